Background: an optimization exercise with open tools, aiming at small area, a short achievable clock period and few clock cycles per item. Do not read the settings as production practice. Where RTL was checked, it was by simulation tests only, not by an equivalence proof against the original. Order is by start time. A run may have started before the one above it ended, and the first run may already hold edits. Some runs may be left out. An edit can pass the tests and still lose a function that they never use. For runs 9 to 11, only the layout was checked, not whether the RTL still works. No activity file was given, so power comes from the tool's default toggle rates.

[config.mk]
export PLATFORM = sky130hd
export DESIGN_NAME = merge_sort_tree
export DESIGN_NICKNAME = merge_sort_tree
export VERILOG_FILES = /design/flow/design.v
export SDC_FILE = /design/flow/constraint.sdc
export NUM_CORES = 4
export LEC_CHECK = 0
export CAP_MARGIN = 20
export CORE_MARGIN = 2
export CORE_UTILIZATION = 40
export SLEW_MARGIN = 20
[constraint.sdc]
create_clock -name core_clock -period 4.5 [get_ports {CLK}]
set_input_delay 0.9000 -clock core_clock [delete_from_list [all_inputs] [get_ports {CLK}]]
set_output_delay 0.9000 -clock core_clock [all_outputs]
set_load 0.01 [all_outputs]
[design.v]
package merge_sort_pkg;
  typedef struct packed {
    logic [32-1:0] key;
    logic [32-1:0] value;
  } record_t;
  typedef struct packed {
    logic [2-1:0] way;
    record_t                        rec;
  } in_beat_t;
endpackage
`timescale 1ns/1ps
module record_fifo #(
  parameter int DEPTH_LOG = 2
) (
  input  logic                    CLK,
  input  logic                    RST,
  input  logic                    i_enq,
  input  logic                    i_deq,
  input  merge_sort_pkg::record_t i_rec,
  output merge_sort_pkg::record_t o_head,
  output logic                    o_emp,
  output logic                    o_full
);
  localparam int DEPTH = 2 ** DEPTH_LOG;
  localparam int PTR_W = (DEPTH_LOG > 0) ? DEPTH_LOG : 1;
  localparam logic [PTR_W-1:0] LAST_PTR = PTR_W'(DEPTH - 1);
  localparam logic [DEPTH_LOG:0] FULL_CNT = (DEPTH_LOG + 1)'(DEPTH);
  logic [32+32-1:0] mem [0:DEPTH-1];
  logic [PTR_W-1:0]     head_ptr;
  logic [PTR_W-1:0]     tail_ptr;
  logic [DEPTH_LOG:0]   count;
  function automatic logic [PTR_W-1:0] ptr_inc(input logic [PTR_W-1:0] ptr);
    if (ptr == LAST_PTR) begin
      ptr_inc = '0;
    end else begin
      ptr_inc = ptr + 1'b1;
    end
  endfunction
  assign o_head = mem[head_ptr];
  assign o_emp  = (count == '0);
  assign o_full = (count == FULL_CNT);
  always_ff @(posedge CLK) begin
    if (i_enq) begin
      mem[tail_ptr] <= i_rec;
    end
  end
  always_ff @(posedge CLK) begin
    if (RST) begin
      head_ptr <= '0;
      tail_ptr <= '0;
      count    <= '0;
    end else begin
      if (i_enq) begin
        tail_ptr <= ptr_inc(tail_ptr);
      end
      if (i_deq) begin
        head_ptr <= ptr_inc(head_ptr);
      end
      case ({i_enq, i_deq})
        2'b10:   count <= count + 1'b1;
        2'b01:   count <= count - 1'b1;
        default: count <= count;
      endcase
    end
  end
endmodule
`timescale 1ns/1ps
module leaf_buffers (
  input  logic                                   CLK,
  input  logic                                   RST,
  input  logic                                   i_in_valid,
  input  merge_sort_pkg::in_beat_t               i_in_beat,
  input  logic [(1 << 2)-1:0]  i_deq,
  output wire [(1 << 2)*(32+32)-1:0] o_heads,
  output wire [(1 << 2)-1:0]   o_emp,
  output wire [(1 << 2)-1:0]   o_way_full
);
  localparam int NUM_WAYS = 1 << 2;
  localparam int REC_W    = 32 + 32;
  logic [NUM_WAYS-1:0] way_enq;
  merge_sort_pkg::record_t             beat_rec;
  assign beat_rec = i_in_beat.rec;
  always_comb begin
    way_enq = '0;
    way_enq[i_in_beat.way] = i_in_valid;
  end
  for (genvar w = 0; w < NUM_WAYS; w++) begin : g_way
    record_fifo u_way_fifo (
      .CLK    (CLK),
      .RST    (RST),
      .i_enq  (way_enq[w]),
      .i_deq  (i_deq[w]),
      .i_rec  (beat_rec),
      .o_head (o_heads[w*REC_W +: REC_W]),
      .o_emp  (o_emp[w]),
      .o_full (o_way_full[w])
    );
  end
endmodule
`timescale 1ns/1ps
module merge_node (
  input  logic                    CLK,
  input  logic                    RST,
  input  merge_sort_pkg::record_t i_head0,
  input  merge_sort_pkg::record_t i_head1,
  input  logic                    i_emp0,
  input  logic                    i_emp1,
  input  logic                    i_deq,
  output logic                    o_deq0,
  output logic                    o_deq1,
  output merge_sort_pkg::record_t o_head,
  output logic                    o_emp
);
  logic    fire;
  logic    take0;
  logic    out_full;
  merge_sort_pkg::record_t win_rec;
  assign fire = !i_emp0 && !i_emp1 && !out_full;
  assign take0 = (i_head0.key < i_head1.key);
  assign o_deq0  = fire && take0;
  assign o_deq1  = fire && !take0;
  assign win_rec = take0 ? i_head0 : i_head1;
  record_fifo u_out_fifo (
    .CLK    (CLK),
    .RST    (RST),
    .i_enq  (fire),
    .i_deq  (i_deq),
    .i_rec  (win_rec),
    .o_head (o_head),
    .o_emp  (o_emp),
    .o_full (out_full)
  );
endmodule
`timescale 1ns/1ps
module sorted_output (
  input  logic                    CLK,
  input  logic                    RST,
  input  merge_sort_pkg::record_t i_head,
  input  logic                    i_emp,
  input  logic                    i_out_full,
  output logic                    o_deq,
  output merge_sort_pkg::record_t o_out_rec,
  output logic                    o_out_valid
);
  logic have_out;
  assign o_deq = !i_emp && !i_out_full;
  always_ff @(posedge CLK) begin
    if (o_deq) begin
      o_out_rec <= i_head;
    end
  end
  always_ff @(posedge CLK) begin
    if (RST) begin
      o_out_valid <= 1'b0;
      have_out    <= 1'b0;
    end else begin
      o_out_valid <= o_deq;
      if (o_deq) begin
        have_out <= 1'b1;
      end
    end
  end
endmodule
`timescale 1ns/1ps
module merge_sort_tree (
  input  logic                                   CLK,
  input  logic                                   RST,
  input  logic                                   i_in_valid,
  input  logic [2+32+32-1:0] i_in_beat,
  output wire [(1 << 2)-1:0]   o_way_full,
  input  logic                                   i_out_full,
  output logic [32+32-1:0] o_out_rec,
  output logic                                   o_out_valid
);
  localparam int NUM_WAYS = 1 << 2;
  localparam int REC_W    = 32 + 32;
  wire [NUM_WAYS*REC_W-1:0] way_head;
  wire [NUM_WAYS-1:0]       way_emp;
  wire [NUM_WAYS-1:0]       way_deq;
  merge_sort_pkg::record_t a_head;
  logic    a_emp;
  logic    a_deq;
  merge_sort_pkg::record_t b_head;
  logic    b_emp;
  logic    b_deq;
  merge_sort_pkg::record_t root_head;
  logic    root_emp;
  logic    root_deq;
  leaf_buffers u_leaf_buffers (
    .CLK        (CLK),
    .RST        (RST),
    .i_in_valid (i_in_valid),
    .i_in_beat  (i_in_beat),
    .i_deq      (way_deq),
    .o_heads    (way_head),
    .o_emp      (way_emp),
    .o_way_full (o_way_full)
  );
  merge_node node_a (
    .CLK     (CLK),
    .RST     (RST),
    .i_head0 (way_head[0*REC_W +: REC_W]),
    .i_head1 (way_head[1*REC_W +: REC_W]),
    .i_emp0  (way_emp[0]),
    .i_emp1  (way_emp[1]),
    .i_deq   (a_deq),
    .o_deq0  (way_deq[0]),
    .o_deq1  (way_deq[1]),
    .o_head  (a_head),
    .o_emp   (a_emp)
  );
  merge_node node_b (
    .CLK     (CLK),
    .RST     (RST),
    .i_head0 (way_head[2*REC_W +: REC_W]),
    .i_head1 (way_head[3*REC_W +: REC_W]),
    .i_emp0  (way_emp[2]),
    .i_emp1  (way_emp[3]),
    .i_deq   (b_deq),
    .o_deq0  (way_deq[2]),
    .o_deq1  (way_deq[3]),
    .o_head  (b_head),
    .o_emp   (b_emp)
  );
  merge_node node_root (
    .CLK     (CLK),
    .RST     (RST),
    .i_head0 (a_head),
    .i_head1 (b_head),
    .i_emp0  (a_emp),
    .i_emp1  (b_emp),
    .i_deq   (root_deq),
    .o_deq0  (a_deq),
    .o_deq1  (b_deq),
    .o_head  (root_head),
    .o_emp   (root_emp)
  );
  sorted_output u_sorted_output (
    .CLK         (CLK),
    .RST         (RST),
    .i_head      (root_head),
    .i_emp       (root_emp),
    .i_out_full  (i_out_full),
    .o_deq       (root_deq),
    .o_out_rec   (o_out_rec),
    .o_out_valid (o_out_valid)
  );
endmodule
[run.sh]
#!/bin/bash
# synth_recipe.tcl (not shown) runs the flow's synth.tcl, then flattens the netlist and writes it again
# the make line also repeats each setting of config.mk as NAME=value (left out here)
make -C /OpenROAD-flow-scripts/flow DESIGN_CONFIG=/design/flow/config.mk WORK_HOME=/design/flow/orfs CLKGATE_MAP_FILE= SYNTH_SCRIPT=/design/flow/synth_recipe.tcl finish
==> results.json, run 1 <==
{
  "status": "timing/DRC/antenna clean",
  "cpMaxStageDelayCell": "mux4_2",
  "gp_congestion": 0.774,
  "num_rows": 158,
  "cpPeakStageDelay_ps": 540,
  "post-route-util_pct": 47.2,
  "synth_top_area_share_pct": 74.4,
  "cp-end-kind": "register",
  "synth_cells": 3338,
  "hpwl_mm": 112,
  "path_clk_slew_ps": 60,
  "crit_arrival_ps": 4940,
  "syn_to_final_growth_pct": 17.1,
  "synth_edf_count": 1856,
  "min_path_type": "reg2reg",
  "fin_setup_tns_ps": 0,
  "critPathRequiredTime_ps": 5030,
  "drtAntennaViolNets": 0,
  "grtUsageMet1_pct": 24.7,
  "r2r_slack_ps": 90,
  "gr-total-overflow": 0,
  "drt-pass1-iter-count": 5,
  "syn_area_um2": 75000,
  "die_w_um": 437,
  "worstPathCellList": "buf_4 -> buf_4 -> mux4_2 -> ha_1 -> a21oi_2 -> a21oi_1 -> buf_4 -> o311ai_1 -> o221ai_4 -> nor2_4 -> buf_4 -> buf_16 -> mux2_4",
  "finalClockSkew_ps": 48.9,
  "viasPerCell": 5.37,
  "fillerInstances": 15200,
  "synth_nets": 3551,
  "yosysUniqueCellTypes": 50,
  "critical_path.max_fanout": 27,
  "rsz0062_at_grt": "yes",
  "setup_viol": 0,
  "drive_gt1_share_pct": 29.6,
  "syn_avg_cell_area_um2": 22.5,
  "worst-path-buf-inv": 5,
  "ys_seq_area_share_pct": 76.0,
  "min_delay_path_depth": 2,
  "r2r_end": "node_a.u_out_fifo.mem[3][42]",
  "drt_wl_total_mm": 176,
  "p_leak_nw": 28.2,
  "critPathTopFamily": "compound AO/OA/AOI/OAI gates",
  "clk_latency_ps": 830,
  "reg2reg_depth": 13,
  "grt_max_degree": 61,
  "synth_area_leaders": "edfxtp_1, mux4_2, mux2_4, ha_1, dfxtp_1",
  "ios": 139,
  "ys_ff_latch": 1918,
  "achievable-frequency_mhz": 227,
  "cts_made_buffers": 195,
  "worstSetupStartpointType": "register",
  "hold_violations": 0,
  "die_h_um": 437,
  "vias": 34400,
  "coreArea_um2": 186000,
  "yosysWarnings": 3,
  "ctsHtreeMaxLevel": 4,
  "finalNetCount": 3974,
  "drc": 0,
  "gr-max-usage-layer": "met2",
  "grtUsageTotal_pct": 18.4,
  "cp_common_cell": "buf_4",
  "wire_per_inst_um": 27.5,
  "ctsLongestPathBuffers": 3,
  "drv_cap": 0,
  "portBuffers": 138,
  "ir_drop_uv": 304,
  "min_from": "node_a.u_out_fifo.head_ptr[1]",
  "grt_pass1_wl_mm": 254,
  "powerDensity_nw_per_um2": 415,
  "grt_pass1_vias": 35700,
  "cts.sinks": 1918,
  "async_flop_share_pct": 0,
  "root_buffer": "clkbuf_16",
  "initial_core_util_pct": 40.3,
  "slew_violations": 0,
  "antenna_found_initial": 13,
  "dieArea_um2": 191000,
  "fin_crit_sh_pct": 98.1,
  "worst-setup-path-type": "reg2reg",
  "tightest_slew_ps": 967,
  "synthFlopType": "edfxtp_1",
  "use_met3_pct": 2.77,
  "relSlewSlack_pct": 35.4,
  "period_needed_ps": 4410,
  "cts_tree": "built",
  "drt_iter0_markers": 3219,
  "synth_top_area_cell": "edfxtp_1",
  "grt_util_met2_pct": 31.8
}
[cells in the final DEF (no fill, tap or decap), drive strengths merged, types with 6 or more instances in the layout]
cell type      instances
xor2                  11
clkdlybuf4s50        137
a211oi                10
edfxtp              1856
clkinvlp               6
fa                     7
inv                  145
or3                    7
nand2                 41
a21oi                 52
and2                  16
nor3                  21
and3                   7
dfxtp                 62
clkbuf               244
o21ai                 19
ha                   136
nand4                 17
mux2i                  9
a32oi                  6
o311ai                 9
nor4                   6
bufinv                16
mux4                 448
clkinv                96
buf                  220
mux2                 195
nand3                 22
nor2                  69
[layout make-up]
cell class	instances	area [um2]	area share, %
repair buffers	360	3840	4.37
well taps	2480	3100	3.53
clock buffers	241	5190	5.91
diodes	1	2.50	0.00285
inverters	141	529	0.603
clock inverters	122	1090	1.24
flip-flops and latches	1918	57000	65.0
multi-input cells	1145	17000	19.4
[cells in the mapped netlist, drive strengths merged, types with 3 or more instances]
cell type / instances
edfxtp: 1856
mux4: 448
mux2: 195
inv: 140
ha: 136
clkbuf: 70
nor2: 69
buf: 64
dfxtp: 62
a21oi: 52
nand2: 41
nand3: 22
nor3: 21
o21ai: 19
nand4: 17
and2: 16
xor2: 11
a211oi: 10
mux2i: 9
o311ai: 9
and3: 7
fa: 7
or3: 7
a32oi: 6
nor4: 6
nor2b: 5
nor3b: 5
o211ai: 4
a221oi: 3
and4: 3
xnor2: 3
[registers in the layout, summed over array words and instances (netlist names), 8 cells and up, named ones only]
register,count
u_leaf_buffers.g_way.u_way_fifo.mem,1024
node_a.u_out_fifo.mem,256
node_b.u_out_fifo.mem,256
node_root.u_out_fifo.mem,256
u_sorted_output.o_out_rec,64
u_leaf_buffers.g_way.u_way_fifo.count,12
u_leaf_buffers.g_way.u_way_fifo.head_ptr,8
u_leaf_buffers.g_way.u_way_fifo.tail_ptr,8
[power by group]
part | switching, W | internal [W]
combinational | 0.000582 | 0.000389
sequential | 0.0000302 | 0.0197
clock | 0.00669 | 0.00910
total | 0.00731 | 0.0292
[worst max path at each step]
stage,startpoint,to,slack (ps),cells after the start
after detailed placement,register,u_leaf_buffers.g_way[2].u_way_fifo.count[2],-280,15
after global routing,register,u_leaf_buffers.g_way[1].u_way_fifo.count[2],-50,16
after floorplan,register,node_b.u_out_fifo.count[2],30,19
after global placement,register,u_leaf_buffers.g_way[3].u_way_fifo.count[2],-260,16
final,register,node_a.u_out_fifo.mem[3][42],90,13
after CTS,register,u_leaf_buffers.g_way[2].u_way_fifo.count[2],10,17
[worst reg2reg max path: cells and delay by family (launching register included)]
family	cells	cell delay, ps
adders and majority gates	1	350
DFF	1	430
AOI/OAI and AO/OA	4	1110
muxes	2	950
buffers and inverters	5	1020
and+or+nand+nor	1	240
[per-layer routing]
layer  vias to the layer above  part of all wire, %
li1                      14700                    -
met1                     18600                   43
met4                         2                  1.6
met2                       836                   51
met3                       216                  4.5
met5                         -               0.0074
[logic make-up (layout without fill, tap and decap cells)]
family / after synthesis / count (layout) / share of synthesized area (%)
DFF: 1918 / 1918 / 76.0
muxes: 652 / 652 / 17.2
buffers and inverters: 275 / 864 / 1.61
and+or+nand+nor: 223 / 223 / 1.49
adders and majority gates: 143 / 143 / 2.46
AOI/OAI and AO/OA: 113 / 113 / 1.02
xor gates and xnor gates: 14 / 14 / 0.164
other: 0 / 1 / 0
[metrics by stage]
stage	hold slack, ps	instance area [um2]	power [W]	cells	setup WS (ps)
floorplan	454	75000	0.0206	3338	28.3
global placement	457	81100	0.0210	6006	-256
detailed placement	480	81100	0.0210	6007	-276
CTS	468	87400	0.0368	6372	14.7
global route	515	87800	0.0376	6407	-47.0
finish	486	87800	0.0365	6408	85.0
[timing repair]
| item | CTS | global route |
|---|---|---|
| gates cloned | 0 | 3 |
| pin swaps | 2 | 12 |
| hold buffers | 0 | 0 |
| gates resized for setup | 4 | 13 |
| setup buffers | 2 | 33 |
| endpoints found under the setup margin | 285 | 15 |
| hold endpoints to repair | 0 | 0 |
Testbench counts, summed over its fixed seeds: cycles 27,111, items 24,565.
==> run 2, diff against run 1 <==
==> design.v (replaced) <==
package merge_sort_pkg;
  typedef struct packed {
    logic [32-1:0] key;
    logic [32-1:0] value;
  } record_t;
  typedef struct packed {
    logic [2-1:0] way;
    record_t                        rec;
  } in_beat_t;
endpackage
`timescale 1ns/1ps
module merge_sort_tree (
  input  logic                                   CLK,
  input  logic                                   RST,
  input  logic                                   i_in_valid,
  input  logic [2+32+32-1:0] i_in_beat,
  output wire [(1 << 2)-1:0]   o_way_full,
  input  logic                                   i_out_full,
  output logic [32+32-1:0] o_out_rec,
  output logic                                   o_out_valid
);
  localparam int KW    = 32;
  localparam int REC_W = 32 + 32;
  logic [REC_W-1:0] head [0:3];    
  logic [3:0]       hv;            
  logic [3:0]       sel;           
  logic             bef [0:3][0:3];  
  logic             full_prev;     
  wire [1:0]       in_way = i_in_beat[REC_W +: 2];
  wire [KW-1:0]    in_key = i_in_beat[REC_W-1 -: KW];
  wire [3:0]       we;
  wire             pop;
  logic [3:0]      in_bef;         
  logic            nb [0:3][0:3];  
  logic [3:0]      sel_nxt;
  assign pop = (&hv) & !full_prev;
  for (genvar w = 0; w < 4; w++) begin : g_we
    assign we[w] = i_in_valid && (in_way == w);
    assign o_way_full[w] = hv[w] && !(pop && sel[w]);
  end
  always_comb begin
    o_out_rec = '0;
    for (int w = 0; w < 4; w++) begin
      if (sel[w]) o_out_rec = o_out_rec | head[w];
    end
  end
  assign o_out_valid = pop;
  always_comb begin
    for (int j = 0; j < 4; j++) begin
      in_bef[j] = (in_key < head[j][REC_W-1 -: KW]) ||
                  ((in_key == head[j][REC_W-1 -: KW]) && (in_way > j));
    end
  end
  always_comb begin
    for (int i = 0; i < 4; i++) begin
      nb[i][i] = 1'b1;
      for (int j = i + 1; j < 4; j++) begin
        if (we[i])      nb[i][j] = in_bef[j];
        else if (we[j]) nb[i][j] = !in_bef[i];
        else            nb[i][j] = bef[i][j];
        nb[j][i] = !nb[i][j];
      end
    end
    for (int i = 0; i < 4; i++) begin
      sel_nxt[i] = 1'b1;
      for (int j = 0; j < 4; j++) begin
        if (j != i) sel_nxt[i] = sel_nxt[i] & nb[i][j];
      end
    end
  end
  always_ff @(posedge CLK) begin
    for (int w = 0; w < 4; w++) begin
      if (we[w]) head[w] <= i_in_beat[REC_W-1:0];
    end
    for (int i = 0; i < 4; i++) begin
      for (int j = i + 1; j < 4; j++) begin
        bef[i][j] <= nb[i][j];
      end
    end
    sel       <= sel_nxt;
    full_prev <= i_out_full;
  end
  always_ff @(posedge CLK) begin
    if (RST) begin
      hv <= '0;
    end else begin
      hv <= we | (hv & ~({4{pop}} & sel));
    end
  end
endmodule
--- a/config.mk
+++ b/config.mk
@@ -9,3 +9,5 @@
 export CORE_MARGIN = 2
-export CORE_UTILIZATION = 40
+export CORE_UTILIZATION = 60
+export CTS_BUF_LIST = sky130_fd_sc_hd__clkbuf_4 sky130_fd_sc_hd__clkbuf_8
+export SETUP_SLACK_MARGIN = 1.2
 export SLEW_MARGIN = 20
==> results.json, run 2 <==
{
  "finalNetCount": 1364,
  "ctsLongestPathBuffers": 3,
  "cts_made_buffers": 43,
  "viasPerCell": 5.82,
  "drt-pass1-iter-count": 5,
  "synth_cells": 997,
  "ys_seq_area_share_pct": 62.3,
  "post-place-cells": 1396,
  "worstSetupStartpointType": "input pin",
  "grtUsageMet1_pct": 35.0,
  "hold_violations": 0,
  "fin_setup_tns_ps": 0,
  "die_h_um": 150,
  "p_comb_share_pct": 18.3,
  "root_buffer": "clkbuf_8",
  "path_clk_slew_ps": 60,
  "grt_pass1_wl_mm": 44.4,
  "yosysWarnings": 4,
  "fin_crit_sh_pct": 71.3,
  "hpwl_mm": 19.0,
  "synthTopCellsByCount": "edfxtp_1, inv_1, a22oi_1",
  "p_leak_nw": 6.24,
  "post-route-util_pct": 73.9,
  "num_rows": 53,
  "cts_tree": "built",
  "grtUsageTotal_pct": 25.8,
  "synth_nets": 1194,
  "syn_avg_cell_area_um2": 12.9,
  "rsz0062_at_grt": "yes",
  "intPower_w": 0.00463,
  "largest_reg_flops": 256,
  "top_register": "head",
  "portBuffers": 138,
  "async_flop_share_pct": 0,
  "clkPwrFrac_pct": 33.5,
  "final_common_cell": "edfxtp_1",
  "dieArea_um2": 22500,
  "cts.sinks": 271,
  "ctsHtreeMaxLevel": 2,
  "yosysMostFrequentCell": "edfxtp_1",
  "syn_to_final_growth_pct": 21.2,
  "critical_path.max_fanout": 8,
  "hold_buffers": 0,
  "syn_area_um2": 12800,
  "p_sw_w": 0.00160,
  "tightest_slew_ps": 749,
  "grt_max_degree": 58,
  "synthFlopType": "edfxtp_1",
  "period_needed_ps": 3210,
  "use_met3_pct": 4.58,
  "yosysUniqueCellTypes": 54,
  "clk_latency_ps": 560,
  "top_regs": "head: 256 flops, bef: 6 flops",
  "status": "timing/DRC/antenna clean",
  "achievable-frequency_mhz": 312,
  "wire_per_inst_um": 19.8,
  "layoutNonFillerInstCount": 1474,
  "drt_wl_total_mm": 29.2,
  "worst-setup-path-type": "in2reg",
  "die_w_um": 150,
  "powerDensity_nw_per_um2": 401,
  "synth_edf_count": 256,
  "p_seq_share_pct": 48.1,
  "gr-max-usage-layer": "met2",
  "fillerInstances": 1426,
  "synth_area_leaders": "edfxtp_1, ha_1, a22oi_1, inv_1, nand2_1",
  "gp_congestion": 0.830,
  "vias": 8578,
  "grt_util_met2_pct": 42.8,
  "ys_ff_latch": 271,
  "grt_pass1_vias": 8491,
  "ir_drop_uv": 281,
  "final_cell_mix": "edfxtp_1, clkdlybuf4s50_1, inv_1",
  "drt_iter0_markers": 637,
  "min_path_type": "reg2reg",
  "gr-total-overflow": 0,
  "slew_violations": 0,
  "drtAntennaViolNets": 0,
  "drv_cap": 0,
  "critPathRequiredTime_ps": 5000,
  "synth_top_area_share_pct": 60.0,
  "setup_viol": 0,
  "relSlewSlack_pct": 50.0,
  "crit_arrival_ps": 3700,
  "ios": 139,
  "antenna_found_initial": 0,
  "swShare_pct": 25.7,
  "cp-end-kind": "register",
  "initial_core_util_pct": 61.0,
  "drive_gt1_share_pct": 9.43,
  "synth_top_area_cell": "edfxtp_1",
  "drc": 0,
  "coreArea_um2": 21000,
  "finalClockSkew_ps": 23.0
}
-- run 2: layout make-up --
cell class	count	area, um2	area share, %
timing repair buffer	154	1570	10.1
antenna	1	2.50	0.0161
clock buffer	66	783	5.04
tap	275	344	2.22
multi-input combinational	565	4250	27.4
clock inverter	10	86.3	0.556
sequential	271	8000	51.5
inverter	132	495	3.19
-- run 2: what timing repair did --
item	in CTS	in global routing
endpoints found under the setup margin	59	28
resized for setup	3	6
setup buffers	0	1
-- run 2: layer usage --
layer  vias up  wire length (um)
li1       4094                 -
met1      4131             12400
met2       309             14200
met3        44              1990
met5         -                 0
met4         0               595
-- run 2: metrics by stage --
stage / total power [W] / hold slack [ps] / area (um2) / setup slack [ps]
after floorplan: 0.00357 / 442 / 12800 / 1300
after global placement: 0.00415 / 457 / 14600 / 742
after detailed placement: 0.00417 / 463 / 14600 / 712
after CTS: 0.00625 / 479 / 15500 / 1190
after global routing: 0.00650 / 507 / 15500 / 1190
final: 0.00623 / 478 / 15500 / 1290
-- run 2: kinds of logic (layout without fill, tap and decap cells) --
family	count (synthesis)	in the layout	share of synthesized area [%]
and+or+nand+nor	193	193	6.97
other	0	1	0
buffers and inverters	161	362	4.72
DFF	271	271	62.3
AOI/OAI and AO/OA	245	245	13.6
adders and majority gates	127	127	12.4
-- run 2: critical path, cell delays in order --
cell	delay (ps)
clkdlybuf4s50_1	600
ha_1	420
nand4_1	180
nor4_1	620
o31ai_1	160
a32o_1	280
o22ai_1	180
o21bai_4	170
and3b_1	180
-- run 2: power by group through the flow --
stage	registers [W]	logic, W	clock network, W
after global placement	0.00305	0.00111	0
after detailed placement	0.00305	0.00112	0
final	0.00300	0.00114	0.00209
after CTS	0.00300	0.00112	0.00213
after global routing	0.00301	0.00125	0.00224
after floorplan	0.00299	0.000571	0
-- run 2: worst paths after layout --
kind	from	to	slack, ps	depth (start not counted)
hold reg to reg	bef[11]	bef[11]	480	2
setup / recovery	i_in_beat[62]	sel[0]	1290	9
setup reg to reg	head[0][62]	sel[0]	1980	9
hold / removal	bef[11]	bef[11]	480	2
Testbench counts for the RTL of run 2, summed over its fixed seeds: cycles 25,077, items 24,565.
==> run 3, diff against run 2 <==
--- a/config.mk
+++ b/config.mk
@@ -9,5 +9,3 @@
 export CORE_MARGIN = 2
-export CORE_UTILIZATION = 60
-export CTS_BUF_LIST = sky130_fd_sc_hd__clkbuf_4 sky130_fd_sc_hd__clkbuf_8
-export SETUP_SLACK_MARGIN = 1.2
+export CORE_UTILIZATION = 40
 export SLEW_MARGIN = 20
==> results.json, run 3 <==
{
  "p_sw_w": 0.00166,
  "seqCellArea_um2": 7990,
  "r2r_start": "head[0][63]",
  "p_seq_share_pct": 46.3,
  "cts.sinks": 271,
  "multi_input_area_um2": 4230,
  "worstSetupStartpointType": "input pin",
  "ios": 139,
  "synth_top_area_share_pct": 60.0,
  "synth_edf_count": 256,
  "grt_pass1_wl_mm": 48.1,
  "intPower_w": 0.00481,
  "synth_area_leaders": "edfxtp_1, ha_1, a22oi_1, inv_1, nand2_1",
  "crit_arrival_ps": 3980,
  "crit_start": "i_in_beat[62]",
  "yosysUniqueCellTypes": 54,
  "top_register": "head",
  "hold_slack_ps": 480,
  "setup_viol": 0,
  "post-place-cells": 1521,
  "cts_tree": "built",
  "ys_seq_area_share_pct": 62.3,
  "drv_cap": 0,
  "drt_wl_total_mm": 30.6,
  "clk_latency_ps": 550,
  "min_path_type": "reg2reg",
  "synthFlopType": "edfxtp_1",
  "swShare_pct": 25.6,
  "critical_path.max_fanout": 8,
  "min_from": "bef[11]",
  "fin_crit_sh_pct": 77.5,
  "achievable-frequency_mhz": 287,
  "hpwl_mm": 20.1,
  "power_w": 0.00647,
  "finalNetCount": 1347,
  "rsz0062_at_grt": "no",
  "hold_buffers": 0,
  "dpl_cell_area_um2": 14800,
  "layoutNonFillerInstCount": 1575,
  "drt-pass1-iter-count": 5,
  "yosysWarnings": 4,
  "worst-setup-path-type": "in2reg",
  "powerDensity_nw_per_um2": 411,
  "async_flop_share_pct": 0,
  "drive_gt1_share_pct": 6.73,
  "gr-total-overflow": 0,
  "cts_made_buffers": 29,
  "r2r_end": "sel[0]",
  "synth_top_area_cell": "edfxtp_1",
  "yosysMostFrequentCell": "edfxtp_1",
  "grt_pass1_vias": 8746,
  "die_h_um": 183,
  "final_common_cell": "edfxtp_1",
  "slew_violations": 0,
  "finalClockSkew_ps": 10.6,
  "path_clk_slew_ps": 70,
  "syn_area_um2": 12800,
  "ir_drop_uv": 309,
  "wire_per_inst_um": 19.4,
  "initial_core_util_pct": 40.6,
  "ys_ff_latch": 271,
  "worstPathCellList": "clkdlybuf4s50_1 -> ha_1 -> nand4_1 -> nor4_1 -> o31ai_1 -> a32o_1 -> o21ai_0 -> o21ai_0 -> and3b_1",
  "r2r_slack_ps": 1710,
  "synthTopCellsByCount": "edfxtp_1, inv_1, a22oi_1",
  "drt_iter0_markers": 516,
  "ctsHtreeMaxLevel": 1,
  "relSlewSlack_pct": 42.5,
  "min_delay_path_depth": 2,
  "p_comb_share_pct": 17.6,
  "synth_nets": 1194,
  "cts_setup_buffers": 0,
  "vias": 8335,
  "reg2reg_depth": 9,
  "die_w_um": 183,
  "drc": 0,
  "num_rows": 65,
  "p_leak_nw": 6.23,
  "hold_path_end": "bef[11]",
  "cp-end-kind": "register",
  "diodes": 0,
  "portBuffers": 138,
  "dieArea_um2": 33500,
  "syn_to_final_growth_pct": 22.7,
  "final_cell_mix": "edfxtp_1, clkdlybuf4s50_1, inv_1",
  "cpPeakStageDelay_ps": 800,
  "largest_reg_flops": 256,
  "tightest_slew_ps": 854,
  "drtAntennaViolNets": 0,
  "fin_setup_tns_ps": 0,
  "viasPerCell": 5.29,
  "grt_max_degree": 53,
  "syn_avg_cell_area_um2": 12.9,
  "postCtsResizedCells": 0,
  "grtUsageTotal_pct": 18.4,
  "design_area_um2": 15700,
  "hold_violations": 0,
  "top_regs": "head: 256 flops, bef: 6 flops",
  "critPathRequiredTime_ps": 4990,
  "coreArea_um2": 31600,
  "fillerInstances": 2806,
  "root_buffer": "clkbuf_16",
  "antenna_found_initial": 0,
  "status": "timing/DRC/antenna clean",
  "gp_congestion": 0.798,
  "clkPwrFrac_pct": 36.1,
  "synth_cells": 997,
  "cpMaxStageDelayCell": "nor4_1",
  "period_needed_ps": 3490,
  "ctsLongestPathBuffers": 3,
  "cp_common_cell": "o21ai_0"
}
-- run 3: cell families after synthesis --
kind of cell	count (synthesis)	share of synthesized area, %
AO/OA/AOI/OAI	245	13.6
adder cells (fa/ha/maj)	127	12.4
buffers and inverters	161	4.72
flip-flops	271	62.3
AND/OR/NAND/NOR	193	6.97
-- run 3: per-stage QoR --
stage	setup slack [ps]	util, %
6_report	1010	49.8
5_1_grt	928	49.8
4_1_cts	1060	49.8
3_5_place_dp	654	46.9
3_3_place_gp	657	46.9
2_1_floorplan	879	-
-- run 3: worst max-delay path by stage --
| stage | to | slack, ps | cells after the start |
|---|---|---|---|
| floorplan | sel[0] | 880 | 5 |
| global placement | sel[0] | 660 | 10 |
| detailed placement | sel[0] | 650 | 10 |
| CTS | o_out_rec[60] | 1060 | 4 |
| global route | sel[0] | 930 | 10 |
| finish | sel[0] | 1010 | 9 |
-- run 3: area by class of cell --
type	instances	share of cell area, %
clock inverter	22	1.28
inverter	132	3.15
clock buffer	32	4.69
tap	402	3.20
multi-input combinational	565	26.9
sequential	271	50.8
timing repair buffer	151	9.96
-- run 3: per-layer routing --
metal  share of wire, %  vias to the layer above  GRT usage [%]
met3                4.6                       51           2.96
met4                2.1                        0           4.67
met5                  0                        -              0
met1                 46                     4050           25.0
li1                   -                     4063              -
met2                 47                      171           30.8
-- run 3: worst max-delay path, delay by kind of cell --
kind                       cells  cell delay [ps]
and+or+nand+nor                3             1250
buffers and inverters          1              620
AOI/OAI and AO/OA              4              760
adders and majority gates      1              440
-- run 3: power groups by stage --
stage	clock (W)	sequential [W]	combinational (W)
after floorplan	0	0.00300	0.000571
final	0.00233	0.00299	0.00114
after CTS	0.00239	0.00299	0.00116
after global routing	0.00249	0.00301	0.00126
after detailed placement	0	0.00305	0.00115
after global placement	0	0.00304	0.00115
==> run 4, diff against run 3 <==
--- a/design.v
+++ b/design.v
@@ -35,2 +35,30 @@
   logic [3:0]      sel_nxt;
+  function automatic logic key_before(input logic [KW-1:0] a,
+                                      input logic [KW-1:0] b,
+                                      input logic          tie);
+    logic [31:0] g0, p0;
+    logic [15:0] g1, p1;
+    logic [7:0]  g2, p2;
+    logic [3:0]  g3, p3;
+    logic [1:0]  g4, p4;
+    g0 = ~a & b;
+    p0 = ~a | b;
+    for (int i = 0; i < 16; i++) begin
+      g1[i] = g0[2*i+1] | (p0[2*i+1] & g0[2*i]);
+      p1[i] = p0[2*i+1] & p0[2*i];
+    end
+    for (int i = 0; i < 8; i++) begin
+      g2[i] = g1[2*i+1] | (p1[2*i+1] & g1[2*i]);
+      p2[i] = p1[2*i+1] & p1[2*i];
+    end
+    for (int i = 0; i < 4; i++) begin
+      g3[i] = g2[2*i+1] | (p2[2*i+1] & g2[2*i]);
+      p3[i] = p2[2*i+1] & p2[2*i];
+    end
+    for (int i = 0; i < 2; i++) begin
+      g4[i] = g3[2*i+1] | (p3[2*i+1] & g3[2*i]);
+      p4[i] = p3[2*i+1] & p3[2*i];
+    end
+    key_before = g4[1] | (p4[1] & (g4[0] | (p4[0] & tie)));
+  endfunction
   assign pop = (&hv) & !full_prev;
@@ -49,4 +77,3 @@
     for (int j = 0; j < 4; j++) begin
-      in_bef[j] = (in_key < head[j][REC_W-1 -: KW]) ||
-                  ((in_key == head[j][REC_W-1 -: KW]) && (in_way > j));
+      in_bef[j] = key_before(in_key, head[j][REC_W-1 -: KW], in_way > j);
     end
==> flow/run.sh (new file) <==
#!/bin/bash
# The standard layout, with the port buffers made from plain buf_2 cells
# instead of the default delay buffer; every port still gets its buffer.
set -euo pipefail
bash standard.sh "BUFFER_PORTS_ARGS=-buffer_cell sky130_fd_sc_hd__buf_2" finish > flow_make.log 2>&1
==> standard.sh (new file) <==
#!/bin/bash
# synth_recipe.tcl (not shown) runs the flow's synth.tcl, then flattens the netlist and writes it again
# the make line also repeats each setting of config.mk as NAME=value (left out here)
make -C /OpenROAD-flow-scripts/flow DESIGN_CONFIG=/design/flow/config.mk WORK_HOME=/design/flow/orfs CLKGATE_MAP_FILE= SYNTH_SCRIPT=/design/flow/synth_recipe.tcl "${@:-finish}"
--- a/config.mk
+++ b/config.mk
@@ -9,3 +9,5 @@
 export CORE_MARGIN = 2
-export CORE_UTILIZATION = 40
+export CORE_UTILIZATION = 50
+export CTS_BUF_LIST = sky130_fd_sc_hd__clkbuf_4 sky130_fd_sc_hd__clkbuf_8
+export SETUP_SLACK_MARGIN = 1.0
 export SLEW_MARGIN = 20
removed: run.sh
==> results.json, run 4 <==
{
  "status": "timing/DRC/antenna clean",
  "setup_ws_ps": 1240,
  "wl_met3_mm": 2.06,
  "grt_pass1_vias": 8237,
  "cp_common_cell": "nor4b_1",
  "ctsHtreeMaxLevel": 2,
  "path_clk_slew_ps": 50,
  "highest_layer": "met5",
  "finalNetCount": 1131,
  "die_w_um": 157,
  "synth_top_area_share_pct": 65.5,
  "gr-total-overflow": 0,
  "critical_path.max_fanout": 7,
  "relSlewSlack_pct": 33.2,
  "cts_setup_buffers": 0,
  "seqCellArea_um2": 7990,
  "synthTopCellsByCount": "edfxtp_1, a22oi_1, inv_1",
  "r2r_end": "sel[0]",
  "grt_max_degree": 60,
  "rsz0062_at_grt": "no",
  "top_regs": "head: 256 flops, bef: 6 flops",
  "hold_path_end": "full_prev",
  "drt_iter0_markers": 620,
  "grt_pass1_wl_mm": 45.7,
  "period_needed_ps": 3260,
  "synth_nets": 963,
  "final_common_cell": "edfxtp_1",
  "drt-pass1-iter-count": 7,
  "cts.sinks": 271,
  "synth_cells": 893,
  "syn_area_um2": 11700,
  "fin_crit_sh_pct": 72.5,
  "multi_input_area_um2": 3300,
  "syn_avg_cell_area_um2": 13.1,
  "achievable-frequency_mhz": 307,
  "hold_violations": 0,
  "r2r_slack_ps": 1430,
  "drive_gt1_share_pct": 22.3,
  "powerDensity_nw_per_um2": 441,
  "wire_per_inst_um": 21.1,
  "yosysMostFrequentCell": "edfxtp_1",
  "tightest_slew_ps": 1000,
  "fin_setup_tns_ps": 0,
  "synth_top_area_cell": "edfxtp_1",
  "finalClockSkew_ps": 24.4,
  "r2r_start": "head[0][63]",
  "die_h_um": 157,
  "fillerInstances": 1959,
  "drtAntennaViolNets": 0,
  "top_register": "head",
  "synth_edf_count": 256,
  "ys_ff_latch": 271,
  "coreArea_um2": 23300,
  "clk_latency_ps": 560,
  "post-route-util_pct": 59.1,
  "cpPeakStageDelay_ps": 650,
  "ys_seq_area_share_pct": 68.1,
  "drv_cap": 0,
  "place_ws_ps": 659,
  "routed-wl-met2_mm": 14.3,
  "syn_to_final_growth_pct": 17.1,
  "ctsLongestPathBuffers": 3,
  "hold_slack_ps": 438,
  "vias": 8206,
  "antenna_found_initial": 3,
  "min_path_type": "in2reg",
  "slew_violations": 0,
  "num_rows": 56,
  "min_delay_path_depth": 1,
  "hpwl_mm": 18.6,
  "dieArea_um2": 24700,
  "worst-setup-path-type": "in2reg",
  "reg2reg_depth": 9,
  "viasPerCell": 5.81,
  "drc": 0,
  "cpMaxStageDelayCell": "nor4b_1",
  "p_leak_nw": 5.27,
  "ios": 139,
  "crit_arrival_ps": 3700,
  "hold_buffers": 0,
  "initial_core_util_pct": 50.4,
  "largest_reg_flops": 256,
  "root_buffer": "clkbuf_8",
  "setup_viol": 0,
  "synthFlopType": "edfxtp_1",
  "critPathRequiredTime_ps": 4940,
  "yosysWarnings": 4,
  "postCtsResizedCells": 0,
  "drt_wl_total_mm": 29.8,
  "min_from": "i_out_full",
  "async_flop_share_pct": 0,
  "cp-end-kind": "register",
  "grtUsageTotal_pct": 24.2,
  "synth_area_leaders": "edfxtp_1, a22oi_1, inv_1, nand2_1, dfxtp_1",
  "ir_drop_uv": 270,
  "cts_tree": "built",
  "gp_congestion": 0.872,
  "worstPathCellList": "buf_2 -> inv_1 -> a2bb2oi_1 -> o221ai_1 -> nor4b_1 -> nor4b_1 -> o2111ai_1 -> a32o_1 -> a41o_1 -> and3_1",
  "portBuffers": 138,
  "cts_made_buffers": 46,
  "yosysUniqueCellTypes": 57,
  "final_cell_mix": "edfxtp_1, a22oi_1, buf_2",
  "worstSetupStartpointType": "input pin",
  "met1_length_mm": 12.7
}
## run 4: cell types whose count changed in the layout (fill, tap and decap cells not counted), moves of 15 or more
| cell | delta |
|---|---|
| buf_2 | +138 |
| clkdlybuf4s50_1 | -138 |
| ha_1 | -127 |
| clkbuf_8 | +50 |
| inv_1 | -40 |
| clkbuf_16 | -29 |
| maj3_1 | +26 |
| a21oi_1 | -17 |
| clkbuf_4 | +17 |
| nand4_1 | -17 |
| nand2_1 | -16 |
| nand2b_1 | +16 |
| a222oi_1 | +15 |
## run 4: how the worst max path moves through the flow
stage | slack, ps | endpoint | startpoint | cells after the start
after detailed placement | 660 | sel[1] | i_in_beat[55] | 10
after floorplan | 1180 | sel[0] | i_in_valid | 7
after global routing | 1090 | sel[1] | i_in_beat[55] | 10
after global placement | 810 | sel[1] | i_in_beat[55] | 10
after CTS | 1210 | sel[1] | i_in_beat[55] | 10
final | 1240 | sel[1] | i_in_beat[55] | 10
## run 4: critical path, delay by kind of cell
kind                   cells  cell delay, ps
AO/OA/AOI/OAI              5            1160
buffers and inverters      2             370
AND/OR/NAND/NOR            3            1260
## run 4: per-layer routing
metal	global-route usage [%]	vias to the layer above
li1	-	3837
met5	0	-
met3	5.59	62
met2	39.6	285
met4	8.05	2
met1	32.0	4020
## run 4: layout make-up
cell class / count / share of cell area [%]
antenna: 2 / 0.0364
tap: 319 / 2.91
sequential: 271 / 58.2
timing repair buffer: 152 / 5.97
clock inverter: 11 / 0.464
multi-input combinational: 499 / 24.0
inverter: 91 / 2.49
clock buffer: 67 / 5.94
## run 4: metrics by stage
step | cell area [um2] | power, W | std cells
after floorplan | 11800 | 0.00356 | 893
after global placement | 12900 | 0.00398 | 1332
after detailed placement | 12900 | 0.00399 | 1332
after CTS | 13700 | 0.00611 | 1410
after global routing | 13700 | 0.00632 | 1411
final | 13700 | 0.00605 | 1412
## run 4: power breakdown
group / total, W / switching (W) / internal, W
sequential: 0.00303 / 0.000117 / 0.00291
combinational: 0.000908 / 0.000559 / 0.000349
clock: 0.00212 / 0.000958 / 0.00116
## run 4: cell families (layout without fill, tap and decap cells)
| logic type | Yosys count | count (layout) | share of synthesized area (%) |
|---|---|---|---|
| AOI/OAI and AO/OA | 290 | 290 | 18.2 |
| adders and majority gates | 29 | 29 | 2.51 |
| buffers and inverters | 123 | 321 | 3.94 |
| DFF | 271 | 271 | 68.1 |
| muxes | 1 | 1 | 0.128 |
| other | 0 | 2 | 0 |
| and+or+nand+nor | 179 | 179 | 7.14 |
Testbench counts for the RTL of run 4, summed over its fixed seeds: cycles 25,077, items 24,565.
==> run 5, diff against run 4 <==
==> flow/run.sh (replaced) <==
#!/bin/bash
# The standard layout, with the port buffers made from plain buf_1 cells
# instead of the default delay buffer; every port still gets its buffer.
set -euo pipefail
bash standard.sh "BUFFER_PORTS_ARGS=-buffer_cell sky130_fd_sc_hd__buf_1" finish > flow_make.log 2>&1
--- a/config.mk
+++ b/config.mk
@@ -9,5 +9,7 @@
 export CORE_MARGIN = 2
-export CORE_UTILIZATION = 50
-export CTS_BUF_LIST = sky130_fd_sc_hd__clkbuf_4 sky130_fd_sc_hd__clkbuf_8
-export SETUP_SLACK_MARGIN = 1.0
+export CORE_UTILIZATION = 65
+export CTS_BUF_LIST = sky130_fd_sc_hd__clkbuf_8
+export CTS_CLUSTER_DIAMETER = 60
+export CTS_CLUSTER_SIZE = 16
+export SETUP_SLACK_MARGIN = 1.9
 export SLEW_MARGIN = 20
==> results.json, run 5 <==
{
  "seqCellArea_um2": 8000,
  "status": "timing/DRC/antenna clean",
  "drt-pass1-iter-count": 8,
  "multi_input_area_um2": 3480,
  "drt_wl_total_mm": 30.8,
  "synthFlopType": "edfxtp_1",
  "min_path_type": "in2reg",
  "grt_pass1_vias": 8596,
  "yosysWarnings": 4,
  "async_flop_share_pct": 0,
  "top_register": "head",
  "worstSetupStartpointType": "input pin",
  "worst-path-buf-inv": 2,
  "synth_area_leaders": "edfxtp_1, a22oi_1, inv_1, nand2_1, dfxtp_1",
  "slew_violations": 0,
  "period_needed_ps": 2860,
  "crit_arrival_ps": 3320,
  "drive_gt1_share_pct": 12.6,
  "viasPerCell": 6.60,
  "relSlewSlack_pct": 29.3,
  "synthTopCellsByCount": "edfxtp_1, a22oi_1, inv_1",
  "synth_edf_count": 256,
  "critPathRequiredTime_ps": 4960,
  "crit_start": "i_in_beat[59]",
  "grtUsageTotal_pct": 31.9,
  "hold_buffers": 0,
  "drc": 0,
  "rsz0062_at_grt": "yes",
  "synth_nets": 963,
  "worst-setup-path-type": "in2reg",
  "coreArea_um2": 17800,
  "die_h_um": 138,
  "grt_pass1_wl_mm": 47.4,
  "drtAntennaViolNets": 0,
  "hpwl_mm": 17.9,
  "path_clk_slew_ps": 100,
  "synth_top_area_cell": "edfxtp_1",
  "fin_setup_tns_ps": 0,
  "p_leak_nw": 4.87,
  "die_w_um": 138,
  "drv_cap": 0,
  "tightest_slew_ps": 1060,
  "crit_end": "sel[0]",
  "finalClockSkew_ps": 17.6,
  "cp-end-kind": "register",
  "fin_crit_sh_pct": 63.5,
  "largest_reg_flops": 256,
  "yosysMostFrequentCell": "edfxtp_1",
  "ctsHtreeMaxLevel": 1,
  "syn_avg_cell_area_um2": 13.1,
  "initial_core_util_pct": 65.8,
  "ios": 139,
  "r2r_start": "head[0][43]",
  "synth_top_area_share_pct": 65.5,
  "portBuffers": 138,
  "hold_violations": 0,
  "top_regs": "head: 256 flops, bef: 6 flops",
  "syn_to_final_growth_pct": 15.8,
  "cts_tree": "built",
  "fillerInstances": 1141,
  "clk_latency_ps": 560,
  "drt_iter0_markers": 953,
  "met1_length_mm": 11.7,
  "gr-total-overflow": 0,
  "synth_compound_area_share_pct": 18.2,
  "cts.sinks": 271,
  "yosys.area_share.simple_pct": 7.14,
  "cpPeakStageDelay_ps": 440,
  "reg2reg_depth": 9,
  "synth_cells": 893,
  "dpl_cell_area_um2": 12600,
  "design_area_um2": 13600,
  "ys_ff_latch": 271,
  "worstPathCellList": "buf_2 -> a222oi_1 -> buf_4 -> o2111ai_4 -> or4_4 -> a2111o_1 -> and4_4 -> mux2_4 -> a21oi_4 -> and3b_1",
  "setup_viol": 0,
  "antenna_found_initial": 1,
  "critPathTopFamily": "compound AO/OA/AOI/OAI gates",
  "cts_made_buffers": 21,
  "num_rows": 49,
  "final_common_cell": "edfxtp_1",
  "cpMaxStageDelayCell": "or4_4",
  "syn_area_um2": 11700,
  "synthAdderAreaFrac_pct": 2.51,
  "highest_layer": "met4",
  "routed-wl-met2_mm": 15.2,
  "r2r_end": "sel[0]",
  "ir_drop_uv": 356,
  "synth_mux_area_share_pct": 0.128,
  "ctsLongestPathBuffers": 3,
  "path_depth": 10,
  "powerDensity_nw_per_um2": 397,
  "wl_met3_mm": 2.67,
  "grt_max_degree": 45,
  "achievable-frequency_mhz": 350,
  "gp_congestion": 0.939,
  "ys_seq_area_share_pct": 68.1,
  "vias": 8628,
  "wire_per_inst_um": 23.6,
  "final_cell_mix": "edfxtp_1, a22oi_1, buf_1",
  "yosysUniqueCellTypes": 57,
  "dieArea_um2": 19100,
  "critical_path.max_fanout": 11,
  "synth_comb_area_leader": "compound AO/OA/AOI/OAI gates",
  "synth-xor-area-share_pct": 0,
  "root_buffer": "clkbuf_8",
  "r2r_slack_ps": 1670,
  "finalNetCount": 1131
}
run 5: where the power goes:
group          switching, W  leakage (nW)  internal, W
sequential        0.0000836          2.48      0.00290
clock              0.000776         0.255     0.000577
combinational      0.000660          2.14     0.000392
total               0.00152          4.87      0.00387
run 5: stage by stage:
stage	utilization (%)	setup slack [ps]	total power [W]	std cells	hold slack, ps
2_1_floorplan	-	1420	0.00356	893	490
3_3_place_gp	70.4	980	0.00388	1235	514
3_5_place_dp	70.4	860	0.00391	1235	562
4_1_cts	75.2	1740	0.00537	1298	446
5_1_grt	76.2	1590	0.00560	1305	452
6_report	76.2	1640	0.00539	1307	476
run 5: timing repair:
item / CTS / global route
pin swaps: 14 / 9
gates resized for setup: 34 / 28
setup endpoints to repair: 78 / 15
setup buffers: 25 / 7
endpoints found under the hold margin: 0 / 0
run 5: area by class of cell:
type,count,share of cell area (%)
clock buffer,22,2.23
tap,229,2.11
sequential,271,58.9
multi-input combinational,499,25.6
clock inverter,16,0.893
inverter,91,2.60
timing repair buffer,177,7.69
antenna,2,0.0368
run 5: how the worst min path moves through the flow:
stage,startpoint,to,slack [ps],depth (start not counted)
2_1_floorplan,bef[11],bef[11],490,1
3_3_place_gp,bef[11],bef[11],510,1
3_5_place_dp,bef[11],bef[11],560,1
4_1_cts,i_out_full,full_prev,450,1
5_1_grt,i_out_full,full_prev,450,1
6_report,i_out_full,full_prev,480,1
run 5: cells by family after synthesis:
logic type,after synthesis
AOI/OAI and AO/OA,290
adders and majority gates,29
buffers and inverters,123
DFF,271
muxes,1
and+or+nand+nor,179
run 5: routing by layer:
layer / track usage (%) / up-vias
met5: 0 / -
met2: 51.5 / 470
li1: - / 3826
met1: 42.7 / 4230
met4: 13.4 / 0
met3: 6.93 / 102
==> run 6, diff against run 5 <==
--- a/config.mk
+++ b/config.mk
@@ -9,3 +9,3 @@
 export CORE_MARGIN = 2
-export CORE_UTILIZATION = 65
+export CORE_UTILIZATION = 55
 export CTS_BUF_LIST = sky130_fd_sc_hd__clkbuf_8
==> results.json, run 6 <==
{
  "status": "timing/DRC/antenna clean",
  "drt-pass1-iter-count": 5,
  "die_w_um": 150,
  "top_register": "head",
  "ys_ff_latch": 271,
  "hold_buffers": 0,
  "tightest_slew_ps": 732,
  "fin_setup_tns_ps": 0,
  "fin_crit_sh_pct": 63.2,
  "worst-path-buf-inv": 1,
  "drtAntennaViolNets": 0,
  "coreArea_um2": 21000,
  "synth_area_leaders": "edfxtp_1, a22oi_1, inv_1, nand2_1, dfxtp_1",
  "multi_input_area_um2": 3510,
  "yosysUniqueCellTypes": 57,
  "hpwl_mm": 18.0,
  "grt_max_degree": 53,
  "diodes": 0,
  "syn_avg_cell_area_um2": 13.1,
  "top_regs": "head: 256 flops, bef: 6 flops",
  "synth_nets": 963,
  "min_path_type": "in2reg",
  "powerDensity_nw_per_um2": 391,
  "ys_seq_area_share_pct": 68.1,
  "yosysWarnings": 4,
  "relSlewSlack_pct": 51.1,
  "achievable-frequency_mhz": 352,
  "ios": 139,
  "power_w": 0.00532,
  "finalNetCount": 1132,
  "viasPerCell": 6.01,
  "die_h_um": 150,
  "cts_tree": "built",
  "wire_per_inst_um": 21.1,
  "ctsLongestPathBuffers": 3,
  "yosysMostFrequentCell": "edfxtp_1",
  "ir_drop_uv": 305,
  "synth_top_area_share_pct": 65.5,
  "drive_gt1_share_pct": 14.7,
  "critical_path.max_fanout": 3,
  "vias": 8126,
  "slew_violations": 0,
  "synth_edf_count": 256,
  "final_cell_mix": "edfxtp_1, a22oi_1, buf_1",
  "worst-setup-path-type": "in2reg",
  "syn_to_final_growth_pct": 16.1,
  "r2r_slack_ps": 1660,
  "gp_congestion": 0.833,
  "cp-end-kind": "register",
  "post-route-util_pct": 65.0,
  "fillerInstances": 1647,
  "p_leak_nw": 4.86,
  "clk_latency_ps": 540,
  "seqCellArea_um2": 8000,
  "setup_viol": 0,
  "rsz0062_at_grt": "yes",
  "root_buffer": "clkbuf_8",
  "synthTopCellsByCount": "edfxtp_1, a22oi_1, inv_1",
  "antenna_found_initial": 0,
  "worstPathCellList": "buf_8 -> a222oi_1 -> o221ai_1 -> or4_1 -> a2111o_1 -> and4_4 -> mux2_4 -> a21oi_4 -> and3b_1",
  "syn_area_um2": 11700,
  "grt_pass1_vias": 7922,
  "cts.sinks": 271,
  "async_flop_share_pct": 0,
  "gr-total-overflow": 0,
  "num_rows": 53,
  "synth_top_area_cell": "edfxtp_1",
  "largest_reg_flops": 256,
  "synth_cells": 893,
  "path_clk_slew_ps": 100,
  "cpMaxStageDelayCell": "or4_1",
  "critPathRequiredTime_ps": 4940,
  "grtUsageTotal_pct": 25.4,
  "grt_pass1_wl_mm": 43.6,
  "drv_cap": 0,
  "cpPeakStageDelay_ps": 500,
  "ctsHtreeMaxLevel": 1,
  "synthFlopType": "edfxtp_1",
  "cts_made_buffers": 23,
  "drc": 0,
  "drt_wl_total_mm": 28.5,
  "period_needed_ps": 2840,
  "initial_core_util_pct": 56.0,
  "final_common_cell": "edfxtp_1",
  "dieArea_um2": 22500,
  "critPathTopFamily": "compound AO/OA/AOI/OAI gates",
  "worstSetupStartpointType": "input pin",
  "crit_arrival_ps": 3290,
  "hold_violations": 0,
  "finalClockSkew_ps": 18.9,
  "drt_iter0_markers": 625,
  "portBuffers": 138
}
[run 6: cells by family after synthesis]
group,synth area share [%]
muxes,0.128
and+or+nand+nor,7.14
DFF,68.1
AOI/OAI and AO/OA,18.2
buffers and inverters,3.94
adders and majority gates,2.51
[run 6: metal layers]
layer  global-route usage (%)  routed length, um
met5                        0                  0
met4                     6.18                433
met3                     5.06               2090
met2                     41.6              13800
met1                     35.2              12200
[run 6: repair_timing]
| action | CTS | global route |
|---|---|---|
| pin swaps | 21 | 6 |
| resized for setup | 69 | 33 |
| setup endpoints to repair | 78 | 54 |
| setup buffers | 20 | 4 |
[run 6: area by class of cell]
class                           instances  area share [%]
Tap cell                              275            2.53
Inverter                               91            2.59
Sequential cell                       271            58.8
Timing Repair Buffer                  176            7.17
Clock inverter                         16           0.661
Clock buffer                           25            2.53
Multi-Input combinational cell        499            25.8
[run 6: path summary, 6_finish.rpt]
check	depth (start not counted)	to	from
setup / recovery	9	sel[0]	i_in_beat[43]
hold / removal	1	full_prev	i_out_full
setup reg to reg	9	sel[0]	head[0][43]
hold reg to reg	1	bef[11]	bef[11]
[run 6: report_power, final]
group	leakage, nW	switching, W	internal [W]	total, W
Combinational	2.14	0.000626	0.000378	0.00100
Clock	0.243	0.000802	0.000531	0.00133
Sequential	2.48	0.0000793	0.00290	0.00298
[run 6: per-stage QoR]
step           instance area (um2)  hold WS, ps  std cells  setup slack [ps]
2_1_floorplan                11800          490        893              1420
3_3_place_gp                 12700          512       1288               874
3_5_place_dp                 12700          516       1288               784
4_1_cts                      13500          424       1349              1740
5_1_grt                      13600          453       1353              1590
6_report                     13600          445       1353              1660
==> run 7, diff against run 6 <==
==> flow/run.sh (replaced) <==
#!/bin/bash
# The standard layout with two changes to how it is made:
# - the port buffers are plain buf_1 cells instead of the default delay
#   buffer (every port still gets its buffer);
# - slow wide gates (4-input and/or stacks and similar) are added to the
#   platform's don't-use list, so synthesis and repair pick faster cells.
# The platform's own don't-use cells stay on the list.
set -euo pipefail
PLATFORM_DONT_USE="sky130_fd_sc_hd__probe_p_8 sky130_fd_sc_hd__probec_p_8 sky130_fd_sc_hd__lpflow_bleeder_1 sky130_fd_sc_hd__lpflow_clkbufkapwr_1 sky130_fd_sc_hd__lpflow_clkbufkapwr_16 sky130_fd_sc_hd__lpflow_clkbufkapwr_2 sky130_fd_sc_hd__lpflow_clkbufkapwr_4 sky130_fd_sc_hd__lpflow_clkbufkapwr_8 sky130_fd_sc_hd__lpflow_clkinvkapwr_1 sky130_fd_sc_hd__lpflow_clkinvkapwr_16 sky130_fd_sc_hd__lpflow_clkinvkapwr_2 sky130_fd_sc_hd__lpflow_clkinvkapwr_4 sky130_fd_sc_hd__lpflow_clkinvkapwr_8 sky130_fd_sc_hd__lpflow_decapkapwr_12 sky130_fd_sc_hd__lpflow_decapkapwr_3 sky130_fd_sc_hd__lpflow_decapkapwr_4 sky130_fd_sc_hd__lpflow_decapkapwr_6 sky130_fd_sc_hd__lpflow_decapkapwr_8 sky130_fd_sc_hd__lpflow_inputiso0n_1 sky130_fd_sc_hd__lpflow_inputiso0p_1 sky130_fd_sc_hd__lpflow_inputiso1n_1 sky130_fd_sc_hd__lpflow_inputiso1p_1 sky130_fd_sc_hd__lpflow_inputisolatch_1 sky130_fd_sc_hd__lpflow_isobufsrc_1 sky130_fd_sc_hd__lpflow_isobufsrc_16 sky130_fd_sc_hd__lpflow_isobufsrc_2 sky130_fd_sc_hd__lpflow_isobufsrc_4 sky130_fd_sc_hd__lpflow_isobufsrc_8 sky130_fd_sc_hd__lpflow_isobufsrckapwr_16 sky130_fd_sc_hd__lpflow_lsbuf_lh_hl_isowell_tap_1 sky130_fd_sc_hd__lpflow_lsbuf_lh_hl_isowell_tap_2 sky130_fd_sc_hd__lpflow_lsbuf_lh_hl_isowell_tap_4 sky130_fd_sc_hd__lpflow_lsbuf_lh_isowell_4 sky130_fd_sc_hd__lpflow_lsbuf_lh_isowell_tap_1 sky130_fd_sc_hd__lpflow_lsbuf_lh_isowell_tap_2 sky130_fd_sc_hd__lpflow_lsbuf_lh_isowell_tap_4"
SLOW_GATES="sky130_fd_sc_hd__a2111o_1 sky130_fd_sc_hd__a2111o_2 sky130_fd_sc_hd__a2111o_4 sky130_fd_sc_hd__a2111oi_0 sky130_fd_sc_hd__a2111oi_1 sky130_fd_sc_hd__a2111oi_2 sky130_fd_sc_hd__a2111oi_4 sky130_fd_sc_hd__a222oi_1 sky130_fd_sc_hd__a2bb2o_1 sky130_fd_sc_hd__a2bb2o_2 sky130_fd_sc_hd__a2bb2o_4 sky130_fd_sc_hd__a2bb2oi_1 sky130_fd_sc_hd__a2bb2oi_2 sky130_fd_sc_hd__a2bb2oi_4 sky130_fd_sc_hd__a311o_1 sky130_fd_sc_hd__a311o_2 sky130_fd_sc_hd__a311o_4 sky130_fd_sc_hd__a311oi_1 sky130_fd_sc_hd__a311oi_2 sky130_fd_sc_hd__a311oi_4 sky130_fd_sc_hd__a32o_1 sky130_fd_sc_hd__a32o_2 sky130_fd_sc_hd__a32o_4 sky130_fd_sc_hd__a32oi_1 sky130_fd_sc_hd__a32oi_2 sky130_fd_sc_hd__a32oi_4 sky130_fd_sc_hd__a41o_1 sky130_fd_sc_hd__a41o_2 sky130_fd_sc_hd__a41o_4 sky130_fd_sc_hd__a41oi_1 sky130_fd_sc_hd__a41oi_2 sky130_fd_sc_hd__a41oi_4 sky130_fd_sc_hd__and4_1 sky130_fd_sc_hd__and4_2 sky130_fd_sc_hd__and4_4 sky130_fd_sc_hd__and4b_1 sky130_fd_sc_hd__and4b_2 sky130_fd_sc_hd__and4b_4 sky130_fd_sc_hd__and4bb_1 sky130_fd_sc_hd__and4bb_2 sky130_fd_sc_hd__and4bb_4 sky130_fd_sc_hd__nand4_1 sky130_fd_sc_hd__nand4_2 sky130_fd_sc_hd__nand4_4 sky130_fd_sc_hd__nand4b_1 sky130_fd_sc_hd__nand4b_2 sky130_fd_sc_hd__nand4b_4 sky130_fd_sc_hd__nand4bb_1 sky130_fd_sc_hd__nand4bb_2 sky130_fd_sc_hd__nand4bb_4 sky130_fd_sc_hd__nor4_1 sky130_fd_sc_hd__nor4_2 sky130_fd_sc_hd__nor4_4 sky130_fd_sc_hd__nor4b_1 sky130_fd_sc_hd__nor4b_2 sky130_fd_sc_hd__nor4b_4 sky130_fd_sc_hd__nor4bb_1 sky130_fd_sc_hd__nor4bb_2 sky130_fd_sc_hd__nor4bb_4 sky130_fd_sc_hd__o2111a_1 sky130_fd_sc_hd__o2111a_2 sky130_fd_sc_hd__o2111a_4 sky130_fd_sc_hd__o2111ai_1 sky130_fd_sc_hd__o2111ai_2 sky130_fd_sc_hd__o2111ai_4 sky130_fd_sc_hd__o2bb2a_1 sky130_fd_sc_hd__o2bb2a_2 sky130_fd_sc_hd__o2bb2a_4 sky130_fd_sc_hd__o2bb2ai_1 sky130_fd_sc_hd__o2bb2ai_2 sky130_fd_sc_hd__o2bb2ai_4 sky130_fd_sc_hd__o311a_1 sky130_fd_sc_hd__o311a_2 sky130_fd_sc_hd__o311a_4 sky130_fd_sc_hd__o311ai_0 sky130_fd_sc_hd__o311ai_1 sky130_fd_sc_hd__o311ai_2 sky130_fd_sc_hd__o311ai_4 sky130_fd_sc_hd__o32a_1 sky130_fd_sc_hd__o32a_2 sky130_fd_sc_hd__o32a_4 sky130_fd_sc_hd__o32ai_1 sky130_fd_sc_hd__o32ai_2 sky130_fd_sc_hd__o32ai_4 sky130_fd_sc_hd__o41a_1 sky130_fd_sc_hd__o41a_2 sky130_fd_sc_hd__o41a_4 sky130_fd_sc_hd__o41ai_1 sky130_fd_sc_hd__o41ai_2 sky130_fd_sc_hd__o41ai_4 sky130_fd_sc_hd__or4_1 sky130_fd_sc_hd__or4_2 sky130_fd_sc_hd__or4_4 sky130_fd_sc_hd__or4b_1 sky130_fd_sc_hd__or4b_2 sky130_fd_sc_hd__or4b_4 sky130_fd_sc_hd__or4bb_1 sky130_fd_sc_hd__or4bb_2 sky130_fd_sc_hd__or4bb_4 "
bash standard.sh "BUFFER_PORTS_ARGS=-buffer_cell sky130_fd_sc_hd__buf_1" \
  "DONT_USE_CELLS=$PLATFORM_DONT_USE $SLOW_GATES" finish > flow_make.log 2>&1
==> results.json, run 7 <==
{
  "cts.sinks": 271,
  "min_path_type": "in2reg",
  "critPathRequiredTime_ps": 4980,
  "largest_reg_flops": 256,
  "period_needed_ps": 2560,
  "clk_latency_ps": 580,
  "synthFlopType": "edfxtp_1",
  "top_register": "head",
  "viasPerCell": 6.07,
  "tightest_slew_ps": 896,
  "setup_viol": 0,
  "cpPeakStageDelay_ps": 320,
  "vias": 8291,
  "antenna_found_initial": 1,
  "grtUsageTotal_pct": 25.8,
  "ir_drop_uv": 281,
  "drt-pass1-iter-count": 5,
  "status": "timing/DRC/antenna clean",
  "gr-total-overflow": 0,
  "cpMaxStageDelayCell": "a221oi_1",
  "async_flop_share_pct": 0,
  "ys_seq_area_share_pct": 67.1,
  "ctsHtreeMaxLevel": 1,
  "p_leak_nw": 4.91,
  "worstPathCellList": "buf_1 -> nor2b_1 -> a221oi_1 -> a21boi_2 -> o211ai_1 -> nor3_1 -> a21oi_2 -> a21oi_1 -> o21ai_1 -> nor3_1",
  "r2r_slack_ps": 2010,
  "slew_violations": 0,
  "cts_tree": "built",
  "achievable-frequency_mhz": 391,
  "synthTopCellsByCount": "edfxtp_1, a22oi_1, nand2_1",
  "worst-path-buf-inv": 1,
  "drive_gt1_share_pct": 18.3,
  "final_common_cell": "edfxtp_1",
  "root_buffer": "clkbuf_8",
  "fin_setup_tns_ps": 0,
  "critical_path.max_fanout": 11,
  "drtAntennaViolNets": 0,
  "ios": 139,
  "worst-setup-path-type": "in2reg",
  "drt_iter0_markers": 594,
  "finalClockSkew_ps": 29.7,
  "dieArea_um2": 22800,
  "hold_violations": 0,
  "fillerInstances": 1636,
  "wire_per_inst_um": 21.7,
  "gp_congestion": 0.856,
  "drv_cap": 0,
  "ys_ff_latch": 271,
  "yosysMostFrequentCell": "edfxtp_1",
  "initial_core_util_pct": 56.3,
  "synth_area_leaders": "edfxtp_1, a22oi_1, nand2_1, dfxtp_1, inv_1",
  "cp-end-kind": "register",
  "top_regs": "head: 256 flops, bef: 6 flops",
  "fin_crit_sh_pct": 56.9,
  "rsz0062_at_grt": "yes",
  "relSlewSlack_pct": 40.1,
  "die_h_um": 151,
  "coreArea_um2": 21200,
  "grt_max_degree": 50,
  "hpwl_mm": 18.3,
  "synth_edf_count": 256,
  "synth_cells": 904,
  "syn_area_um2": 11900,
  "critPathTopFamily": "compound AO/OA/AOI/OAI gates",
  "drc": 0,
  "finalNetCount": 1141,
  "portBuffers": 138,
  "worstSetupStartpointType": "input pin",
  "cts_made_buffers": 26,
  "drt_wl_total_mm": 29.7,
  "synth_nets": 974,
  "die_w_um": 151,
  "grt_pass1_wl_mm": 44.1,
  "path_clk_slew_ps": 100,
  "power_w": 0.00565,
  "grt_pass1_vias": 7780,
  "cp_common_cell": "nor3_1",
  "synth_top_area_cell": "edfxtp_1",
  "syn_to_final_growth_pct": 17.0,
  "syn_avg_cell_area_um2": 13.2,
  "crit_arrival_ps": 3040,
  "num_rows": 53,
  "yosysWarnings": 4,
  "hold_buffers": 0,
  "powerDensity_nw_per_um2": 406,
  "yosysUniqueCellTypes": 61,
  "ctsLongestPathBuffers": 3,
  "synth_top_area_share_pct": 64.6,
  "final_cell_mix": "edfxtp_1, a22oi_1, buf_1"
}
-- run 7: final timing paths --
| kind | startpoint | end | cells past startpoint |
|---|---|---|---|
| max | i_in_beat[55] | sel[3] | 10 |
| min | i_out_full | full_prev | 1 |
| max reg2reg | head[3][33] | sel[3] | 9 |
| min reg2reg | bef[11] | bef[11] | 2 |
-- run 7: stage by stage --
stage               hold slack (ps)  setup slack, ps  instances  utilization, %  cell area, um2
global route                    366             1850       1366            65.8           13900
detailed placement              458             1110       1297            60.5           12800
floorplan                       430             1640        904               -           12000
global placement                452             1120       1297            60.5           12800
finish                          401             1940       1367            65.8           13900
CTS                             360             1900       1363            64.7           13700
-- run 7: logic make-up after synthesis --
| kind of cell | synth area share (%) |
|---|---|
| simple gates | 8.34 |
| flops | 67.1 |
| mux | 0.168 |
| buf+inv | 3.73 |
| compound gates | 18.3 |
| fa+ha+maj | 2.33 |
-- run 7: layout make-up --
class | instances | area, um2 | share of cell area, %
well taps | 275 | 344 | 2.47
diodes | 1 | 2.50 | 0.0180
inverters | 74 | 289 | 2.07
clock buffers | 26 | 358 | 2.57
repair inverters | 1 | 5.00 | 0.0359
flip-flops and latches | 271 | 8000 | 57.5
clock inverters | 22 | 223 | 1.60
multi-input cells | 523 | 3700 | 26.6
repair buffers | 174 | 1010 | 7.22
-- run 7: power by group --
part	total (W)	leakage [nW]	internal (W)	switching [W]
Combinational	0.00105	2.11	0.000401	0.000646
Clock	0.00162	0.318	0.000706	0.000911
Sequential	0.00298	2.48	0.00290	0.0000805
-- run 7: worst reg2reg max path, stage by stage, from the launching register on --
cell and delay [ps]:
edfxtp_1 450, nor2b_1 160, maj3_1 360, a211o_1 300
nand3_1 140, a31oi_2 130, a211oi_2 240, o31a_4 210
o21ai_1 100, nor3_1 290
-- run 7: repair_timing --
action                                  CTS  global route
pin swaps                                 3            10
endpoints found under the setup margin   73            67
gates resized for setup                  35            71
setup buffers                            17             2
cloned                                    1             1
-- run 7: per-layer routing --
| metal | part of all wire [%] | up-vias | GRT usage (%) |
|---|---|---|---|
| met5 | 0 | - | 0 |
| li1 | - | 3871 | - |
| met3 | 7.6 | 62 | 4.88 |
| met2 | 47 | 333 | 41.4 |
| met4 | 3.0 | 0 | 7.57 |
| met1 | 42 | 4025 | 36.1 |
==> run 8, diff against run 7 <==
==> flow/run.sh (replaced) <==
#!/bin/bash
# The standard layout with two changes to how it is made:
# - the port buffers are plain buf_1 cells instead of the default delay
#   buffer (every port still gets its buffer);
# - slow gates (wide and/or stacks and similar) are added to the platform's
#   don't-use list, so synthesis and repair pick faster cells.
# The platform's own don't-use cells stay on the list.
set -euo pipefail
PLATFORM_DONT_USE="sky130_fd_sc_hd__probe_p_8 sky130_fd_sc_hd__probec_p_8 sky130_fd_sc_hd__lpflow_bleeder_1 sky130_fd_sc_hd__lpflow_clkbufkapwr_1 sky130_fd_sc_hd__lpflow_clkbufkapwr_16 sky130_fd_sc_hd__lpflow_clkbufkapwr_2 sky130_fd_sc_hd__lpflow_clkbufkapwr_4 sky130_fd_sc_hd__lpflow_clkbufkapwr_8 sky130_fd_sc_hd__lpflow_clkinvkapwr_1 sky130_fd_sc_hd__lpflow_clkinvkapwr_16 sky130_fd_sc_hd__lpflow_clkinvkapwr_2 sky130_fd_sc_hd__lpflow_clkinvkapwr_4 sky130_fd_sc_hd__lpflow_clkinvkapwr_8 sky130_fd_sc_hd__lpflow_decapkapwr_12 sky130_fd_sc_hd__lpflow_decapkapwr_3 sky130_fd_sc_hd__lpflow_decapkapwr_4 sky130_fd_sc_hd__lpflow_decapkapwr_6 sky130_fd_sc_hd__lpflow_decapkapwr_8 sky130_fd_sc_hd__lpflow_inputiso0n_1 sky130_fd_sc_hd__lpflow_inputiso0p_1 sky130_fd_sc_hd__lpflow_inputiso1n_1 sky130_fd_sc_hd__lpflow_inputiso1p_1 sky130_fd_sc_hd__lpflow_inputisolatch_1 sky130_fd_sc_hd__lpflow_isobufsrc_1 sky130_fd_sc_hd__lpflow_isobufsrc_16 sky130_fd_sc_hd__lpflow_isobufsrc_2 sky130_fd_sc_hd__lpflow_isobufsrc_4 sky130_fd_sc_hd__lpflow_isobufsrc_8 sky130_fd_sc_hd__lpflow_isobufsrckapwr_16 sky130_fd_sc_hd__lpflow_lsbuf_lh_hl_isowell_tap_1 sky130_fd_sc_hd__lpflow_lsbuf_lh_hl_isowell_tap_2 sky130_fd_sc_hd__lpflow_lsbuf_lh_hl_isowell_tap_4 sky130_fd_sc_hd__lpflow_lsbuf_lh_isowell_4 sky130_fd_sc_hd__lpflow_lsbuf_lh_isowell_tap_1 sky130_fd_sc_hd__lpflow_lsbuf_lh_isowell_tap_2 sky130_fd_sc_hd__lpflow_lsbuf_lh_isowell_tap_4"
SLOW_GATES="sky130_fd_sc_hd__a2111o_1 sky130_fd_sc_hd__a2111o_2 sky130_fd_sc_hd__a2111o_4 sky130_fd_sc_hd__a2111oi_0 sky130_fd_sc_hd__a2111oi_1 sky130_fd_sc_hd__a2111oi_2 sky130_fd_sc_hd__a2111oi_4 sky130_fd_sc_hd__a222oi_1 sky130_fd_sc_hd__a2bb2o_1 sky130_fd_sc_hd__a2bb2o_2 sky130_fd_sc_hd__a2bb2o_4 sky130_fd_sc_hd__a2bb2oi_1 sky130_fd_sc_hd__a2bb2oi_2 sky130_fd_sc_hd__a2bb2oi_4 sky130_fd_sc_hd__a311o_1 sky130_fd_sc_hd__a311o_2 sky130_fd_sc_hd__a311o_4 sky130_fd_sc_hd__a311oi_1 sky130_fd_sc_hd__a311oi_2 sky130_fd_sc_hd__a311oi_4 sky130_fd_sc_hd__a32o_1 sky130_fd_sc_hd__a32o_2 sky130_fd_sc_hd__a32o_4 sky130_fd_sc_hd__a32oi_1 sky130_fd_sc_hd__a32oi_2 sky130_fd_sc_hd__a32oi_4 sky130_fd_sc_hd__a41o_1 sky130_fd_sc_hd__a41o_2 sky130_fd_sc_hd__a41o_4 sky130_fd_sc_hd__a41oi_1 sky130_fd_sc_hd__a41oi_2 sky130_fd_sc_hd__a41oi_4 sky130_fd_sc_hd__and4_1 sky130_fd_sc_hd__and4_2 sky130_fd_sc_hd__and4_4 sky130_fd_sc_hd__and4b_1 sky130_fd_sc_hd__and4b_2 sky130_fd_sc_hd__and4b_4 sky130_fd_sc_hd__and4bb_1 sky130_fd_sc_hd__and4bb_2 sky130_fd_sc_hd__and4bb_4 sky130_fd_sc_hd__nand4_1 sky130_fd_sc_hd__nand4_2 sky130_fd_sc_hd__nand4_4 sky130_fd_sc_hd__nand4b_1 sky130_fd_sc_hd__nand4b_2 sky130_fd_sc_hd__nand4b_4 sky130_fd_sc_hd__nand4bb_1 sky130_fd_sc_hd__nand4bb_2 sky130_fd_sc_hd__nand4bb_4 sky130_fd_sc_hd__nor4_1 sky130_fd_sc_hd__nor4_2 sky130_fd_sc_hd__nor4_4 sky130_fd_sc_hd__nor4b_1 sky130_fd_sc_hd__nor4b_2 sky130_fd_sc_hd__nor4b_4 sky130_fd_sc_hd__nor4bb_1 sky130_fd_sc_hd__nor4bb_2 sky130_fd_sc_hd__nor4bb_4 sky130_fd_sc_hd__o2111a_1 sky130_fd_sc_hd__o2111a_2 sky130_fd_sc_hd__o2111a_4 sky130_fd_sc_hd__o2111ai_1 sky130_fd_sc_hd__o2111ai_2 sky130_fd_sc_hd__o2111ai_4 sky130_fd_sc_hd__o2bb2a_1 sky130_fd_sc_hd__o2bb2a_2 sky130_fd_sc_hd__o2bb2a_4 sky130_fd_sc_hd__o2bb2ai_1 sky130_fd_sc_hd__o2bb2ai_2 sky130_fd_sc_hd__o2bb2ai_4 sky130_fd_sc_hd__o311a_1 sky130_fd_sc_hd__o311a_2 sky130_fd_sc_hd__o311a_4 sky130_fd_sc_hd__o311ai_0 sky130_fd_sc_hd__o311ai_1 sky130_fd_sc_hd__o311ai_2 sky130_fd_sc_hd__o311ai_4 sky130_fd_sc_hd__o32a_1 sky130_fd_sc_hd__o32a_2 sky130_fd_sc_hd__o32a_4 sky130_fd_sc_hd__o32ai_1 sky130_fd_sc_hd__o32ai_2 sky130_fd_sc_hd__o32ai_4 sky130_fd_sc_hd__o41a_1 sky130_fd_sc_hd__o41a_2 sky130_fd_sc_hd__o41a_4 sky130_fd_sc_hd__o41ai_1 sky130_fd_sc_hd__o41ai_2 sky130_fd_sc_hd__o41ai_4 sky130_fd_sc_hd__or4_1 sky130_fd_sc_hd__or4_2 sky130_fd_sc_hd__or4_4 sky130_fd_sc_hd__or4b_1 sky130_fd_sc_hd__or4b_2 sky130_fd_sc_hd__or4b_4 sky130_fd_sc_hd__or4bb_1 sky130_fd_sc_hd__or4bb_2 sky130_fd_sc_hd__or4bb_4  sky130_fd_sc_hd__a211o_1 sky130_fd_sc_hd__a211o_2 sky130_fd_sc_hd__a211o_4 sky130_fd_sc_hd__a211oi_1 sky130_fd_sc_hd__a211oi_2 sky130_fd_sc_hd__a211oi_4 sky130_fd_sc_hd__a21bo_1 sky130_fd_sc_hd__a21bo_2 sky130_fd_sc_hd__a21bo_4 sky130_fd_sc_hd__a21boi_0 sky130_fd_sc_hd__a21boi_1 sky130_fd_sc_hd__a21boi_2 sky130_fd_sc_hd__a21boi_4 sky130_fd_sc_hd__a221o_1 sky130_fd_sc_hd__a221o_2 sky130_fd_sc_hd__a221o_4 sky130_fd_sc_hd__a221oi_1 sky130_fd_sc_hd__a221oi_2 sky130_fd_sc_hd__a221oi_4 sky130_fd_sc_hd__and3_1 sky130_fd_sc_hd__and3_2 sky130_fd_sc_hd__and3_4 sky130_fd_sc_hd__and3b_1 sky130_fd_sc_hd__and3b_2 sky130_fd_sc_hd__and3b_4 sky130_fd_sc_hd__nor3_1 sky130_fd_sc_hd__nor3_2 sky130_fd_sc_hd__nor3_4 sky130_fd_sc_hd__nor3b_1 sky130_fd_sc_hd__nor3b_2 sky130_fd_sc_hd__nor3b_4 sky130_fd_sc_hd__o211a_1 sky130_fd_sc_hd__o211a_2 sky130_fd_sc_hd__o211a_4 sky130_fd_sc_hd__o211ai_1 sky130_fd_sc_hd__o211ai_2 sky130_fd_sc_hd__o211ai_4 sky130_fd_sc_hd__o21ba_1 sky130_fd_sc_hd__o21ba_2 sky130_fd_sc_hd__o21ba_4 sky130_fd_sc_hd__o21bai_1 sky130_fd_sc_hd__o21bai_2 sky130_fd_sc_hd__o21bai_4 sky130_fd_sc_hd__o221a_1 sky130_fd_sc_hd__o221a_2 sky130_fd_sc_hd__o221a_4 sky130_fd_sc_hd__o221ai_1 sky130_fd_sc_hd__o221ai_2 sky130_fd_sc_hd__o221ai_4 sky130_fd_sc_hd__o22a_1 sky130_fd_sc_hd__o22a_2 sky130_fd_sc_hd__o22a_4 sky130_fd_sc_hd__o22ai_1 sky130_fd_sc_hd__o22ai_2 sky130_fd_sc_hd__o22ai_4 sky130_fd_sc_hd__or3_1 sky130_fd_sc_hd__or3_2 sky130_fd_sc_hd__or3_4 sky130_fd_sc_hd__or3b_1 sky130_fd_sc_hd__or3b_2 sky130_fd_sc_hd__or3b_4 "
bash standard.sh "BUFFER_PORTS_ARGS=-buffer_cell sky130_fd_sc_hd__buf_1" \
  "DONT_USE_CELLS=$PLATFORM_DONT_USE $SLOW_GATES" finish > flow_make.log 2>&1
==> results.json, run 8 <==
{
  "hold_slack_ps": 437,
  "ir_drop_uv": 360,
  "portBuffers": 138,
  "synth_cells": 983,
  "slew_violations": 0,
  "drive_gt1_share_pct": 10.2,
  "final_common_cell": "edfxtp_1",
  "path_clk_slew_ps": 100,
  "ys_seq_area_share_pct": 66.5,
  "synth_area_leaders": "edfxtp_1, a22oi_1, nand2b_1, nand2_1, dfxtp_1",
  "grt_pass1_vias": 8053,
  "multi_input_area_um2": 3730,
  "gp_congestion": 0.866,
  "root_buffer": "clkbuf_8",
  "yosysMostFrequentCell": "edfxtp_1",
  "yosysWarnings": 4,
  "syn_avg_cell_area_um2": 12.2,
  "largest_reg_flops": 256,
  "hold_violations": 0,
  "syn_to_final_growth_pct": 13.2,
  "crit_arrival_ps": 1610,
  "ctsLongestPathBuffers": 3,
  "synth_top_area_share_pct": 64.0,
  "min_delay_path_depth": 1,
  "critPathRequiredTime_ps": 3600,
  "setup_viol": 0,
  "viasPerCell": 5.84,
  "drc": 0,
  "async_flop_share_pct": 0,
  "wire_per_inst_um": 20.3,
  "top_regs": "head: 256 flops, bef: 6 flops",
  "cts_made_buffers": 22,
  "min_path_type": "in2reg",
  "period_needed_ps": 2510,
  "drt_iter0_markers": 638,
  "grt_pass1_wl_mm": 44.8,
  "dieArea_um2": 23000,
  "synthFlopType": "edfxtp_1",
  "status": "timing/DRC/antenna clean",
  "syn_area_um2": 12000,
  "antenna_found_initial": 1,
  "hold_path_end": "full_prev",
  "p_leak_nw": 4.84,
  "r2r_slack_ps": 2120,
  "drtAntennaViolNets": 0,
  "r2r_start": "head[3][56]",
  "hpwl_mm": 18.3,
  "powerDensity_nw_per_um2": 391,
  "post-route-util_pct": 62.9,
  "initial_core_util_pct": 55.5,
  "cp-end-kind": "primary output",
  "ios": 139,
  "tightest_slew_ps": 867,
  "vias": 8359,
  "relSlewSlack_pct": 42.1,
  "synth_top_area_cell": "edfxtp_1",
  "rsz0062_at_grt": "yes",
  "fin_crit_sh_pct": 55.9,
  "drv_cap": 0,
  "top_register": "head",
  "drt-pass1-iter-count": 5,
  "finalClockSkew_ps": 19.7,
  "num_rows": 54,
  "drt_wl_total_mm": 29.1,
  "ys_ff_latch": 271,
  "grt_max_degree": 54,
  "ctsHtreeMaxLevel": 1,
  "yosysUniqueCellTypes": 38,
  "clk_latency_ps": 560,
  "reg2reg_depth": 11,
  "seqCellArea_um2": 8000,
  "synthTopCellsByCount": "edfxtp_1, a22oi_1, nand2_1",
  "hold_buffers": 0,
  "synth_edf_count": 256,
  "critical_path.max_fanout": 25,
  "worst-setup-path-type": "reg2out",
  "final_cell_mix": "edfxtp_1, a22oi_1, buf_1",
  "cts.sinks": 271,
  "diodes": 0,
  "die_h_um": 152,
  "fillerInstances": 1724,
  "die_w_um": 152,
  "grtUsageTotal_pct": 25.6,
  "gr-total-overflow": 0,
  "synth_nets": 1053,
  "worstSetupStartpointType": "register",
  "finalNetCount": 1208,
  "r2r_end": "sel[2]",
  "achievable-frequency_mhz": 398,
  "cts_tree": "built",
  "coreArea_um2": 21600,
  "fin_setup_tns_ps": 0,
  "min_from": "i_out_full"
}
[run 8: cell types whose count changed in the layout (fill, tap and decap cells not counted), moves of 20 or more]
| cell | change |
|---|---|
| a22oi_2 | -26 |
| nor2b_1 | -20 |
| o21ai_0 | +22 |
| o22ai_1 | -23 |
| a22oi_1 | +32 |
| a21oi_1 | +28 |
| nor2_1 | +35 |
| nand2b_1 | +54 |
| buf_1 | +22 |
[run 8: timing repair]
action                     CTS  global route
resized for setup           17            31
cloned                       0             0
setup endpoints to repair   68            17
setup buffers               12             0
[run 8: kinds of logic (layout without fill, tap and decap cells)]
group / Yosys count / count (layout) / share of synthesized area (%)
multiplexers: 1 / 1 / 0.0834
flip-flops: 271 / 271 / 66.5
adder cells (fa/ha/maj): 25 / 25 / 2.15
AND/OR/NAND/NOR: 293 / 293 / 11.7
buffers and inverters: 102 / 271 / 3.24
AO/OA/AOI/OAI: 291 / 291 / 16.4
[run 8: layout make-up]
cell class,instances,share of cell area [%]
multi-input cells,610,27.4
clock inverters,12,0.433
inverters,70,2.02
clock buffers,26,2.63
flip-flops and latches,271,58.9
well taps,280,2.58
repair buffers,163,6.08
[run 8: worst max-delay path, cell delays in order (launching register included)]
cell	delay [ps]
dfxtp_4	430
buf_8	230
a22oi_1	100
nand2_1	120
buf_1	160
[run 8: worst max path at each step]
stage / start / cells after the start / to
after floorplan: i_in_beat[65] / 7 / sel[2]
after global placement: i_in_beat[33] / 12 / sel[2]
after detailed placement: i_in_beat[62] / 12 / sel[2]
after CTS: i_in_beat[65] / 12 / sel[0]
after global routing: i_in_beat[41] / 12 / sel[2]
final: sel[3] / 4 / o_out_rec[48]
[run 8: routing by layer]
layer / share of wire [%] / GRT usage [%]
met1: 44 / 35.7
met2: 48 / 41.9
met3: 6.4 / 4.73
met4: 1.9 / 6.39
met5: 0.038 / 0
[run 8: through the flow]
stage                     total power, W  cell area, um2  setup slack, ps  std cells
after floorplan                  0.00359           12100             1740        983
after global routing             0.00556           13600             1860       1432
after detailed placement         0.00397           12900             1280       1382
final                            0.00531           13600             1990       1432
after global placement           0.00397           12900             1320       1382
after CTS                        0.00534           13500             1920       1432
[run 8: where the power goes]
group / switching [W] / internal, W / leakage [nW]
clock network: 0.000788 / 0.000534 / 0.236
logic: 0.000644 / 0.000360 / 2.12
registers: 0.0000814 / 0.00291 / 2.48
==> run 9, diff against run 8 <==
--- a/design.v
+++ b/design.v
@@ -26,2 +26,3 @@
   logic [3:0]       sel;           
+  logic [3:0]       sel_v;         
   logic             bef [0:3][0:3];  
@@ -35,2 +36,3 @@
   logic [3:0]      sel_nxt;
+  logic [3:0]      sel_v_nxt;
   function automatic logic key_before(input logic [KW-1:0] a,
@@ -71,3 +73,4 @@
     for (int w = 0; w < 4; w++) begin
-      if (sel[w]) o_out_rec = o_out_rec | head[w];
+      if (sel[w])   o_out_rec[REC_W-1 -: KW] = o_out_rec[REC_W-1 -: KW] | head[w][REC_W-1 -: KW];
+      if (sel_v[w]) o_out_rec[REC_W-KW-1:0]  = o_out_rec[REC_W-KW-1:0]  | head[w][REC_W-KW-1:0];
     end
@@ -97,2 +100,23 @@
   end
+  always_comb begin
+    for (int i = 0; i < 4; i++) begin
+      logic win_in, win_old, win_keep;
+      win_in   = we[i];
+      win_old  = 1'b0;
+      win_keep = !(|we);
+      for (int j = 0; j < 4; j++) begin
+        if (j != i) begin
+          logic rest;
+          win_in   = win_in & in_bef[j];
+          win_keep = win_keep & ((i < j) ? bef[i][j] : !bef[j][i]);
+          rest = we[j];
+          for (int k = 0; k < 4; k++) begin
+            if (k != i && k != j) rest = rest & ((i < k) ? bef[i][k] : !bef[k][i]);
+          end
+          win_old = win_old | rest;
+        end
+      end
+      sel_v_nxt[i] = win_in | (win_old & !in_bef[i]) | win_keep;
+    end
+  end
   always_ff @(posedge CLK) begin
@@ -107,2 +131,3 @@
     sel       <= sel_nxt;
+    sel_v     <= sel_v_nxt;
     full_prev <= i_out_full;
==> flow/run.sh (replaced) <==
#!/bin/bash
# The standard layout with two changes to how it is made:
# - the port buffers are plain buf_1 cells instead of the default delay
#   buffer (every port still gets its buffer);
# - slow gates (wide and/or stacks and similar) are added to the platform's
#   don't-use list, so synthesis and repair pick faster cells.
# The platform's own don't-use cells stay on the list.
set -euo pipefail
PLATFORM_DONT_USE="sky130_fd_sc_hd__probe_p_8 sky130_fd_sc_hd__probec_p_8 sky130_fd_sc_hd__lpflow_bleeder_1 sky130_fd_sc_hd__lpflow_clkbufkapwr_1 sky130_fd_sc_hd__lpflow_clkbufkapwr_16 sky130_fd_sc_hd__lpflow_clkbufkapwr_2 sky130_fd_sc_hd__lpflow_clkbufkapwr_4 sky130_fd_sc_hd__lpflow_clkbufkapwr_8 sky130_fd_sc_hd__lpflow_clkinvkapwr_1 sky130_fd_sc_hd__lpflow_clkinvkapwr_16 sky130_fd_sc_hd__lpflow_clkinvkapwr_2 sky130_fd_sc_hd__lpflow_clkinvkapwr_4 sky130_fd_sc_hd__lpflow_clkinvkapwr_8 sky130_fd_sc_hd__lpflow_decapkapwr_12 sky130_fd_sc_hd__lpflow_decapkapwr_3 sky130_fd_sc_hd__lpflow_decapkapwr_4 sky130_fd_sc_hd__lpflow_decapkapwr_6 sky130_fd_sc_hd__lpflow_decapkapwr_8 sky130_fd_sc_hd__lpflow_inputiso0n_1 sky130_fd_sc_hd__lpflow_inputiso0p_1 sky130_fd_sc_hd__lpflow_inputiso1n_1 sky130_fd_sc_hd__lpflow_inputiso1p_1 sky130_fd_sc_hd__lpflow_inputisolatch_1 sky130_fd_sc_hd__lpflow_isobufsrc_1 sky130_fd_sc_hd__lpflow_isobufsrc_16 sky130_fd_sc_hd__lpflow_isobufsrc_2 sky130_fd_sc_hd__lpflow_isobufsrc_4 sky130_fd_sc_hd__lpflow_isobufsrc_8 sky130_fd_sc_hd__lpflow_isobufsrckapwr_16 sky130_fd_sc_hd__lpflow_lsbuf_lh_hl_isowell_tap_1 sky130_fd_sc_hd__lpflow_lsbuf_lh_hl_isowell_tap_2 sky130_fd_sc_hd__lpflow_lsbuf_lh_hl_isowell_tap_4 sky130_fd_sc_hd__lpflow_lsbuf_lh_isowell_4 sky130_fd_sc_hd__lpflow_lsbuf_lh_isowell_tap_1 sky130_fd_sc_hd__lpflow_lsbuf_lh_isowell_tap_2 sky130_fd_sc_hd__lpflow_lsbuf_lh_isowell_tap_4"
SLOW_GATES="sky130_fd_sc_hd__a2111o_1 sky130_fd_sc_hd__a2111o_2 sky130_fd_sc_hd__a2111o_4 sky130_fd_sc_hd__a2111oi_0 sky130_fd_sc_hd__a2111oi_1 sky130_fd_sc_hd__a2111oi_2 sky130_fd_sc_hd__a2111oi_4 sky130_fd_sc_hd__a222oi_1 sky130_fd_sc_hd__a2bb2o_1 sky130_fd_sc_hd__a2bb2o_2 sky130_fd_sc_hd__a2bb2o_4 sky130_fd_sc_hd__a2bb2oi_1 sky130_fd_sc_hd__a2bb2oi_2 sky130_fd_sc_hd__a2bb2oi_4 sky130_fd_sc_hd__a311o_1 sky130_fd_sc_hd__a311o_2 sky130_fd_sc_hd__a311o_4 sky130_fd_sc_hd__a311oi_1 sky130_fd_sc_hd__a311oi_2 sky130_fd_sc_hd__a311oi_4 sky130_fd_sc_hd__a32o_1 sky130_fd_sc_hd__a32o_2 sky130_fd_sc_hd__a32o_4 sky130_fd_sc_hd__a32oi_1 sky130_fd_sc_hd__a32oi_2 sky130_fd_sc_hd__a32oi_4 sky130_fd_sc_hd__a41o_1 sky130_fd_sc_hd__a41o_2 sky130_fd_sc_hd__a41o_4 sky130_fd_sc_hd__a41oi_1 sky130_fd_sc_hd__a41oi_2 sky130_fd_sc_hd__a41oi_4 sky130_fd_sc_hd__and4_1 sky130_fd_sc_hd__and4_2 sky130_fd_sc_hd__and4_4 sky130_fd_sc_hd__and4b_1 sky130_fd_sc_hd__and4b_2 sky130_fd_sc_hd__and4b_4 sky130_fd_sc_hd__and4bb_1 sky130_fd_sc_hd__and4bb_2 sky130_fd_sc_hd__and4bb_4 sky130_fd_sc_hd__nand4_1 sky130_fd_sc_hd__nand4_2 sky130_fd_sc_hd__nand4_4 sky130_fd_sc_hd__nand4b_1 sky130_fd_sc_hd__nand4b_2 sky130_fd_sc_hd__nand4b_4 sky130_fd_sc_hd__nand4bb_1 sky130_fd_sc_hd__nand4bb_2 sky130_fd_sc_hd__nand4bb_4 sky130_fd_sc_hd__nor4_1 sky130_fd_sc_hd__nor4_2 sky130_fd_sc_hd__nor4_4 sky130_fd_sc_hd__nor4b_1 sky130_fd_sc_hd__nor4b_2 sky130_fd_sc_hd__nor4b_4 sky130_fd_sc_hd__nor4bb_1 sky130_fd_sc_hd__nor4bb_2 sky130_fd_sc_hd__nor4bb_4 sky130_fd_sc_hd__o2111a_1 sky130_fd_sc_hd__o2111a_2 sky130_fd_sc_hd__o2111a_4 sky130_fd_sc_hd__o2111ai_1 sky130_fd_sc_hd__o2111ai_2 sky130_fd_sc_hd__o2111ai_4 sky130_fd_sc_hd__o2bb2a_1 sky130_fd_sc_hd__o2bb2a_2 sky130_fd_sc_hd__o2bb2a_4 sky130_fd_sc_hd__o2bb2ai_1 sky130_fd_sc_hd__o2bb2ai_2 sky130_fd_sc_hd__o2bb2ai_4 sky130_fd_sc_hd__o311a_1 sky130_fd_sc_hd__o311a_2 sky130_fd_sc_hd__o311a_4 sky130_fd_sc_hd__o311ai_0 sky130_fd_sc_hd__o311ai_1 sky130_fd_sc_hd__o311ai_2 sky130_fd_sc_hd__o311ai_4 sky130_fd_sc_hd__o32a_1 sky130_fd_sc_hd__o32a_2 sky130_fd_sc_hd__o32a_4 sky130_fd_sc_hd__o32ai_1 sky130_fd_sc_hd__o32ai_2 sky130_fd_sc_hd__o32ai_4 sky130_fd_sc_hd__o41a_1 sky130_fd_sc_hd__o41a_2 sky130_fd_sc_hd__o41a_4 sky130_fd_sc_hd__o41ai_1 sky130_fd_sc_hd__o41ai_2 sky130_fd_sc_hd__o41ai_4 sky130_fd_sc_hd__or4_1 sky130_fd_sc_hd__or4_2 sky130_fd_sc_hd__or4_4 sky130_fd_sc_hd__or4b_1 sky130_fd_sc_hd__or4b_2 sky130_fd_sc_hd__or4b_4 sky130_fd_sc_hd__or4bb_1 sky130_fd_sc_hd__or4bb_2 sky130_fd_sc_hd__or4bb_4  sky130_fd_sc_hd__a211o_1 sky130_fd_sc_hd__a211o_2 sky130_fd_sc_hd__a211o_4 sky130_fd_sc_hd__a211oi_1 sky130_fd_sc_hd__a211oi_2 sky130_fd_sc_hd__a211oi_4 sky130_fd_sc_hd__a21bo_1 sky130_fd_sc_hd__a21bo_2 sky130_fd_sc_hd__a21bo_4 sky130_fd_sc_hd__a21boi_0 sky130_fd_sc_hd__a21boi_1 sky130_fd_sc_hd__a21boi_2 sky130_fd_sc_hd__a21boi_4 sky130_fd_sc_hd__a221o_1 sky130_fd_sc_hd__a221o_2 sky130_fd_sc_hd__a221o_4 sky130_fd_sc_hd__a221oi_1 sky130_fd_sc_hd__a221oi_2 sky130_fd_sc_hd__a221oi_4 sky130_fd_sc_hd__and3_1 sky130_fd_sc_hd__and3_2 sky130_fd_sc_hd__and3_4 sky130_fd_sc_hd__and3b_1 sky130_fd_sc_hd__and3b_2 sky130_fd_sc_hd__and3b_4 sky130_fd_sc_hd__nor3_1 sky130_fd_sc_hd__nor3_2 sky130_fd_sc_hd__nor3_4 sky130_fd_sc_hd__nor3b_1 sky130_fd_sc_hd__nor3b_2 sky130_fd_sc_hd__nor3b_4 sky130_fd_sc_hd__o211a_1 sky130_fd_sc_hd__o211a_2 sky130_fd_sc_hd__o211a_4 sky130_fd_sc_hd__o211ai_1 sky130_fd_sc_hd__o211ai_2 sky130_fd_sc_hd__o211ai_4 sky130_fd_sc_hd__o21ba_1 sky130_fd_sc_hd__o21ba_2 sky130_fd_sc_hd__o21ba_4 sky130_fd_sc_hd__o21bai_1 sky130_fd_sc_hd__o21bai_2 sky130_fd_sc_hd__o21bai_4 sky130_fd_sc_hd__o221a_1 sky130_fd_sc_hd__o221a_2 sky130_fd_sc_hd__o221a_4 sky130_fd_sc_hd__o221ai_1 sky130_fd_sc_hd__o221ai_2 sky130_fd_sc_hd__o221ai_4 sky130_fd_sc_hd__o22a_1 sky130_fd_sc_hd__o22a_2 sky130_fd_sc_hd__o22a_4 sky130_fd_sc_hd__o22ai_1 sky130_fd_sc_hd__o22ai_2 sky130_fd_sc_hd__o22ai_4 sky130_fd_sc_hd__or3_1 sky130_fd_sc_hd__or3_2 sky130_fd_sc_hd__or3_4 sky130_fd_sc_hd__or3b_1 sky130_fd_sc_hd__or3b_2 sky130_fd_sc_hd__or3b_4  sky130_fd_sc_hd__a31o_1 sky130_fd_sc_hd__a31o_2 sky130_fd_sc_hd__a31o_4 sky130_fd_sc_hd__a31oi_1 sky130_fd_sc_hd__a31oi_2 sky130_fd_sc_hd__a31oi_4 sky130_fd_sc_hd__a32o_1 sky130_fd_sc_hd__a32o_2 sky130_fd_sc_hd__a32o_4 sky130_fd_sc_hd__a32oi_1 sky130_fd_sc_hd__a32oi_2 sky130_fd_sc_hd__a32oi_4 sky130_fd_sc_hd__maj3_1 sky130_fd_sc_hd__maj3_2 sky130_fd_sc_hd__maj3_4 sky130_fd_sc_hd__o31a_1 sky130_fd_sc_hd__o31a_2 sky130_fd_sc_hd__o31a_4 sky130_fd_sc_hd__o31ai_1 sky130_fd_sc_hd__o31ai_2 sky130_fd_sc_hd__o31ai_4 sky130_fd_sc_hd__o32a_1 sky130_fd_sc_hd__o32a_2 sky130_fd_sc_hd__o32a_4 sky130_fd_sc_hd__o32ai_1 sky130_fd_sc_hd__o32ai_2 sky130_fd_sc_hd__o32ai_4 "
bash standard.sh "BUFFER_PORTS_ARGS=-buffer_cell sky130_fd_sc_hd__buf_1" \
  "DONT_USE_CELLS=$PLATFORM_DONT_USE $SLOW_GATES" finish > flow_make.log 2>&1
--- a/config.mk
+++ b/config.mk
@@ -13,3 +13,3 @@
 export CTS_CLUSTER_SIZE = 16
-export SETUP_SLACK_MARGIN = 1.9
+export SETUP_SLACK_MARGIN = 2.1
 export SLEW_MARGIN = 20
==> results.json, run 9 <==
{
  "wire_per_inst_um": 20.7,
  "path_clk_slew_ps": 90,
  "hold_violations": 0,
  "intPower_w": 0.00404,
  "powerDensity_nw_per_um2": 382,
  "dpl_cell_area_um2": 13200,
  "grtUsageTotal_pct": 25.3,
  "critical_path.max_fanout": 14,
  "yosysMostFrequentCell": "edfxtp_1",
  "drtAntennaViolNets": 0,
  "vias": 8874,
  "synth_comb_area_leader": "compound AO/OA/AOI/OAI gates",
  "antenna_found_initial": 0,
  "synth_nets": 1111,
  "diodes": 0,
  "clkPwrFrac_pct": 25.5,
  "syn_to_final_growth_pct": 21.5,
  "swShare_pct": 28.8,
  "drc": 0,
  "synth_compound_area_share_pct": 18.2,
  "post-place-cells": 1440,
  "synthAdderAreaFrac_pct": 0,
  "top_regs": "head: 256 flops, bef: 6 flops",
  "largest_reg_flops": 256,
  "p_leak_nw": 5.48,
  "drv_cap": 0,
  "gp_congestion": 0.877,
  "final_common_cell": "edfxtp_1",
  "grt_max_degree": 43,
  "yosys.area_share.simple_pct": 12.9,
  "synth_edf_count": 256,
  "grt_pass1_wl_mm": 46.6,
  "period_needed_ps": 2480,
  "drt-pass1-iter-count": 5,
  "yosysUniqueCellTypes": 29,
  "synth_mux_area_share_pct": 0,
  "top_register": "head",
  "ys_seq_area_share_pct": 65.9,
  "drt_wl_total_mm": 31.3,
  "cts.sinks": 275,
  "ctsHtreeMaxLevel": 1,
  "root_buffer": "clkbuf_8",
  "gr-total-overflow": 0,
  "design_area_um2": 14900,
  "coreArea_um2": 21800,
  "p_sw_w": 0.00164,
  "worstSetupStartpointType": "input pin",
  "crit_arrival_ps": 2470,
  "hpwl_mm": 18.8,
  "clk_latency_ps": 590,
  "critPathRequiredTime_ps": 4490,
  "ios": 139,
  "ys_ff_latch": 275,
  "hold_slack_ps": 446,
  "syn_area_um2": 12200,
  "async_flop_share_pct": 0,
  "status": "timing/DRC/antenna clean",
  "die_w_um": 153,
  "dieArea_um2": 23500,
  "ctsLongestPathBuffers": 3,
  "syn_avg_cell_area_um2": 11.8,
  "worst-setup-path-type": "in2reg",
  "p_seq_share_pct": 53.8,
  "r2r_slack_ps": 2210,
  "synth-xor-area-share_pct": 0,
  "fin_setup_tns_ps": 0,
  "die_h_um": 153,
  "initial_core_util_pct": 56.1,
  "ir_drop_uv": 306,
  "min_path_type": "in2reg",
  "final_cell_mix": "edfxtp_1, nand2_1, a22oi_2",
  "synth_area_leaders": "edfxtp_1, a22oi_1, nand2b_1, nand2_1, a21oi_1",
  "rsz0062_at_grt": "yes",
  "layoutNonFillerInstCount": 1513,
  "tightest_slew_ps": 1070,
  "cp-end-kind": "register",
  "portBuffers": 138,
  "synthFlopType": "edfxtp_1",
  "finalNetCount": 1285,
  "viasPerCell": 5.87,
  "num_rows": 54,
  "fin_crit_sh_pct": 55.1,
  "cts_made_buffers": 24,
  "min_delay_path_depth": 1,
  "yosysWarnings": 4,
  "synthTopCellsByCount": "edfxtp_1, a22oi_1, nand2_1",
  "p_comb_share_pct": 20.8,
  "synth_cells": 1041,
  "reg2reg_depth": 11,
  "finalClockSkew_ps": 32.6,
  "setup_viol": 0,
  "drt_iter0_markers": 659,
  "hold_buffers": 0,
  "slew_violations": 0,
  "grt_pass1_vias": 8523,
  "cts_tree": "built",
  "synth_top_area_cell": "edfxtp_1",
  "achievable-frequency_mhz": 403,
  "relSlewSlack_pct": 28.4,
  "post-route-util_pct": 68.1,
  "synth_top_area_share_pct": 62.8,
  "drive_gt1_share_pct": 25.1
}
==> run 9: cell types whose count changed after synthesis, sizes merged, moves of 7 or more <==
cell and change:
a22oi +10, maj3 -25, a31oi -7, nor2b +9, a21o +10, buf -9, clkbuf +10, nand2 +10
o21ai +26, a21oi +19
==> run 9: metrics by stage <==
step                      worst slack [ps]  power [W]
after floorplan                       1750    0.00362
after global placement                1160    0.00398
after detailed placement              1030    0.00399
after CTS                             2030    0.00554
after global routing                  1990    0.00590
final                                 2020    0.00567
==> run 9: area by class of cell <==
type / instances / area, um2
Timing Repair Buffer: 179 / 1280
Tap cell: 280 / 350
Timing Repair inverter: 2 / 10.0
Inverter: 65 / 251
Sequential cell: 275 / 8100
Clock buffer: 25 / 344
Clock inverter: 19 / 130
Multi-Input combinational cell: 668 / 4400
Fill cell: 1627 / 6950
==> run 9: logic make-up after synthesis <==
| family | count (synthesis) |
|---|---|
| AND/OR/NAND/NOR | 329 |
| buffers and inverters | 98 |
| AO/OA/AOI/OAI | 339 |
| flip-flops | 275 |
==> run 9: power groups by stage <==
stage / Clock (W) / Sequential (W) / Combinational, W
after floorplan: 0 / 0.00305 / 0.000574
after global placement: 0 / 0.00311 / 0.000870
after detailed placement: 0 / 0.00311 / 0.000875
after CTS: 0.00147 / 0.00303 / 0.00104
after global routing: 0.00156 / 0.00307 / 0.00127
final: 0.00144 / 0.00305 / 0.00118
==> run 9: per-layer routing <==
layer / vias to the layer above / global-route usage, % / share of wire, % / routed length, um
li1: 4217 / - / - / -
met1: 4286 / 34.6 / 43 / 13400
met2: 306 / 41.3 / 48 / 14900
met3: 65 / 4.65 / 6.3 / 1980
met4: 0 / 8.86 / 3.2 / 995
met5: - / 0 / 0 / 0
==> run 9: repair_timing <==
action                                  4_1_cts  5_1_grt
gates resized for setup                     118      176
endpoints found under the setup margin      182      115
setup buffers                                12        9
endpoints found under the hold margin         0        0
cloned                                        3        5
pin swaps                                     6       34
==> run 9: critical path, stage by stage <==
cell and delay, ps:
buf_1 240, nand3_1 360, clkinvlp_2 950
==> run 9: worst paths after layout <==
kind	start	end
hold reg to reg	bef[2]	bef[2]
setup / recovery	i_in_valid	head[3][39]
hold / removal	i_out_full	full_prev
setup reg to reg	head[2][61]	sel[2]
==> run 10, diff against run 9 <==
==> flow/run.sh: back to that of run 8 <==
--- a/config.mk
+++ b/config.mk
@@ -13,3 +13,3 @@
 export CTS_CLUSTER_SIZE = 16
-export SETUP_SLACK_MARGIN = 2.1
+export SETUP_SLACK_MARGIN = 2.0
 export SLEW_MARGIN = 20
==> results.json, run 10 <==
{
  "finalClockSkew_ps": 19.6,
  "drive_gt1_share_pct": 22.8,
  "ios": 139,
  "hpwl_mm": 18.4,
  "ctsHtreeMaxLevel": 1,
  "die_w_um": 153,
  "final_common_cell": "edfxtp_1",
  "ir_drop_uv": 336,
  "routed-wl-met2_mm": 15.4,
  "highest_layer": "met4",
  "largest_reg_flops": 256,
  "antenna_found_initial": 0,
  "drv_cap": 0,
  "ctsLongestPathBuffers": 3,
  "drtAntennaViolNets": 0,
  "slew_violations": 0,
  "fin_setup_tns_ps": 0,
  "ys_ff_latch": 275,
  "worst-setup-path-type": "reg2out",
  "cts_made_buffers": 25,
  "period_needed_ps": 2490,
  "async_flop_share_pct": 0,
  "yosysMostFrequentCell": "edfxtp_1",
  "setup_viol": 0,
  "path_clk_slew_ps": 90,
  "gr-total-overflow": 0,
  "gp_congestion": 0.836,
  "grt_pass1_vias": 8474,
  "cp-end-kind": "primary output",
  "vias": 8560,
  "syn_area_um2": 12200,
  "grt_pass1_wl_mm": 46.6,
  "crit_start": "sel[0]",
  "synth_edf_count": 256,
  "worstSetupStartpointType": "register",
  "root_buffer": "clkbuf_8",
  "coreArea_um2": 21800,
  "tightest_slew_ps": 797,
  "ys_seq_area_share_pct": 66.1,
  "yosysUniqueCellTypes": 38,
  "top_regs": "head: 256 flops, bef: 6 flops",
  "synthFlopType": "edfxtp_1",
  "synthAdderAreaFrac_pct": 1.87,
  "synth-xor-area-share_pct": 0,
  "num_rows": 54,
  "setup_ws_ps": 2010,
  "wire_per_inst_um": 21.0,
  "met1_length_mm": 13.0,
  "grt_max_degree": 52,
  "critPathRequiredTime_ps": 3600,
  "drt_wl_total_mm": 30.9,
  "achievable-frequency_mhz": 402,
  "synth_top_area_share_pct": 63.0,
  "drt-pass1-iter-count": 5,
  "hold_buffers": 0,
  "die_h_um": 153,
  "rsz0062_at_grt": "yes",
  "dieArea_um2": 23400,
  "wl_met3_mm": 1.70,
  "drc": 0,
  "finalNetCount": 1238,
  "syn_to_final_growth_pct": 20.2,
  "diodes": 0,
  "relSlewSlack_pct": 46.7,
  "drt_iter0_markers": 710,
  "synth_top_area_cell": "edfxtp_1",
  "grtUsageTotal_pct": 25.1,
  "synth_mux_area_share_pct": 0.0821,
  "place_ws_ps": 1200,
  "synth_comb_area_leader": "compound AO/OA/AOI/OAI gates",
  "min_from": "i_out_full",
  "synth_compound_area_share_pct": 16.6,
  "yosys.area_share.simple_pct": 12.3,
  "hold_violations": 0,
  "cts.sinks": 275,
  "powerDensity_nw_per_um2": 399,
  "synth_nets": 1067,
  "min_path_type": "in2reg",
  "p_leak_nw": 5.28,
  "yosysWarnings": 4,
  "top_register": "head",
  "synth_cells": 997,
  "fin_crit_sh_pct": 55.3,
  "crit_arrival_ps": 1590,
  "synthTopCellsByCount": "edfxtp_1, a22oi_1, nand2_1",
  "syn_avg_cell_area_um2": 12.2,
  "viasPerCell": 5.84,
  "cts_tree": "built",
  "r2r_start": "head[0][53]",
  "clk_latency_ps": 580,
  "status": "timing/DRC/antenna clean",
  "initial_core_util_pct": 55.9,
  "portBuffers": 138,
  "synth_area_leaders": "edfxtp_1, a22oi_1, nand2b_1, dfxtp_1, nand2_1",
  "critical_path.max_fanout": 23,
  "final_cell_mix": "edfxtp_1, nand2_1, buf_1"
}
run 10: final timing paths:
path | to | slack, ps | cells after the start
min | full_prev | 430 | 1
max reg2reg | sel_v[3] | 2070 | 10
max | o_out_rec[61] | 2010 | 4
min reg2reg | bef[7] | 510 | 2
run 10: through the flow:
step / hold WS (ps) / std cells / power [W] / utilization (%) / area [um2]
2_1_floorplan: 425 / 997 / 0.00363 / - / 12200
3_3_place_gp: 440 / 1399 / 0.00401 / 60.2 / 13100
3_5_place_dp: 445 / 1399 / 0.00402 / 60.2 / 13100
4_1_cts: 411 / 1458 / 0.00569 / 63.8 / 13900
5_1_grt: 422 / 1467 / 0.00609 / 67.2 / 14700
6_report: 433 / 1467 / 0.00585 / 67.2 / 14700
run 10: kinds of logic after synthesis:
logic type / count (synthesis)
buffers and inverters: 94
multiplexers: 1
AND/OR/NAND/NOR: 305
adder cells (fa/ha/maj): 22
AO/OA/AOI/OAI: 300
flip-flops: 275
run 10: timing repair:
item / 4_1_cts / 5_1_grt
pin swaps: 2 / 19
gates resized for setup: 43 / 165
setup buffers: 13 / 3
gates cloned: 0 / 6
endpoints found under the setup margin: 79 / 79
run 10: layer usage:
| layer | vias up | GRT usage, % |
|---|---|---|
| met5 | - | 0 |
| met4 | 0 | 6.48 |
| met3 | 47 | 4.79 |
| met2 | 226 | 42.9 |
| met1 | 4217 | 33.4 |
| li1 | 4070 | - |
run 10: power by group:
part | switching [W] | internal [W]
sequential | 0.0000988 | 0.00295
clock | 0.000898 | 0.000729
combinational | 0.000693 | 0.000479
total | 0.00169 | 0.00416
run 10: critical path, cell delays in order (launching register included):
cell      delay, ps
dfxtp_4         380
buf_12          180
a22oi_2         200
nand2_2          90
clkbuf_2        140
run 10: layout make-up:
type,instances,area (um2)
Sequential cell,275,8090
Fill cell,1703,7160
Multi-Input combinational cell,628,4290
Timing Repair Buffer,174,1130
Tap cell,280,350
Clock buffer,25,344
Inverter,64,248
Clock inverter,21,211
==> run 11, diff against run 10 <==
--- a/config.mk
+++ b/config.mk
@@ -13,3 +13,3 @@
 export CTS_CLUSTER_SIZE = 16
-export SETUP_SLACK_MARGIN = 2.0
+export SETUP_SLACK_MARGIN = 2.2
 export SLEW_MARGIN = 20
==> results.json, run 11 <==
{
  "hpwl_mm": 18.3,
  "fin_setup_tns_ps": 0,
  "multi_input_area_um2": 4420,
  "ys_seq_area_share_pct": 66.1,
  "ys_ff_latch": 275,
  "clk_latency_ps": 590,
  "root_buffer": "clkbuf_8",
  "cts.sinks": 275,
  "largest_reg_flops": 256,
  "setup_viol": 0,
  "seqCellArea_um2": 8100,
  "die_w_um": 153,
  "viasPerCell": 5.87,
  "async_flop_share_pct": 0,
  "tightest_slew_ps": 778,
  "top_register": "head",
  "crit_arrival_ps": 1600,
  "gr-total-overflow": 0,
  "min_path_type": "in2reg",
  "syn_avg_cell_area_um2": 12.2,
  "grtUsageTotal_pct": 25.9,
  "yosysMostFrequentCell": "edfxtp_1",
  "finalNetCount": 1233,
  "synthTopCellsByCount": "edfxtp_1, a22oi_1, nand2_1",
  "ir_drop_uv": 339,
  "drtAntennaViolNets": 0,
  "fin_crit_sh_pct": 55.5,
  "ctsLongestPathBuffers": 3,
  "ios": 139,
  "critical_path.max_fanout": 20,
  "critPathRequiredTime_ps": 3600,
  "initial_core_util_pct": 55.9,
  "p_leak_nw": 5.32,
  "worst-setup-path-type": "reg2out",
  "syn_to_final_growth_pct": 21.6,
  "hold_violations": 0,
  "yosysWarnings": 4,
  "syn_area_um2": 12200,
  "gp_congestion": 0.832,
  "fillerInstances": 1680,
  "grt_pass1_wl_mm": 47.5,
  "period_needed_ps": 2500,
  "num_rows": 54,
  "worstSetupStartpointType": "register",
  "ctsHtreeMaxLevel": 1,
  "coreArea_um2": 21800,
  "cp-end-kind": "primary output",
  "synthFlopType": "edfxtp_1",
  "drv_cap": 0,
  "dpl_cell_area_um2": 13200,
  "drive_gt1_share_pct": 25.9,
  "achievable-frequency_mhz": 401,
  "dieArea_um2": 23400,
  "powerDensity_nw_per_um2": 398,
  "synth_top_area_share_pct": 63.0,
  "cts_tree": "built",
  "final_cell_mix": "edfxtp_1, nand2_1, a22oi_1",
  "vias": 8588,
  "drc": 0,
  "synth_cells": 997,
  "wire_per_inst_um": 21.0,
  "grt_pass1_vias": 8535,
  "rsz0062_at_grt": "yes",
  "die_h_um": 153,
  "diodes": 0,
  "top_regs": "head: 256 flops, bef: 6 flops",
  "portBuffers": 138,
  "final_common_cell": "edfxtp_1",
  "yosysUniqueCellTypes": 38,
  "finalClockSkew_ps": 15.3,
  "path_clk_slew_ps": 90,
  "relSlewSlack_pct": 48.0,
  "drt_iter0_markers": 581,
  "synth_nets": 1067,
  "synth_edf_count": 256,
  "drt_wl_total_mm": 30.7,
  "cts_made_buffers": 26,
  "grt_max_degree": 47,
  "status": "timing/DRC/antenna clean",
  "synth_area_leaders": "edfxtp_1, a22oi_1, nand2b_1, dfxtp_1, nand2_1",
  "synth_top_area_cell": "edfxtp_1",
  "drt-pass1-iter-count": 5,
  "design_area_um2": 14800,
  "slew_violations": 0,
  "antenna_found_initial": 0
}
==> run 11: cell counts after synthesis <==
No cell type changed its count.
==> run 11: power by group <==
part / leakage (nW) / switching (W) / internal, W
sequential: 2.52 / 0.0000965 / 0.00295
clock: 0.310 / 0.000922 / 0.000755
combinational: 2.50 / 0.000702 / 0.000483
==> run 11: repair_timing <==
| action | CTS | global route |
|---|---|---|
| setup buffers | 5 | 4 |
| hold buffers | 0 | 0 |
| endpoints found under the setup margin | 128 | 80 |
| pin swaps | 20 | 36 |
| resized for setup | 165 | 98 |
| cloned | 6 | 0 |
| endpoints found under the hold margin | 0 | 0 |
==> run 11: critical path, cell delays in order, from the launching register on <==
cell	delay [ps]
dfxtp_4	380
buf_12	170
a22oi_2	170
nand2_1	120
buf_2	160
==> run 11: stage by stage <==
stage / power (W) / utilization, % / instances / worst slack, ps / hold slack, ps
3_3_place_gp: 0.00401 / 60.3 / 1400 / 1250 / 437
2_1_floorplan: 0.00364 / - / 997 / 1780 / 425
6_report: 0.00591 / 68.0 / 1463 / 2000 / 407
3_5_place_dp: 0.00402 / 60.3 / 1400 / 1140 / 449
5_1_grt: 0.00616 / 68.0 / 1463 / 1950 / 403
4_1_cts: 0.00586 / 66.2 / 1459 / 1990 / 376
==> run 11: cell families (layout without fill, tap and decap cells) <==
logic type / after synthesis / count (layout) / synth area share, %
AND/OR/NAND/NOR: 305 / 305 / 12.3
AO/OA/AOI/OAI: 300 / 300 / 16.6
flip-flops: 275 / 275 / 66.1
buffers and inverters: 94 / 280 / 2.95
adder cells (fa/ha/maj): 22 / 22 / 1.87
multiplexers: 1 / 1 / 0.0821
==> run 11: final timing paths <==
path	start	endpoint	slack, ps	depth (start not counted)
setup reg to reg	head[3][48]	sel[2]	2170	11
setup / recovery	sel[0]	o_out_rec[61]	2000	4
hold reg to reg	bef[11]	bef[11]	520	2
hold / removal	i_out_full	full_prev	410	1
==> run 11: metal layers <==
layer  wire length, um  up-vias  GRT usage, %  share of wire, %
met5                 0        -             0                 0
met3              1960       51          5.08               6.4
met2             15000      263          43.2                49
li1                  -     4063             -                 -
met1             13000     4211          35.3                42
met4               774        0          6.39               2.5
==> run 11: final cells by class <==
cell class / count / area share, %
flip-flops and latches: 275 / 54.6
multi-input cells: 628 / 29.8
repair buffers: 168 / 7.44
clock buffers: 26 / 2.41
well taps: 280 / 2.36
inverters: 64 / 1.75
clock inverters: 22 / 1.59
==> run 12, diff against run 11 <==
--- a/design.v
+++ b/design.v
@@ -26,3 +26,2 @@
   logic [3:0]       sel;           
-  logic [3:0]       sel_v;         
   logic             bef [0:3][0:3];  
@@ -36,3 +35,2 @@
   logic [3:0]      sel_nxt;
-  logic [3:0]      sel_v_nxt;
   function automatic logic key_before(input logic [KW-1:0] a,
@@ -73,4 +71,3 @@
     for (int w = 0; w < 4; w++) begin
-      if (sel[w])   o_out_rec[REC_W-1 -: KW] = o_out_rec[REC_W-1 -: KW] | head[w][REC_W-1 -: KW];
-      if (sel_v[w]) o_out_rec[REC_W-KW-1:0]  = o_out_rec[REC_W-KW-1:0]  | head[w][REC_W-KW-1:0];
+      if (sel[w]) o_out_rec = o_out_rec | head[w];
     end
@@ -100,23 +97,2 @@
   end
-  always_comb begin
-    for (int i = 0; i < 4; i++) begin
-      logic win_in, win_old, win_keep;
-      win_in   = we[i];
-      win_old  = 1'b0;
-      win_keep = !(|we);
-      for (int j = 0; j < 4; j++) begin
-        if (j != i) begin
-          logic rest;
-          win_in   = win_in & in_bef[j];
-          win_keep = win_keep & ((i < j) ? bef[i][j] : !bef[j][i]);
-          rest = we[j];
-          for (int k = 0; k < 4; k++) begin
-            if (k != i && k != j) rest = rest & ((i < k) ? bef[i][k] : !bef[k][i]);
-          end
-          win_old = win_old | rest;
-        end
-      end
-      sel_v_nxt[i] = win_in | (win_old & !in_bef[i]) | win_keep;
-    end
-  end
   always_ff @(posedge CLK) begin
@@ -131,3 +107,2 @@
     sel       <= sel_nxt;
-    sel_v     <= sel_v_nxt;
     full_prev <= i_out_full;
--- a/flow/run.sh
+++ b/flow/run.sh
@@ -5,3 +5,5 @@
 # - slow gates (wide and/or stacks and similar) are added to the platform's
-#   don't-use list, so synthesis and repair pick faster cells.
+#   don't-use list, so synthesis and repair pick faster cells;
+# - clock tree synthesis runs with the settings of config.mk but without
+#   dummy loads on the clock tree's leaf buffers.
 # The platform's own don't-use cells stay on the list.
@@ -11,2 +13,3 @@
 bash standard.sh "BUFFER_PORTS_ARGS=-buffer_cell sky130_fd_sc_hd__buf_1" \
-  "DONT_USE_CELLS=$PLATFORM_DONT_USE $SLOW_GATES" finish > flow_make.log 2>&1
+  "DONT_USE_CELLS=$PLATFORM_DONT_USE $SLOW_GATES" \
+  "CTS_ARGS=-sink_clustering_enable -repair_clock_nets -sink_clustering_size 16 -sink_clustering_max_diameter 60 -buf_list sky130_fd_sc_hd__clkbuf_8 -dont_use_dummy_load" finish > flow_make.log 2>&1
--- a/config.mk
+++ b/config.mk
@@ -13,3 +13,3 @@
 export CTS_CLUSTER_SIZE = 16
-export SETUP_SLACK_MARGIN = 2.2
+export SETUP_SLACK_MARGIN = 2.05
 export SLEW_MARGIN = 20
==> results.json, run 12 <==
{
  "drv_cap": 0,
  "fin_setup_tns_ps": 0,
  "setup_viol": 0,
  "hold_slack_ps": 450,
  "vias": 8357,
  "period_needed_ps": 2530,
  "gp_congestion": 0.858,
  "cp-end-kind": "primary output",
  "drc": 0,
  "slew_violations": 0,
  "drt_iter0_markers": 562,
  "path_clk_slew_ps": 80,
  "finalClockSkew_ps": 56.5,
  "r2r_slack_ps": 2100,
  "ios": 139,
  "cts.sinks": 271,
  "ctsHtreeMaxLevel": 1,
  "p_leak_nw": 5.03,
  "min_from": "bef[11]",
  "synth_edf_count": 256,
  "r2r_end": "sel[2]",
  "num_rows": 54,
  "multi_input_area_um2": 3910,
  "finalNetCount": 1220,
  "portBuffers": 138,
  "wire_per_inst_um": 21.2,
  "drtAntennaViolNets": 0,
  "ctsLongestPathBuffers": 3,
  "worstSetupStartpointType": "register",
  "crit_arrival_ps": 1630,
  "final_cell_mix": "edfxtp_1, a22oi_1, nand2_1",
  "grt_pass1_wl_mm": 44.7,
  "dieArea_um2": 23000,
  "fillerInstances": 1743,
  "tightest_slew_ps": 764,
  "achievable-frequency_mhz": 395,
  "yosysUniqueCellTypes": 38,
  "min_path_type": "reg2reg",
  "ys_seq_area_share_pct": 66.5,
  "worst-setup-path-type": "reg2out",
  "antenna_found_initial": 0,
  "fin_crit_sh_pct": 56.2,
  "viasPerCell": 5.85,
  "critPathRequiredTime_ps": 3600,
  "powerDensity_nw_per_um2": 382,
  "synthFlopType": "edfxtp_1",
  "cts_made_buffers": 24,
  "async_flop_share_pct": 0,
  "ys_ff_latch": 271,
  "yosysMostFrequentCell": "edfxtp_1",
  "power_w": 0.00535,
  "die_w_um": 152,
  "drive_gt1_share_pct": 17.5,
  "cts_tree": "built",
  "seqCellArea_um2": 8000,
  "grtUsageTotal_pct": 25.5,
  "final_common_cell": "edfxtp_1",
  "syn_area_um2": 12000,
  "grt_pass1_vias": 8019,
  "clk_latency_ps": 570,
  "status": "timing/DRC/antenna clean",
  "synth_area_leaders": "edfxtp_1, a22oi_1, nand2b_1, nand2_1, dfxtp_1",
  "reg2reg_depth": 11,
  "initial_core_util_pct": 55.5,
  "die_h_um": 152,
  "ir_drop_uv": 324,
  "synthTopCellsByCount": "edfxtp_1, a22oi_1, nand2_1",
  "hold_path_end": "bef[11]",
  "grt_max_degree": 46,
  "synth_top_area_share_pct": 64.0,
  "yosysWarnings": 4,
  "hold_violations": 0,
  "rsz0062_at_grt": "yes",
  "drt_wl_total_mm": 30.3,
  "synth_cells": 983,
  "min_delay_path_depth": 2,
  "critical_path.max_fanout": 8,
  "root_buffer": "clkbuf_8",
  "largest_reg_flops": 256,
  "relSlewSlack_pct": 48.9,
  "gr-total-overflow": 0,
  "r2r_start": "head[3][56]",
  "synth_nets": 1053,
  "syn_to_final_growth_pct": 16.7,
  "top_register": "head",
  "top_regs": "head: 256 flops, bef: 6 flops",
  "synth_top_area_cell": "edfxtp_1",
  "hpwl_mm": 18.0,
  "coreArea_um2": 21600,
  "post-route-util_pct": 64.8,
  "syn_avg_cell_area_um2": 12.2,
  "drt-pass1-iter-count": 5
}
-- run 12: worst max-delay path, stage by stage (launching register included) --
cell and delay (ps):
dfxtp_4 400, buf_6 150, buf_12 140, a22oi_2 180
nand2_1 80, buf_2 140
-- run 12: layout make-up --
| cell class | count | area share [%] |
|---|---|---|
| Timing Repair Buffer | 173 | 8.19 |
| Sequential cell | 271 | 57.1 |
| Antenna cell | 1 | 0.0179 |
| Multi-Input combinational cell | 610 | 27.9 |
| Clock buffer | 24 | 2.36 |
| Inverter | 70 | 1.96 |
| Tap cell | 280 | 2.50 |
-- run 12: how the worst max path moves through the flow --
stage / startpoint / endpoint / slack (ps) / depth (start not counted)
final: sel[2] / o_out_rec[21] / 1970 / 5
after global routing: sel[2] / o_out_rec[21] / 1920 / 5
after CTS: sel[2] / o_out_rec[12] / 1950 / 5
after detailed placement: i_in_beat[62] / sel[2] / 1250 / 12
after global placement: i_in_beat[62] / sel[2] / 1280 / 12
after floorplan: i_in_beat[65] / sel[2] / 1740 / 7
-- run 12: what timing repair did --
item / CTS / global route
pin swaps: 1 / 18
gates cloned: 3 / 6
gates resized for setup: 63 / 85
hold buffers: 0 / 0
setup buffers: 11 / 3
endpoints found under the setup margin: 76 / 72
-- run 12: layer usage --
metal  GRT usage [%]  wire length (um)  vias up
li1                -                 -     3994
met1            36.5             13500     4067
met2            40.9             14500      252
met3            4.55              1830       44
met4            6.44               568        0
met5               0                 0        -
-- run 12: metrics by stage --
step	area (um2)	cells	setup slack (ps)
floorplan	12100	983	1740
global placement	12900	1381	1280
global route	14000	1428	1920
detailed placement	12900	1381	1250
CTS	13600	1419	1950
finish	14000	1429	1970
-- run 12: logic make-up after synthesis --
kind of cell             Yosys count  share of synthesized area, %
AO/OA/AOI/OAI                    291                          16.4
adder cells (fa/ha/maj)           25                          2.15
buffers and inverters            102                          3.24
flip-flops                       271                          66.5
multiplexers                       1                        0.0834
AND/OR/NAND/NOR                  293                          11.7
-- run 12: where the power goes --
group	leakage, nW	total [W]	internal [W]	switching [W]
sequential	2.48	0.00300	0.00291	0.0000893
combinational	2.38	0.00114	0.000456	0.000683
clock	0.173	0.00122	0.000476	0.000743
total	5.03	0.00535	0.00384	0.00151
Testbench counts for the RTL of run 12, summed over its fixed seeds: cycles 25,077, items 24,565.
==> run 13, diff against run 12 <==
--- a/config.mk
+++ b/config.mk
@@ -9,3 +9,3 @@
 export CORE_MARGIN = 2
-export CORE_UTILIZATION = 55
+export CORE_UTILIZATION = 62
 export CTS_BUF_LIST = sky130_fd_sc_hd__clkbuf_8
@@ -13,3 +13,3 @@
 export CTS_CLUSTER_SIZE = 16
-export SETUP_SLACK_MARGIN = 2.05
+export SETUP_SLACK_MARGIN = 1.9
 export SLEW_MARGIN = 20
==> results.json, run 13 <==
{
  "grtUsageTotal_pct": 27.4,
  "hold_buffers": 0,
  "synth_top_area_cell": "edfxtp_1",
  "worst-setup-path-type": "reg2out",
  "drc": 0,
  "tightest_slew_ps": 1010,
  "async_flop_share_pct": 0,
  "drv_cap": 0,
  "diodes": 0,
  "synth_top_area_share_pct": 64.0,
  "status": "timing/DRC/antenna clean",
  "seqCellArea_um2": 8000,
  "p_comb_share_pct": 19.7,
  "ctsHtreeMaxLevel": 1,
  "hold_violations": 0,
  "path_clk_slew_ps": 90,
  "drt-pass1-iter-count": 5,
  "powerDensity_nw_per_um2": 383,
  "synth_area_leaders": "edfxtp_1, a22oi_1, nand2b_1, nand2_1, dfxtp_1",
  "synthFlopType": "edfxtp_1",
  "synth_nets": 1053,
  "grt_pass1_wl_mm": 43.5,
  "r2r_start": "head[2][37]",
  "drtAntennaViolNets": 0,
  "setup_viol": 0,
  "rsz0062_at_grt": "yes",
  "die_w_um": 143,
  "viasPerCell": 6.01,
  "dieArea_um2": 20500,
  "finalNetCount": 1212,
  "worstSetupStartpointType": "register",
  "yosysUniqueCellTypes": 38,
  "critPathRequiredTime_ps": 3600,
  "antenna_found_initial": 0,
  "p_sw_w": 0.00145,
  "clk_latency_ps": 560,
  "grt_pass1_vias": 8057,
  "syn_area_um2": 12000,
  "largest_reg_flops": 256,
  "clkPwrFrac_pct": 22.5,
  "finalClockSkew_ps": 30.7,
  "post-route-util_pct": 71.6,
  "top_regs": "head: 256 flops, bef: 6 flops",
  "fin_crit_sh_pct": 56.4,
  "syn_to_final_growth_pct": 12.4,
  "ir_drop_uv": 314,
  "use_met3_pct": 4.90,
  "yosysWarnings": 4,
  "ctsLongestPathBuffers": 3,
  "crit_end": "o_out_rec[62]",
  "initial_core_util_pct": 63.8,
  "wire_per_inst_um": 20.2,
  "grt_max_degree": 69,
  "cp-end-kind": "primary output",
  "drt_iter0_markers": 688,
  "fin_setup_tns_ps": 0,
  "grtUsageMet1_pct": 40.1,
  "cts_made_buffers": 22,
  "yosysMostFrequentCell": "edfxtp_1",
  "slew_violations": 0,
  "relSlewSlack_pct": 32.7,
  "synthTopCellsByCount": "edfxtp_1, a22oi_1, nand2_1",
  "synth_edf_count": 256,
  "period_needed_ps": 2540,
  "root_buffer": "clkbuf_8",
  "intPower_w": 0.00372,
  "drt_wl_total_mm": 28.3,
  "final_cell_mix": "edfxtp_1, a22oi_1, buf_1",
  "drive_gt1_share_pct": 10.7,
  "synth_cells": 983,
  "syn_avg_cell_area_um2": 12.2,
  "gr-total-overflow": 0,
  "hpwl_mm": 17.7,
  "coreArea_um2": 18800,
  "ios": 139,
  "multi_input_area_um2": 3720,
  "p_leak_nw": 4.81,
  "grt_util_met2_pct": 43.7,
  "final_common_cell": "edfxtp_1",
  "cts_tree": "built",
  "cts.sinks": 271,
  "r2r_end": "sel[2]",
  "portBuffers": 138,
  "gr-max-usage-layer": "met2",
  "die_h_um": 143,
  "p_seq_share_pct": 57.8,
  "reg2reg_depth": 10,
  "crit_start": "sel[2]",
  "gp_congestion": 0.904,
  "swShare_pct": 28.1,
  "fillerInstances": 1339,
  "r2r_slack_ps": 2100,
  "ys_ff_latch": 271,
  "vias": 8408,
  "top_register": "head",
  "crit_arrival_ps": 1640,
  "achievable-frequency_mhz": 394,
  "min_path_type": "in2reg",
  "ys_seq_area_share_pct": 66.5,
  "critical_path.max_fanout": 15,
  "num_rows": 50
}
-- run 13: cell counts after synthesis --
No cell type changed its count.
-- run 13: worst min path at each step --
| stage | startpoint | depth (start not counted) | end |
|---|---|---|---|
| 2_1_floorplan | bef[11] | 2 | bef[11] |
| 3_3_place_gp | bef[11] | 2 | bef[11] |
| 3_5_place_dp | bef[11] | 2 | bef[11] |
| 4_1_cts | i_out_full | 1 | full_prev |
| 5_1_grt | i_out_full | 1 | full_prev |
| 6_report | i_out_full | 1 | full_prev |
-- run 13: metal layers --
layer,part of all wire [%],vias up
li1,-,3971
met1,44,4067
met2,47,338
met3,8.1,32
met4,1.5,0
met5,0,-
-- run 13: cell families (layout without fill, tap and decap cells) --
kind of cell               Yosys count  count (layout)  synth area share [%]
muxes                                1               1                0.0834
buffers and inverters              102             259                  3.24
and+or+nand+nor                    293             293                  11.7
DFF                                271             271                  66.5
AOI/OAI and AO/OA                  291             291                  16.4
adders and majority gates           25              25                  2.15
-- run 13: power by group through the flow --
stage,Clock (W),Sequential (W),Combinational (W)
floorplan,0,0.00300,0.000588
global placement,0,0.00308,0.000867
detailed placement,0,0.00309,0.000872
CTS,0.00119,0.00299,0.000974
global route,0.00126,0.00300,0.00112
finish,0.00117,0.00299,0.00102
-- run 13: metrics by stage --
step / worst slack, ps / hold slack, ps / power [W] / cell area, um2 / cells
6_report: 1960 / 454 / 0.00517 / 13500 / 1400
5_1_grt: 1830 / 434 / 0.00539 / 13500 / 1400
4_1_cts: 1860 / 418 / 0.00515 / 13300 / 1396
3_5_place_dp: 1330 / 442 / 0.00396 / 12900 / 1363
3_3_place_gp: 1370 / 458 / 0.00395 / 12900 / 1363
2_1_floorplan: 1740 / 418 / 0.00359 / 12100 / 983
-- run 13: area by class of cell --
type	count	area share (%)
clock buffer	22	2.24
inverter	70	2.03
multi-input combinational	610	27.6
sequential	271	59.3
tap	260	2.41
timing repair buffer	167	6.40
-- run 13: what timing repair did --
action	in CTS	in global routing
endpoints found under the setup margin	67	56
setup buffers	11	3
pin swaps	0	1
resized for setup	11	43
cloned	0	1
-- run 13: critical path, stage by stage (launching register included) --
cell and delay [ps]:
dfxtp_4 400, buf_4 150, buf_12 150, a22oi_2 150
nand2_1 90, buf_2 150
==> run 14, diff against run 13 <==
--- a/config.mk
+++ b/config.mk
@@ -7,5 +7,5 @@
 export LEC_CHECK = 0
-export CAP_MARGIN = 20
+export CAP_MARGIN = 10
 export CORE_MARGIN = 2
-export CORE_UTILIZATION = 62
+export CORE_UTILIZATION = 55
 export CTS_BUF_LIST = sky130_fd_sc_hd__clkbuf_8
@@ -14,2 +14,2 @@
 export SETUP_SLACK_MARGIN = 1.9
-export SLEW_MARGIN = 20
+export SLEW_MARGIN = 10
==> results.json, run 14 <==
{
  "status": "timing/DRC/antenna clean",
  "antenna_found_initial": 1,
  "ctsHtreeMaxLevel": 1,
  "reg2reg_depth": 11,
  "grt_pass1_vias": 8046,
  "gr-max-usage-layer": "met2",
  "rsz0062_at_grt": "yes",
  "path_clk_slew_ps": 100,
  "hpwl_mm": 18.3,
  "worstSetupStartpointType": "register",
  "coreArea_um2": 21600,
  "viasPerCell": 5.88,
  "setup_viol": 0,
  "synth_top_area_share_pct": 64.0,
  "vias": 8330,
  "hold_path_end": "full_prev",
  "clkPwrFrac_pct": 22.7,
  "synth_area_leaders": "edfxtp_1, a22oi_1, nand2b_1, nand2_1, dfxtp_1",
  "intPower_w": 0.00370,
  "diodes": 0,
  "num_rows": 54,
  "multi_input_area_um2": 3730,
  "critPathRequiredTime_ps": 3600,
  "drt_wl_total_mm": 29.0,
  "synth_top_area_cell": "edfxtp_1",
  "synthFlopType": "edfxtp_1",
  "fin_crit_sh_pct": 56.6,
  "syn_to_final_growth_pct": 12.3,
  "grtUsageMet1_pct": 35.5,
  "min_delay_path_depth": 1,
  "fin_setup_tns_ps": 0,
  "top_regs": "head: 256 flops, bef: 6 flops",
  "tightest_slew_ps": 868,
  "initial_core_util_pct": 55.5,
  "clk_latency_ps": 560,
  "hold_buffers": 0,
  "fillerInstances": 1738,
  "root_buffer": "clkbuf_8",
  "hold_slack_ps": 437,
  "drt-pass1-iter-count": 5,
  "wire_per_inst_um": 20.5,
  "cp-end-kind": "primary output",
  "syn_avg_cell_area_um2": 12.2,
  "die_w_um": 152,
  "drv_cap": 0,
  "seqCellArea_um2": 8000,
  "critical_path.max_fanout": 17,
  "power_w": 0.00516,
  "min_path_type": "in2reg",
  "r2r_end": "sel[2]",
  "use_met3_pct": 4.70,
  "cts_made_buffers": 22,
  "drive_gt1_share_pct": 9.95,
  "gp_congestion": 0.866,
  "drtAntennaViolNets": 0,
  "crit_start": "sel[2]",
  "r2r_slack_ps": 2150,
  "top_register": "head",
  "ctsLongestPathBuffers": 3,
  "post-place-cells": 1382,
  "grt_pass1_wl_mm": 44.7,
  "grt_util_met2_pct": 41.8,
  "final_common_cell": "edfxtp_1",
  "ir_drop_uv": 312,
  "grtUsageTotal_pct": 25.5,
  "ys_seq_area_share_pct": 66.5,
  "synth_nets": 1053,
  "portBuffers": 138,
  "p_sw_w": 0.00146,
  "final_cell_mix": "edfxtp_1, a22oi_1, buf_1",
  "drt_iter0_markers": 640,
  "period_needed_ps": 2550,
  "cts.sinks": 271,
  "yosysWarnings": 4,
  "p_comb_share_pct": 19.4,
  "syn_area_um2": 12000,
  "crit_arrival_ps": 1650,
  "layoutNonFillerInstCount": 1416,
  "finalNetCount": 1208,
  "cts_tree": "built",
  "powerDensity_nw_per_um2": 383,
  "dieArea_um2": 23000,
  "p_seq_share_pct": 57.9,
  "synth_edf_count": 256,
  "r2r_start": "head[2][63]",
  "async_flop_share_pct": 0,
  "ys_ff_latch": 271,
  "swShare_pct": 28.3,
  "min_from": "i_out_full",
  "relSlewSlack_pct": 42.0,
  "drc": 0,
  "ios": 139,
  "slew_violations": 0,
  "yosysUniqueCellTypes": 38,
  "largest_reg_flops": 256,
  "design_area_um2": 13500,
  "finalClockSkew_ps": 47.3,
  "die_h_um": 152,
  "hold_violations": 0,
  "yosysMostFrequentCell": "edfxtp_1",
  "gr-total-overflow": 0,
  "p_leak_nw": 4.76,
  "worst-setup-path-type": "reg2out",
  "synthTopCellsByCount": "edfxtp_1, a22oi_1, nand2_1",
  "achievable-frequency_mhz": 393,
  "dpl_cell_area_um2": 12900,
  "grt_max_degree": 54,
  "synth_cells": 983
}
-- run 14: routing by layer --
metal / up-vias / routed length (um) / part of all wire, %
li1: 3954 / - / -
met1: 4063 / 12500 / 43
met2: 271 / 13800 / 48
met3: 40 / 2100 / 7.2
met4: 2 / 583 / 2.0
met5: - / 11 / 0.038
-- run 14: critical path, cell delays in order, from the launching register on --
cell	delay, ps
dfxtp_4	410
buf_6	190
a22oi_1	260
nand2_1	90
buf_1	130
-- run 14: cell type report --
class | count | area share, %
Multi-Input combinational cell | 610 | 27.7
Sequential cell | 271 | 59.4
Timing Repair Buffer | 163 | 6.09
Tap cell | 280 | 2.60
Inverter | 70 | 2.03
Clock buffer | 22 | 2.25
-- run 14: how the worst max path moves through the flow --
| stage | slack, ps | end |
|---|---|---|
| after floorplan | 1740 | sel[2] |
| after global placement | 1320 | sel[2] |
| after detailed placement | 1280 | sel[2] |
| after CTS | 1910 | sel[0] |
| after global routing | 1880 | o_out_rec[33] |
| final | 1950 | o_out_rec[45] |
-- run 14: timing repair --
| action | in CTS | in global routing |
|---|---|---|
| setup buffers | 12 | 0 |
| resized for setup | 17 | 33 |
| endpoints found under the setup margin | 67 | 16 |
| pin swaps | 0 | 1 |
-- run 14: cells by family after synthesis --
| logic type | share of synthesized area, % |
|---|---|
| simple gates | 11.7 |
| compound gates | 16.4 |
| flops | 66.5 |
| buf+inv | 3.24 |
| fa+ha+maj | 2.15 |
| mux | 0.0834 |
-- run 14: metrics by stage --
| stage | utilization [%] | worst slack, ps |
|---|---|---|
| after floorplan | - | 1740 |
| after global placement | 59.8 | 1320 |
| after detailed placement | 59.8 | 1280 |
| after CTS | 62.0 | 1910 |
| after global routing | 62.4 | 1880 |
| final | 62.4 | 1950 |
-- run 14: power groups by stage --
stage          Combinational, W  Sequential, W  Clock [W]
2_1_floorplan          0.000588        0.00300          0
3_3_place_gp           0.000886        0.00308          0
3_5_place_dp           0.000888        0.00308          0
4_1_cts                0.000997        0.00298    0.00120
5_1_grt                 0.00112        0.00300    0.00128
6_report                0.00100        0.00299    0.00117
==> run 15, diff against run 14 <==
--- a/config.mk
+++ b/config.mk
@@ -7,3 +7,3 @@
 export LEC_CHECK = 0
-export CAP_MARGIN = 10
+export CAP_MARGIN = 20
 export CORE_MARGIN = 2
@@ -14,2 +14,2 @@
 export SETUP_SLACK_MARGIN = 1.9
-export SLEW_MARGIN = 10
+export SLEW_MARGIN = 20
==> results.json, run 15 <==
{
  "status": "timing/DRC/antenna clean",
  "min_delay_path_depth": 1,
  "critPathTopFamily": "flip-flops",
  "coreArea_um2": 21600,
  "grtUsageTotal_pct": 25.5,
  "die_h_um": 152,
  "syn_to_final_growth_pct": 12.3,
  "hpwl_mm": 18.3,
  "setup_viol": 0,
  "dpl_cell_area_um2": 12900,
  "grt_pass1_vias": 8046,
  "hold_buffers": 0,
  "root_buffer": "clkbuf_8",
  "r2r_slack_ps": 2150,
  "hold_violations": 0,
  "hold_slack_ps": 437,
  "fin_crit_sh_pct": 56.6,
  "met1_length_mm": 12.5,
  "drt_iter0_markers": 640,
  "setup_ws_ps": 1950,
  "clk_latency_ps": 560,
  "async_flop_share_pct": 0,
  "cpMaxStageDelayCell": "dfxtp_4",
  "top_regs": "head: 256 flops, bef: 6 flops",
  "critPathRequiredTime_ps": 3600,
  "yosysWarnings": 4,
  "antenna_found_initial": 1,
  "relSlewSlack_pct": 42.0,
  "synth_nets": 1053,
  "worstSetupStartpointType": "register",
  "syn_avg_cell_area_um2": 12.2,
  "r2r_end": "sel[2]",
  "worstPathCellList": "buf_6 -> a22oi_1 -> nand2_1 -> buf_1",
  "worst-setup-path-type": "reg2out",
  "gp_congestion": 0.866,
  "synth_cells": 983,
  "portBuffers": 138,
  "fin_setup_tns_ps": 0,
  "r2r_start": "head[2][63]",
  "drt_wl_total_mm": 29.0,
  "path_clk_slew_ps": 100,
  "syn_area_um2": 12000,
  "multi_input_area_um2": 3730,
  "top_register": "head",
  "p_leak_nw": 4.76,
  "period_needed_ps": 2550,
  "final_common_cell": "edfxtp_1",
  "dieArea_um2": 23000,
  "synth-xor-area-share_pct": 0,
  "synth_mux_area_share_pct": 0.0834,
  "tightest_slew_ps": 868,
  "min_path_type": "in2reg",
  "place_ws_ps": 1280,
  "worst-path-buf-inv": 2,
  "ir_drop_uv": 312,
  "crit_arrival_ps": 1650,
  "seqCellArea_um2": 8000,
  "die_w_um": 152,
  "yosys.area_share.simple_pct": 11.7,
  "viasPerCell": 5.88,
  "synthAdderAreaFrac_pct": 2.15,
  "num_rows": 54,
  "synth_compound_area_share_pct": 16.4,
  "achievable-frequency_mhz": 393,
  "synth_comb_area_leader": "compound AO/OA/AOI/OAI gates",
  "highest_layer": "met5",
  "grt_max_degree": 54,
  "drc": 0,
  "wire_per_inst_um": 20.5,
  "post-place-cells": 1382,
  "cts.sinks": 271,
  "cts_made_buffers": 22,
  "synth_top_area_share_pct": 64.0,
  "rsz0062_at_grt": "yes",
  "layoutNonFillerInstCount": 1416,
  "ys_ff_latch": 271,
  "cpPeakStageDelay_ps": 410,
  "reg2reg_depth": 11,
  "ctsHtreeMaxLevel": 1,
  "fillerInstances": 1738,
  "wl_met3_mm": 2.10,
  "synthTopCellsByCount": "edfxtp_1, a22oi_1, nand2_1",
  "drive_gt1_share_pct": 9.95,
  "final_cell_mix": "edfxtp_1, a22oi_1, buf_1",
  "synth_edf_count": 256,
  "cts_tree": "built",
  "min_from": "i_out_full",
  "cp-end-kind": "primary output",
  "hold_path_end": "full_prev",
  "ys_seq_area_share_pct": 66.5,
  "largest_reg_flops": 256,
  "vias": 8330,
  "critical_path.max_fanout": 17,
  "slew_violations": 0,
  "yosysUniqueCellTypes": 38,
  "drt-pass1-iter-count": 5,
  "gr-total-overflow": 0,
  "drtAntennaViolNets": 0,
  "synthFlopType": "edfxtp_1",
  "drv_cap": 0,
  "diodes": 0,
  "yosysMostFrequentCell": "edfxtp_1",
  "grt_pass1_wl_mm": 44.7,
  "design_area_um2": 13500,
  "synth_top_area_cell": "edfxtp_1",
  "initial_core_util_pct": 55.5,
  "finalClockSkew_ps": 47.3,
  "finalNetCount": 1208,
  "routed-wl-met2_mm": 13.8,
  "synth_area_leaders": "edfxtp_1, a22oi_1, nand2b_1, nand2_1, dfxtp_1",
  "powerDensity_nw_per_um2": 383,
  "ios": 139,
  "ctsLongestPathBuffers": 3
}
==> run 15: stage by stage <==
step / utilization, % / total power, W
2_1_floorplan: - / 0.00359
3_3_place_gp: 59.8 / 0.00397
3_5_place_dp: 59.8 / 0.00397
4_1_cts: 62.0 / 0.00518
5_1_grt: 62.4 / 0.00539
6_report: 62.4 / 0.00516
==> run 15: metal layers <==
layer  up-vias  GRT usage, %
met1      4063          35.5
met2       271          41.8
met4         2          6.57
met5         -             0
met3        40          4.70
li1       3954             -
==> run 15: area by class of cell <==
class	count	share of cell area, %
clock buffers	22	2.25
inverters	70	2.03
multi-input cells	610	27.7
flip-flops and latches	271	59.4
well taps	280	2.60
repair buffers	163	6.09
==> run 15: timing repair <==
action	in CTS	in global routing
setup buffers	12	0
gates resized for setup	17	33
pin swaps	0	1
endpoints found under the setup margin	67	16
==> run 15: worst max path at each step <==
stage / from / endpoint / slack (ps) / cells after the start
2_1_floorplan: i_in_beat[65] / sel[2] / 1740 / 7
3_3_place_gp: i_in_beat[33] / sel[2] / 1320 / 12
3_5_place_dp: i_in_beat[62] / sel[2] / 1280 / 12
4_1_cts: i_in_beat[65] / sel[0] / 1910 / 12
5_1_grt: sel[2] / o_out_rec[33] / 1880 / 4
6_report: sel[2] / o_out_rec[45] / 1950 / 4
==> run 15: worst register-to-register path: stages (launching register included) <==
cell and delay (ps):
edfxtp_1 410, nand2b_1 180, a31o_2 260, nor2_1 100, o21ai_0 80, a21oi_1 280, nand3_1 200, o31ai_4 250
a22o_1 200, a21oi_2 50, or2_1 230, nor2_2 80
==> run 15: kinds of logic after synthesis <==
group / Yosys count
AOI/OAI and AO/OA: 291
adders and majority gates: 25
buffers and inverters: 102
DFF: 271
muxes: 1
and+or+nand+nor: 293
==> run 15: report_power, final <==
| part | switching, W | internal, W | leakage, nW |
|---|---|---|---|
| Sequential | 0.0000805 | 0.00291 | 2.48 |
| Clock | 0.000734 | 0.000438 | 0.158 |
| Combinational | 0.000645 | 0.000358 | 2.13 |
==> run 16, diff against run 15 <==
==> flow/run.sh (replaced) <==
#!/bin/bash
# The standard layout with two changes to how it is made:
# - the port buffers are plain buf_1 cells instead of the default delay
#   buffer (every port still gets its buffer);
# - slow gates (wide and/or stacks and similar) are added to the platform's
#   don't-use list, so synthesis and repair pick faster cells;
# - clock tree synthesis runs with the settings of config.mk but without
#   dummy loads on the clock tree's leaf buffers.
# The platform's own don't-use cells stay on the list.
set -euo pipefail
PLATFORM_DONT_USE="sky130_fd_sc_hd__probe_p_8 sky130_fd_sc_hd__probec_p_8 sky130_fd_sc_hd__lpflow_bleeder_1 sky130_fd_sc_hd__lpflow_clkbufkapwr_1 sky130_fd_sc_hd__lpflow_clkbufkapwr_16 sky130_fd_sc_hd__lpflow_clkbufkapwr_2 sky130_fd_sc_hd__lpflow_clkbufkapwr_4 sky130_fd_sc_hd__lpflow_clkbufkapwr_8 sky130_fd_sc_hd__lpflow_clkinvkapwr_1 sky130_fd_sc_hd__lpflow_clkinvkapwr_16 sky130_fd_sc_hd__lpflow_clkinvkapwr_2 sky130_fd_sc_hd__lpflow_clkinvkapwr_4 sky130_fd_sc_hd__lpflow_clkinvkapwr_8 sky130_fd_sc_hd__lpflow_decapkapwr_12 sky130_fd_sc_hd__lpflow_decapkapwr_3 sky130_fd_sc_hd__lpflow_decapkapwr_4 sky130_fd_sc_hd__lpflow_decapkapwr_6 sky130_fd_sc_hd__lpflow_decapkapwr_8 sky130_fd_sc_hd__lpflow_inputiso0n_1 sky130_fd_sc_hd__lpflow_inputiso0p_1 sky130_fd_sc_hd__lpflow_inputiso1n_1 sky130_fd_sc_hd__lpflow_inputiso1p_1 sky130_fd_sc_hd__lpflow_inputisolatch_1 sky130_fd_sc_hd__lpflow_isobufsrc_1 sky130_fd_sc_hd__lpflow_isobufsrc_16 sky130_fd_sc_hd__lpflow_isobufsrc_2 sky130_fd_sc_hd__lpflow_isobufsrc_4 sky130_fd_sc_hd__lpflow_isobufsrc_8 sky130_fd_sc_hd__lpflow_isobufsrckapwr_16 sky130_fd_sc_hd__lpflow_lsbuf_lh_hl_isowell_tap_1 sky130_fd_sc_hd__lpflow_lsbuf_lh_hl_isowell_tap_2 sky130_fd_sc_hd__lpflow_lsbuf_lh_hl_isowell_tap_4 sky130_fd_sc_hd__lpflow_lsbuf_lh_isowell_4 sky130_fd_sc_hd__lpflow_lsbuf_lh_isowell_tap_1 sky130_fd_sc_hd__lpflow_lsbuf_lh_isowell_tap_2 sky130_fd_sc_hd__lpflow_lsbuf_lh_isowell_tap_4"
SLOW_GATES="sky130_fd_sc_hd__a2111o_1 sky130_fd_sc_hd__a2111o_2 sky130_fd_sc_hd__a2111o_4 sky130_fd_sc_hd__a2111oi_0 sky130_fd_sc_hd__a2111oi_1 sky130_fd_sc_hd__a2111oi_2 sky130_fd_sc_hd__a2111oi_4 sky130_fd_sc_hd__a222oi_1 sky130_fd_sc_hd__a2bb2o_1 sky130_fd_sc_hd__a2bb2o_2 sky130_fd_sc_hd__a2bb2o_4 sky130_fd_sc_hd__a2bb2oi_1 sky130_fd_sc_hd__a2bb2oi_2 sky130_fd_sc_hd__a2bb2oi_4 sky130_fd_sc_hd__a311o_1 sky130_fd_sc_hd__a311o_2 sky130_fd_sc_hd__a311o_4 sky130_fd_sc_hd__a311oi_1 sky130_fd_sc_hd__a311oi_2 sky130_fd_sc_hd__a311oi_4 sky130_fd_sc_hd__a32o_1 sky130_fd_sc_hd__a32o_2 sky130_fd_sc_hd__a32o_4 sky130_fd_sc_hd__a32oi_1 sky130_fd_sc_hd__a32oi_2 sky130_fd_sc_hd__a32oi_4 sky130_fd_sc_hd__a41o_1 sky130_fd_sc_hd__a41o_2 sky130_fd_sc_hd__a41o_4 sky130_fd_sc_hd__a41oi_1 sky130_fd_sc_hd__a41oi_2 sky130_fd_sc_hd__a41oi_4 sky130_fd_sc_hd__and4_1 sky130_fd_sc_hd__and4_2 sky130_fd_sc_hd__and4_4 sky130_fd_sc_hd__and4b_1 sky130_fd_sc_hd__and4b_2 sky130_fd_sc_hd__and4b_4 sky130_fd_sc_hd__and4bb_1 sky130_fd_sc_hd__and4bb_2 sky130_fd_sc_hd__and4bb_4 sky130_fd_sc_hd__nand4_1 sky130_fd_sc_hd__nand4_2 sky130_fd_sc_hd__nand4_4 sky130_fd_sc_hd__nand4b_1 sky130_fd_sc_hd__nand4b_2 sky130_fd_sc_hd__nand4b_4 sky130_fd_sc_hd__nand4bb_1 sky130_fd_sc_hd__nand4bb_2 sky130_fd_sc_hd__nand4bb_4 sky130_fd_sc_hd__nor4_1 sky130_fd_sc_hd__nor4_2 sky130_fd_sc_hd__nor4_4 sky130_fd_sc_hd__nor4b_1 sky130_fd_sc_hd__nor4b_2 sky130_fd_sc_hd__nor4b_4 sky130_fd_sc_hd__nor4bb_1 sky130_fd_sc_hd__nor4bb_2 sky130_fd_sc_hd__nor4bb_4 sky130_fd_sc_hd__o2111a_1 sky130_fd_sc_hd__o2111a_2 sky130_fd_sc_hd__o2111a_4 sky130_fd_sc_hd__o2111ai_1 sky130_fd_sc_hd__o2111ai_2 sky130_fd_sc_hd__o2111ai_4 sky130_fd_sc_hd__o2bb2a_1 sky130_fd_sc_hd__o2bb2a_2 sky130_fd_sc_hd__o2bb2a_4 sky130_fd_sc_hd__o2bb2ai_1 sky130_fd_sc_hd__o2bb2ai_2 sky130_fd_sc_hd__o2bb2ai_4 sky130_fd_sc_hd__o311a_1 sky130_fd_sc_hd__o311a_2 sky130_fd_sc_hd__o311a_4 sky130_fd_sc_hd__o311ai_0 sky130_fd_sc_hd__o311ai_1 sky130_fd_sc_hd__o311ai_2 sky130_fd_sc_hd__o311ai_4 sky130_fd_sc_hd__o32a_1 sky130_fd_sc_hd__o32a_2 sky130_fd_sc_hd__o32a_4 sky130_fd_sc_hd__o32ai_1 sky130_fd_sc_hd__o32ai_2 sky130_fd_sc_hd__o32ai_4 sky130_fd_sc_hd__o41a_1 sky130_fd_sc_hd__o41a_2 sky130_fd_sc_hd__o41a_4 sky130_fd_sc_hd__o41ai_1 sky130_fd_sc_hd__o41ai_2 sky130_fd_sc_hd__o41ai_4 sky130_fd_sc_hd__or4_1 sky130_fd_sc_hd__or4_2 sky130_fd_sc_hd__or4_4 sky130_fd_sc_hd__or4b_1 sky130_fd_sc_hd__or4b_2 sky130_fd_sc_hd__or4b_4 sky130_fd_sc_hd__or4bb_1 sky130_fd_sc_hd__or4bb_2 sky130_fd_sc_hd__or4bb_4  sky130_fd_sc_hd__a211o_1 sky130_fd_sc_hd__a211o_2 sky130_fd_sc_hd__a211o_4 sky130_fd_sc_hd__a211oi_1 sky130_fd_sc_hd__a211oi_2 sky130_fd_sc_hd__a211oi_4 sky130_fd_sc_hd__a21bo_1 sky130_fd_sc_hd__a21bo_2 sky130_fd_sc_hd__a21bo_4 sky130_fd_sc_hd__a21boi_0 sky130_fd_sc_hd__a21boi_1 sky130_fd_sc_hd__a21boi_2 sky130_fd_sc_hd__a21boi_4 sky130_fd_sc_hd__a221o_1 sky130_fd_sc_hd__a221o_2 sky130_fd_sc_hd__a221o_4 sky130_fd_sc_hd__a221oi_1 sky130_fd_sc_hd__a221oi_2 sky130_fd_sc_hd__a221oi_4 sky130_fd_sc_hd__and3_1 sky130_fd_sc_hd__and3_2 sky130_fd_sc_hd__and3_4 sky130_fd_sc_hd__and3b_1 sky130_fd_sc_hd__and3b_2 sky130_fd_sc_hd__and3b_4 sky130_fd_sc_hd__nor3_1 sky130_fd_sc_hd__nor3_2 sky130_fd_sc_hd__nor3_4 sky130_fd_sc_hd__nor3b_1 sky130_fd_sc_hd__nor3b_2 sky130_fd_sc_hd__nor3b_4 sky130_fd_sc_hd__o211a_1 sky130_fd_sc_hd__o211a_2 sky130_fd_sc_hd__o211a_4 sky130_fd_sc_hd__o211ai_1 sky130_fd_sc_hd__o211ai_2 sky130_fd_sc_hd__o211ai_4 sky130_fd_sc_hd__o21ba_1 sky130_fd_sc_hd__o21ba_2 sky130_fd_sc_hd__o21ba_4 sky130_fd_sc_hd__o21bai_1 sky130_fd_sc_hd__o21bai_2 sky130_fd_sc_hd__o21bai_4 sky130_fd_sc_hd__o221a_1 sky130_fd_sc_hd__o221a_2 sky130_fd_sc_hd__o221a_4 sky130_fd_sc_hd__o221ai_1 sky130_fd_sc_hd__o221ai_2 sky130_fd_sc_hd__o221ai_4 sky130_fd_sc_hd__o22a_1 sky130_fd_sc_hd__o22a_2 sky130_fd_sc_hd__o22a_4 sky130_fd_sc_hd__o22ai_1 sky130_fd_sc_hd__o22ai_2 sky130_fd_sc_hd__o22ai_4 sky130_fd_sc_hd__or3_1 sky130_fd_sc_hd__or3_2 sky130_fd_sc_hd__or3_4 sky130_fd_sc_hd__or3b_1 sky130_fd_sc_hd__or3b_2 sky130_fd_sc_hd__or3b_4  sky130_fd_sc_hd__a31o_1 sky130_fd_sc_hd__a31o_2 sky130_fd_sc_hd__a31o_4 sky130_fd_sc_hd__a31oi_1 sky130_fd_sc_hd__a31oi_2 sky130_fd_sc_hd__a31oi_4 sky130_fd_sc_hd__a32o_1 sky130_fd_sc_hd__a32o_2 sky130_fd_sc_hd__a32o_4 sky130_fd_sc_hd__a32oi_1 sky130_fd_sc_hd__a32oi_2 sky130_fd_sc_hd__a32oi_4 sky130_fd_sc_hd__maj3_1 sky130_fd_sc_hd__maj3_2 sky130_fd_sc_hd__maj3_4 sky130_fd_sc_hd__o31a_1 sky130_fd_sc_hd__o31a_2 sky130_fd_sc_hd__o31a_4 sky130_fd_sc_hd__o31ai_1 sky130_fd_sc_hd__o31ai_2 sky130_fd_sc_hd__o31ai_4 sky130_fd_sc_hd__o32a_1 sky130_fd_sc_hd__o32a_2 sky130_fd_sc_hd__o32a_4 sky130_fd_sc_hd__o32ai_1 sky130_fd_sc_hd__o32ai_2 sky130_fd_sc_hd__o32ai_4"
bash standard.sh "BUFFER_PORTS_ARGS=-buffer_cell sky130_fd_sc_hd__buf_1" \
  "DONT_USE_CELLS=$PLATFORM_DONT_USE $SLOW_GATES" \
  "CTS_ARGS=-sink_clustering_enable -repair_clock_nets -sink_clustering_size 16 -sink_clustering_max_diameter 60 -buf_list sky130_fd_sc_hd__clkbuf_8 -dont_use_dummy_load" finish > flow_make.log 2>&1
==> results.json, run 16 <==
{
  "synth_top_area_cell": "edfxtp_1",
  "cts.sinks": 271,
  "synth_top_area_share_pct": 63.1,
  "crit_start": "sel[2]",
  "status": "timing/DRC/antenna clean",
  "fillerInstances": 1816,
  "yosysMostFrequentCell": "edfxtp_1",
  "root_buffer": "clkbuf_8",
  "yosys.area_share.simple_pct": 14.3,
  "ys_seq_area_share_pct": 65.6,
  "r2r_start": "head[1][53]",
  "crit_arrival_ps": 1630,
  "top_register": "head",
  "gp_congestion": 0.849,
  "ir_drop_uv": 288,
  "p_leak_nw": 4.90,
  "async_flop_share_pct": 0,
  "critPathRequiredTime_ps": 3600,
  "p_sw_w": 0.00148,
  "synth_area_leaders": "edfxtp_1, a22oi_1, nand2b_1, nand2_1, a21oi_1",
  "critPathTopFamily": "flip-flops",
  "final_common_cell": "edfxtp_1",
  "ios": 139,
  "synth_cells": 1043,
  "synth_nets": 1113,
  "grt_max_degree": 37,
  "drc": 0,
  "drt_wl_total_mm": 30.6,
  "critical_path.max_fanout": 20,
  "yosysUniqueCellTypes": 34,
  "worst-setup-path-type": "reg2out",
  "period_needed_ps": 2530,
  "p_comb_share_pct": 19.7,
  "top_regs": "head: 256 flops, bef: 6 flops",
  "cts_tree": "built",
  "cpMaxStageDelayCell": "dfxtp_4",
  "drive_gt1_share_pct": 7.74,
  "post-route-util_pct": 62.9,
  "num_rows": 54,
  "powerDensity_nw_per_um2": 383,
  "clk_latency_ps": 560,
  "drt_iter0_markers": 576,
  "min_delay_path_depth": 1,
  "antenna_found_initial": 0,
  "synth-xor-area-share_pct": 0,
  "r2r_slack_ps": 2260,
  "coreArea_um2": 21800,
  "path_depth": 3,
  "fin_setup_tns_ps": 0,
  "dieArea_um2": 23400,
  "grtUsageTotal_pct": 25.7,
  "cp-end-kind": "primary output",
  "largest_reg_flops": 256,
  "reg2reg_depth": 11,
  "drt-pass1-iter-count": 5,
  "fin_crit_sh_pct": 56.3,
  "grt_pass1_vias": 8364,
  "ctsLongestPathBuffers": 3,
  "rsz0062_at_grt": "yes",
  "synth_mux_area_share_pct": 0.0822,
  "ctsHtreeMaxLevel": 1,
  "syn_avg_cell_area_um2": 11.7,
  "synthFlopType": "edfxtp_1",
  "vias": 8712,
  "initial_core_util_pct": 56.0,
  "r2r_end": "sel[3]",
  "hpwl_mm": 19.3,
  "slew_violations": 0,
  "gr-total-overflow": 0,
  "relSlewSlack_pct": 54.9,
  "final_cell_mix": "edfxtp_1, a22oi_1, buf_1",
  "tightest_slew_ps": 675,
  "cpPeakStageDelay_ps": 420,
  "finalClockSkew_ps": 60.9,
  "die_w_um": 153,
  "setup_viol": 0,
  "worst-path-buf-inv": 2,
  "finalNetCount": 1273,
  "intPower_w": 0.00376,
  "worstPathCellList": "buf_16 -> a21oi_1 -> buf_1",
  "synth_compound_area_share_pct": 17.0,
  "clkPwrFrac_pct": 23.1,
  "crit_end": "o_way_full[2]",
  "grt_pass1_wl_mm": 47.0,
  "hold_violations": 0,
  "synthTopCellsByCount": "edfxtp_1, a22oi_1, nand2_1",
  "path_clk_slew_ps": 90,
  "ys_ff_latch": 271,
  "synth_edf_count": 256,
  "syn_to_final_growth_pct": 12.3,
  "die_h_um": 153,
  "swShare_pct": 28.2,
  "drv_cap": 0,
  "portBuffers": 138,
  "drtAntennaViolNets": 0,
  "p_seq_share_pct": 57.2,
  "worstSetupStartpointType": "register",
  "synth_comb_area_leader": "compound AO/OA/AOI/OAI gates",
  "syn_area_um2": 12200,
  "achievable-frequency_mhz": 395,
  "wire_per_inst_um": 20.6,
  "viasPerCell": 5.88,
  "cts_made_buffers": 24,
  "min_path_type": "in2reg",
  "synthAdderAreaFrac_pct": 0,
  "yosysWarnings": 4
}
-- run 16: kinds of logic after synthesis --
family / Yosys count
compound gates: 316
buf+inv: 96
flops: 271
mux: 1
simple gates: 359
-- run 16: worst register-to-register path: stages, from the launching register on --
cell and delay [ps]:
edfxtp_1 400, nand2b_1 140, o21ai_0 100, a21oi_1 280, nand3_1 110, nand3b_1 200, nand3b_1 190, a21oi_2 200
o21a_1 170, o21ai_2 70, or2_1 230, nor2_1 80
-- run 16: routing by layer --
layer / wire length [um] / track usage (%) / up-vias / share of wire (%)
li1: - / - / 4164 / -
met3: 2450 / 4.91 / 39 / 8.0
met5: 0 / 0 / - / 0
met1: 13400 / 37.7 / 4200 / 44
met4: 509 / 5.64 / 0 / 1.7
met2: 14200 / 40.5 / 309 / 46
-- run 16: how the worst min path moves through the flow --
| stage | to | slack (ps) | startpoint |
|---|---|---|---|
| floorplan | bef[11] | 440 | bef[11] |
| global placement | bef[11] | 480 | bef[11] |
| detailed placement | bef[11] | 480 | bef[11] |
| CTS | full_prev | 410 | i_out_full |
| global route | full_prev | 420 | i_out_full |
| finish | full_prev | 430 | i_out_full |
-- run 16: per-stage QoR --
stage	power (W)	area, um2	hold WS (ps)	setup WS (ps)	cells
after floorplan	0.00360	12200	439	1750	1043
after global placement	0.00398	13100	478	1460	1445
after detailed placement	0.00399	13100	478	1480	1445
after CTS	0.00525	13600	408	1900	1478
after global routing	0.00550	13700	417	1850	1481
final	0.00525	13700	432	1970	1482
-- run 16: timing repair --
item,in CTS,in global routing
pin swaps,0,0
hold buffers,0,0
resized for setup,8,17
setup endpoints to repair,68,32
setup buffers,9,2
gates cloned,0,1
-- run 16: power by group through the flow --
| stage | clock network [W] | logic (W) | registers [W] |
|---|---|---|---|
| 4_1_cts | 0.00125 | 0.00101 | 0.00300 |
| 3_3_place_gp | 0 | 0.000884 | 0.00310 |
| 6_report | 0.00121 | 0.00103 | 0.00300 |
| 5_1_grt | 0.00134 | 0.00114 | 0.00301 |
| 3_5_place_dp | 0 | 0.000890 | 0.00310 |
| 2_1_floorplan | 0 | 0.000598 | 0.00300 |
-- run 16: layout make-up --
cell class              instances  area, um2  share of cell area (%)
flip-flops and latches        271       8000                    58.5
multi-input cells             676       3870                    28.3
repair buffers                167        883                    6.46
well taps                     280        350                    2.56
clock buffers                  24        330                    2.41
inverters                      63        243                    1.77
diodes                          1       2.50                  0.0183
==> run 17, diff against run 16 <==
==> flow/run.sh: back to that of run 12 <==
--- a/config.mk
+++ b/config.mk
@@ -13,3 +13,3 @@
 export CTS_CLUSTER_SIZE = 16
-export SETUP_SLACK_MARGIN = 1.9
+export SETUP_SLACK_MARGIN = 1.75
 export SLEW_MARGIN = 20
==> results.json, run 17 <==
{
  "cpMaxStageDelayCell": "dfxtp_4",
  "crit_arrival_ps": 1720,
  "ys_ff_latch": 271,
  "syn_area_um2": 12000,
  "achievable-frequency_mhz": 382,
  "synth_nets": 1053,
  "tightest_slew_ps": 1150,
  "ctsHtreeMaxLevel": 1,
  "drt_iter0_markers": 791,
  "dpl_cell_area_um2": 12900,
  "viasPerCell": 5.79,
  "fin_crit_sh_pct": 58.2,
  "ctsLongestPathBuffers": 3,
  "die_w_um": 152,
  "setup_ws_ps": 1880,
  "antenna_found_initial": 2,
  "setup_viol": 0,
  "syn_to_final_growth_pct": 11.8,
  "cts_tree": "built",
  "grt_pass1_vias": 7840,
  "ys_seq_area_share_pct": 66.5,
  "finalNetCount": 1211,
  "synth_area_leaders": "edfxtp_1, a22oi_1, nand2b_1, nand2_1, dfxtp_1",
  "wire_per_inst_um": 20.0,
  "critical_path.max_fanout": 24,
  "status": "timing/DRC/antenna clean",
  "relSlewSlack_pct": 23.1,
  "worst-path-buf-inv": 2,
  "hold_violations": 0,
  "p_leak_nw": 4.74,
  "cts_made_buffers": 23,
  "worstSetupStartpointType": "register",
  "dieArea_um2": 23000,
  "async_flop_share_pct": 0,
  "place_ws_ps": 1200,
  "worstPathCellList": "buf_8 -> a22oi_1 -> nand2_1 -> buf_1",
  "synth_top_area_share_pct": 64.0,
  "drv_cap": 0,
  "yosysWarnings": 4,
  "ir_drop_uv": 284,
  "syn_avg_cell_area_um2": 12.2,
  "drt_wl_total_mm": 28.4,
  "largest_reg_flops": 256,
  "gp_congestion": 0.873,
  "yosysMostFrequentCell": "edfxtp_1",
  "clk_latency_ps": 550,
  "final_common_cell": "edfxtp_1",
  "cpPeakStageDelay_ps": 530,
  "portBuffers": 138,
  "yosysUniqueCellTypes": 38,
  "grt_pass1_wl_mm": 43.2,
  "gr-total-overflow": 0,
  "synthTopCellsByCount": "edfxtp_1, a22oi_1, nand2_1",
  "design_area_um2": 13400,
  "rsz0062_at_grt": "yes",
  "drt-pass1-iter-count": 5,
  "fin_setup_tns_ps": 0,
  "root_buffer": "clkbuf_8",
  "initial_core_util_pct": 55.5,
  "top_register": "head",
  "grtUsageTotal_pct": 24.5,
  "critPathRequiredTime_ps": 3600,
  "path_clk_slew_ps": 90,
  "synth_edf_count": 256,
  "seqCellArea_um2": 8000,
  "finalClockSkew_ps": 30.4,
  "post-route-util_pct": 62.1,
  "synthFlopType": "edfxtp_1",
  "top_regs": "head: 256 flops, bef: 6 flops",
  "ios": 139,
  "powerDensity_nw_per_um2": 382,
  "slew_violations": 0,
  "drive_gt1_share_pct": 8.43,
  "min_path_type": "in2reg",
  "die_h_um": 152,
  "drc": 0,
  "cp-end-kind": "primary output",
  "multi_input_area_um2": 3670,
  "synth_cells": 983,
  "vias": 8217,
  "fillerInstances": 1772,
  "cts.sinks": 271,
  "power_w": 0.00513,
  "hpwl_mm": 18.1,
  "num_rows": 54,
  "coreArea_um2": 21600,
  "grt_max_degree": 45,
  "critPathTopFamily": "flip-flops",
  "worst-setup-path-type": "reg2out",
  "period_needed_ps": 2620,
  "synth_top_area_cell": "edfxtp_1",
  "drtAntennaViolNets": 0,
  "final_cell_mix": "edfxtp_1, a22oi_1, buf_1",
  "diodes": 0
}
run 17: per-layer routing:
layer  part of all wire [%]  vias up  global-route usage (%)  routed length, um
met5                   0.11        -                       0                 31
met4                    1.4        4                    4.58                389
met3                    8.2       37                    5.48               2320
met2                     47      258                    38.9              13400
met1                     43     3941                    35.3              12200
li1                       -     3977                       -                  -
run 17: cell type report:
class,instances,area share [%]
flip-flops and latches,271,59.6
inverters,70,2.04
repair buffers,164,5.99
repair inverters,1,0.0373
multi-input cells,610,27.4
clock buffers,23,2.36
well taps,280,2.61
run 17: timing repair:
item | 4_1_cts | 5_1_grt
hold buffers | 0 | 0
setup endpoints to repair | 65 | 59
setup buffers | 2 | 9
gates cloned | 0 | 1
gates resized for setup | 11 | 15
pin swaps | 0 | 0
run 17: logic make-up (layout without fill, tap and decap cells):
group	after synthesis	after routing	synth area share, %
fa+ha+maj	25	25	2.15
flops	271	271	66.5
simple gates	293	293	11.7
buf+inv	102	258	3.24
compound gates	291	291	16.4
mux	1	1	0.0834
run 17: worst paths after layout:
check	slack, ps	cells past startpoint	endpoint	start
max	1880	4	o_out_rec[36]	sel[1]
min	460	1	full_prev	i_out_full
max reg2reg	2070	10	sel[2]	head[2][37]
min reg2reg	460	2	bef[11]	bef[11]
run 17: metrics by stage:
stage | hold slack [ps] | instances
3_5_place_dp | 444 | 1384
6_report | 456 | 1419
5_1_grt | 413 | 1419
4_1_cts | 417 | 1409
2_1_floorplan | 418 | 983
3_3_place_gp | 441 | 1384
run 17: power breakdown:
group	internal, W	total [W]	switching [W]
clock network	0.000457	0.00117	0.000715
logic	0.000348	0.000971	0.000623
registers	0.00291	0.00299	0.0000836
run 17: worst reg2reg max path, delay by kind of cell (launching register included):
family / cells / cell delay (ps)
DFF: 1 / 420
adders and majority gates: 2 / 640
and+or+nand+nor: 5 / 660
AOI/OAI and AO/OA: 3 / 650

-- separate check: timing with driven ports --
The results above use ideal ports. As a check the final layouts listed here were re-extracted and re-timed, cells and wires unchanged.
Step 1 (the two cells are an assumption about what drives the block):
set clk [get_ports {CLK}]
set_driving_cell -lib_cell sky130_fd_sc_hd__clkbuf_16 $clk
set_driving_cell -lib_cell sky130_fd_sc_hd__buf_2 [delete_from_list [all_inputs] $clk]
Step 2 moves the port delays by t, midway between the first and last clock arrival at a register: inputs arrive t later, outputs are due t later. That takes back most of the time a late clock gives input paths.
Three values: ideal, step 1, step 2; two values: the first two.
run | shift t [ns] | slack for setup (ns) | worst hold slack (ns) | worst slew at a driven data input, ns | pins driven straight from the clock port
run 1 | 0.887 | 0.085 / 0.085 / 0.085 | 0.486 / 0.464 / 0.486 | 0.17 | 1
run 2 | 0.597 | 1.293 / 1.260 / 0.718 | 0.478 / 0.478 / 0.478 | 0.07 | 1
run 3 | 0.597 | 1.014 / 1.040 / 0.444 | 0.480 / 0.480 / 0.480 | 0.07 | 1
run 4 | 0.589 | 1.239 / 1.214 / 0.671 | 0.438 / 0.417 / 0.542 | 0.07 | 1
run 5 | 0.595 | 1.641 / 1.654 / 1.060 | 0.476 / 0.458 / 0.622 | 0.07 | 1
run 6 | 0.575 | 1.655 / 1.650 / 1.074 | 0.445 / 0.427 / 0.540 | 0.07 | 1
run 7 | 0.616 | 1.940 / 1.896 / 1.321 | 0.401 / 0.381 / 0.474 | 0.08 | 1
run 8 | 0.587 | 1.986 / 1.943 / 1.427 | 0.437 / 0.418 / 0.482 | 0.07 | 1
run 9 | 0.614 | 2.021 / 1.990 / 1.393 | 0.446 / 0.427 / 0.520 | 0.07 | 1
run 10 | 0.623 | 2.010 / 1.964 / 1.510 | 0.433 / 0.416 / 0.514 | 0.06 | 1
run 11 | 0.627 | 2.004 / 1.956 / 1.568 | 0.407 / 0.395 / 0.520 | 0.07 | 1
run 12 | 0.582 | 1.970 / 1.930 / 1.474 | 0.450 / 0.450 / 0.450 | 0.06 | 1
run 13 | 0.576 | 1.964 / 1.925 / 1.378 | 0.454 / 0.445 / 0.458 | 0.07 | 1
run 14 | 0.576 | 1.954 / 1.911 / 1.436 | 0.437 / 0.418 / 0.481 | 0.07 | 1
run 15 | 0.576 | 1.954 / 1.911 / 1.436 | 0.437 / 0.418 / 0.481 | 0.07 | 1
run 16 | 0.579 | 1.966 / 1.923 / 1.461 | 0.432 / 0.431 / 0.498 | 0.08 | 1
run 17 | 0.573 | 1.879 / 1.839 / 1.331 | 0.456 / 0.443 / 0.462 | 0.08 | 1
After both steps setup and hold are still met in every run listed. The setup slack of run 9, which loses most, moves by -0.031 ns with the drivers and by -0.628 ns with both steps.
